This design comes from an exercise in tuning for small area, a short achievable clock period and few clock cycles per item on the open sky130 flow, not from production work.
RTL that was checked went through simulation tests only; none was proved equivalent to the original.
The runs stand in the order in which they began. Some may have run side by side, so a run need not build on the results above it, and the first need not be the original design.
Some runs may be left out. An edit can pass the tests and still lose a function that they never use.
The RTL of runs 3 to 7 and 10 to 12 was laid out without a check of its function.

==> flow/run.sh <==
#!/bin/bash
# synth_recipe.tcl (not shown) runs the flow's synth.tcl, then flattens the netlist and writes it again
# the make line also repeats each setting of config.mk as NAME=value (left out here)
make -C /OpenROAD-flow-scripts/flow DESIGN_CONFIG=/design/flow/config.mk WORK_HOME=/design/flow/orfs CLKGATE_MAP_FILE= SYNTH_SCRIPT=/design/flow/synth_recipe.tcl finish
==> flow/config.mk <==
export PLATFORM = sky130hd
export DESIGN_NAME = block_peak_normaliser
export DESIGN_NICKNAME = block_peak_normaliser
export VERILOG_FILES = /design/flow/design.v
export SDC_FILE = /design/flow/constraint.sdc
export NUM_CORES = 4
export LEC_CHECK = 0
export CAP_MARGIN = 20
export CORE_MARGIN = 2
export CORE_UTILIZATION = 40
export SLEW_MARGIN = 20
==> flow/constraint.sdc <==
create_clock -name core_clock -period 10.0 [get_ports {i_clk}]
set_input_delay 2.0000 -clock core_clock [delete_from_list [all_inputs] [get_ports {i_clk}]]
set_output_delay 2.0000 -clock core_clock [all_outputs]
set_load 0.01 [all_outputs]
==> flow/design.v <==
`default_nettype none
package bpn_pkg;
    localparam int SAMPLE_W            = 16;
    localparam int PEAK_W              = SAMPLE_W + 1;
    localparam int FRAC_BITS           = SAMPLE_W - 1;
    localparam int DEFAULT_BLOCK_DEPTH = 64;
    localparam logic signed [SAMPLE_W-1:0] Q_POS_MAX = 16'sh7FFF;
    localparam logic signed [SAMPLE_W-1:0] Q_NEG_MAX = 16'sh8000;
    typedef struct packed {
        logic signed [SAMPLE_W-1:0] sample;
        logic                       end_of_block;
    } t_in_beat;
    typedef struct packed {
        logic signed [SAMPLE_W-1:0] norm_value;
        logic                       last_out;
        logic                       silent_block;
    } t_out_beat;
    typedef struct packed {
        logic                 start;
        logic [FRAC_BITS:0]   dividend;
        logic [PEAK_W-1:0]    divisor;
    } t_div_req;
    typedef struct packed {
        logic                 done;
        logic [FRAC_BITS-1:0] quot;
    } t_div_rsp;
endpackage
`default_nettype wire
`default_nettype none
module bpn_div (
    input  wire logic             i_clk,
    input  wire logic             i_rst_n,
    input  wire bpn_pkg::t_div_req i_req,
    output bpn_pkg::t_div_rsp     o_rsp
);
    localparam int PEAK_W = bpn_pkg::PEAK_W;
    localparam int FRAC_BITS = bpn_pkg::FRAC_BITS;
    localparam int CNT_W = $clog2(FRAC_BITS + 1);
    logic                 r_busy, n_busy;
    logic [CNT_W-1:0]     r_cnt, n_cnt;
    logic [PEAK_W-1:0]    r_rem, n_rem;
    logic [PEAK_W-1:0]    r_div, n_div;
    logic [FRAC_BITS-1:0] r_quot, n_quot;
    logic [PEAK_W:0]      w_shift;
    logic                 w_ge;
    logic                 w_fin;
    assign w_fin   = r_busy && (r_cnt == CNT_W'(FRAC_BITS));
    assign w_shift = {r_rem, 1'b0};
    assign w_ge    = w_shift >= {1'b0, r_div};
    always_comb begin
        n_busy = r_busy;
        n_cnt  = r_cnt;
        n_rem  = r_rem;
        n_div  = r_div;
        n_quot = r_quot;
        if (i_req.start) begin
            n_busy = 1'b1;
            n_cnt  = '0;
            n_rem  = PEAK_W'(i_req.dividend);
            n_div  = i_req.divisor;
        end else if (w_fin) begin
            n_busy = 1'b0;
        end else if (r_busy) begin
            n_rem  = w_ge ? PEAK_W'(w_shift - {1'b0, r_div}) : PEAK_W'(w_shift);
            n_quot = {r_quot[FRAC_BITS-2:0], w_ge};
            n_cnt  = CNT_W'(r_cnt + 1'b1);
        end
    end
    always_ff @(posedge i_clk) begin
        if (!i_rst_n) begin
            r_busy <= 1'b0;
            r_cnt  <= '0;
        end else begin
            r_busy <= n_busy;
            r_cnt  <= n_cnt;
        end
        r_rem  <= n_rem;
        r_div  <= n_div;
        r_quot <= n_quot;
    end
    assign o_rsp.done = w_fin;
    assign o_rsp.quot = r_quot;
endmodule
`default_nettype wire
`default_nettype none
module block_peak_normaliser #(
    parameter int BLOCK_DEPTH = bpn_pkg::DEFAULT_BLOCK_DEPTH
) (
    input  wire logic                          i_clk,
    input  wire logic                          i_rst_n,
    input  wire logic                          i_in_valid,
    output logic                               o_in_ready,
    input  wire logic [bpn_pkg::SAMPLE_W-1:0]  i_in_sample,
    input  wire logic                          i_in_end_of_block,
    output logic                               o_out_valid,
    input  wire logic                          i_out_ready,
    output logic [bpn_pkg::SAMPLE_W-1:0]       o_out_norm_value,
    output logic                               o_out_last,
    output logic                               o_out_silent_block
);
    localparam int SAMPLE_W  = bpn_pkg::SAMPLE_W;
    localparam int PEAK_W    = bpn_pkg::PEAK_W;
    localparam int FRAC_BITS = bpn_pkg::FRAC_BITS;
    localparam int ADDR_W    = (BLOCK_DEPTH > 1) ? $clog2(BLOCK_DEPTH) : 1;
    localparam int CNT_W     = $clog2(BLOCK_DEPTH + 1);
    typedef enum logic [4:0] {
        S_LOAD = 5'b00001,
        S_READ = 5'b00010,
        S_CALC = 5'b00100,
        S_DIV  = 5'b01000,
        S_PUT  = 5'b10000
    } t_state;
    t_state               r_state, n_state;
    logic [CNT_W-1:0]     r_fill, n_fill;
    logic [CNT_W-1:0]     r_idx, n_idx;
    logic [PEAK_W-1:0]    r_peak, n_peak;
    logic signed [SAMPLE_W-1:0] r_val, n_val;
    logic                 r_out_valid, n_out_valid;
    bpn_pkg::t_out_beat   r_out, n_out;
    logic signed [SAMPLE_W-1:0] r_store [BLOCK_DEPTH];
    logic signed [SAMPLE_W-1:0] r_rd_data;
    bpn_pkg::t_in_beat    w_in;
    logic                 w_in_acc;
    logic [CNT_W-1:0]     w_fill_inc;
    logic                 w_close;
    logic [PEAK_W-1:0]    w_in_mag;
    logic [PEAK_W-1:0]    w_rd_mag;
    logic                 w_silent;
    logic                 w_full_scale;
    logic                 w_last;
    logic                 w_out_free;
    bpn_pkg::t_div_req    w_div_req;
    bpn_pkg::t_div_rsp    w_div_rsp;
    function automatic logic [PEAK_W-1:0] f_mag(input logic signed [SAMPLE_W-1:0] s);
        logic [PEAK_W-1:0] ext;
        ext = {s[SAMPLE_W-1], s};
        f_mag = s[SAMPLE_W-1] ? PEAK_W'({PEAK_W{1'b0}} - ext) : ext;
    endfunction
    assign w_in.sample       = i_in_sample;
    assign w_in.end_of_block = i_in_end_of_block;
    assign o_in_ready = (r_state == S_LOAD);
    assign w_in_acc   = i_in_valid && o_in_ready;
    assign w_fill_inc = CNT_W'(r_fill + 1'b1);
    assign w_close    = w_in.end_of_block || (w_fill_inc == CNT_W'(BLOCK_DEPTH));
    assign w_in_mag   = f_mag(w_in.sample);
    assign w_rd_mag     = f_mag(r_rd_data);
    assign w_silent     = (r_peak == '0);
    assign w_full_scale = (w_rd_mag == r_peak);
    assign w_last       = (CNT_W'(r_idx + 1'b1) == r_fill);
    assign w_out_free   = !r_out_valid || i_out_ready;
    assign w_div_req.start    = (r_state == S_CALC) && !w_silent && !w_full_scale;
    assign w_div_req.dividend = w_rd_mag[FRAC_BITS:0];
    assign w_div_req.divisor  = r_peak;
    bpn_div u_div (
        .i_clk   (i_clk),
        .i_rst_n (i_rst_n),
        .i_req   (w_div_req),
        .o_rsp   (w_div_rsp)
    );
    always_comb begin
        n_state     = r_state;
        n_fill      = r_fill;
        n_idx       = r_idx;
        n_peak      = r_peak;
        n_val       = r_val;
        n_out_valid = r_out_valid;
        n_out       = r_out;
        if (r_out_valid && i_out_ready) begin
            n_out_valid = 1'b0;
        end
        case (r_state)
            S_LOAD: begin
                if (w_in_acc) begin
                    n_fill = w_fill_inc;
                    if (w_in_mag > r_peak) begin
                        n_peak = w_in_mag;
                    end
                    if (w_close) begin
                        n_idx   = '0;
                        n_state = S_READ;
                    end
                end
            end
            S_READ: begin
                n_state = S_CALC;
            end
            S_CALC: begin
                if (w_silent) begin
                    n_val   = '0;
                    n_state = S_PUT;
                end else if (w_full_scale) begin
                    n_val   = r_rd_data[SAMPLE_W-1] ? bpn_pkg::Q_NEG_MAX
                                                    : bpn_pkg::Q_POS_MAX;
                    n_state = S_PUT;
                end else begin
                    n_state = S_DIV;
                end
            end
            S_DIV: begin
                if (w_div_rsp.done) begin
                    n_val   = r_rd_data[SAMPLE_W-1]
                              ? SAMPLE_W'({SAMPLE_W{1'b0}} - {1'b0, w_div_rsp.quot})
                              : SAMPLE_W'({1'b0, w_div_rsp.quot});
                    n_state = S_PUT;
                end
            end
            S_PUT: begin
                if (w_out_free) begin
                    n_out_valid        = 1'b1;
                    n_out.norm_value   = r_val;
                    n_out.last_out     = w_last;
                    n_out.silent_block = w_silent;
                    if (w_last) begin
                        n_fill  = '0;
                        n_peak  = '0;
                        n_state = S_LOAD;
                    end else begin
                        n_idx   = CNT_W'(r_idx + 1'b1);
                        n_state = S_READ;
                    end
                end
            end
            default: begin
                n_state = S_LOAD;
            end
        endcase
    end
    always_ff @(posedge i_clk) begin
        if (!i_rst_n) begin
            r_state     <= S_LOAD;
            r_fill      <= '0;
            r_idx       <= '0;
            r_peak      <= '0;
            r_out_valid <= 1'b0;
        end else begin
            r_state     <= n_state;
            r_fill      <= n_fill;
            r_idx       <= n_idx;
            r_peak      <= n_peak;
            r_out_valid <= n_out_valid;
        end
        r_val <= n_val;
        r_out <= n_out;
    end
    always_ff @(posedge i_clk) begin
        if (w_in_acc) begin
            r_store[r_fill[ADDR_W-1:0]] <= w_in.sample;
        end
        r_rd_data <= r_store[r_idx[ADDR_W-1:0]];
    end
    assign o_out_valid        = r_out_valid;
    assign o_out_norm_value   = r_out.norm_value;
    assign o_out_last         = r_out.last_out;
    assign o_out_silent_block = r_out.silent_block;
endmodule
`default_nettype wire
==> results_dict.tcl, run 1 <==
set metrics [dict create \
    avgSynthCellArea_sq_um 20.1 \
    synth_top_cells_by_area "edfxtp_1, mux4_2, dfxtp_1" \
    drt-total-wl_mm 116 \
    fin_crit_ps 5880 \
    drv_cap 0 \
    synth_edf_count 1106 \
    path_common_cell "o21ai_0" \
    ys.flop_type "edfxtp_1" \
    path_max_fanout 68 \
    slew_violations 0 \
    initialDrtViolationCount 2437 \
    grt_setup_unrepaired "false" \
    ant_nets 0 \
    overflow 0 \
    clock-sinks 1165 \
    synth.distinct_cells 78 \
    grt_pass1_vias 24000 \
    worstMarginPinSlew_ps 1040 \
    routedWlPerCell_microns 28.4 \
    critPathBufInv 2 \
    first_pass_iters 6 \
    critPathMaxStageDelay_ps 860 \
    layout-drive-gt1-share_pct 26.1 \
    slew_headroom_pct 30.5 \
    grtUsageTotal_pct 19.3 \
    die-area_sq_um 121000 \
    ys_async_sr_fraction_pct 0 \
    synth_top_area_share_pct 70.5 \
    via_per_inst 5.72 \
    fp-row-count 125 \
    crit_path_end_kind "register" \
    syn_inst 2347 \
    gp_congestion 0.894 \
    area_delta_synth_final_pct 13.2 \
    clk_latency_ps 700 \
    post_cts_buffers 0 \
    worstPathArrival_ps 6480 \
    num-nets-final 2533 \
    start_util_pct 40.4 \
    grt_first_pass_wirelength_mm 168 \
    seq_area_frac_synth_pct 73.0 \
    grt_max_degree 69 \
    dpl.cell_count 3878 \
    hold_viol 0 \
    cts-resized-gates 0 \
    hp-class "register to register" \
    synth_nets 2409 \
    cts_root_buf "clkbuf_16" \
    cts_hold_buf 0 \
    critPathSlowestCell "nor4_2" \
    synth_seq_cells 1165 \
    hpwl_mm 69.4 \
    yosys.area.top_type "edfxtp_1" \
    cts.reportedPaths.clkPinSlew_ps 60 \
    dr_total_vias 23500 \
    synth_area_sq_um 47100 \
    die-height_microns 347 \
    cts_buffers 115 \
    tritoncts "done" \
    numPortBuffers 40 \
    status "finished clean" \
    final_cell_count_no_fill 4098 \
    clockBufferDepth 3 \
    cts-htree-levels 3 \
    critPathLaunchType "input pin" \
    max_clock_freq_ghz 0.170 \
    final-setup-viol-count 0 \
    antenna_found_initial 13 \
    fin_skew_ps 37.0 \
    setup_tns_ps 0 \
    period_share_pct 58.8 \
    path_class "input pin to register" \
    core_sq_um 117000 \
    critPathRequiredTime_ps 10600 \
    cpLargestDelayFamily "simple AND/OR/NAND/NOR gates" \
    crit_path_cell_trace "buf_2 > buf_4 > nor4_2 > nand2_1 > or3_1 > o31ai_1 > xnor2_1 > ha_1 > nand4_1 > nor3_1 > o21ai_0 > a21oi_1 > o21ai_0 > a21oi_4 > mux2i_1" \
    drc_errors 0 \
    dieWidth_microns 347 \
    ios 41 \
    yosys_warnings 2 \
]
-- registers in the layout, summed over array words and instances (netlist names), 15 cells and up --
signal	cells
r_out	18
r_store	1024
r_rd_data	16
r_val	16
u_div.r_rem	17
u_div.r_quot	15
u_div.r_div	17
r_peak	17
-- placed cells by master, fill, tap and decap left out, types with 10 or more instances in the layout --
cell type        netlist  routed
a21oi_1               58      58
buf_2                  5      16
buf_4                  0      86
clkbuf_1              81      28
clkbuf_16              0     119
clkdlybuf4s50_1        0      24
clkinv_1               2      32
clkinv_2               0      19
dfxtp_1               59      55
edfxtp_1            1106    1106
ha_1                  40      40
inv_1                 50      50
mux2i_1               42      42
mux4_2               336     336
nand2_1               68      68
nand3_1               14      14
nand4_1               11      11
nor2_1               132      91
nor2_2                 0      22
nor2_4                 1      20
nor3_1                19      19
nor4_1                11      10
o21ai_0               42      41
o22ai_1               15      15
o31ai_1               10      10
or3_1                 10      10
xnor2_1               38      38
xor2_1                25      25
-- through the flow --
| step | area, sq um | util, % | hold WS (ps) | worst slack [ps] |
|---|---|---|---|---|
| after global placement | 49600 | 42.6 | 410 | 2740 |
| final | 53300 | 45.8 | 420 | 4120 |
| after detailed placement | 49700 | 42.6 | 406 | 3220 |
| after CTS | 53300 | 45.7 | 422 | 3930 |
| after global routing | 53300 | 45.8 | 425 | 3920 |
| after floorplan | 47100 | - | 400 | 4900 |
-- cell usage after synthesis, types with 4 or more instances --
library cell  number
a211oi_1           4
a21o_1             8
a21oi_1           58
a31oi_1            6
a41oi_1            5
and2_1             7
and3_1             4
buf_1             29
buf_2              5
clkbuf_1          81
dfxtp_1           59
edfxtp_1        1106
ha_1              40
inv_1             50
mux2i_1           42
mux4_2           336
nand2_1           68
nand2b_1           9
nand3_1           14
nand3b_1           4
nand4_1           11
nor2_1           132
nor2b_1            8
nor3_1            19
nor3_2             4
nor4_1            11
o21a_1             9
o21ai_0           42
o22ai_1           15
o31ai_1           10
o41ai_1            6
or2_2              7
or3_1             10
or4_1              4
xnor2_1           38
xnor3_1            5
xor2_1            25
-- logic make-up (layout without fill, tap and decap cells) --
| logic type | Yosys count | count (layout) | share of synthesized area, % |
|---|---|---|---|
| xor gates and xnor gates | 69 | 69 | 1.47 |
| adders and majority gates | 41 | 41 | 1.10 |
| and+or+nand+nor | 328 | 328 | 3.35 |
| AOI/OAI and AO/OA | 191 | 191 | 2.60 |
| other | 1 | 4 | 0.00796 |
| buffers and inverters | 172 | 396 | 1.46 |
| DFF | 1165 | 1165 | 73.0 |
| muxes | 380 | 380 | 17.0 |
-- worst paths after layout --
path                        from            end  slack [ps]  cells past startpoint
setup / recovery  i_in_sample[3]      r_peak[5]        4120                     15
hold / removal          r_val[0]       r_out[2]         420                      0
setup reg to reg        r_idx[0]  r_rd_data[12]        5460                      5
hold reg to reg         r_val[0]       r_out[2]         420                      0
-- final cells by class --
| cell class | instances | area, sq um |
|---|---|---|
| Timing Repair Buffer | 127 | 977 |
| Inverter | 52 | 195 |
| Multi-Input combinational cell | 1010 | 12200 |
| Clock inverter | 68 | 495 |
| Sequential cell | 1165 | 34400 |
| Tap cell | 1524 | 1910 |
| Antenna cell | 3 | 7.51 |
| Fill cell | 9700 | 63200 |
| Clock buffer | 149 | 3100 |
-- metal layers --
layer | routed length, microns | track usage, % | share of wire (%)
met2 | 58700 | 32.8 | 50
met4 | 2680 | 5.45 | 2.3
met1 | 47900 | 26.0 | 41
met5 | 34 | 0 | 0.029
met3 | 6950 | 2.77 | 6.0
Testbench counts, summed over its fixed seeds: cycles 69,064, items 3,504.
Power of run 1 is not shown: the default activity estimate is doubtful for this run.
==> run 2, diff against run 1 <==
==> flow/design.v (replaced) <==
`default_nettype none
package bpn_pkg;
    localparam int SAMPLE_W            = 16;
    localparam int PEAK_W              = SAMPLE_W + 1;
    localparam int FRAC_BITS           = SAMPLE_W - 1;
    localparam int DEFAULT_BLOCK_DEPTH = 64;
    localparam int RING_TAP            = 64;
    localparam int DIV_STEPS           = 2;
    localparam int DIV_STAGES          = (FRAC_BITS + DIV_STEPS - 1) / DIV_STEPS;
    localparam int RING_LEN            = RING_TAP + DIV_STAGES + 4;
    localparam int MAX_BLOCKS          = 4;
    localparam logic signed [SAMPLE_W-1:0] Q_POS_MAX = 16'sh7FFF;
    localparam logic signed [SAMPLE_W-1:0] Q_NEG_MAX = 16'sh8000;
endpackage
`default_nettype wire
`default_nettype none
module bpn_div #(
    parameter int SIDE_W = 4
) (
    input  wire logic                        i_clk,
    input  wire logic                        i_rst_n,
    input  wire logic                        i_valid,
    input  wire logic [SIDE_W-1:0]           i_side,
    input  wire logic [bpn_pkg::SAMPLE_W-1:0] i_mag,      
    input  wire logic [bpn_pkg::SAMPLE_W-1:0] i_div,      
    output logic                             o_valid,
    output logic [SIDE_W-1:0]                o_side,
    output logic                             o_full,     
    output logic [bpn_pkg::FRAC_BITS-1:0]    o_quot
);
    localparam int W     = bpn_pkg::SAMPLE_W;      
    localparam int F     = bpn_pkg::FRAC_BITS;     
    localparam int S     = bpn_pkg::DIV_STEPS;
    localparam int NST   = bpn_pkg::DIV_STAGES;
    logic             r_v    [NST];
    logic [SIDE_W-1:0] r_side [NST];
    logic             r_full [NST];
    logic [F-1:0]     r_rem  [NST];
    logic [W-1:0]     r_div  [NST];
    logic [F-1:0]     r_quot [NST];
    function automatic logic [F:0] f_step(input logic [F-1:0] r, input logic [W-1:0] p);
        logic [W:0] t;
        logic [W-1:0] r2;
        r2 = {r, 1'b0};
        t  = {1'b0, r2} - {1'b0, p};
        f_step = t[W] ? {r2[F-1:0], 1'b0} : {t[F-1:0], 1'b1};
    endfunction
    genvar k;
    generate
        for (k = 0; k < NST; k++) begin : g_st
            logic [F-1:0] w_rem  [S+1];
            logic [F-1:0] w_quot [S+1];
            logic [F:0]   w_st   [S];
            logic [W-1:0] w_div;
            logic         w_v;
            logic [SIDE_W-1:0] w_side;
            logic         w_full;
            if (k == 0) begin : g_first
                assign w_rem[0]  = i_mag[F-1:0];
                assign w_quot[0] = '0;
                assign w_div     = i_div;
                assign w_v       = i_valid;
                assign w_side    = i_side;
                assign w_full    = (i_mag == i_div);
            end else begin : g_next
                assign w_rem[0]  = r_rem[k-1];
                assign w_quot[0] = r_quot[k-1];
                assign w_div     = r_div[k-1];
                assign w_v       = r_v[k-1];
                assign w_side    = r_side[k-1];
                assign w_full    = r_full[k-1];
            end
            for (genvar j = 0; j < S; j++) begin : g_step
                if (k * S + j < F) begin : g_do
                    assign w_st[j]     = f_step(w_rem[j], w_div);
                    assign w_rem[j+1]  = w_st[j][F:1];
                    assign w_quot[j+1] = {w_quot[j][F-2:0], w_st[j][0]};
                end else begin : g_skip
                    assign w_st[j]     = '0;
                    assign w_rem[j+1]  = w_rem[j];
                    assign w_quot[j+1] = w_quot[j];
                end
            end
            always_ff @(posedge i_clk) begin
                if (!i_rst_n) begin
                    r_v[k] <= 1'b0;
                end else begin
                    r_v[k] <= w_v;
                end
                r_side[k] <= w_side;
                r_full[k] <= w_full;
                r_rem[k]  <= w_rem[S];
                r_div[k]  <= w_div;
                r_quot[k] <= w_quot[S];
            end
        end
    endgenerate
    assign o_valid = r_v[NST-1];
    assign o_side  = r_side[NST-1];
    assign o_full  = r_full[NST-1];
    assign o_quot  = r_quot[NST-1];
endmodule
`default_nettype wire
`default_nettype none
module block_peak_normaliser #(
    parameter int BLOCK_DEPTH = bpn_pkg::DEFAULT_BLOCK_DEPTH
) (
    input  wire logic                          i_clk,
    input  wire logic                          i_rst_n,
    input  wire logic                          i_in_valid,
    output logic                               o_in_ready,
    input  wire logic [bpn_pkg::SAMPLE_W-1:0]  i_in_sample,
    input  wire logic                          i_in_end_of_block,
    output logic                               o_out_valid,
    input  wire logic                          i_out_ready,
    output logic [bpn_pkg::SAMPLE_W-1:0]       o_out_norm_value,
    output logic                               o_out_last,
    output logic                               o_out_silent_block
);
    localparam int W     = bpn_pkg::SAMPLE_W;           
    localparam int F     = bpn_pkg::FRAC_BITS;          
    localparam int N     = bpn_pkg::RING_LEN;
    localparam int TAP   = bpn_pkg::RING_TAP;
    localparam int K     = bpn_pkg::MAX_BLOCKS;
    localparam int PW    = $clog2(N);
    localparam int CW    = $clog2(N + 1);
    localparam int BW    = $clog2(BLOCK_DEPTH);
    localparam int RW    = W + 1;                       
    localparam int KW    = $clog2(K);
    localparam int HW    = KW + 1;
    localparam int SIDE_W = 4;                           
    function automatic logic [PW-1:0] f_inc(input logic [PW-1:0] x);
        f_inc = (x == PW'(N - 1)) ? '0 : PW'(x + 1'b1);
    endfunction
    function automatic logic [W-1:0] f_mag(input logic [W-1:0] s);
        f_mag = s[W-1] ? W'(~s + 1'b1) : s;
    endfunction
    logic [RW*N-1:0]  r_ring;
    logic [PW-1:0]    r_phw, r_pht;         
    logic [PW-1:0]    r_dist;               
    logic [PW-1:0]    r_lp, r_rp;           
    logic [CW-1:0]    r_occ, r_pend;        
    logic             r_gen;
    logic [W-1:0]     r_desc [K];
    logic [HW-1:0]    r_wh, r_lh, r_fh;
    logic [KW:0]      r_nblk;
    logic             r_open;
    logic [BW-1:0]    r_bc;
    logic             r_s1_v, r_s1_close, r_s1_first;
    logic [W-1:0]     r_s1_smp;
    logic             r_s2_v, r_s2_close, r_s2_first;
    logic [W-1:0]     r_s2_mag;
    logic [W-1:0]     r_acc;
    logic             r_p0_v;
    logic [SIDE_W-1:0] r_p0_side;
    logic [W-1:0]     r_p0_mag, r_p0_div;
    logic             r_o_v, r_o_last, r_o_zero;
    logic [W-1:0]     r_o_val;
    logic w_space, w_align, w_blk_ok, w_acc, w_close_in;
    assign w_align    = r_s1_v || (r_dist == PW'(1)) || (r_occ == '0);
    assign w_space    = (CW'(r_occ + r_s1_v) < CW'(N));
    assign w_blk_ok   = r_open || (r_nblk < (KW+1)'(K));
    assign o_in_ready = w_align && w_space && w_blk_ok;
    assign w_acc      = i_in_valid && o_in_ready;
    assign w_close_in = i_in_end_of_block || (r_bc == BW'(BLOCK_DEPTH - 1));
    logic [W-1:0] w_peak;
    assign w_peak = (r_s2_first || (r_s2_mag > r_acc)) ? r_s2_mag : r_acc;
    logic [RW-1:0] w_tap;
    logic          w_launch;
    logic [W-1:0]  w_ldiv;
    assign w_tap    = r_ring[RW*TAP +: RW];
    assign w_launch = (r_pht == r_lp) && (r_pend != '0) && (r_wh != r_lh);
    assign w_ldiv   = r_desc[r_lh[KW-1:0]];
    logic              w_dv, w_dfull;
    logic [SIDE_W-1:0] w_dside;
    logic [F-1:0]      w_dquot;
    bpn_div #(.SIDE_W(SIDE_W)) u_div (
        .i_clk   (i_clk),
        .i_rst_n (i_rst_n),
        .i_valid (r_p0_v),
        .i_side  (r_p0_side),
        .i_mag   (r_p0_mag),
        .i_div   (r_p0_div),
        .o_valid (w_dv),
        .o_side  (w_dside),
        .o_full  (w_dfull),
        .o_quot  (w_dquot)
    );
    logic         w_arr, w_free, w_take, w_drop;
    logic         w_rgen, w_rlast, w_rsign, w_rzero;
    logic [W-1:0] w_rval;
    assign {w_rgen, w_rlast, w_rsign, w_rzero} = w_dside;
    assign w_arr  = w_dv && (w_rgen == r_gen);
    assign w_free = !r_o_v || i_out_ready;
    assign w_take = w_arr && w_free;
    assign w_drop = w_arr && !w_free;
    always_comb begin
        if (w_rzero) begin
            w_rval = '0;
        end else if (w_rsign) begin
            w_rval = w_dfull ? bpn_pkg::Q_NEG_MAX : W'(~{1'b0, w_dquot} + 1'b1);
        end else begin
            w_rval = w_dfull ? bpn_pkg::Q_POS_MAX : {1'b0, w_dquot};
        end
    end
    logic w_wr;
    assign w_wr = r_s1_v;
    always_ff @(posedge i_clk) begin
        r_ring <= {r_ring[RW*(N-1)-1:0],
                   w_wr ? {r_s1_close, r_s1_smp} : r_ring[RW*(N-1) +: RW]};
    end
    always_ff @(posedge i_clk) begin
        if (!i_rst_n) begin
            r_phw  <= '0;
            r_pht  <= PW'(N - 1 - TAP);
            r_dist <= '0;
            r_lp   <= '0;
            r_rp   <= '0;
            r_occ  <= '0;
            r_pend <= '0;
            r_gen  <= 1'b0;
            r_wh   <= '0;
            r_lh   <= '0;
            r_fh   <= '0;
            r_nblk <= '0;
            r_open <= 1'b0;
            r_bc   <= '0;
            r_s1_v <= 1'b0;
            r_s2_v <= 1'b0;
            r_p0_v <= 1'b0;
            r_o_v  <= 1'b0;
        end else begin
            r_phw <= f_inc(r_phw);
            r_pht <= f_inc(r_pht);
            r_dist <= w_wr ? '0 : ((r_dist == '0) ? PW'(N - 1) : PW'(r_dist - 1'b1));
            r_s1_v <= w_acc;
            if (w_acc) begin
                r_open <= !w_close_in;
                r_bc   <= w_close_in ? '0 : BW'(r_bc + 1'b1);
            end
            r_nblk <= (KW+1)'(r_nblk + (w_acc && !r_open) - (w_take && w_rlast));
            r_s2_v <= r_s1_v;
            if (r_s2_v && r_s2_close) begin
                r_wh <= HW'(r_wh + 1'b1);
            end
            r_occ <= CW'(r_occ + w_wr - w_take);
            if (w_take) begin
                r_rp <= f_inc(r_rp);
                if (w_rlast) r_fh <= HW'(r_fh + 1'b1);
            end
            if (w_drop) begin
                r_gen  <= !r_gen;
                r_lp   <= r_rp;
                r_lh   <= r_fh;
                r_pend <= CW'(r_occ + w_wr);
            end else begin
                r_pend <= CW'(r_pend + w_wr - w_launch);
                if (w_launch) begin
                    r_lp <= f_inc(r_lp);
                    if (w_tap[W]) r_lh <= HW'(r_lh + 1'b1);
                end
            end
            if (w_wr && r_occ == '0) begin
                r_rp <= r_phw;
                r_lp <= r_phw;
            end
            r_p0_v <= w_launch;
            if (w_take) begin
                r_o_v <= 1'b1;
            end else if (i_out_ready) begin
                r_o_v <= 1'b0;
            end
        end
        r_s1_smp   <= i_in_sample;
        r_s1_close <= w_close_in;
        r_s1_first <= !r_open;
        r_s2_mag   <= f_mag(r_s1_smp);
        r_s2_close <= r_s1_close;
        r_s2_first <= r_s1_first;
        if (r_s2_v) r_acc <= w_peak;
        if (r_s2_v && r_s2_close) r_desc[r_wh[KW-1:0]] <= w_peak;
        r_p0_side <= {r_gen, w_tap[W], w_tap[W-1], (w_ldiv == '0)};
        r_p0_mag  <= f_mag(w_tap[W-1:0]);
        r_p0_div  <= w_ldiv;
        if (w_take) begin
            r_o_val  <= w_rval;
            r_o_last <= w_rlast;
            r_o_zero <= w_rzero;
        end
    end
    assign o_out_valid        = r_o_v;
    assign o_out_norm_value   = r_o_val;
    assign o_out_last         = r_o_last;
    assign o_out_silent_block = r_o_zero;
endmodule
`default_nettype wire
==> run 2 against run 1 <==
Global-route usage shrank 6.6 points; register-to-register slack got worse by 1100 ps; clock skew grew 38 ps; largest cell class unchanged; synthesized cell count up 80%; still clean; sequential share of layout area is 4.6 points lower; highest routed layer is now met4; critical path depth grew 3; critical endpoint is now u_div.r_rem[0][1].
==> results_dict.tcl, run 2 <==
set metrics [dict create \
    status "finished clean" \
    timing.rr.end "u_div.r_rem[0][1]" \
    crit_path_cell_trace "inv_1 > fa_1 > nand2b_1 > a21boi_1 > o21ai_1 > a211oi_2 > nor4_2 > o31a_2 > inv_2 > mux2_1 > ha_1 > a2111oi_0 > o21ai_1 > a311oi_1 > nor2_1 > a211o_1 > mux2_2 > a22o_1" \
    num-nets-final 4694 \
    synth_edf_count 98 \
    die-height_microns 375 \
    ys.flop_type "dfxtp_1" \
    core_sq_um 137000 \
    post_cts_buffers 0 \
    largest_register_ffs 1276 \
    yosys.cell_count.top_type "dfxtp_1" \
    synth-xor-area-share_pct 3.88 \
    final_cell_count_no_fill 6331 \
    final_cell_mix "dfxtp_1, ha_1, nor2_1" \
    yosys_warnings 32 \
    dr_total_vias 28800 \
    synth_top_cells_by_area "dfxtp_1, ha_1, edfxtp_1" \
    grt_setup_unrepaired "false" \
    min_path_cells 0 \
    drc_errors 0 \
    dpl.cell_count 6013 \
    rrSetupSlack_ps 4310 \
    via_per_inst 4.55 \
    synthMuxAreaShare_pct 4.01 \
    clk_latency_ps 800 \
    grtUsageTotal_pct 12.7 \
    die-area_sq_um 141000 \
    worstPathArrival_ps 6320 \
    post-place-ws_ps 4390 \
    synth_comb_area_leader "compound AO/OA/AOI/OAI gates" \
    synth_nets 4528 \
    ant_nets 0 \
    ys_async_sr_fraction_pct 0 \
    cts-resized-gates 0 \
    critPathBufInv 2 \
    first_pass_iters 5 \
    critPathMaxStageDelay_ps 550 \
    period_share_pct 56.9 \
    cts_buffers 171 \
    hpwl_mm 60.0 \
    fin_crit_ps 5690 \
    layout-drive-gt1-share_pct 11.4 \
    hold-path-endpoint "r_ring[795]" \
    clockBufferDepth 3 \
    start_util_pct 40.2 \
    numPortBuffers 40 \
    yosys.area_share.simple_pct 6.47 \
    clock-sinks 1854 \
    hold_ws_ps 266 \
    initialDrtViolationCount 1394 \
    cts_hold_buf 0 \
    synthTopCellsByCount "dfxtp_1, ha_1, nor2_1" \
    synthAdderAreaFrac_pct 6.50 \
    syn_inst 4226 \
    grt_max_degree 33 \
    setup_tns_ps 0 \
    path_max_fanout 20 \
    critPathSlowestCell "a211o_1" \
    slew_headroom_pct 34.9 \
    fin_skew_ps 75.1 \
    cts_root_buf "clkbuf_16" \
    critPathLaunchType "register" \
    fp-row-count 136 \
    hp-class "register to register" \
    gp_congestion 0.853 \
    hold_start "r_ring[778]" \
    tritoncts "done" \
    r2r_cells 18 \
    synth_seq_cells 1854 \
    drt-total-wl_mm 88.2 \
    cpLargestDelayFamily "compound AO/OA/AOI/OAI gates" \
    seq_area_frac_synth_pct 69.1 \
    synth_compound_area_share_pct 7.97 \
    cts.reportedPaths.clkPinSlew_ps 60 \
    yosys.area.top_type "dfxtp_1" \
    avgSynthCellArea_sq_um 13.0 \
    area_delta_synth_final_pct 15.5 \
    cts-htree-levels 4 \
    hold_viol 0 \
    antenna_found_initial 4 \
    dieWidth_microns 375 \
    critPathRequiredTime_ps 10640 \
    ios 41 \
    path_common_cell "o21ai_1" \
    overflow 0 \
    synth_top_area_share_pct 63.8 \
    crit_path_end_kind "register" \
    layout_setup_ws_ps 4310 \
    path_class "register to register" \
    routedWlPerCell_microns 13.9 \
    timing.rr.start "r_ring[1105]" \
    final-setup-viol-count 0 \
    worstMarginPinSlew_ps 974 \
    slew_violations 0 \
    grt_pass1_vias 28500 \
    layout_commonest_cell "dfxtp_1" \
    synth.distinct_cells 97 \
    drv_cap 0 \
    synth_area_sq_um 55100 \
    grt_first_pass_wirelength_mm 145 \
    max_clock_freq_ghz 0.176 \
]
==> run 2: cell types whose count changed after synthesis, moves of 135 or more <==
cell / delta
mux4_2: -320
dfxtp_1: +1697
mux2_2: +135
ha_1: +232
inv_1: +176
edfxtp_1: -1008
==> run 2: final cells by class <==
class                      count  area [sq um]
timing repair buffer          53           498
sequential                  1854         38100
clock buffer                 235          4990
fill                       12200         73500
antenna                        2          5.00
tap                         1794          2240
multi-input combinational   2083         15900
inverter                     229           860
clock inverter                81          1030
==> run 2: worst max path at each step <==
stage | slack, ps | cells after the start | startpoint | end
after floorplan | 5080 | 20 | u_div.r_div[1][0] | u_div.r_rem[2][10]
after global placement | 4450 | 18 | u_div.r_div[0][0] | u_div.r_rem[1][2]
after detailed placement | 4390 | 18 | u_div.r_div[3][0] | u_div.r_rem[4][12]
after CTS | 4350 | 18 | u_div.r_div[3][0] | u_div.r_rem[4][12]
after global routing | 3900 | 18 | u_div.r_div[3][0] | u_div.r_rem[4][10]
final | 4310 | 18 | r_ring[1105] | u_div.r_rem[0][1]
==> run 2: stage by stage <==
step | area, sq um | utilization (%)
3_3_place_gp | 57600 | 42.0
2_1_floorplan | 55100 | -
5_1_grt | 63600 | 46.4
3_5_place_dp | 57600 | 42.0
6_report | 63600 | 46.4
4_1_cts | 63600 | 46.4
==> run 2: metal layers <==
metal / track usage, % / vias up / routed length [microns]
met1: 17.4 / 13400 / 44100
met4: 4.63 / 0 / 2320
met2: 19.5 / 452 / 38000
li1: - / 14800 / -
met3: 2.82 / 167 / 3760
met5: 0 / - / 0
==> run 2: worst register-to-register path: stages, from the launching register on <==
cell	delay [ps]
dfxtp_1	420
inv_1	90
fa_1	440
nand2b_1	180
a21boi_1	240
o21ai_1	140
a211oi_2	320
nor4_2	120
o31a_2	430
inv_2	260
mux2_1	390
ha_1	240
a2111oi_0	500
o21ai_1	240
a311oi_1	350
nor2_1	120
a211o_1	550
mux2_2	390
a22o_1	170
==> run 2: cells by family after synthesis <==
| kind of cell | after synthesis |
|---|---|
| fa+ha+maj | 281 |
| mux | 178 |
| buf+inv | 289 |
| flops | 1854 |
| xor+xnor | 244 |
| simple gates | 726 |
| compound gates | 654 |
Testbench counts for the RTL of run 2, summed over its fixed seeds: cycles 4,187, items 3,504.
Power of run 2 is not shown: the default activity estimate is doubtful for this run.
==> run 3, diff against run 2 <==
--- a/flow/design.v
+++ b/flow/design.v
@@ -6,5 +6,5 @@
     localparam int DEFAULT_BLOCK_DEPTH = 64;
     localparam int RING_TAP            = 64;
-    localparam int DIV_STEPS           = 2;
+    localparam int DIV_STEPS           = 1;
     localparam int DIV_STAGES          = (FRAC_BITS + DIV_STEPS - 1) / DIV_STEPS;
     localparam int RING_LEN            = RING_TAP + DIV_STAGES + 4;
@@ -40,9 +40,27 @@
     logic [F-1:0]     r_quot [NST];
     function automatic logic [F:0] f_step(input logic [F-1:0] r, input logic [W-1:0] p);
-        logic [W:0] t;
-        logic [W-1:0] r2;
-        r2 = {r, 1'b0};
-        t  = {1'b0, r2} - {1'b0, p};
-        f_step = t[W] ? {r2[F-1:0], 1'b0} : {t[F-1:0], 1'b1};
+        logic [W-1:0] x, np, g, a, gg, aa, gn, an, c, d;
+        logic         ge;
+        x  = {r, 1'b0};
+        np = ~p;
+        g  = x & np;
+        a  = x ^ np;
+        g[0] = g[0] | a[0];
+        gg = g;
+        aa = a;
+        for (int s = 1; s < W; s = s * 2) begin
+            gn = gg;
+            an = aa;
+            for (int i = s; i < W; i++) begin
+                gn[i] = gg[i] | (aa[i] & gg[i-s]);
+                an[i] = aa[i] & aa[i-s];
+            end
+            gg = gn;
+            aa = an;
+        end
+        c  = {gg[W-2:0], 1'b1};
+        d  = a ^ c;
+        ge = gg[W-1];
+        f_step = ge ? {d[F-1:0], 1'b1} : {x[F-1:0], 1'b0};
     endfunction
     genvar k;
--- a/flow/config.mk
+++ b/flow/config.mk
@@ -6,6 +6,8 @@
 export NUM_CORES = 4
 export LEC_CHECK = 0
+export ABC_CLOCK_PERIOD_IN_PS = 3000
 export CAP_MARGIN = 20
 export CORE_MARGIN = 2
 export CORE_UTILIZATION = 40
+export CTS_BUF_LIST = sky130_fd_sc_hd__clkbuf_4 sky130_fd_sc_hd__clkbuf_8
 export SLEW_MARGIN = 20
==> run 3 against run 2 <==
Area after synthesis is 18% higher; first-iteration DRC count down 5.0%; via count is 18% higher; critical path type is now register to primary output.
==> results_dict.tcl, run 3 <==
set metrics [dict create \
    synth.distinct_cells 76 \
    ios 41 \
    tritoncts "done" \
    final_cell_mix "dfxtp_1, clkbuf_8, inv_1" \
    layout_commonest_cell "dfxtp_1" \
    grt_pass1_vias 34700 \
    initialDrtViolationCount 1324 \
    critPathLaunchType "register" \
    overflow 0 \
    cpLargestDelayFamily "buffers and inverters" \
    ys_async_sr_fraction_pct 0 \
    critPathBufInv 2 \
    avgSynthCellArea_sq_um 13.2 \
    critPathSlowestCell "clkdlybuf4s50_1" \
    area_delta_synth_final_pct 15.8 \
    worstPathArrival_ps 3650 \
    max_clock_freq_ghz 0.177 \
    fp-row-count 147 \
    post-place-ws_ps 5260 \
    grt_first_pass_wirelength_mm 167 \
    grtUsageTotal_pct 12.3 \
    routedWlPerCell_microns 13.0 \
    yosys_warnings 53 \
    yosys.area.top_type "dfxtp_1" \
    cts_hold_buf 0 \
    layout-drive-gt1-share_pct 14.8 \
    fin_crit_ps 5650 \
    crit_path_cell_trace "buf_4 > ha_1 > ha_1 > nor2_1 > a21oi_1 > o22ai_1 > a21o_1 > a21o_1 > and2_1 > clkdlybuf4s50_1" \
    syn_inst 4911 \
    drt-total-wl_mm 99.5 \
    setup_tns_ps 0 \
    seq_area_frac_synth_pct 71.6 \
    synth_top_area_share_pct 67.0 \
    cts-htree-levels 5 \
    drc_errors 0 \
    path_class "register to primary output" \
    status "finished clean" \
    grt_setup_unrepaired "false" \
    clk_latency_ps 1000 \
    grt_max_degree 78 \
    path_max_fanout 22 \
    dr_total_vias 33900 \
    critPathMaxStageDelay_ps 470 \
    synth_area_sq_um 64800 \
    hold_viol 0 \
    synth_nets 5225 \
    die-height_microns 406 \
    die-area_sq_um 165000 \
    crit_path_end_kind "primary output" \
    cts_buffers 348 \
    clock-sinks 2267 \
    largest_register_ffs 1381 \
    final_cell_count_no_fill 7660 \
    ant_nets 0 \
    first_pass_iters 5 \
    layout_setup_ws_ps 4350 \
    critPathRequiredTime_ps 8000 \
    gp_congestion 0.839 \
    via_per_inst 4.42 \
    cts.reportedPaths.clkPinSlew_ps 70 \
    cts-resized-gates 0 \
    yosys.cell_count.top_type "dfxtp_1" \
    dieWidth_microns 406 \
    final-setup-viol-count 0 \
    ys.flop_type "dfxtp_1" \
    synth_edf_count 98 \
    synth_top_cells_by_area "dfxtp_1, ha_1, edfxtp_1" \
    hp-class "register to register" \
    drv_cap 0 \
    cts_root_buf "clkbuf_8" \
    core_sq_um 161000 \
    numPortBuffers 40 \
    post_cts_buffers 0 \
    slew_violations 0 \
    hpwl_mm 64.5 \
    dpl.cell_count 7059 \
    synth_seq_cells 2267 \
    synthTopCellsByCount "dfxtp_1, inv_1, ha_1" \
    fin_skew_ps 82.8 \
    antenna_found_initial 3 \
    num-nets-final 5563 \
    start_util_pct 40.3 \
    clockBufferDepth 4 \
    period_share_pct 56.5 \
    worstMarginPinSlew_ps 1030 \
    slew_headroom_pct 31.5 \
]
==> run 3: cell types whose count changed after synthesis, moves of 16 or more <==
| cell | before | now |
|---|---|---|
| mux2_2 | 135 | 154 |
| dfxtp_1 | 1756 | 2169 |
| nor2_1 | 228 | 203 |
| xnor2_1 | 162 | 142 |
| nand2_1 | 156 | 206 |
| nor3_1 | 56 | 35 |
| o21ai_0 | 122 | 211 |
| inv_1 | 226 | 346 |
| a21oi_1 | 182 | 139 |
| o22ai_1 | 2 | 18 |
| nor2b_1 | 37 | 64 |
| mux2i_1 | 7 | 35 |
==> run 3: metal layers <==
layer / vias to the layer above / track usage [%] / wire length, microns
met5: - / 0 / 0
met4: 0 / 6.28 / 3410
met3: 276 / 2.94 / 4220
met2: 576 / 20.3 / 46300
met1: 15800 / 14.9 / 45600
li1: 17200 / - / -
==> run 3: logic make-up (layout without fill, tap and decap cells) <==
| logic type | Yosys count | count (layout) | synth area share (%) |
|---|---|---|---|
| adders and majority gates | 293 | 293 | 5.84 |
| DFF | 2267 | 2267 | 71.6 |
| AOI/OAI and AO/OA | 741 | 741 | 7.52 |
| and+or+nand+nor | 773 | 773 | 5.84 |
| xor gates and xnor gates | 224 | 224 | 3.03 |
| muxes | 205 | 205 | 3.77 |
| other | 0 | 5 | 0 |
| buffers and inverters | 408 | 992 | 2.42 |
==> run 3: per-stage QoR <==
step / util [%] / cell area (sq um) / hold WS, ps
floorplan: - / 64800 / 310
global placement: 42.1 / 67700 / 310
detailed placement: 42.1 / 67700 / 312
CTS: 46.7 / 75000 / 248
global route: 46.7 / 75000 / 251
finish: 46.7 / 75000 / 258
==> run 3: worst paths after layout <==
kind | cells past startpoint | from | to | slack [ps]
hold reg to reg | 0 | r_ring[1055] | r_ring[1072] | 260
setup reg to reg | 15 | r_s1_v | r_nblk[2] | 6520
hold / removal | 0 | r_ring[1055] | r_ring[1072] | 260
setup / recovery | 10 | r_s1_v | o_in_ready | 4350
==> run 3: cell type report <==
type,instances,area (sq um)
antenna,5,12.5
clock buffer,528,6600
clock inverter,68,721
fill,14300,85700
inverter,347,1300
multi-input combinational,2236,16900
sequential,2267,46400
tap,2160,2700
timing repair buffer,49,463
Power of run 3 is not shown: the default activity estimate is doubtful for this run.
==> run 4, diff against run 3 <==
--- a/flow/design.v
+++ b/flow/design.v
@@ -6,5 +6,5 @@
     localparam int DEFAULT_BLOCK_DEPTH = 64;
     localparam int RING_TAP            = 64;
-    localparam int DIV_STEPS           = 1;
+    localparam int DIV_STEPS           = 2;
     localparam int DIV_STAGES          = (FRAC_BITS + DIV_STEPS - 1) / DIV_STEPS;
     localparam int RING_LEN            = RING_TAP + DIV_STAGES + 4;
==> run 4 against run 3 <==
Register-to-register slack got worse by 2500 ps; maximum frequency is 5.1% lower; synthesized cell count shrank 15%; critical path type is now register to register; highest routed layer unchanged.
==> results_dict.tcl, run 4 <==
set metrics [dict create \
    cts-htree-levels 5 \
    critPathLaunchType "register" \
    ys.flop_type "dfxtp_1" \
    ios 41 \
    path_class "register to register" \
    crit_path_end_kind "register" \
    ant_nets 0 \
    numPortBuffers 40 \
    period_share_pct 59.5 \
    antenna_found_initial 4 \
    grt_max_degree 34 \
    grt_pass1_vias 30100 \
    gp_congestion 0.828 \
    avgSynthCellArea_sq_um 13.1 \
    synth_seq_cells 1854 \
    fp-row-count 135 \
    status "finished clean" \
    dieWidth_microns 374 \
    synth.distinct_cells 90 \
    synthAdderAreaFrac_pct 6.53 \
    yosys.area.top_type "dfxtp_1" \
    slew_headroom_pct 27.3 \
    syn_inst 4194 \
    synth_nets 4496 \
    seq_area_frac_synth_pct 69.4 \
    first_pass_iters 7 \
    fin_crit_ps 5950 \
    num-nets-final 4790 \
    start_util_pct 40.4 \
    max_clock_freq_ghz 0.168 \
    ys_async_sr_fraction_pct 0 \
    tritoncts "done" \
    cts-resized-gates 0 \
    grt_setup_unrepaired "false" \
    die-height_microns 374 \
    synth_top_cells_by_area "dfxtp_1, ha_1, edfxtp_1" \
    r2r_cells 18 \
    hold-path-endpoint "r_ring[1242]" \
    drt-total-wl_mm 89.7 \
    timing.rr.end "u_div.r_rem[5][9]" \
    clock-sinks 1854 \
    synthTopCellsByCount "dfxtp_1, ha_1, inv_1" \
    fin_skew_ps 84.2 \
    clk_latency_ps 970 \
    layout-drive-gt1-share_pct 15.7 \
    yosys_warnings 32 \
    synth_area_sq_um 54900 \
    synth_compound_area_share_pct 7.55 \
    hp-class "register to register" \
    hold_viol 0 \
    worstMarginPinSlew_ps 1090 \
    grtUsageTotal_pct 12.9 \
    min_path_cells 0 \
    synth-xor-area-share_pct 3.97 \
    synth_top_area_share_pct 64.0 \
    synthMuxAreaShare_pct 4.34 \
    dr_total_vias 29300 \
    yosys.cell_count.top_type "dfxtp_1" \
    cts_root_buf "clkbuf_8" \
    overflow 0 \
    cts.reportedPaths.clkPinSlew_ps 60 \
    largest_register_ffs 1276 \
    initialDrtViolationCount 1223 \
    slew_violations 0 \
    yosys.area_share.simple_pct 6.16 \
    drv_cap 0 \
    rrSetupSlack_ps 4050 \
    path_max_fanout 16 \
    cts_hold_buf 0 \
    hpwl_mm 59.0 \
    die-area_sq_um 140000 \
    routedWlPerCell_microns 13.8 \
    post_cts_buffers 0 \
    worstPathArrival_ps 6730 \
    final-setup-viol-count 0 \
    setup_tns_ps 0 \
    area_delta_synth_final_pct 15.9 \
    critPathRequiredTime_ps 10770 \
    grt_first_pass_wirelength_mm 149 \
    via_per_inst 4.53 \
    synth_edf_count 98 \
    clockBufferDepth 4 \
    synth_comb_area_leader "compound AO/OA/AOI/OAI gates" \
    hold_start "r_ring[1225]" \
    cts_buffers 300 \
    drc_errors 0 \
    layout_commonest_cell "dfxtp_1" \
    final.fill_count 12200 \
    core_sq_um 136000 \
    final_cell_mix "dfxtp_1, clkbuf_8, ha_1" \
    timing.rr.start "u_div.r_div[4][0]" \
]
==> run 4: layer usage <==
metal  track usage [%]  wire (microns)
met3              2.98            3320
met1              16.8           43900
met5                 0               0
met4              6.60            3170
met2              20.1           39300
==> run 4: worst max-delay path by stage <==
stage | startpoint | to | cells after the start
after floorplan | u_div.r_div[4][0] | u_div.r_rem[5][10] | 19
after global placement | u_div.r_div[4][0] | u_div.r_rem[5][2] | 18
after detailed placement | u_div.r_div[4][0] | u_div.r_rem[5][9] | 18
after CTS | u_div.r_div[4][0] | u_div.r_rem[5][13] | 18
after global routing | u_div.r_div[4][0] | u_div.r_rem[5][9] | 18
final | u_div.r_div[4][0] | u_div.r_rem[5][9] | 18
==> run 4: metrics by stage <==
| stage | util, % | hold WS, ps | cells | instance area, sq um | setup slack (ps) |
|---|---|---|---|---|---|
| 2_1_floorplan | - | 310 | 4194 | 54900 | 5120 |
| 3_3_place_gp | 42.2 | 310 | 5967 | 57300 | 4160 |
| 3_5_place_dp | 42.2 | 312 | 5967 | 57300 | 4100 |
| 4_1_cts | 46.8 | 249 | 6474 | 63600 | 4030 |
| 5_1_grt | 46.8 | 267 | 6481 | 63600 | 3530 |
| 6_report | 46.8 | 259 | 6481 | 63600 | 4050 |
==> run 4: critical path, cell delays in order, from the launching register on <==
cell	delay [ps]
dfxtp_1	420
inv_1	120
fa_1	490
a211oi_1	230
nor2_1	130
o211ai_1	250
a21oi_1	160
a31oi_1	800
buf_4	320
mux2_2	360
ha_1	220
a21o_1	150
a31o_2	210
and2_1	200
o311a_1	370
a31oi_1	220
a21oi_1	170
a31oi_4	550
mux2_2	410
==> run 4: cell families (layout without fill, tap and decap cells) <==
group | count (synthesis) | in the layout
AO/OA/AOI/OAI | 634 | 634
AND/OR/NAND/NOR | 695 | 695
other | 0 | 7
flip-flops | 1854 | 1854
buffers and inverters | 286 | 785
multiplexers | 195 | 195
adder cells (fa/ha/maj) | 281 | 281
XOR/XNOR | 249 | 249
==> run 4: area by class of cell <==
class | count | area, sq um | area share (%)
sequential | 1854 | 38100 | 59.9
multi-input combinational | 2054 | 15700 | 24.7
clock buffer | 454 | 5790 | 9.10
tap | 1781 | 2230 | 3.50
inverter | 227 | 852 | 1.34
timing repair buffer | 51 | 483 | 0.759
clock inverter | 53 | 464 | 0.730
antenna | 7 | 17.5 | 0.0275
Power of run 4 is not shown: the default activity estimate is doubtful for this run.
==> run 5, diff against run 4 <==
--- a/flow/design.v
+++ b/flow/design.v
@@ -5,9 +5,9 @@
     localparam int FRAC_BITS           = SAMPLE_W - 1;
     localparam int DEFAULT_BLOCK_DEPTH = 64;
-    localparam int RING_TAP            = 64;
-    localparam int DIV_STEPS           = 2;
+    localparam int RING_TAP            = 63;
+    localparam int DIV_STEPS           = 1;
     localparam int DIV_STAGES          = (FRAC_BITS + DIV_STEPS - 1) / DIV_STEPS;
     localparam int RING_LEN            = RING_TAP + DIV_STAGES + 4;
-    localparam int MAX_BLOCKS          = 4;
+    localparam int MAX_BLOCKS          = 6;
     localparam logic signed [SAMPLE_W-1:0] Q_POS_MAX = 16'sh7FFF;
     localparam logic signed [SAMPLE_W-1:0] Q_NEG_MAX = 16'sh8000;
@@ -146,9 +146,12 @@
     localparam int RW    = W + 1;                       
     localparam int KW    = $clog2(K);
-    localparam int HW    = KW + 1;
+    localparam int KC    = $clog2(K + 1);
     localparam int SIDE_W = 4;                           
     function automatic logic [PW-1:0] f_inc(input logic [PW-1:0] x);
         f_inc = (x == PW'(N - 1)) ? '0 : PW'(x + 1'b1);
     endfunction
+    function automatic logic [KW-1:0] f_kinc(input logic [KW-1:0] x);
+        f_kinc = (x == KW'(K - 1)) ? '0 : KW'(x + 1'b1);
+    endfunction
     function automatic logic [W-1:0] f_mag(input logic [W-1:0] s);
         f_mag = s[W-1] ? W'(~s + 1'b1) : s;
@@ -161,6 +164,7 @@
     logic             r_gen;
     logic [W-1:0]     r_desc [K];
-    logic [HW-1:0]    r_wh, r_lh, r_fh;
-    logic [KW:0]      r_nblk;
+    logic [KW-1:0]    r_wh, r_lh, r_fh;     
+    logic [KC-1:0]    r_cwl, r_cwf;         
+    logic [KC-1:0]    r_nblk;
     logic             r_open;
     logic [BW-1:0]    r_bc;
@@ -175,19 +179,28 @@
     logic             r_o_v, r_o_last, r_o_zero;
     logic [W-1:0]     r_o_val;
-    logic w_space, w_align, w_blk_ok, w_acc, w_close_in;
-    assign w_align    = r_s1_v || (r_dist == PW'(1)) || (r_occ == '0);
-    assign w_space    = (CW'(r_occ + r_s1_v) < CW'(N));
-    assign w_blk_ok   = r_open || (r_nblk < (KW+1)'(K));
-    assign o_in_ready = w_align && w_space && w_blk_ok;
-    assign w_acc      = i_in_valid && o_in_ready;
+    logic r_in_ready;
+    logic w_acc, w_close_in, w_ready_n;
+    logic [CW-1:0] w_occ_n;
+    logic          w_open_n;
+    assign o_in_ready = r_in_ready;
+    assign w_acc      = i_in_valid && r_in_ready;
     assign w_close_in = i_in_end_of_block || (r_bc == BW'(BLOCK_DEPTH - 1));
+    assign w_occ_n  = CW'(r_occ + w_wr - w_take);
+    assign w_open_n = w_acc ? !w_close_in : r_open;
+    assign w_ready_n = (w_acc || (!r_s1_v && r_dist == PW'(2)) || (r_occ == '0 && !r_s1_v))
+                    && (CW'(w_occ_n + w_acc) < CW'(N))
+                    && (w_open_n || (KC'(r_nblk + (w_acc && !r_open)) < KC'(K)));
     logic [W-1:0] w_peak;
     assign w_peak = (r_s2_first || (r_s2_mag > r_acc)) ? r_s2_mag : r_acc;
+    logic w_wr;
+    assign w_wr = r_s1_v;
     logic [RW-1:0] w_tap;
     logic          w_launch;
     logic [W-1:0]  w_ldiv;
     assign w_tap    = r_ring[RW*TAP +: RW];
-    assign w_launch = (r_pht == r_lp) && (r_pend != '0) && (r_wh != r_lh);
-    assign w_ldiv   = r_desc[r_lh[KW-1:0]];
+    logic w_closing;
+    assign w_closing = r_s2_v && r_s2_close && (r_cwl == '0);
+    assign w_launch  = (r_pht == r_lp) && (r_pend != '0) && ((r_cwl != '0) || w_closing);
+    assign w_ldiv    = w_closing ? w_peak : r_desc[r_lh];
     logic              w_dv, w_dfull;
     logic [SIDE_W-1:0] w_dside;
@@ -222,6 +235,4 @@
         end
     end
-    logic w_wr;
-    assign w_wr = r_s1_v;
     always_ff @(posedge i_clk) begin
         r_ring <= {r_ring[RW*(N-1)-1:0],
@@ -241,8 +252,11 @@
             r_lh   <= '0;
             r_fh   <= '0;
+            r_cwl  <= '0;
+            r_cwf  <= '0;
             r_nblk <= '0;
             r_open <= 1'b0;
             r_bc   <= '0;
             r_s1_v <= 1'b0;
+            r_in_ready <= 1'b0;
             r_s2_v <= 1'b0;
             r_p0_v <= 1'b0;
@@ -253,17 +267,19 @@
             r_dist <= w_wr ? '0 : ((r_dist == '0) ? PW'(N - 1) : PW'(r_dist - 1'b1));
             r_s1_v <= w_acc;
+            r_in_ready <= w_ready_n;
+            r_open <= w_open_n;
             if (w_acc) begin
-                r_open <= !w_close_in;
                 r_bc   <= w_close_in ? '0 : BW'(r_bc + 1'b1);
             end
-            r_nblk <= (KW+1)'(r_nblk + (w_acc && !r_open) - (w_take && w_rlast));
+            r_nblk <= KC'(r_nblk + (w_acc && !r_open) - (w_take && w_rlast));
             r_s2_v <= r_s1_v;
             if (r_s2_v && r_s2_close) begin
-                r_wh <= HW'(r_wh + 1'b1);
+                r_wh <= f_kinc(r_wh);
             end
-            r_occ <= CW'(r_occ + w_wr - w_take);
+            r_cwf <= KC'(r_cwf + (r_s2_v && r_s2_close) - (w_take && w_rlast));
+            r_occ <= w_occ_n;
             if (w_take) begin
                 r_rp <= f_inc(r_rp);
-                if (w_rlast) r_fh <= HW'(r_fh + 1'b1);
+                if (w_rlast) r_fh <= f_kinc(r_fh);
             end
             if (w_drop) begin
@@ -271,4 +287,5 @@
                 r_lp   <= r_rp;
                 r_lh   <= r_fh;
+                r_cwl  <= KC'(r_cwf + (r_s2_v && r_s2_close) - (w_take && w_rlast));
                 r_pend <= CW'(r_occ + w_wr);
             end else begin
@@ -276,6 +293,7 @@
                 if (w_launch) begin
                     r_lp <= f_inc(r_lp);
-                    if (w_tap[W]) r_lh <= HW'(r_lh + 1'b1);
+                    if (w_tap[W]) r_lh <= f_kinc(r_lh);
                 end
+                r_cwl <= KC'(r_cwl + (r_s2_v && r_s2_close) - (w_launch && w_tap[W]));
             end
             if (w_wr && r_occ == '0) begin
@@ -297,5 +315,5 @@
         r_s2_first <= r_s1_first;
         if (r_s2_v) r_acc <= w_peak;
-        if (r_s2_v && r_s2_close) r_desc[r_wh[KW-1:0]] <= w_peak;
+        if (r_s2_v && r_s2_close) r_desc[r_wh] <= w_peak;
         r_p0_side <= {r_gen, w_tap[W], w_tap[W-1], (w_ldiv == '0)};
         r_p0_mag  <= f_mag(w_tap[W-1:0]);
--- a/flow/config.mk
+++ b/flow/config.mk
@@ -9,5 +9,4 @@
 export CAP_MARGIN = 20
 export CORE_MARGIN = 2
-export CORE_UTILIZATION = 40
-export CTS_BUF_LIST = sky130_fd_sc_hd__clkbuf_4 sky130_fd_sc_hd__clkbuf_8
+export CORE_UTILIZATION = 60
 export SLEW_MARGIN = 20
==> run 5 against run 4 <==
First-iteration DRC count increased by 13%; area after synthesis increased by 19%; utilization increased by 22 points; highest routed layer unchanged.
==> results_dict.tcl, run 5 <==
set metrics [dict create \
    synth_comb_area_leader "simple AND/OR/NAND/NOR gates" \
    fin_skew_ps 54.1 \
    ios 41 \
    ys.flop_type "dfxtp_1" \
    tritoncts "done" \
    num-nets-final 5468 \
    synthMuxAreaShare_pct 2.97 \
    timing.rr.start "r_s2_v" \
    clockBufferDepth 3 \
    dpl.cell_count 6348 \
    critPathRequiredTime_ps 10640 \
    cts.reportedPaths.clkPinSlew_ps 70 \
    r2r_cells 15 \
    min_path_cells 0 \
    grt_max_degree 42 \
    slew_headroom_pct 29.4 \
    synth_seq_cells 2290 \
    dr_total_vias 33300 \
    initialDrtViolationCount 1383 \
    timing.rr.end "r_pend[6]" \
    core_sq_um 107000 \
    fin_crit_ps 4220 \
    synth.distinct_cells 67 \
    final-setup-viol-count 0 \
    dieWidth_microns 333 \
    layout_commonest_cell "dfxtp_1" \
    overflow 0 \
    synth_compound_area_share_pct 6.56 \
    hold_start "r_ring[1175]" \
    routedWlPerCell_microns 14.8 \
    synth_nets 5272 \
    numPortBuffers 40 \
    path_class "register to register" \
    ant_nets 0 \
    antenna_found_initial 0 \
    multi_input_area_sq_um 16600 \
    slew_violations 0 \
    clock-sinks 2290 \
    path_max_fanout 20 \
    final.fill_count 7597 \
    avgSynthCellArea_sq_um 13.1 \
    area_delta_synth_final_pct 14.0 \
    seqCellArea_sq_um 47100 \
    yosys.area_share.simple_pct 6.68 \
    ys_async_sr_fraction_pct 0 \
    drt-total-wl_mm 99.5 \
    setup_tns_ps 0 \
    start_util_pct 60.7 \
    cts-resized-gates 0 \
    die-height_microns 333 \
    yosys.cell_count.top_type "dfxtp_1" \
    grt_pass1_vias 34000 \
    final_cell_mix "dfxtp_1, nor2_1, inv_1" \
    fp-row-count 120 \
    gp_congestion 0.804 \
    grt_first_pass_wirelength_mm 166 \
    yosys.area.top_type "dfxtp_1" \
    cts_buffers 203 \
    worstPathArrival_ps 4860 \
    period_share_pct 42.2 \
    clk_latency_ps 790 \
    synthAdderAreaFrac_pct 5.88 \
    largest_register_ffs 1364 \
    cts_root_buf "clkbuf_16" \
    synthTopCellsByCount "dfxtp_1, nor2_1, inv_1" \
    drv_cap 0 \
    status "finished clean" \
    layout-drive-gt1-share_pct 9.90 \
    worstMarginPinSlew_ps 1060 \
    synth_top_cells_by_area "dfxtp_1, edfxtp_1, ha_1" \
    critPathLaunchType "register" \
    via_per_inst 4.95 \
    post_cts_buffers 0 \
    synth_edf_count 130 \
    hp-class "register to register" \
    hold_viol 0 \
    synth_top_area_share_pct 66.4 \
    cts-htree-levels 4 \
    first_pass_iters 5 \
    drc_errors 0 \
    cts_hold_buf 0 \
    syn_inst 4955 \
    final_cell_count_no_fill 6725 \
    grtUsageTotal_pct 18.3 \
    finish.instance_area_sq_um 74300 \
    dpl-instance-area_sq_um 67300 \
    hpwl_mm 62.9 \
    rrSetupSlack_ps 5780 \
    seq_area_frac_synth_pct 72.4 \
    synth_area_sq_um 65100 \
    yosys_warnings 53 \
    max_clock_freq_ghz 0.237 \
    die-area_sq_um 111000 \
    hold-path-endpoint "r_ring[1192]" \
    grt_setup_unrepaired "false" \
    synth-xor-area-share_pct 3.21 \
    crit_path_end_kind "register" \
]
## run 5: cell count changes after synthesis, moves of 58 or more
cell     before   now
a21oi_1     168   282
dfxtp_1    1756  2160
inv_1       227   319
mux2_2      164   106
nor2_1      224   338
nor3_1       43   122
o21ai_0     135    62
## run 5: how the worst max path moves through the flow
stage,from,to,slack (ps),depth (start not counted)
after floorplan,i_out_ready,r_in_ready,5250,12
after global placement,i_out_ready,r_cwl[2],5210,14
after detailed placement,i_out_ready,r_cwl[2],5210,14
after CTS,r_s2_v,r_pend[6],5790,15
after global routing,r_s2_v,r_pend[6],5390,15
final,r_s2_v,r_pend[6],5780,15
## run 5: layout make-up
type                       instances  share of cell area (%)
antenna                            1                 0.00337
clock buffer                     281                    7.75
clock inverter                    94                    1.63
inverter                         319                    1.61
multi-input combinational       2275                    22.4
sequential                      2290                    63.5
tap                             1403                    2.36
timing repair buffer              62                   0.772
## run 5: per-layer routing
metal	track usage, %	vias to the layer above	part of all wire, %
met2	32.1	396	49
met5	0	-	0
li1	-	17000	-
met3	3.35	181	3.2
met4	6.58	0	2.4
met1	22.5	15700	45
## run 5: cell families (layout without fill, tap and decap cells)
kind of cell / after synthesis / in the layout
flip-flops: 2290 / 2290
buffers and inverters: 390 / 756
multiplexers: 156 / 156
AND/OR/NAND/NOR: 910 / 910
XOR/XNOR: 239 / 239
AO/OA/AOI/OAI: 674 / 674
adder cells (fa/ha/maj): 296 / 296
other: 0 / 1
## run 5: critical path, stage by stage, from the launching register on
cell and delay [ps]:
dfxtp_1 1000, nand2_1 450, a211oi_1 660, ha_1 350
inv_1 50, ha_1 160, inv_1 60, fa_1 370
nand2b_1 180, a21oi_1 170, o21ai_0 120, a21oi_1 160
nor2_1 60, xnor2_1 120, a21oi_1 140, nor2_1 50
## run 5: metrics by stage
step	worst slack, ps	hold WS (ps)	util (%)
floorplan	5250	310	-
global placement	5210	310	62.7
detailed placement	5210	312	62.7
CTS	5790	292	69.2
global route	5390	305	69.2
finish	5780	296	69.2
Power of run 5 is not shown: the default activity estimate is doubtful for this run.
==> run 6, diff against run 5 <==
--- a/flow/config.mk
+++ b/flow/config.mk
@@ -6,7 +6,6 @@
 export NUM_CORES = 4
 export LEC_CHECK = 0
-export ABC_CLOCK_PERIOD_IN_PS = 3000
 export CAP_MARGIN = 20
 export CORE_MARGIN = 2
-export CORE_UTILIZATION = 60
+export CORE_UTILIZATION = 40
 export SLEW_MARGIN = 20
==> run 6 against run 5 <==
Maximum frequency increased by 0.50%; first-iteration DRC count grew 11%; final cell count up 12%; global-route usage shrank 6.5 points; register-to-register slack improved by 60 ps; clock skew up 58 ps; area after synthesis unchanged; critical path depth did not move; critical endpoint is now r_cwl[2].
==> results_dict.tcl, run 6 <==
set metrics [dict create \
    status "finished clean" \
    synth_area_sq_um 65100 \
    antenna_found_initial 0 \
    timing.rr.start "r_s2_v" \
    grtUsageTotal_pct 11.8 \
    fp-row-count 148 \
    max_clock_freq_ghz 0.238 \
    drc_errors 0 \
    cpLargestDelayFamily "buffers and inverters" \
    syn_inst 4955 \
    synthTopCellsByCount "dfxtp_1, nor2_1, inv_1" \
    grt_first_pass_wirelength_mm 163 \
    synth_top_cells_by_area "dfxtp_1, edfxtp_1, ha_1" \
    cts-htree-levels 4 \
    hp-class "register to register" \
    ys.flop_type "dfxtp_1" \
    gp_congestion 0.767 \
    synth_top_area_share_pct 66.4 \
    cp-startpoint "i_out_ready" \
    crit_path_end_kind "register" \
    synth_seq_cells 2290 \
    die-height_microns 407 \
    synth.distinct_cells 67 \
    crit_end "r_cwl[2]" \
    yosys.cell_count.top_type "dfxtp_1" \
    path_depth 15 \
    ys_async_sr_fraction_pct 0 \
    critPathBufInv 4 \
    critPathSlowestCell "clkdlybuf4s50_1" \
    post_cts_buffers 0 \
    final_cell_mix "dfxtp_1, nor2_1, inv_1" \
    cts_buffers 213 \
    final-setup-viol-count 0 \
    dr_total_vias 33400 \
    ant_nets 0 \
    cts_hold_buf 0 \
    setup_tns_ps 0 \
    cts.reportedPaths.clkPinSlew_ps 60 \
    overflow 0 \
    start_util_pct 40.1 \
    num-nets-final 5478 \
    via_per_inst 4.44 \
    area_delta_synth_final_pct 16.3 \
    clk_latency_ps 850 \
    synth_edf_count 130 \
    avgSynthCellArea_sq_um 13.1 \
    hpwl_mm 62.8 \
    critPathMaxStageDelay_ps 460 \
    drv_cap 0 \
    worstMarginPinSlew_ps 1050 \
    clock-sinks 2290 \
    largest_register_ffs 1364 \
    path_class "input pin to register" \
    grt_pass1_vias 33500 \
    path_max_fanout 30 \
    numPortBuffers 40 \
    grt_max_degree 37 \
    slew_headroom_pct 30.1 \
    die-area_sq_um 166000 \
    crit_path_cell_trace "clkdlybuf4s50_1 > nand2b_1 > and3_1 > buf_4 > and2_1 > ha_1 > inv_1 > ha_1 > inv_1 > fa_1 > xor2_1 > xnor2_1 > nor2_1 > a21oi_1 > nor2_1" \
    layout_commonest_cell "dfxtp_1" \
    clockBufferDepth 3 \
    yosys_warnings 53 \
    tritoncts "done" \
    fin_skew_ps 112 \
    critPathRequiredTime_ps 10720 \
    synth_nets 5272 \
    routedWlPerCell_microns 12.9 \
    cts-resized-gates 0 \
    drt-total-wl_mm 97.3 \
    final.fill_count 14300 \
    critPathLaunchType "input pin" \
    period_share_pct 42.0 \
    worstPathArrival_ps 4920 \
    timing.rr.end "r_pend[6]" \
    layout-drive-gt1-share_pct 10.3 \
    fin_crit_ps 4200 \
    yosys.area.top_type "dfxtp_1" \
    first_pass_iters 4 \
    core_sq_um 162000 \
    initialDrtViolationCount 1535 \
    slew_violations 0 \
    seq_area_frac_synth_pct 72.4 \
    hold_viol 0 \
    grt_setup_unrepaired "false" \
    rrSetupSlack_ps 5840 \
    cts_root_buf "clkbuf_16" \
    dieWidth_microns 407 \
    ios 41 \
    r2r_cells 15 \
]
[run 6: cell counts after synthesis]
No cell type changed its count.
[run 6: cells by family after synthesis]
group,Yosys count,share of synthesized area [%]
AOI/OAI and AO/OA,674,6.56
xor gates and xnor gates,239,3.21
adders and majority gates,296,5.88
buffers and inverters,390,2.29
DFF,2290,72.4
muxes,156,2.97
and+or+nand+nor,910,6.68
[run 6: through the flow]
step	setup slack (ps)	util [%]	cell area, sq um	std cells	hold WS, ps
6_report	5800	46.7	75700	7522	259
5_1_grt	5410	46.7	75700	7521	258
4_1_cts	5820	46.7	75700	7520	251
3_5_place_dp	4930	42.1	68200	7120	312
3_3_place_gp	4900	42.1	68200	7120	310
2_1_floorplan	5250	-	65100	4955	310
[run 6: final cells by class]
cell class / count / area (sq um) / area share, %
inverter: 319 / 1200 / 1.58
clock buffer: 304 / 6120 / 8.09
clock inverter: 96 / 1340 / 1.77
sequential: 2290 / 47100 / 62.3
antenna: 1 / 2.50 / 0.00331
tap: 2175 / 2720 / 3.59
multi-input combinational: 2275 / 16600 / 21.9
timing repair buffer: 62 / 569 / 0.752
[run 6: per-layer routing]
metal / track usage [%] / vias up / part of all wire [%]
met1: 15.0 / 15600 / 47
met3: 2.75 / 221 / 4.1
met5: 0 / - / 0
li1: - / 17100 / -
met4: 4.31 / 0 / 2.7
met2: 19.4 / 445 / 46
[run 6: worst register-to-register path, stage by stage (launching register included)]
cell      delay [ps]
dfxtp_1         1000
nand2_1          430
a211oi_1         620
ha_1             340
inv_1             50
ha_1             150
inv_1             50
fa_1             380
nand2b_1         170
a21oi_1          190
o21ai_0          130
a21oi_1          170
nor2_1            60
xnor2_1          120
a21oi_1          140
nor2_1            50
[run 6: worst min-delay path by stage]
stage	startpoint	end	slack, ps	cells past startpoint
floorplan	r_ring[983]	r_ring[1000]	310	0
global placement	r_ring[613]	r_ring[630]	310	0
detailed placement	r_ring[1020]	r_ring[1037]	310	0
CTS	r_ring[615]	r_ring[632]	250	0
global route	r_ring[716]	r_ring[733]	260	0
finish	r_ring[615]	r_ring[632]	260	0
Power of run 6 is not shown: the default activity estimate is doubtful for this run.
==> run 7, diff against run 6 <==
--- a/flow/design.v
+++ b/flow/design.v
@@ -6,5 +6,5 @@
     localparam int DEFAULT_BLOCK_DEPTH = 64;
     localparam int RING_TAP            = 63;
-    localparam int DIV_STEPS           = 1;
+    localparam int DIV_STEPS           = 2;
     localparam int DIV_STAGES          = (FRAC_BITS + DIV_STEPS - 1) / DIV_STEPS;
     localparam int RING_LEN            = RING_TAP + DIV_STAGES + 4;
@@ -36,17 +36,18 @@
     logic [SIDE_W-1:0] r_side [NST];
     logic             r_full [NST];
-    logic [F-1:0]     r_rem  [NST];
+    logic [W-1:0]     r_rem  [NST];      
     logic [W-1:0]     r_div  [NST];
     logic [F-1:0]     r_quot [NST];
-    function automatic logic [F:0] f_step(input logic [F-1:0] r, input logic [W-1:0] p);
-        logic [W-1:0] x, np, g, a, gg, aa, gn, an, c, d;
-        logic         ge;
-        x  = {r, 1'b0};
-        np = ~p;
-        g  = x & np;
-        a  = x ^ np;
-        g[0] = g[0] | a[0];
+    function automatic logic [W-1:0] f_step(input logic [W-1:0] r, input logic [W-1:0] p);
+        logic [W-1:0] a, b, g, h, gg, aa, gn, an, c;
+        logic         sub;
+        sub = !r[W-1];
+        a   = {r[W-2:0], 1'b0};
+        b   = sub ? ~p : p;
+        g   = a & b;
+        h   = a ^ b;
+        g[0] = g[0] | (h[0] & sub);
         gg = g;
-        aa = a;
+        aa = h;
         for (int s = 1; s < W; s = s * 2) begin
             gn = gg;
@@ -59,15 +60,12 @@
             aa = an;
         end
-        c  = {gg[W-2:0], 1'b1};
-        d  = a ^ c;
-        ge = gg[W-1];
-        f_step = ge ? {d[F-1:0], 1'b1} : {x[F-1:0], 1'b0};
+        c = {gg[W-2:0], sub};
+        f_step = h ^ c;
     endfunction
     genvar k;
     generate
         for (k = 0; k < NST; k++) begin : g_st
-            logic [F-1:0] w_rem  [S+1];
+            logic [W-1:0] w_rem  [S+1];
             logic [F-1:0] w_quot [S+1];
-            logic [F:0]   w_st   [S];
             logic [W-1:0] w_div;
             logic         w_v;
@@ -75,5 +73,5 @@
             logic         w_full;
             if (k == 0) begin : g_first
-                assign w_rem[0]  = i_mag[F-1:0];
+                assign w_rem[0]  = i_mag;
                 assign w_quot[0] = '0;
                 assign w_div     = i_div;
@@ -91,9 +89,7 @@
             for (genvar j = 0; j < S; j++) begin : g_step
                 if (k * S + j < F) begin : g_do
-                    assign w_st[j]     = f_step(w_rem[j], w_div);
-                    assign w_rem[j+1]  = w_st[j][F:1];
-                    assign w_quot[j+1] = {w_quot[j][F-2:0], w_st[j][0]};
+                    assign w_rem[j+1]  = f_step(w_rem[j], w_div);
+                    assign w_quot[j+1] = {w_quot[j][F-2:0], !w_rem[j+1][W-1]};
                 end else begin : g_skip
-                    assign w_st[j]     = '0;
                     assign w_rem[j+1]  = w_rem[j];
                     assign w_quot[j+1] = w_quot[j];
@@ -178,4 +174,5 @@
     logic [W-1:0]     r_p0_mag, r_p0_div;
     logic             r_o_v, r_o_last, r_o_zero;
+    logic             r_drop_d, r_tlast_d;    
     logic [W-1:0]     r_o_val;
     logic r_in_ready;
@@ -186,8 +183,16 @@
     assign w_acc      = i_in_valid && r_in_ready;
     assign w_close_in = i_in_end_of_block || (r_bc == BW'(BLOCK_DEPTH - 1));
-    assign w_occ_n  = CW'(r_occ + w_wr - w_take);
+    logic [CW-1:0] w_occ_w;
+    logic          w_sp00, w_sp01, w_sp10, w_sp11, w_space_n;
+    assign w_occ_w  = CW'(r_occ + w_wr);
+    assign w_occ_n  = w_take ? CW'(w_occ_w - 1'b1) : w_occ_w;
+    assign w_sp00   = (w_occ_w <= CW'(N - 1));
+    assign w_sp01   = (w_occ_w <= CW'(N - 2));
+    assign w_sp10   = (w_occ_w <= CW'(N));
+    assign w_sp11   = w_sp00;
+    assign w_space_n = w_take ? (w_acc ? w_sp11 : w_sp10) : (w_acc ? w_sp01 : w_sp00);
     assign w_open_n = w_acc ? !w_close_in : r_open;
     assign w_ready_n = (w_acc || (!r_s1_v && r_dist == PW'(2)) || (r_occ == '0 && !r_s1_v))
-                    && (CW'(w_occ_n + w_acc) < CW'(N))
+                    && w_space_n
                     && (w_open_n || (KC'(r_nblk + (w_acc && !r_open)) < KC'(K)));
     logic [W-1:0] w_peak;
@@ -201,5 +206,6 @@
     logic w_closing;
     assign w_closing = r_s2_v && r_s2_close && (r_cwl == '0);
-    assign w_launch  = (r_pht == r_lp) && (r_pend != '0) && ((r_cwl != '0) || w_closing);
+    assign w_launch  = (r_pht == r_lp) && (r_pend != '0) && ((r_cwl != '0) || w_closing)
+                    && !r_drop_d;
     assign w_ldiv    = w_closing ? w_peak : r_desc[r_lh];
     logic              w_dv, w_dfull;
@@ -262,5 +268,9 @@
             r_p0_v <= 1'b0;
             r_o_v  <= 1'b0;
+            r_drop_d  <= 1'b0;
+            r_tlast_d <= 1'b0;
         end else begin
+            r_drop_d  <= w_drop;
+            r_tlast_d <= w_take && w_rlast;
             r_phw <= f_inc(r_phw);
             r_pht <= f_inc(r_pht);
@@ -272,10 +282,10 @@
                 r_bc   <= w_close_in ? '0 : BW'(r_bc + 1'b1);
             end
-            r_nblk <= KC'(r_nblk + (w_acc && !r_open) - (w_take && w_rlast));
+            r_nblk <= KC'(r_nblk + (w_acc && !r_open) - r_tlast_d);
             r_s2_v <= r_s1_v;
             if (r_s2_v && r_s2_close) begin
                 r_wh <= f_kinc(r_wh);
             end
-            r_cwf <= KC'(r_cwf + (r_s2_v && r_s2_close) - (w_take && w_rlast));
+            r_cwf <= KC'(r_cwf + (r_s2_v && r_s2_close) - r_tlast_d);
             r_occ <= w_occ_n;
             if (w_take) begin
@@ -283,10 +293,10 @@
                 if (w_rlast) r_fh <= f_kinc(r_fh);
             end
-            if (w_drop) begin
-                r_gen  <= !r_gen;
+            if (w_drop) r_gen <= !r_gen;
+            if (r_drop_d) begin
                 r_lp   <= r_rp;
                 r_lh   <= r_fh;
-                r_cwl  <= KC'(r_cwf + (r_s2_v && r_s2_close) - (w_take && w_rlast));
-                r_pend <= CW'(r_occ + w_wr);
+                r_cwl  <= KC'(r_cwf + (r_s2_v && r_s2_close) - r_tlast_d);
+                r_pend <= w_occ_w;
             end else begin
                 r_pend <= CW'(r_pend + w_wr - w_launch);
==> flow/flow/run.sh (new file) <==
#!/bin/bash
set -euo pipefail
bash standard.sh SETUP_SLACK_MARGIN=6.5 finish > flow_make.log 2>&1
==> flow/standard.sh (new file) <==
#!/bin/bash
# synth_recipe.tcl (not shown) runs the flow's synth.tcl, then flattens the netlist and writes it again
# the make line also repeats each setting of config.mk as NAME=value (left out here)
make -C /OpenROAD-flow-scripts/flow DESIGN_CONFIG=/design/flow/config.mk WORK_HOME=/design/flow/orfs CLKGATE_MAP_FILE= SYNTH_SCRIPT=/design/flow/synth_recipe.tcl "${@:-finish}"
removed: flow/run.sh
==> run 7 against run 6 <==
Final area fell by 6.4%; utilization rose by 3.4 points; clock skew fell by 31 ps; final cell count fell by 9.5%; die area fell by 12%; largest cell class unchanged; highest routed layer unchanged.
==> results_dict.tcl, run 7 <==
set metrics [dict create \
    drt-total-wl_mm 98.4 \
    path_class "register to register" \
    ios 41 \
    antenna_found_initial 3 \
    critPathRequiredTime_ps 10660 \
    routedWlPerCell_microns 14.5 \
    final-setup-viol-count 0 \
    dr_total_vias 30600 \
    seq_area_frac_synth_pct 68.5 \
    ys_async_sr_fraction_pct 0 \
    slew_headroom_pct 30.1 \
    grtUsageTotal_pct 13.6 \
    hpwl_mm 62.3 \
    status "finished clean" \
    hold_viol 0 \
    hold-path-endpoint "r_ring[1262]" \
    ys.flop_type "dfxtp_1" \
    cts-htree-levels 4 \
    ant_nets 0 \
    synth_edf_count 130 \
    synth.distinct_cells 74 \
    rrSetupSlack_ps 5340 \
    synthTopCellsByCount "dfxtp_1, xnor2_1, ha_1" \
    clk_latency_ps 830 \
    tritoncts "done" \
    gp_congestion 0.806 \
    worstPathArrival_ps 5320 \
    final.fill_count 12000 \
    slew_violations 0 \
    area_delta_synth_final_pct 24.4 \
    synth_top_area_share_pct 61.7 \
    grt_max_degree 40 \
    period_share_pct 46.6 \
    timing.rr.start "u_div.r_rem[1][15]" \
    initialDrtViolationCount 1223 \
    timing.rr.end "u_div.r_rem[2][14]" \
    clock-sinks 1886 \
    synth_nets 4680 \
    path_max_fanout 6 \
    die-area_sq_um 146000 \
    fp-row-count 138 \
    grt_setup_unrepaired "true" \
    n_antenna_cell 0 \
    final_cell_mix "dfxtp_1, xnor2_1, ha_1" \
    setup_tns_ps 0 \
    yosys_warnings 24 \
    num-nets-final 5098 \
    clockBufferDepth 3 \
    hp-class "register to register" \
    critPathLaunchType "register" \
    synth_area_sq_um 57000 \
    drc_errors 0 \
    cts.reportedPaths.clkPinSlew_ps 60 \
    numPortBuffers 40 \
    synth_top_cells_by_area "dfxtp_1, edfxtp_1, ha_1" \
    cts_root_buf "clkbuf_16" \
    first_pass_iters 6 \
    worstMarginPinSlew_ps 1050 \
    overflow 0 \
    yosys.area.top_type "dfxtp_1" \
    synth_seq_cells 1886 \
    crit_path_end_kind "register" \
    start_util_pct 40.3 \
    via_per_inst 4.49 \
    cts_hold_buf 0 \
    yosys.cell_count.top_type "dfxtp_1" \
    drv_cap 0 \
    layout-drive-gt1-share_pct 20.1 \
    largest_register_ffs 1259 \
    grt_first_pass_wirelength_mm 161 \
    r2r_cells 24 \
    hold_start "r_ring[1245]" \
    layout_commonest_cell "dfxtp_1" \
    core_sq_um 141000 \
    grt_pass1_vias 31000 \
    fin_crit_ps 4660 \
    dieWidth_microns 381 \
    fin_skew_ps 81.7 \
    cts_buffers 175 \
    avgSynthCellArea_sq_um 13.1 \
    syn_inst 4351 \
    min_path_cells 0 \
    die-height_microns 381 \
    max_clock_freq_ghz 0.215 \
]
==> run 7: cell count changes after synthesis, moves of 67 or more <==
cell	before	now
xor2_1	79	165
nor2_1	338	208
dfxtp_1	2160	1756
mux2_2	106	38
xnor2_1	160	373
a21oi_1	282	195
inv_1	319	109
nand2_1	131	198
o21a_1	89	14
==> run 7: cells by family (layout without fill, tap and decap cells) <==
| logic type | after synthesis | count (layout) | synth area share (%) |
|---|---|---|---|
| flip-flops | 1886 | 1886 | 68.5 |
| adder cells (fa/ha/maj) | 308 | 308 | 6.99 |
| buffers and inverters | 188 | 754 | 1.29 |
| AND/OR/NAND/NOR | 762 | 762 | 6.39 |
| XOR/XNOR | 545 | 545 | 8.51 |
| AO/OA/AOI/OAI | 584 | 584 | 6.48 |
| multiplexers | 78 | 78 | 1.80 |
==> run 7: worst max-delay path by stage <==
stage,depth (start not counted),end,start,slack [ps]
final,24,u_div.r_rem[2][14],u_div.r_rem[1][15],5340
after CTS,24,u_div.r_rem[4][14],u_div.r_rem[3][15],5290
after detailed placement,21,u_div.r_quot[1][0],u_div.r_rem[0][15],4230
after global routing,23,u_div.r_rem[4][14],u_div.r_rem[3][15],5030
after global placement,22,u_div.r_rem[1][14],u_div.r_rem[0][15],4230
after floorplan,25,u_div.r_rem[1][14],u_div.r_rem[0][15],5240
==> run 7: final cells by class <==
cell class | count | area [sq um] | area share [%]
sequential | 1886 | 39100 | 55.2
multi-input combinational | 2277 | 19600 | 27.7
clock buffer | 242 | 5050 | 7.13
timing repair buffer | 320 | 3080 | 4.35
tap | 1890 | 2360 | 3.34
clock inverter | 83 | 1230 | 1.73
inverter | 109 | 440 | 0.621
==> run 7: worst max-delay path: stages, from the launching register on <==
cell	delay [ps]
dfxtp_4	360
buf_12	150
xnor2_4	140
ha_1	290
a21o_1	150
a21o_1	190
a31oi_4	170
o21ai_2	100
a311oi_2	240
o21bai_1	130
a21oi_2	250
xnor2_4	160
buf_12	170
clkinv_8	50
ha_4	160
fa_2	360
a21o_1	180
a21oi_2	160
o21bai_1	70
a21o_1	190
a21oi_2	180
o21ai_2	100
a2111oi_2	300
nor3_1	110
xor2_1	150
==> run 7: timing repair <==
item                                    in CTS  in global routing
gates cloned                                 5                  0
hold endpoints to repair                     0                  0
pin swaps                                  205                139
gates resized for setup                    245                147
setup buffers                              182                 73
endpoints found under the setup margin     295                228
==> run 7: per-stage QoR <==
step	std cells	hold slack [ps]	utilization, %	area, sq um	setup slack, ps
detailed placement	6222	312	42.8	60500	4230
CTS	6734	260	49.1	69500	5290
floorplan	4351	310	-	58100	5240
global placement	6222	310	42.8	60500	4230
finish	6807	271	50.1	70900	5340
global route	6807	270	50.1	70900	5030
==> run 7: layer usage <==
layer	up-vias	global-route usage (%)	share of wire, %
li1	15600	-	-
met1	14500	17.7	47
met2	343	22.2	47
met3	175	2.85	3.3
met4	0	4.87	2.8
met5	-	0	0
Power of run 7 is left out: the tool's default activity adds up to more than one toggle a clock period on the data nets, which glitch-free logic cannot reach.
==> run 8, diff against run 7 <==
--- a/flow/design.v
+++ b/flow/design.v
@@ -6,5 +6,5 @@
     localparam int DEFAULT_BLOCK_DEPTH = 64;
     localparam int RING_TAP            = 63;
-    localparam int DIV_STEPS           = 2;
+    localparam int DIV_STEPS           = 1;
     localparam int DIV_STAGES          = (FRAC_BITS + DIV_STEPS - 1) / DIV_STEPS;
     localparam int RING_LEN            = RING_TAP + DIV_STAGES + 4;
==> run 8 against run 7 <==
Final cell count rose by 5.8%; global-route usage decreased by 1.5 points; non-clock buffer count down 258; worst setup slack improved by 1300 ps; first-iteration DRC count is 8.0% higher; sequential share of layout area rose by 8.2 points; critical path depth decreased by 23; count of clock-buffer cells in the layout grew 67; clock skew fell by 4.1 ps; final area grew 5.7%.
==> results_dict.tcl, run 8 <==
set metrics [dict create \
    cts-htree-levels 4 \
    path_class "register to primary output" \
    num-nets-final 5180 \
    period_share_pct 34.1 \
    first_pass_iters 5 \
    cpLargestDelayFamily "flip-flops" \
    synth_top_cells_by_area "dfxtp_1, xnor2_1, edfxtp_1" \
    ys.flop_type "dfxtp_1" \
    core_sq_um 161000 \
    fin_crit_ps 3410 \
    hp-class "register to register" \
    wl_met2_mm 45.3 \
    layout-drive-gt1-share_pct 9.44 \
    crit_path_cell_trace "buf_2" \
    overflow 0 \
    routedWlPerCell_microns 13.5 \
    antenna_found_initial 1 \
    drt-total-wl_mm 97.3 \
    via_per_inst 4.37 \
    wl_met3_mm 3.85 \
    slew_violations 0 \
    cts_buffers 212 \
    hold_ws_ps 298 \
    layout_commonest_cell "dfxtp_1" \
    drv_cap 0 \
    synth_seq_cells 2306 \
    crit_path_end_kind "primary output" \
    highest_layer "met4" \
    die-height_microns 406 \
    dieWidth_microns 406 \
    worstMarginPinSlew_ps 1030 \
    critPathBufInv 1 \
    clockBufferDepth 3 \
    initialDrtViolationCount 1321 \
    critPathSlowestCell "edfxtp_1" \
    grt_first_pass_wirelength_mm 160 \
    dr_total_vias 31500 \
    clk_latency_ps 810 \
    avgSynthCellArea_sq_um 13.9 \
    drc_errors 0 \
    final_cell_mix "dfxtp_1, xnor2_1, ha_1" \
    critPathRequiredTime_ps 8000 \
    critPathMaxStageDelay_ps 450 \
    cts_hold_buf 0 \
    cts_root_buf "clkbuf_16" \
    synthTopCellsByCount "dfxtp_1, xnor2_1, ha_1" \
    start_util_pct 40.3 \
    synth_edf_count 130 \
    dpl-instance-area_sq_um 67800 \
    fin_skew_ps 77.5 \
    max_clock_freq_ghz 0.294 \
    wl_met1_mm 44.6 \
    ios 41 \
    yosys.area.top_type "dfxtp_1" \
    gp_congestion 0.787 \
    largest_register_ffs 1364 \
    syn_inst 4666 \
    hold_viol 0 \
    multi_input_area_sq_um 16600 \
    path_max_fanout 1 \
    seq_area_frac_synth_pct 73.3 \
    grt_setup_unrepaired "true" \
    fp-row-count 147 \
    seqCellArea_sq_um 47500 \
    clock-sinks 2306 \
    finish.instance_area_sq_um 75000 \
    die-area_sq_um 165000 \
    worstPathArrival_ps 1410 \
    hpwl_mm 63.5 \
    slew_headroom_pct 31.3 \
    utilization_pct 46.7 \
    final.fill_count 14100 \
    synth.distinct_cells 64 \
    status "finished clean" \
    setup_tns_ps 0 \
    synth_area_sq_um 64700 \
    area_delta_synth_final_pct 15.8 \
    grt_max_degree 42 \
    final-setup-viol-count 0 \
    grtUsageTotal_pct 12.1 \
    ys_async_sr_fraction_pct 0 \
    synth_nets 4979 \
    tritoncts "done" \
    grt_pass1_vias 31600 \
    ant_nets 0 \
    yosys.cell_count.top_type "dfxtp_1" \
    numPortBuffers 40 \
    synth_top_area_share_pct 67.3 \
    yosys_warnings 38 \
    critPathLaunchType "register" \
    cts.reportedPaths.clkPinSlew_ps 60 \
]
run 8: changes by cell type after synthesis, sizes merged, moves of 17 or more:
cell and delta:
xor2 -62, a21oi -17, dfxtp +420, o21ai -38, xnor2 +82, nand2 -65
run 8: path summary, 6_finish.rpt:
kind | from | end | slack, ps | depth (start not counted)
hold reg to reg | r_ring[814] | r_ring[831] | 300 | 0
hold / removal | r_ring[814] | r_ring[831] | 300 | 0
setup / recovery | r_o_val[10] | o_out_norm_value[10] | 6590 | 1
setup reg to reg | r_pht[3] | r_pend[6] | 6690 | 17
run 8: cell families (layout without fill, tap and decap cells):
logic type               Yosys count  in the layout  synth area share [%]
AO/OA/AOI/OAI                    521            521                  5.14
XOR/XNOR                         565            565                  7.65
adder cells (fa/ha/maj)          292            292                  5.84
buffers and inverters            192            568                  1.13
flip-flops                      2306           2306                  73.3
multiplexers                      76             76                  1.55
other                              0              1                     0
AND/OR/NAND/NOR                  714            714                  5.36
run 8: area by class of cell:
cell class / count / share of cell area, %
antenna: 1 / 0.00334
clock buffer: 309 / 8.29
clock inverter: 80 / 1.38
inverter: 117 / 0.586
multi-input combinational: 2168 / 22.1
sequential: 2306 / 63.3
tap: 2160 / 3.61
timing repair buffer: 62 / 0.651
run 8: worst reg2reg max path: cells and delay by family (launching register included):
family | cells | cell delay (ps)
compound gates | 4 | 640
flops | 1 | 430
simple gates | 6 | 960
xor+xnor | 2 | 180
fa+ha+maj | 3 | 760
mux | 1 | 260
buf+inv | 1 | 40
run 8: what timing repair did:
action | CTS | global route
setup buffers | 0 | 1
cloned | 0 | 0
endpoints found under the setup margin | 26 | 6
resized for setup | 76 | 4
pin swaps | 0 | 1
run 8: stage by stage:
step           setup WS, ps  instances
4_1_cts                6340       7201
2_1_floorplan          6570       4666
3_3_place_gp           5950       6812
6_report               6590       7203
3_5_place_dp           5940       6812
5_1_grt                6380       7202
run 8: metal layers:
layer / GRT usage [%] / up-vias
met5: 0 / -
met4: 5.43 / 0
met3: 2.96 / 212
met2: 20.0 / 411
met1: 14.8 / 14800
li1: - / 16100
Testbench counts for the RTL of run 8, summed over its fixed seeds: cycles 4,160, items 3,504.
Power of run 8 is not shown: the default activity estimate is doubtful for this run.
==> run 9, diff against run 8 <==
--- a/flow/config.mk
+++ b/flow/config.mk
@@ -9,3 +9,5 @@
 export CORE_MARGIN = 2
 export CORE_UTILIZATION = 40
+export CTS_CLUSTER_DIAMETER = 100
+export CTS_CLUSTER_SIZE = 30
 export SLEW_MARGIN = 20
==> run 9 against run 8 <==
Still clean; global-route usage decreased by 0.57 points; final area decreased by 6.3%; count of clock-buffer cells in the layout decreased by 205; worst setup slack got worse by 1.9 ps; register-to-register slack got worse by 30 ps; synthesized cell count unchanged; routed wire length decreased by 3.9%; final cell count decreased by 3.8%; critical path depth unchanged; utilization decreased by 2.9 points; largest cell class unchanged.
==> results_dict.tcl, run 9 <==
set metrics [dict create \
    cpLargestDelayFamily "flip-flops" \
    hpwl_mm 63.5 \
    tritoncts "done" \
    slew_violations 0 \
    first_pass_iters 5 \
    hp-class "register to register" \
    period_share_pct 34.1 \
    final-setup-viol-count 0 \
    drv_cap 0 \
    grtUsageTotal_pct 11.5 \
    yosys.cell_count.top_type "dfxtp_1" \
    synth_nets 4979 \
    grt_setup_unrepaired "true" \
    rrSetupSlack_ps 6660 \
    avgSynthCellArea_sq_um 13.9 \
    fp-row-count 147 \
    num-nets-final 5056 \
    layout-drive-gt1-share_pct 4.68 \
    via_per_inst 4.38 \
    dr_total_vias 30400 \
    die-area_sq_um 165000 \
    final_cell_mix "dfxtp_1, xnor2_1, ha_1" \
    yosys_warnings 38 \
    path_max_fanout 1 \
    overflow 0 \
    timing.rr.start "r_pht[3]" \
    start_util_pct 40.3 \
    gp_congestion 0.787 \
    synth.distinct_cells 64 \
    fin_skew_ps 69.8 \
    grt_first_pass_wirelength_mm 154 \
    slew_headroom_pct 31.2 \
    worstPathArrival_ps 1410 \
    critPathBufInv 1 \
    setup_tns_ps 0 \
    synth_area_sq_um 64700 \
    cp-startpoint "r_o_zero" \
    fin_crit_ps 3410 \
    initialDrtViolationCount 1355 \
    cts.reportedPaths.clkPinSlew_ps 120 \
    worstMarginPinSlew_ps 1030 \
    ios 41 \
    crit_end "o_out_silent_block" \
    cts_buffers 88 \
    cts_hold_buf 0 \
    crit_path_end_kind "primary output" \
    critPathSlowestCell "edfxtp_1" \
    timing.rr.end "r_pend[6]" \
    clock-sinks 2306 \
    path_class "register to primary output" \
    cts-htree-levels 3 \
    hold_viol 0 \
    crit_path_cell_trace "clkdlybuf4s15_1" \
    min_path_cells 0 \
    clockBufferDepth 3 \
    seq_area_frac_synth_pct 73.3 \
    max_clock_freq_ghz 0.293 \
    area_delta_synth_final_pct 8.54 \
    ys_async_sr_fraction_pct 0 \
    ys.flop_type "dfxtp_1" \
    grt_pass1_vias 30000 \
    ant_nets 0 \
    antenna_found_initial 1 \
    r2r_cells 17 \
    largest_register_ffs 1364 \
    critPathRequiredTime_ps 8000 \
    core_sq_um 161000 \
    synth_top_cells_by_area "dfxtp_1, xnor2_1, edfxtp_1" \
    grt_max_degree 42 \
    synth_seq_cells 2306 \
    synthTopCellsByCount "dfxtp_1, xnor2_1, ha_1" \
    drt-total-wl_mm 93.5 \
    critPathMaxStageDelay_ps 420 \
    clk_latency_ps 750 \
    synth_edf_count 130 \
    path_depth 1 \
    layout_commonest_cell "dfxtp_1" \
    die-height_microns 406 \
    routedWlPerCell_microns 13.5 \
    status "finished clean" \
    synth_top_area_share_pct 67.3 \
    cts_root_buf "clkbuf_16" \
    yosys.area.top_type "dfxtp_1" \
    syn_inst 4666 \
    numPortBuffers 40 \
    dieWidth_microns 406 \
    drc_errors 0 \
    critPathLaunchType "register" \
]
==> run 9: kinds of logic (layout without fill, tap and decap cells) <==
logic type	count (synthesis)	after routing	share of synthesized area, %
AND/OR/NAND/NOR	714	714	5.36
multiplexers	76	76	1.55
XOR/XNOR	565	565	7.65
flip-flops	2306	2306	73.3
adder cells (fa/ha/maj)	292	292	5.84
other	0	1	0
buffers and inverters	192	294	1.13
AO/OA/AOI/OAI	521	521	5.14
==> run 9: metal layers <==
metal	wire, microns	track usage (%)	up-vias
met5	0	0	-
met4	3290	4.22	0
met3	2550	2.04	163
met2	43500	19.5	266
met1	44100	14.6	14300
li1	-	-	15700
==> run 9: area by class of cell <==
cell class              count  area (sq um)
inverters                 117           439
clock inverters            11           233
repair buffers             62           528
clock buffers             104          2280
diodes                      1          2.50
multi-input cells        2168         16600
well taps                2160          2700
flip-flops and latches   2306         47500
fillers                 14500         90300
==> run 9: how the worst min path moves through the flow <==
stage          slack (ps)                   to                from
3_3_place_gp          310  u_div.r_side[10][1]  u_div.r_side[9][1]
2_1_floorplan         310         r_ring[1000]         r_ring[983]
4_1_cts               280          r_ring[950]         r_ring[933]
5_1_grt               300          r_ring[969]         r_ring[952]
6_report              290          r_ring[969]         r_ring[952]
3_5_place_dp          310         r_ring[1009]         r_ring[992]
==> run 9: what timing repair did <==
action                     4_1_cts  5_1_grt
setup endpoints to repair       28        7
gates resized for setup         53        5
pin swaps                        0        1
setup buffers                    0        1
==> run 9: through the flow <==
stage	hold WS [ps]	util [%]	instance area, sq um	cells	worst slack, ps
CTS	281	43.7	70200	6927	6330
finish	293	43.8	70300	6929	6590
detailed placement	312	42.2	67800	6812	5940
global route	301	43.8	70300	6928	6360
global placement	310	42.2	67800	6812	5950
floorplan	310	-	64700	4666	6570
Power of run 9 is not shown: the default activity estimate is doubtful for this run.
==> run 10, diff against run 9 <==
--- a/flow/design.v
+++ b/flow/design.v
@@ -5,5 +5,5 @@
     localparam int FRAC_BITS           = SAMPLE_W - 1;
     localparam int DEFAULT_BLOCK_DEPTH = 64;
-    localparam int RING_TAP            = 63;
+    localparam int RING_TAP            = 62;
     localparam int DIV_STEPS           = 1;
     localparam int DIV_STAGES          = (FRAC_BITS + DIV_STEPS - 1) / DIV_STEPS;
@@ -22,89 +22,63 @@
     input  wire logic                        i_valid,
     input  wire logic [SIDE_W-1:0]           i_side,
-    input  wire logic [bpn_pkg::SAMPLE_W-1:0] i_mag,      
-    input  wire logic [bpn_pkg::SAMPLE_W-1:0] i_div,      
+    input  wire logic [bpn_pkg::SAMPLE_W-1:0] i_smp,      
+    input  wire logic [bpn_pkg::SAMPLE_W-1:0] i_ndiv,     
     output logic                             o_valid,
     output logic [SIDE_W-1:0]                o_side,
-    output logic                             o_full,     
+    output logic                             o_sign,
+    output logic                             o_full,
     output logic [bpn_pkg::FRAC_BITS-1:0]    o_quot
 );
     localparam int W     = bpn_pkg::SAMPLE_W;      
     localparam int F     = bpn_pkg::FRAC_BITS;     
-    localparam int S     = bpn_pkg::DIV_STEPS;
-    localparam int NST   = bpn_pkg::DIV_STAGES;
+    localparam int NST   = bpn_pkg::DIV_STAGES;    
     logic             r_v    [NST];
     logic [SIDE_W-1:0] r_side [NST];
+    logic             r_sign [NST];
     logic             r_full [NST];
     logic [W-1:0]     r_rem  [NST];      
-    logic [W-1:0]     r_div  [NST];
+    logic [W-1:0]     r_ndiv [NST];
     logic [F-1:0]     r_quot [NST];
-    function automatic logic [W-1:0] f_step(input logic [W-1:0] r, input logic [W-1:0] p);
-        logic [W-1:0] a, b, g, h, gg, aa, gn, an, c;
-        logic         sub;
+    logic         w_sign0;
+    logic [W-1:0] w_x0, w_t0;
+    assign w_sign0 = i_smp[W-1];
+    assign w_x0    = i_smp ^ {W{w_sign0}};
+    assign w_t0    = W'({w_x0[W-2:0], w_sign0} + i_ndiv + W'(w_sign0));
+    function automatic logic [W-1:0] f_step(input logic [W-1:0] r, input logic [W-1:0] np);
+        logic sub;
         sub = !r[W-1];
-        a   = {r[W-2:0], 1'b0};
-        b   = sub ? ~p : p;
-        g   = a & b;
-        h   = a ^ b;
-        g[0] = g[0] | (h[0] & sub);
-        gg = g;
-        aa = h;
-        for (int s = 1; s < W; s = s * 2) begin
-            gn = gg;
-            an = aa;
-            for (int i = s; i < W; i++) begin
-                gn[i] = gg[i] | (aa[i] & gg[i-s]);
-                an[i] = aa[i] & aa[i-s];
-            end
-            gg = gn;
-            aa = an;
-        end
-        c = {gg[W-2:0], sub};
-        f_step = h ^ c;
+        f_step = W'({r[W-2:0], 1'b0} + (sub ? np : ~np) + W'(!sub));
     endfunction
     genvar k;
     generate
         for (k = 0; k < NST; k++) begin : g_st
-            logic [W-1:0] w_rem  [S+1];
-            logic [F-1:0] w_quot [S+1];
-            logic [W-1:0] w_div;
-            logic         w_v;
-            logic [SIDE_W-1:0] w_side;
-            logic         w_full;
+            logic [W-1:0] w_rem;
+            logic [F-1:0] w_quot;
             if (k == 0) begin : g_first
-                assign w_rem[0]  = i_mag;
-                assign w_quot[0] = '0;
-                assign w_div     = i_div;
-                assign w_v       = i_valid;
-                assign w_side    = i_side;
-                assign w_full    = (i_mag == i_div);
+                assign w_rem  = w_t0;
+                assign w_quot = F'(!w_t0[W-1]);
+                always_ff @(posedge i_clk) begin
+                    if (!i_rst_n) r_v[k] <= 1'b0;
+                    else          r_v[k] <= i_valid;
+                    r_side[k] <= i_side;
+                    r_sign[k] <= w_sign0;
+                    r_full[k] <= w_sign0 && (i_smp == i_ndiv);
+                    r_ndiv[k] <= i_ndiv;
+                end
             end else begin : g_next
-                assign w_rem[0]  = r_rem[k-1];
-                assign w_quot[0] = r_quot[k-1];
-                assign w_div     = r_div[k-1];
-                assign w_v       = r_v[k-1];
-                assign w_side    = r_side[k-1];
-                assign w_full    = r_full[k-1];
-            end
-            for (genvar j = 0; j < S; j++) begin : g_step
-                if (k * S + j < F) begin : g_do
-                    assign w_rem[j+1]  = f_step(w_rem[j], w_div);
-                    assign w_quot[j+1] = {w_quot[j][F-2:0], !w_rem[j+1][W-1]};
-                end else begin : g_skip
-                    assign w_rem[j+1]  = w_rem[j];
-                    assign w_quot[j+1] = w_quot[j];
+                assign w_rem  = f_step(r_rem[k-1], r_ndiv[k-1]);
+                assign w_quot = {r_quot[k-1][F-2:0], !w_rem[W-1]};
+                always_ff @(posedge i_clk) begin
+                    if (!i_rst_n) r_v[k] <= 1'b0;
+                    else          r_v[k] <= r_v[k-1];
+                    r_side[k] <= r_side[k-1];
+                    r_sign[k] <= r_sign[k-1];
+                    r_full[k] <= r_full[k-1];
+                    r_ndiv[k] <= r_ndiv[k-1];
                 end
             end
             always_ff @(posedge i_clk) begin
-                if (!i_rst_n) begin
-                    r_v[k] <= 1'b0;
-                end else begin
-                    r_v[k] <= w_v;
-                end
-                r_side[k] <= w_side;
-                r_full[k] <= w_full;
-                r_rem[k]  <= w_rem[S];
-                r_div[k]  <= w_div;
-                r_quot[k] <= w_quot[S];
+                r_rem[k]  <= w_rem;
+                r_quot[k] <= w_quot;
             end
         end
@@ -112,4 +86,5 @@
     assign o_valid = r_v[NST-1];
     assign o_side  = r_side[NST-1];
+    assign o_sign  = r_sign[NST-1];
     assign o_full  = r_full[NST-1];
     assign o_quot  = r_quot[NST-1];
@@ -143,5 +118,5 @@
     localparam int KW    = $clog2(K);
     localparam int KC    = $clog2(K + 1);
-    localparam int SIDE_W = 4;                           
+    localparam int SIDE_W = 3;                           
     function automatic logic [PW-1:0] f_inc(input logic [PW-1:0] x);
         f_inc = (x == PW'(N - 1)) ? '0 : PW'(x + 1'b1);
@@ -150,6 +125,6 @@
         f_kinc = (x == KW'(K - 1)) ? '0 : KW'(x + 1'b1);
     endfunction
-    function automatic logic [W-1:0] f_mag(input logic [W-1:0] s);
-        f_mag = s[W-1] ? W'(~s + 1'b1) : s;
+    function automatic logic [W-1:0] f_nmag(input logic [W-1:0] s);
+        f_nmag = s[W-1] ? s : W'(~s + 1'b1);
     endfunction
     logic [RW*N-1:0]  r_ring;
@@ -159,5 +134,5 @@
     logic [CW-1:0]    r_occ, r_pend;        
     logic             r_gen;
-    logic [W-1:0]     r_desc [K];
+    logic [W-1:0]     r_desc [K];           
     logic [KW-1:0]    r_wh, r_lh, r_fh;     
     logic [KC-1:0]    r_cwl, r_cwf;         
@@ -167,10 +142,8 @@
     logic             r_s1_v, r_s1_close, r_s1_first;
     logic [W-1:0]     r_s1_smp;
-    logic             r_s2_v, r_s2_close, r_s2_first;
-    logic [W-1:0]     r_s2_mag;
-    logic [W-1:0]     r_acc;
+    logic [W-1:0]     r_acc;                
     logic             r_p0_v;
     logic [SIDE_W-1:0] r_p0_side;
-    logic [W-1:0]     r_p0_mag, r_p0_div;
+    logic [W-1:0]     r_p0_ndiv;
     logic             r_o_v, r_o_last, r_o_zero;
     logic             r_drop_d, r_tlast_d;    
@@ -196,6 +169,9 @@
                     && w_space_n
                     && (w_open_n || (KC'(r_nblk + (w_acc && !r_open)) < KC'(K)));
-    logic [W-1:0] w_peak;
-    assign w_peak = (r_s2_first || (r_s2_mag > r_acc)) ? r_s2_mag : r_acc;
+    logic [W-1:0] w_nmag, w_npeak;
+    logic         w_s1_close;
+    assign w_nmag     = f_nmag(r_s1_smp);
+    assign w_npeak    = (r_s1_first || ($signed(w_nmag) < $signed(r_acc))) ? w_nmag : r_acc;
+    assign w_s1_close = r_s1_v && r_s1_close;
     logic w_wr;
     assign w_wr = r_s1_v;
@@ -205,9 +181,9 @@
     assign w_tap    = r_ring[RW*TAP +: RW];
     logic w_closing;
-    assign w_closing = r_s2_v && r_s2_close && (r_cwl == '0);
+    assign w_closing = w_s1_close && (r_cwl == '0);
     assign w_launch  = (r_pht == r_lp) && (r_pend != '0) && ((r_cwl != '0) || w_closing)
                     && !r_drop_d;
-    assign w_ldiv    = w_closing ? w_peak : r_desc[r_lh];
-    logic              w_dv, w_dfull;
+    assign w_ldiv    = w_closing ? w_npeak : r_desc[r_lh];
+    logic              w_dv, w_dfull, w_rsign;
     logic [SIDE_W-1:0] w_dside;
     logic [F-1:0]      w_dquot;
@@ -217,15 +193,16 @@
         .i_valid (r_p0_v),
         .i_side  (r_p0_side),
-        .i_mag   (r_p0_mag),
-        .i_div   (r_p0_div),
+        .i_smp   (r_ring[RW*(TAP+1) +: W]),
+        .i_ndiv  (r_p0_ndiv),
         .o_valid (w_dv),
         .o_side  (w_dside),
+        .o_sign  (w_rsign),
         .o_full  (w_dfull),
         .o_quot  (w_dquot)
     );
     logic         w_arr, w_free, w_take, w_drop;
-    logic         w_rgen, w_rlast, w_rsign, w_rzero;
+    logic         w_rgen, w_rlast, w_rzero;
     logic [W-1:0] w_rval;
-    assign {w_rgen, w_rlast, w_rsign, w_rzero} = w_dside;
+    assign {w_rgen, w_rlast, w_rzero} = w_dside;
     assign w_arr  = w_dv && (w_rgen == r_gen);
     assign w_free = !r_o_v || i_out_ready;
@@ -265,5 +242,4 @@
             r_s1_v <= 1'b0;
             r_in_ready <= 1'b0;
-            r_s2_v <= 1'b0;
             r_p0_v <= 1'b0;
             r_o_v  <= 1'b0;
@@ -283,9 +259,8 @@
             end
             r_nblk <= KC'(r_nblk + (w_acc && !r_open) - r_tlast_d);
-            r_s2_v <= r_s1_v;
-            if (r_s2_v && r_s2_close) begin
+            if (w_s1_close) begin
                 r_wh <= f_kinc(r_wh);
             end
-            r_cwf <= KC'(r_cwf + (r_s2_v && r_s2_close) - r_tlast_d);
+            r_cwf <= KC'(r_cwf + w_s1_close - r_tlast_d);
             r_occ <= w_occ_n;
             if (w_take) begin
@@ -297,5 +272,5 @@
                 r_lp   <= r_rp;
                 r_lh   <= r_fh;
-                r_cwl  <= KC'(r_cwf + (r_s2_v && r_s2_close) - r_tlast_d);
+                r_cwl  <= KC'(r_cwf + w_s1_close - r_tlast_d);
                 r_pend <= w_occ_w;
             end else begin
@@ -305,5 +280,5 @@
                     if (w_tap[W]) r_lh <= f_kinc(r_lh);
                 end
-                r_cwl <= KC'(r_cwl + (r_s2_v && r_s2_close) - (w_launch && w_tap[W]));
+                r_cwl <= KC'(r_cwl + w_s1_close - (w_launch && w_tap[W]));
             end
             if (w_wr && r_occ == '0) begin
@@ -321,12 +296,8 @@
         r_s1_close <= w_close_in;
         r_s1_first <= !r_open;
-        r_s2_mag   <= f_mag(r_s1_smp);
-        r_s2_close <= r_s1_close;
-        r_s2_first <= r_s1_first;
-        if (r_s2_v) r_acc <= w_peak;
-        if (r_s2_v && r_s2_close) r_desc[r_wh] <= w_peak;
-        r_p0_side <= {r_gen, w_tap[W], w_tap[W-1], (w_ldiv == '0)};
-        r_p0_mag  <= f_mag(w_tap[W-1:0]);
-        r_p0_div  <= w_ldiv;
+        if (r_s1_v) r_acc <= w_npeak;
+        if (w_s1_close) r_desc[r_wh] <= w_npeak;
+        r_p0_side <= {r_gen, w_tap[W], (w_ldiv == '0)};
+        r_p0_ndiv <= w_ldiv;
         if (w_take) begin
             r_o_val  <= w_rval;
--- a/flow/config.mk
+++ b/flow/config.mk
@@ -10,4 +10,4 @@
 export CORE_UTILIZATION = 40
 export CTS_CLUSTER_DIAMETER = 100
-export CTS_CLUSTER_SIZE = 30
+export CTS_CLUSTER_SIZE = 26
 export SLEW_MARGIN = 20
==> run 10 against run 9 <==
Still clean on timing, DRC and antenna; utilization up 0.53 points; flip-flop and latch count down 51; non-clock buffer count up 43; first-iteration DRC count down 13%; clock skew down 25 ps; sequential share of layout area down 1.3 points; via count down 0.58%; hold slack better by 18 ps.
==> results_dict.tcl, run 10 <==
set metrics [dict create \
    start_util_pct 40.3 \
    critPathRequiredTime_ps 10650 \
    largest_register_ffs 1362 \
    layout_commonest_cell "dfxtp_1" \
    ys_async_sr_fraction_pct 0 \
    layout-drive-gt1-share_pct 6.85 \
    period_share_pct 34.3 \
    final_cell_mix "dfxtp_1, xor2_1, ha_1" \
    critPathMaxStageDelay_ps 380 \
    die-height_microns 403 \
    synth_top_area_share_pct 66.8 \
    syn_inst 4588 \
    grt_first_pass_wirelength_mm 150 \
    slew_headroom_pct 49.8 \
    synth.distinct_cells 81 \
    crit_path_end_kind "register" \
    yosys.cell_count.top_type "dfxtp_1" \
    synth_nets 4902 \
    dieWidth_microns 403 \
    hold_viol 0 \
    num-nets-final 5032 \
    clock-sinks 2255 \
    worstPathArrival_ps 4080 \
    tritoncts "done" \
    crit_path_cell_trace "nor3_4 > nand2_2 > nor3b_4 > a31oi_1 > xor2_1 > ha_1 > and3_4 > nand3_4 > o211a_4 > a21o_4 > buf_12 > a311oi_2 > nand4_1 > nor4_2" \
    drc_errors 0 \
    drt-total-wl_mm 91.7 \
    antenna_found_initial 0 \
    yosys_warnings 9 \
    cts_root_buf "clkbuf_16" \
    max_clock_freq_ghz 0.291 \
    grt_setup_unrepaired "true" \
    cts_hold_buf 0 \
    critPathSlowestCell "dfxtp_4" \
    ant_nets 0 \
    synth_area_sq_um 63700 \
    clk_latency_ps 730 \
    cts_buffers 99 \
    setup_tns_ps 0 \
    avgSynthCellArea_sq_um 13.9 \
    slew_violations 0 \
    fin_skew_ps 44.7 \
    fp-row-count 146 \
    grtUsageTotal_pct 11.2 \
    fin_crit_ps 3430 \
    path_max_fanout 8 \
    grt_max_degree 49 \
    core_sq_um 158000 \
    status "finished clean" \
    numPortBuffers 40 \
    ios 41 \
    overflow 0 \
    critPathLaunchType "register" \
    gp_congestion 0.786 \
    ys.flop_type "dfxtp_1" \
    synth_seq_cells 2255 \
    synth_top_cells_by_area "dfxtp_1, edfxtp_1, ha_1" \
    dr_total_vias 30200 \
    cts.reportedPaths.clkPinSlew_ps 100 \
    seq_area_frac_synth_pct 72.9 \
    drv_cap 0 \
    area_delta_synth_final_pct 9.96 \
    routedWlPerCell_microns 13.4 \
    worstMarginPinSlew_ps 752 \
    synth_edf_count 130 \
    clockBufferDepth 3 \
    via_per_inst 4.42 \
    grt_pass1_vias 29900 \
    yosys.area.top_type "dfxtp_1" \
    first_pass_iters 5 \
    cts-htree-levels 3 \
    hp-class "register to register" \
    die-area_sq_um 162000 \
    hpwl_mm 61.3 \
    final-setup-viol-count 0 \
    path_class "register to register" \
    initialDrtViolationCount 1184 \
    synthTopCellsByCount "dfxtp_1, xor2_1, ha_1" \
]
-- run 10: final timing paths --
path	end	start	cells past startpoint	slack, ps
worst max-delay path	r_p0_side[0]	r_s1_smp[3]	14	6570
worst min-delay path	r_ring[553]	r_ring[536]	0	310
worst max register to register	r_p0_side[0]	r_s1_smp[3]	14	6570
worst min register to register	r_ring[553]	r_ring[536]	0	310
-- run 10: cell type report --
type	count	area, sq um
fillers	14300	88100
well taps	2072	2590
diodes	1	2.50
inverters	161	604
flip-flops and latches	2255	46500
repair buffers	105	923
multi-input cells	2096	16700
clock buffers	118	2560
clock inverters	11	240
-- run 10: kinds of logic after synthesis --
| logic type | synth area share, % |
|---|---|
| compound gates | 5.99 |
| xor+xnor | 7.33 |
| fa+ha+maj | 5.95 |
| buf+inv | 1.46 |
| flops | 72.9 |
| mux | 1.51 |
| simple gates | 4.87 |
-- run 10: what timing repair did --
item,4_1_cts,5_1_grt
setup buffers,19,13
gates resized for setup,78,34
endpoints found under the setup margin,150,117
gates cloned,1,2
pin swaps,15,33
-- run 10: worst max-delay path, delay by kind of cell, from the launching register on --
kind                       cells  cell delay, ps
xor gates and xnor gates       1             190
DFF                            1             380
buffers and inverters          1             150
AOI/OAI and AO/OA              4             930
adders and majority gates      1             340
and+or+nand+nor                7            1360
-- run 10: per-stage QoR --
step,instances,hold slack [ps],setup WS (ps),util (%),cell area (sq um)
after floorplan,4588,310,6640,-,63700
after global placement,6654,310,5380,42.1,66700
after detailed placement,6654,312,5400,42.1,66700
after CTS,6803,308,6500,44.1,69800
after global routing,6818,303,6420,44.3,70100
final,6819,310,6570,44.3,70100
-- run 10: per-layer routing --
| layer | track usage, % | part of all wire, % | vias up |
|---|---|---|---|
| li1 | - | - | 15500 |
| met1 | 14.3 | 47 | 14200 |
| met2 | 19.4 | 48 | 259 |
| met3 | 2.00 | 2.8 | 151 |
| met4 | 3.45 | 2.6 | 0 |
| met5 | 0 | 0 | - |
Power of run 10 is not shown: the default activity estimate is doubtful for this run.
==> run 11, diff against run 10 <==
--- a/flow/design.v
+++ b/flow/design.v
@@ -39,5 +39,5 @@
     logic [W-1:0]     r_rem  [NST];      
     logic [W-1:0]     r_ndiv [NST];
-    logic [F-1:0]     r_quot [NST];
+    logic [F-1:0]     r_quot [NST];      
     logic         w_sign0;
     logic [W-1:0] w_x0, w_t0;
@@ -57,5 +57,5 @@
             if (k == 0) begin : g_first
                 assign w_rem  = w_t0;
-                assign w_quot = F'(!w_t0[W-1]);
+                assign w_quot = '0;
                 always_ff @(posedge i_clk) begin
                     if (!i_rst_n) r_v[k] <= 1'b0;
@@ -68,5 +68,5 @@
             end else begin : g_next
                 assign w_rem  = f_step(r_rem[k-1], r_ndiv[k-1]);
-                assign w_quot = {r_quot[k-1][F-2:0], !w_rem[W-1]};
+                assign w_quot = {r_quot[k-1][F-2:0], !r_rem[k-1][W-1]};
                 always_ff @(posedge i_clk) begin
                     if (!i_rst_n) r_v[k] <= 1'b0;
@@ -88,5 +88,5 @@
     assign o_sign  = r_sign[NST-1];
     assign o_full  = r_full[NST-1];
-    assign o_quot  = r_quot[NST-1];
+    assign o_quot  = {r_quot[NST-1][F-2:0], !r_rem[NST-1][W-1]};
 endmodule
 `default_nettype wire
--- a/flow/config.mk
+++ b/flow/config.mk
@@ -8,5 +8,5 @@
 export CAP_MARGIN = 20
 export CORE_MARGIN = 2
-export CORE_UTILIZATION = 40
+export CORE_UTILIZATION = 55
 export CTS_CLUSTER_DIAMETER = 100
 export CTS_CLUSTER_SIZE = 26
==> run 11 against run 10 <==
Flip-flop and latch count fell by 14; utilization increased by 17 points; worst setup slack worse by 600 ps; maximum frequency decreased by 15%; clock skew is 11 ps lower; critical path type unchanged; critical endpoint unchanged.
==> results_dict.tcl, run 11 <==
set metrics [dict create \
    worstPathArrival_ps 4630 \
    drc_errors 0 \
    path_class "register to register" \
    syn_inst 4659 \
    met3_usage_pct 2.41 \
    critPathSlowestCell "a2111oi_0" \
    seq_area_frac_synth_pct 72.3 \
    critPathLaunchType "register" \
    period_share_pct 40.3 \
    dieWidth_microns 345 \
    dpl-instance-area_sq_um 66200 \
    num-nets-final 5107 \
    synth.distinct_cells 81 \
    hold_viol 0 \
    grt_pass1_vias 30100 \
    synthTopCellsByCount "dfxtp_1, xor2_1, ha_1" \
    via_per_inst 4.93 \
    max_clock_freq_ghz 0.248 \
    fin_skew_ps 33.8 \
    final-setup-viol-count 0 \
    hp-class "register to register" \
    initialDrtViolationCount 1727 \
    core_sq_um 115000 \
    tritoncts "done" \
    top_usage_layer "met2" \
    slew_violations 0 \
    status "finished clean" \
    crit_path_cell_trace "inv_4 > ha_4 > or4b_4 > nor4_2 > nor2_1 > xnor2_1 > inv_1 > ha_4 > nand4_1 > buf_4 > nor2_4 > nor3_2 > a31o_2 > buf_4 > buf_12 > a2111oi_0 > a311oi_2 > nand4_1 > nor4_2" \
    finish.instance_area_sq_um 70000 \
    cts.reportedPaths.clkPinSlew_ps 110 \
    grtUsageTotal_pct 16.7 \
    use_met1_pct 22.9 \
    antenna_found_initial 6 \
    clk_latency_ps 720 \
    clock-sinks 2241 \
    hold_ws_ps 311 \
    hpwl_mm 66.5 \
    ys_async_sr_fraction_pct 0 \
    overflow 0 \
    ys.flop_type "dfxtp_1" \
    die-area_sq_um 119000 \
    cts_buffers 96 \
    dr_total_vias 31200 \
    synth_nets 4973 \
    synth_top_cells_by_area "dfxtp_1, edfxtp_1, ha_1" \
    cts_root_buf "clkbuf_16" \
    clockBufferDepth 3 \
    synth_area_sq_um 63800 \
    path_max_fanout 18 \
    final_cell_mix "dfxtp_1, xor2_1, ha_1" \
    synth_edf_count 130 \
    rrSetupSlack_ps 5970 \
    final.fill_count 8958 \
    yosys.cell_count.top_type "dfxtp_1" \
    avgSynthCellArea_sq_um 13.7 \
    yosys_warnings 9 \
    largest_register_ffs 1362 \
    crit_path_end_kind "register" \
    critPathRequiredTime_ps 10590 \
    die-height_microns 345 \
    utilization_pct 61.0 \
    fp-row-count 124 \
    ios 41 \
    yosys.area.top_type "dfxtp_1" \
    ant_nets 0 \
    critPathBufInv 5 \
    start_util_pct 55.6 \
    slew_headroom_pct 18.4 \
    fin_crit_ps 4030 \
    setup_tns_ps 0 \
    drv_cap 0 \
    gp_congestion 0.797 \
    grt_setup_unrepaired "true" \
    area_delta_synth_final_pct 9.67 \
    layout-drive-gt1-share_pct 7.39 \
    first_pass_iters 5 \
    use_met2_pct 27.3 \
    layout_commonest_cell "dfxtp_1" \
    synth_top_area_share_pct 66.2 \
    synth_seq_cells 2241 \
    worstMarginPinSlew_ps 1220 \
    routedWlPerCell_microns 15.7 \
    grt_max_degree 42 \
    drt-total-wl_mm 99.6 \
    numPortBuffers 40 \
    grt_first_pass_wirelength_mm 158 \
    critPathMaxStageDelay_ps 630 \
    cts-htree-levels 3 \
    cpLargestDelayFamily "simple AND/OR/NAND/NOR gates" \
    n_antenna_cell 0 \
]
==> run 11: cell types whose count changed after synthesis, sizes merged, moves of 16 or more <==
| cell | before | now |
|---|---|---|
| a2111oi | 1 | 32 |
| a21oi | 158 | 133 |
| and3 | 29 | 51 |
| mux2 | 35 | 19 |
| nand2 | 108 | 85 |
| nor2 | 223 | 244 |
| nor2b | 11 | 36 |
| nor3 | 54 | 109 |
| or3 | 20 | 44 |
| xor2 | 312 | 293 |
==> run 11: cell families (layout without fill, tap and decap cells) <==
kind of cell	after synthesis	count (layout)	share of synthesized area, %
fa+ha+maj	293	293	5.94
flops	2241	2241	72.3
compound gates	534	536	5.77
simple gates	790	790	6.36
mux	59	59	1.28
buf+inv	238	394	1.42
xor+xnor	504	504	6.94
==> run 11: final timing paths <==
kind         cells past startpoint            to        start
min reg2reg                      0    r_ring[67]   r_ring[50]
min                              0    r_ring[67]   r_ring[50]
max reg2reg                     19  r_p0_side[0]  r_s1_smp[0]
max                             19  r_p0_side[0]  r_s1_smp[0]
==> run 11: cell type report <==
cell class	count	area, sq um	area share (%)
Tap cell	1512	1890	2.70
Timing Repair Buffer	116	1140	1.63
Inverter	156	592	0.845
Clock inverter	7	148	0.211
Multi-Input combinational cell	2182	17600	25.1
Clock buffer	115	2490	3.56
Sequential cell	2241	46200	66.0
==> run 11: stage by stage <==
stage	setup WS (ps)	instances
CTS	6190	6316
detailed placement	5100	6162
global placement	5130	6162
finish	5970	6329
global route	5770	6329
floorplan	6490	4659
==> run 11: repair_timing <==
action,in CTS,in global routing
gates resized for setup,103,87
endpoints found under the setup margin,155,140
pin swaps,21,30
setup buffers,28,12
cloned,4,1
hold buffers,0,0
==> run 11: per-layer routing <==
layer | share of wire (%) | up-vias
met5 | 0 | -
met4 | 3.0 | 0
met3 | 3.4 | 158
met2 | 45 | 374
met1 | 48 | 14700
li1 | - | 16000
==> run 11: worst reg2reg max path, delay by kind of cell, from the launching register on <==
kind | cells | cell delay (ps)
fa+ha+maj | 2 | 400
xor+xnor | 1 | 200
flops | 1 | 380
buf+inv | 5 | 660
compound gates | 3 | 1010
simple gates | 8 | 1280
Power of run 11 is not shown: the default activity estimate is doubtful for this run.
==> run 12, diff against run 11 <==
--- a/flow/design.v
+++ b/flow/design.v
@@ -143,4 +143,5 @@
     logic [W-1:0]     r_s1_smp;
     logic [W-1:0]     r_acc;                
+    logic             r_zero;               
     logic             r_p0_v;
     logic [SIDE_W-1:0] r_p0_side;
@@ -171,6 +172,13 @@
     logic [W-1:0] w_nmag, w_npeak;
     logic         w_s1_close;
+    logic [W-1:0] w_sacc;
+    logic         w_s1_new, w_s1_zero, w_zero_n;
     assign w_nmag     = f_nmag(r_s1_smp);
-    assign w_npeak    = (r_s1_first || ($signed(w_nmag) < $signed(r_acc))) ? w_nmag : r_acc;
+    assign w_sacc     = W'(r_s1_smp + r_acc);
+    assign w_s1_new   = r_s1_first || (r_s1_smp[W-1] ? ($signed(r_s1_smp) <= $signed(r_acc))
+                                                     : !w_sacc[W-1]);
+    assign w_npeak    = w_s1_new ? w_nmag : r_acc;
+    assign w_s1_zero  = (r_s1_smp == '0);
+    assign w_zero_n   = w_s1_zero && (r_s1_first || r_zero);
     assign w_s1_close = r_s1_v && r_s1_close;
     logic w_wr;
@@ -296,7 +304,10 @@
         r_s1_close <= w_close_in;
         r_s1_first <= !r_open;
-        if (r_s1_v) r_acc <= w_npeak;
+        if (r_s1_v) begin
+            r_acc  <= w_npeak;
+            r_zero <= w_zero_n;
+        end
         if (w_s1_close) r_desc[r_wh] <= w_npeak;
-        r_p0_side <= {r_gen, w_tap[W], (w_ldiv == '0)};
+        r_p0_side <= {r_gen, w_tap[W], w_closing ? w_zero_n : (r_desc[r_lh] == '0)};
         r_p0_ndiv <= w_ldiv;
         if (w_take) begin
==> flow/flow/run.sh (replaced) <==
#!/bin/bash
set -euo pipefail
bash standard.sh SETUP_SLACK_MARGIN=6.6 finish > flow_make.log 2>&1
--- a/flow/config.mk
+++ b/flow/config.mk
@@ -8,6 +8,6 @@
 export CAP_MARGIN = 20
 export CORE_MARGIN = 2
-export CORE_UTILIZATION = 55
+export CORE_UTILIZATION = 40
 export CTS_CLUSTER_DIAMETER = 100
-export CTS_CLUSTER_SIZE = 26
+export CTS_CLUSTER_SIZE = 28
 export SLEW_MARGIN = 20
==> run 12 against run 11 <==
Utilization fell by 17 points; worst setup slack improved by 710 ps; register-to-register slack improved by 810 ps; final area fell by 0.33%; still clean on timing, DRC and antenna; maximum frequency rose by 21%; flip-flop and latch count rose by 1; final cell count rose by 9.5%; via count rose by 0.55%; highest routed layer is now met5; non-clock buffer count fell by 46; die area rose by 38%; critical path depth fell by 18; sequential share of layout area rose by 0.25 points.
==> results_dict.tcl, run 12 <==
set metrics [dict create \
    fin_skew_ps 37.5 \
    num-nets-final 5142 \
    clockBufferDepth 3 \
    slew_violations 0 \
    die-area_sq_um 164000 \
    grt_setup_unrepaired "true" \
    initialDrtViolationCount 1440 \
    synth_seq_cells 2242 \
    drt-total-wl_mm 98.1 \
    routedWlPerCell_microns 14.2 \
    drv_cap 0 \
    seq_area_frac_synth_pct 72.0 \
    top_usage_layer "met2" \
    cts.reportedPaths.clkPinSlew_ps 100 \
    final_cell_mix "dfxtp_1, xor2_1, ha_1" \
    worstMarginPinSlew_ps 1090 \
    dieWidth_microns 405 \
    dpl.cell_count 6797 \
    fp-row-count 147 \
    final-setup-viol-count 0 \
    numPortBuffers 40 \
    core_sq_um 160000 \
    fin_crit_ps 3320 \
    synth-xor-area-share_pct 6.70 \
    path_max_fanout 1 \
    r2r_cells 8 \
    path_depth 1 \
    ys.flop_type "dfxtp_1" \
    clock-sinks 2242 \
    synthMuxAreaShare_pct 1.64 \
    clk_latency_ps 730 \
    critPathRequiredTime_ps 8000 \
    synth.distinct_cells 80 \
    synth_comb_area_leader "XOR/XNOR gates" \
    critPathMaxStageDelay_ps 440 \
    critPathLaunchType "register" \
    cts_root_buf "clkbuf_16" \
    path_class "register to primary output" \
    hpwl_mm 65.7 \
    yosys.cell_count.top_type "dfxtp_1" \
    largest_register_ffs 1362 \
    grt_pass1_vias 31100 \
    grtUsageTotal_pct 11.9 \
    timing.rr.end "r_desc[1][10]" \
    setup_tns_ps 0 \
    synth_compound_area_share_pct 6.49 \
    crit_end "o_out_last" \
    grt_max_degree 49 \
    critPathSlowestCell "edfxtp_1" \
    via_per_inst 4.53 \
    critPathBufInv 1 \
    yosys.area.top_type "dfxtp_1" \
    cpLargestDelayFamily "flip-flops" \
    final.fill_count 14500 \
    yosys_warnings 9 \
    use_met2_pct 20.0 \
    timing.rr.start "r_s1_smp[15]" \
    first_pass_iters 5 \
    slew_headroom_pct 27.4 \
    met3_usage_pct 1.89 \
    hold_viol 0 \
    synth_edf_count 131 \
    avgSynthCellArea_sq_um 13.6 \
    cts_buffers 91 \
    ys_async_sr_fraction_pct 0 \
    syn_inst 4725 \
    layout-drive-gt1-share_pct 5.18 \
    drc_errors 0 \
    synthAdderAreaFrac_pct 6.22 \
    tritoncts "done" \
    ios 41 \
    status "finished clean" \
    grt_first_pass_wirelength_mm 159 \
    final_cell_count_no_fill 6928 \
    die-height_microns 405 \
    area_delta_synth_final_pct 8.73 \
    antenna_found_initial 3 \
    use_met1_pct 15.3 \
    gp_congestion 0.832 \
    ant_nets 0 \
    hp-class "register to register" \
    cts-htree-levels 3 \
    yosys.area_share.simple_pct 5.72 \
    rrSetupSlack_ps 6780 \
    overflow 0 \
    synth_nets 5055 \
    crit_path_end_kind "primary output" \
    start_util_pct 40.1 \
    synth_top_cells_by_area "dfxtp_1, edfxtp_1, ha_1" \
    period_share_pct 33.2 \
    max_clock_freq_ghz 0.301 \
    crit_path_cell_trace "buf_6" \
    post-place-ws_ps 5670 \
    worstPathArrival_ps 1320 \
    cts_hold_buf 0 \
    layout_setup_ws_ps 6680 \
    synthTopCellsByCount "dfxtp_1, xor2_1, ha_1" \
    dr_total_vias 31400 \
    synth_top_area_share_pct 65.8 \
    layout_commonest_cell "dfxtp_1" \
    synth_area_sq_um 64200 \
    cp-startpoint "r_o_last" \
]
-- run 12: what timing repair did --
action / CTS / global route
endpoints found under the setup margin: 129 / 116
resized for setup: 98 / 20
pin swaps: 0 / 7
cloned: 0 / 3
setup buffers: 0 / 5
-- run 12: final cells by class --
| class | count | area [sq um] | area share [%] |
|---|---|---|---|
| Clock buffer | 110 | 2380 | 3.41 |
| Multi-Input combinational cell | 2281 | 17300 | 24.8 |
| Antenna cell | 1 | 2.50 | 0.00359 |
| Clock inverter | 12 | 199 | 0.285 |
| Inverter | 126 | 477 | 0.683 |
| Tap cell | 2086 | 2610 | 3.74 |
| Sequential cell | 2242 | 46200 | 66.2 |
| Timing Repair Buffer | 70 | 594 | 0.852 |
-- run 12: kinds of logic (layout without fill, tap and decap cells) --
kind of cell | after synthesis | count (layout)
buffers and inverters | 204 | 318
AND/OR/NAND/NOR | 752 | 754
multiplexers | 79 | 79
AO/OA/AOI/OAI | 648 | 648
XOR/XNOR | 491 | 491
flip-flops | 2242 | 2242
other | 0 | 1
adder cells (fa/ha/maj) | 309 | 309
-- run 12: per-stage QoR --
stage                     hold WS [ps]  util (%)  instance area (sq um)
after floorplan                    310         -                  64200
after global placement             310      41.9                  67100
after global routing               318      43.6                  69800
final                              315      43.6                  69800
after CTS                          315      43.5                  69600
after detailed placement           312      41.9                  67100
-- run 12: per-layer routing --
metal	part of all wire (%)	vias to the layer above	wire length [microns]
li1	-	16000	-
met1	47	14800	46100
met2	46	333	45600
met3	3.3	166	3260
met4	3.2	2	3180
met5	0.012	-	12
-- run 12: worst min path at each step --
stage	start	endpoint	slack (ps)	cells after the start
final	r_ring[119]	r_ring[136]	320	0
after global routing	r_ring[847]	r_ring[864]	320	0
after CTS	r_ring[271]	r_ring[288]	320	0
after detailed placement	r_ring[1125]	r_ring[1142]	310	0
after global placement	r_ring[751]	r_ring[768]	310	0
after floorplan	r_ring[983]	r_ring[1000]	310	0
Power of run 12 is not shown: the default activity estimate is doubtful for this run.
==> run 13, diff against run 12 <==
--- a/flow/design.v
+++ b/flow/design.v
@@ -27,4 +27,5 @@
     output logic [SIDE_W-1:0]                o_side,
     output logic                             o_sign,
+    output logic                             o_zero,     
     output logic                             o_full,
     output logic [bpn_pkg::FRAC_BITS-1:0]    o_quot
@@ -37,4 +38,5 @@
     logic             r_sign [NST];
     logic             r_full [NST];
+    logic             r_zero [NST];
     logic [W-1:0]     r_rem  [NST];      
     logic [W-1:0]     r_ndiv [NST];
@@ -64,4 +66,5 @@
                     r_sign[k] <= w_sign0;
                     r_full[k] <= w_sign0 && (i_smp == i_ndiv);
+                    r_zero[k] <= (i_ndiv == '0);
                     r_ndiv[k] <= i_ndiv;
                 end
@@ -75,4 +78,5 @@
                     r_sign[k] <= r_sign[k-1];
                     r_full[k] <= r_full[k-1];
+                    r_zero[k] <= r_zero[k-1];
                     r_ndiv[k] <= r_ndiv[k-1];
                 end
@@ -88,4 +92,5 @@
     assign o_sign  = r_sign[NST-1];
     assign o_full  = r_full[NST-1];
+    assign o_zero  = r_zero[NST-1];
     assign o_quot  = {r_quot[NST-1][F-2:0], !r_rem[NST-1][W-1]};
 endmodule
@@ -118,5 +123,5 @@
     localparam int KW    = $clog2(K);
     localparam int KC    = $clog2(K + 1);
-    localparam int SIDE_W = 3;                           
+    localparam int SIDE_W = 2;                           
     function automatic logic [PW-1:0] f_inc(input logic [PW-1:0] x);
         f_inc = (x == PW'(N - 1)) ? '0 : PW'(x + 1'b1);
@@ -143,5 +148,4 @@
     logic [W-1:0]     r_s1_smp;
     logic [W-1:0]     r_acc;                
-    logic             r_zero;               
     logic             r_p0_v;
     logic [SIDE_W-1:0] r_p0_side;
@@ -173,12 +177,10 @@
     logic         w_s1_close;
     logic [W-1:0] w_sacc;
-    logic         w_s1_new, w_s1_zero, w_zero_n;
+    logic         w_s1_new;
     assign w_nmag     = f_nmag(r_s1_smp);
     assign w_sacc     = W'(r_s1_smp + r_acc);
-    assign w_s1_new   = r_s1_first || (r_s1_smp[W-1] ? ($signed(r_s1_smp) <= $signed(r_acc))
+    assign w_s1_new   = r_s1_first || (r_s1_smp[W-1] ? ({~r_s1_smp[W-1], r_s1_smp[W-2:0]} <= {~r_acc[W-1], r_acc[W-2:0]})
                                                      : !w_sacc[W-1]);
     assign w_npeak    = w_s1_new ? w_nmag : r_acc;
-    assign w_s1_zero  = (r_s1_smp == '0);
-    assign w_zero_n   = w_s1_zero && (r_s1_first || r_zero);
     assign w_s1_close = r_s1_v && r_s1_close;
     logic w_wr;
@@ -193,5 +195,5 @@
                     && !r_drop_d;
     assign w_ldiv    = w_closing ? w_npeak : r_desc[r_lh];
-    logic              w_dv, w_dfull, w_rsign;
+    logic              w_dv, w_dfull, w_rsign, w_rzero;
     logic [SIDE_W-1:0] w_dside;
     logic [F-1:0]      w_dquot;
@@ -206,11 +208,12 @@
         .o_side  (w_dside),
         .o_sign  (w_rsign),
+        .o_zero  (w_rzero),
         .o_full  (w_dfull),
         .o_quot  (w_dquot)
     );
     logic         w_arr, w_free, w_take, w_drop;
-    logic         w_rgen, w_rlast, w_rzero;
+    logic         w_rgen, w_rlast;
     logic [W-1:0] w_rval;
-    assign {w_rgen, w_rlast, w_rzero} = w_dside;
+    assign {w_rgen, w_rlast} = w_dside;
     assign w_arr  = w_dv && (w_rgen == r_gen);
     assign w_free = !r_o_v || i_out_ready;
@@ -304,10 +307,7 @@
         r_s1_close <= w_close_in;
         r_s1_first <= !r_open;
-        if (r_s1_v) begin
-            r_acc  <= w_npeak;
-            r_zero <= w_zero_n;
-        end
+        if (r_s1_v) r_acc <= w_npeak;
         if (w_s1_close) r_desc[r_wh] <= w_npeak;
-        r_p0_side <= {r_gen, w_tap[W], w_closing ? w_zero_n : (r_desc[r_lh] == '0)};
+        r_p0_side <= {r_gen, w_tap[W]};
         r_p0_ndiv <= w_ldiv;
         if (w_take) begin
==> run 13 against run 12 <==
Still clean on timing, DRC and antenna; clock skew is 50 ps higher; via count is 2.1% lower; utilization is 0.29 points higher; final cell count is 1.4% lower; critical path depth is 8 higher; synthesized cell count is 1.6% lower; register-to-register slack worse by 60 ps; maximum frequency is 2.3% lower; sequential share of layout area is 0.092 points higher.
==> results_dict.tcl, run 13 <==
set metrics [dict create \
    tritoncts "done" \
    hpwl_mm 60.8 \
    die-area_sq_um 163000 \
    num-nets-final 5063 \
    synth_nets 4979 \
    final-setup-viol-count 0 \
    routedWlPerCell_microns 13.5 \
    final.fill_count 14300 \
    slew_violations 0 \
    cts_root_buf "clkbuf_16" \
    yosys.cell_count.top_type "dfxtp_1" \
    largest_register_ffs 1362 \
    status "finished clean" \
    layout-drive-gt1-share_pct 5.36 \
    clk_latency_ps 720 \
    cts.reportedPaths.clkPinSlew_ps 100 \
    max_clock_freq_ghz 0.294 \
    first_pass_iters 5 \
    grt_setup_unrepaired "true" \
    critPathMaxStageDelay_ps 470 \
    drv_cap 0 \
    drt-total-wl_mm 92.2 \
    ys.flop_type "dfxtp_1" \
    cts_hold_buf 0 \
    crit_path_end_kind "register" \
    avgSynthCellArea_sq_um 13.8 \
    seq_area_frac_synth_pct 72.2 \
    hold_viol 0 \
    synthTopCellsByCount "dfxtp_1, xor2_1, ha_1" \
    fp-row-count 146 \
    grtUsageTotal_pct 11.2 \
    synth_seq_cells 2240 \
    dr_total_vias 30700 \
    critPathSlowestCell "clkdlybuf4s50_1" \
    setup_tns_ps 0 \
    overflow 0 \
    gp_congestion 0.820 \
    dieWidth_microns 404 \
    via_per_inst 4.49 \
    start_util_pct 40.3 \
    hold_ws_ps 269 \
    synth_top_area_share_pct 66.0 \
    critPathBufInv 1 \
    grt_max_degree 46 \
    yosys_warnings 10 \
    rrSetupSlack_ps 6720 \
    antenna_found_initial 2 \
    final_cell_mix "dfxtp_1, xor2_1, ha_1" \
    cts-htree-levels 3 \
    crit_path_cell_trace "clkdlybuf4s50_1 > nand2_1 > nor2_2 > ha_2 > ha_4 > xor2_2 > a31oi_1 > and3_1 > o221a_2" \
    fin_skew_ps 87.4 \
    numPortBuffers 40 \
    cpLargestDelayFamily "simple AND/OR/NAND/NOR gates" \
    slew_headroom_pct 29.5 \
    syn_inst 4649 \
    clockBufferDepth 3 \
    synth_top_cells_by_area "dfxtp_1, edfxtp_1, ha_1" \
    ant_nets 0 \
    hp-class "register to register" \
    core_sq_um 159000 \
    worstMarginPinSlew_ps 1060 \
    area_delta_synth_final_pct 8.85 \
    path_class "input pin to register" \
    path_max_fanout 12 \
    ios 41 \
    synth.distinct_cells 72 \
    synth_edf_count 130 \
    die-height_microns 404 \
    grt_pass1_vias 30200 \
    utilization_pct 43.9 \
    ys_async_sr_fraction_pct 0 \
    grt_first_pass_wirelength_mm 151 \
    critPathLaunchType "input pin" \
    critPathRequiredTime_ps 10620 \
    period_share_pct 34.0 \
    drc_errors 0 \
    worstPathArrival_ps 4020 \
    fin_crit_ps 3400 \
    initialDrtViolationCount 1391 \
    yosys.area.top_type "dfxtp_1" \
    synth_area_sq_um 64000 \
    layout_commonest_cell "dfxtp_1" \
    cts_buffers 92 \
    clock-sinks 2240 \
]
## run 13: cell families (layout without fill, tap and decap cells)
| family | Yosys count | in the layout | synth area share (%) |
|---|---|---|---|
| AOI/OAI and AO/OA | 580 | 580 | 5.77 |
| xor gates and xnor gates | 519 | 519 | 7.11 |
| adders and majority gates | 309 | 309 | 6.24 |
| buffers and inverters | 211 | 321 | 1.30 |
| DFF | 2240 | 2240 | 72.2 |
| muxes | 87 | 87 | 1.81 |
| other | 0 | 1 | 0 |
| and+or+nand+nor | 703 | 705 | 5.62 |
## run 13: final timing paths
kind / startpoint / to / depth (start not counted)
min: r_ring[644] / r_ring[661] / 0
max reg2reg: r_acc[4] / r_desc[2][7] / 9
min reg2reg: r_ring[644] / r_ring[661] / 0
max: i_in_valid / r_in_ready / 9
## run 13: metrics by stage
stage | instance area, sq um | instances | worst slack, ps
global route | 69600 | 6833 | 6550
finish | 69600 | 6834 | 6600
global placement | 66900 | 6709 | 5470
CTS | 69600 | 6831 | 6510
detailed placement | 66900 | 6709 | 5470
floorplan | 64000 | 4649 | 6600
## run 13: cell type report
class                      count  area, sq um  share of cell area, %
tap                         2072         2590                   3.72
timing repair buffer          68          529                  0.760
antenna                        1         2.50                0.00359
multi-input combinational   2200        17200                   24.6
clock inverter                14          309                  0.444
inverter                     131          494                  0.710
sequential                  2240        46200                   66.3
clock buffer                 108         2380                   3.42
## run 13: metal layers
layer | global-route usage (%) | vias to the layer above | wire (microns)
li1 | - | 15800 | -
met1 | 14.6 | 14500 | 43900
met2 | 19.1 | 271 | 43500
met3 | 1.96 | 129 | 2670
met4 | 3.29 | 0 | 2180
met5 | 0 | - | 0
## run 13: what timing repair did
| item | CTS | global route |
|---|---|---|
| gates cloned | 0 | 2 |
| setup buffers | 0 | 0 |
| endpoints found under the setup margin | 135 | 63 |
| resized for setup | 92 | 12 |
| pin swaps | 0 | 1 |
Testbench counts for the RTL of run 13, summed over its fixed seeds: cycles 4,152, items 3,504.
Power of run 13 is not shown: the default activity estimate is doubtful for this run.
==> run 14, diff against run 13 <==
--- a/flow/design.v
+++ b/flow/design.v
@@ -27,5 +27,4 @@
     output logic [SIDE_W-1:0]                o_side,
     output logic                             o_sign,
-    output logic                             o_zero,     
     output logic                             o_full,
     output logic [bpn_pkg::FRAC_BITS-1:0]    o_quot
@@ -38,5 +37,4 @@
     logic             r_sign [NST];
     logic             r_full [NST];
-    logic             r_zero [NST];
     logic [W-1:0]     r_rem  [NST];      
     logic [W-1:0]     r_ndiv [NST];
@@ -66,5 +64,4 @@
                     r_sign[k] <= w_sign0;
                     r_full[k] <= w_sign0 && (i_smp == i_ndiv);
-                    r_zero[k] <= (i_ndiv == '0);
                     r_ndiv[k] <= i_ndiv;
                 end
@@ -78,5 +75,4 @@
                     r_sign[k] <= r_sign[k-1];
                     r_full[k] <= r_full[k-1];
-                    r_zero[k] <= r_zero[k-1];
                     r_ndiv[k] <= r_ndiv[k-1];
                 end
@@ -92,5 +88,4 @@
     assign o_sign  = r_sign[NST-1];
     assign o_full  = r_full[NST-1];
-    assign o_zero  = r_zero[NST-1];
     assign o_quot  = {r_quot[NST-1][F-2:0], !r_rem[NST-1][W-1]};
 endmodule
@@ -123,5 +118,5 @@
     localparam int KW    = $clog2(K);
     localparam int KC    = $clog2(K + 1);
-    localparam int SIDE_W = 2;                           
+    localparam int SIDE_W = 3;                           
     function automatic logic [PW-1:0] f_inc(input logic [PW-1:0] x);
         f_inc = (x == PW'(N - 1)) ? '0 : PW'(x + 1'b1);
@@ -148,4 +143,5 @@
     logic [W-1:0]     r_s1_smp;
     logic [W-1:0]     r_acc;                
+    logic             r_zero;               
     logic             r_p0_v;
     logic [SIDE_W-1:0] r_p0_side;
@@ -177,5 +173,5 @@
     logic         w_s1_close;
     logic [W-1:0] w_sacc;
-    logic         w_s1_new;
+    logic         w_s1_new, w_s1_zero, w_zero_n;
     assign w_nmag     = f_nmag(r_s1_smp);
     assign w_sacc     = W'(r_s1_smp + r_acc);
@@ -183,4 +179,6 @@
                                                      : !w_sacc[W-1]);
     assign w_npeak    = w_s1_new ? w_nmag : r_acc;
+    assign w_s1_zero  = (r_s1_smp == '0);
+    assign w_zero_n   = w_s1_zero && (r_s1_first || r_zero);
     assign w_s1_close = r_s1_v && r_s1_close;
     logic w_wr;
@@ -195,5 +193,5 @@
                     && !r_drop_d;
     assign w_ldiv    = w_closing ? w_npeak : r_desc[r_lh];
-    logic              w_dv, w_dfull, w_rsign, w_rzero;
+    logic              w_dv, w_dfull, w_rsign;
     logic [SIDE_W-1:0] w_dside;
     logic [F-1:0]      w_dquot;
@@ -208,12 +206,11 @@
         .o_side  (w_dside),
         .o_sign  (w_rsign),
-        .o_zero  (w_rzero),
         .o_full  (w_dfull),
         .o_quot  (w_dquot)
     );
     logic         w_arr, w_free, w_take, w_drop;
-    logic         w_rgen, w_rlast;
+    logic         w_rgen, w_rlast, w_rzero;
     logic [W-1:0] w_rval;
-    assign {w_rgen, w_rlast} = w_dside;
+    assign {w_rgen, w_rlast, w_rzero} = w_dside;
     assign w_arr  = w_dv && (w_rgen == r_gen);
     assign w_free = !r_o_v || i_out_ready;
@@ -307,7 +304,10 @@
         r_s1_close <= w_close_in;
         r_s1_first <= !r_open;
-        if (r_s1_v) r_acc <= w_npeak;
+        if (r_s1_v) begin
+            r_acc  <= w_npeak;
+            r_zero <= w_zero_n;
+        end
         if (w_s1_close) r_desc[r_wh] <= w_npeak;
-        r_p0_side <= {r_gen, w_tap[W]};
+        r_p0_side <= {r_gen, w_tap[W], w_closing ? w_zero_n : (r_desc[r_lh] == '0)};
         r_p0_ndiv <= w_ldiv;
         if (w_take) begin
==> run 14 against run 13 <==
Critical path depth grew 8; via count increased by 0.55%; hold slack gained 25 ps; area after synthesis about the same; final cell count is 0.59% higher; maximum frequency increased by 1.4%; critical path type is now register to register; largest cell class unchanged.
==> results_dict.tcl, run 14 <==
set metrics [dict create \
    slew_violations 0 \
    grt_pass1_vias 30800 \
    clk_latency_ps 750 \
    critPathRequiredTime_ps 10710 \
    core_sq_um 159000 \
    synth.distinct_cells 67 \
    syn_inst 4687 \
    grt_max_degree 41 \
    synth_area_sq_um 63900 \
    die-height_microns 404 \
    critPathMaxStageDelay_ps 440 \
    max_clock_freq_ghz 0.298 \
    via_per_inst 4.49 \
    seq_area_frac_synth_pct 72.3 \
    yosys_warnings 9 \
    hold_viol 0 \
    crit_path_cell_trace "inv_1 > ha_1 > nor4b_2 > a22o_1 > or3_4 > nor2_1 > ha_1 > inv_1 > ha_1 > fa_2 > a21oi_2 > o21bai_1 > a21oi_1 > o21bai_1 > xnor2_1 > mux2_2 > nor2_1" \
    drv_cap 0 \
    gp_congestion 0.828 \
    yosys.area.top_type "dfxtp_1" \
    setup_tns_ps 0 \
    critPathSlowestCell "or3_4" \
    cts_buffers 92 \
    path_class "register to register" \
    dieWidth_microns 404 \
    yosys.cell_count.top_type "dfxtp_1" \
    first_pass_iters 5 \
    grt_first_pass_wirelength_mm 159 \
    worstPathArrival_ps 4060 \
    clockBufferDepth 3 \
    cpLargestDelayFamily "adder cells" \
    synth_seq_cells 2242 \
    fp-row-count 146 \
    cts_hold_buf 0 \
    area_delta_synth_final_pct 9.07 \
    layout-drive-gt1-share_pct 5.91 \
    clock-sinks 2242 \
    synth_top_area_share_pct 66.1 \
    grtUsageTotal_pct 12.0 \
    multi_input_area_sq_um 17100 \
    ios 41 \
    critPathBufInv 2 \
    path_common_cell "ha_1" \
    fin_crit_ps 3360 \
    start_util_pct 40.3 \
    period_share_pct 33.6 \
    synth_top_cells_by_area "dfxtp_1, edfxtp_1, ha_1" \
    final.fill_count 14300 \
    cts_root_buf "clkbuf_16" \
    num-nets-final 5099 \
    die-area_sq_um 163000 \
    crit_path_end_kind "register" \
    cts.reportedPaths.clkPinSlew_ps 110 \
    final_cell_mix "dfxtp_1, xor2_1, ha_1" \
    ys_async_sr_fraction_pct 0 \
    hp-class "register to register" \
    drc_errors 0 \
    largest_register_ffs 1362 \
    status "finished clean" \
    ant_nets 0 \
    seqCellArea_sq_um 46200 \
    slew_headroom_pct 32.6 \
    drt-total-wl_mm 97.9 \
    critPathLaunchType "register" \
    grt_setup_unrepaired "true" \
    path_max_fanout 8 \
    overflow 0 \
    layout_commonest_cell "dfxtp_1" \
    initialDrtViolationCount 1376 \
    n_antenna_cell 0 \
    hpwl_mm 65.9 \
    synth_nets 5017 \
    synthTopCellsByCount "dfxtp_1, xor2_1, ha_1" \
    numPortBuffers 40 \
    cts-htree-levels 3 \
    ys.flop_type "dfxtp_1" \
    tritoncts "done" \
    dr_total_vias 30900 \
    routedWlPerCell_microns 14.2 \
    antenna_found_initial 2 \
    worstMarginPinSlew_ps 1000 \
    synth_edf_count 131 \
    avgSynthCellArea_sq_um 13.6 \
    final-setup-viol-count 0 \
    fin_skew_ps 73.9 \
]
==> run 14: area by class of cell <==
type / count / share of cell area [%]
Clock buffer: 112 / 3.41
Sequential cell: 2242 / 66.3
Timing Repair Buffer: 78 / 0.892
Clock inverter: 15 / 0.420
Multi-Input combinational cell: 2227 / 24.6
Tap cell: 2072 / 3.72
Inverter: 128 / 0.689
==> run 14: what timing repair did <==
| item | CTS | global route |
|---|---|---|
| setup buffers | 8 | 3 |
| resized for setup | 110 | 33 |
| gates cloned | 0 | 1 |
| endpoints found under the setup margin | 167 | 133 |
| pin swaps | 1 | 4 |
==> run 14: kinds of logic (layout without fill, tap and decap cells) <==
| kind of cell | after synthesis | after routing | synth area share [%] |
|---|---|---|---|
| simple gates | 725 | 726 | 5.60 |
| flops | 2242 | 2242 | 72.3 |
| fa+ha+maj | 309 | 309 | 6.25 |
| xor+xnor | 521 | 521 | 7.14 |
| buf+inv | 219 | 333 | 1.31 |
| mux | 62 | 62 | 1.33 |
| compound gates | 609 | 609 | 6.08 |
==> run 14: per-stage QoR <==
| stage | util, % | instance area (sq um) | hold WS (ps) | instances | setup WS (ps) |
|---|---|---|---|---|---|
| floorplan | - | 63900 | 310 | 4687 | 6610 |
| global placement | 42.1 | 66800 | 310 | 6735 | 5570 |
| detailed placement | 42.1 | 66800 | 312 | 6735 | 5570 |
| CTS | 43.8 | 69500 | 291 | 6870 | 6480 |
| global route | 44.0 | 69700 | 306 | 6874 | 6470 |
| finish | 44.0 | 69700 | 294 | 6874 | 6640 |
==> run 14: worst paths after layout <==
path | start | endpoint | slack [ps] | cells past startpoint
worst min register to register | u_div.r_quot[4][3] | u_div.r_quot[5][4] | 290 | 0
worst max-delay path | r_pend[4] | r_pend[6] | 6640 | 17
worst max register to register | r_pend[4] | r_pend[6] | 6640 | 17
worst min-delay path | u_div.r_quot[4][3] | u_div.r_quot[5][4] | 290 | 0
==> run 14: routing by layer <==
| metal | up-vias | part of all wire (%) | wire length (microns) | track usage, % |
|---|---|---|---|---|
| li1 | 15800 | - | - | - |
| met1 | 14600 | 46 | 45200 | 15.1 |
| met2 | 324 | 48 | 46700 | 20.9 |
| met3 | 170 | 3.1 | 3020 | 2.08 |
| met4 | 2 | 2.9 | 2850 | 3.78 |
| met5 | - | 0.012 | 12 | 0 |
Testbench counts for the RTL of run 14, summed over its fixed seeds: cycles 4,152, items 3,504.
Power of run 14 is not shown: the default activity estimate is doubtful for this run.
==> run 15, diff against run 14 <==
--- a/flow/design.v
+++ b/flow/design.v
@@ -5,8 +5,8 @@
     localparam int FRAC_BITS           = SAMPLE_W - 1;
     localparam int DEFAULT_BLOCK_DEPTH = 64;
-    localparam int RING_TAP            = 62;
+    localparam int RING_TAP            = 63;
     localparam int DIV_STEPS           = 1;
     localparam int DIV_STAGES          = (FRAC_BITS + DIV_STEPS - 1) / DIV_STEPS;
-    localparam int RING_LEN            = RING_TAP + DIV_STAGES + 4;
+    localparam int RING_LEN            = RING_TAP + DIV_STAGES + 3;
     localparam int MAX_BLOCKS          = 6;
     localparam logic signed [SAMPLE_W-1:0] Q_POS_MAX = 16'sh7FFF;
@@ -15,17 +15,15 @@
 `default_nettype wire
 `default_nettype none
-module bpn_div #(
-    parameter int SIDE_W = 4
-) (
+module bpn_div (
     input  wire logic                        i_clk,
     input  wire logic                        i_rst_n,
+    input  wire logic                        i_flush,    
     input  wire logic                        i_valid,
-    input  wire logic [SIDE_W-1:0]           i_side,
+    input  wire logic                        i_sign_out,  
     input  wire logic [bpn_pkg::SAMPLE_W-1:0] i_smp,      
     input  wire logic [bpn_pkg::SAMPLE_W-1:0] i_ndiv,     
     output logic                             o_valid,
-    output logic [SIDE_W-1:0]                o_side,
-    output logic                             o_sign,
-    output logic                             o_full,
+    output logic                             o_zero,     
+    output logic                             o_full,     
     output logic [bpn_pkg::FRAC_BITS-1:0]    o_quot
 );
@@ -34,7 +32,4 @@
     localparam int NST   = bpn_pkg::DIV_STAGES;    
     logic             r_v    [NST];
-    logic [SIDE_W-1:0] r_side [NST];
-    logic             r_sign [NST];
-    logic             r_full [NST];
     logic [W-1:0]     r_rem  [NST];      
     logic [W-1:0]     r_ndiv [NST];
@@ -59,9 +54,6 @@
                 assign w_quot = '0;
                 always_ff @(posedge i_clk) begin
-                    if (!i_rst_n) r_v[k] <= 1'b0;
-                    else          r_v[k] <= i_valid;
-                    r_side[k] <= i_side;
-                    r_sign[k] <= w_sign0;
-                    r_full[k] <= w_sign0 && (i_smp == i_ndiv);
+                    if (!i_rst_n || i_flush) r_v[k] <= 1'b0;
+                    else                     r_v[k] <= i_valid;
                     r_ndiv[k] <= i_ndiv;
                 end
@@ -70,9 +62,6 @@
                 assign w_quot = {r_quot[k-1][F-2:0], !r_rem[k-1][W-1]};
                 always_ff @(posedge i_clk) begin
-                    if (!i_rst_n) r_v[k] <= 1'b0;
-                    else          r_v[k] <= r_v[k-1];
-                    r_side[k] <= r_side[k-1];
-                    r_sign[k] <= r_sign[k-1];
-                    r_full[k] <= r_full[k-1];
+                    if (!i_rst_n || i_flush) r_v[k] <= 1'b0;
+                    else                     r_v[k] <= r_v[k-1];
                     r_ndiv[k] <= r_ndiv[k-1];
                 end
@@ -84,9 +73,15 @@
         end
     endgenerate
+    logic r_zero, r_p32k;
+    always_ff @(posedge i_clk) begin
+        r_zero <= (r_ndiv[NST-2] == '0);
+        r_p32k <= (r_ndiv[NST-2] == W'(16'h8000));
+    end
+    logic [F-1:0] w_q;
+    assign w_q = {r_quot[NST-1][F-2:0], !r_rem[NST-1][W-1]};
     assign o_valid = r_v[NST-1];
-    assign o_side  = r_side[NST-1];
-    assign o_sign  = r_sign[NST-1];
-    assign o_full  = r_full[NST-1];
-    assign o_quot  = {r_quot[NST-1][F-2:0], !r_rem[NST-1][W-1]};
+    assign o_full  = i_sign_out && ((w_q == '0) || ((&w_q) && !r_p32k));
+    assign o_zero  = r_zero;
+    assign o_quot  = w_q;
 endmodule
 `default_nettype wire
@@ -118,5 +113,5 @@
     localparam int KW    = $clog2(K);
     localparam int KC    = $clog2(K + 1);
-    localparam int SIDE_W = 3;                           
+    localparam int ARR   = TAP + 1 + bpn_pkg::DIV_STAGES;
     function automatic logic [PW-1:0] f_inc(input logic [PW-1:0] x);
         f_inc = (x == PW'(N - 1)) ? '0 : PW'(x + 1'b1);
@@ -129,9 +124,8 @@
     endfunction
     logic [RW*N-1:0]  r_ring;
-    logic [PW-1:0]    r_phw, r_pht;         
+    logic [PW-1:0]    r_phw;                
     logic [PW-1:0]    r_dist;               
-    logic [PW-1:0]    r_lp, r_rp;           
+    logic [PW-1:0]    r_lpt, r_rpt;
     logic [CW-1:0]    r_occ, r_pend;        
-    logic             r_gen;
     logic [W-1:0]     r_desc [K];           
     logic [KW-1:0]    r_wh, r_lh, r_fh;     
@@ -140,10 +134,9 @@
     logic             r_open;
     logic [BW-1:0]    r_bc;
-    logic             r_s1_v, r_s1_close, r_s1_first;
-    logic [W-1:0]     r_s1_smp;
+    logic             r_w1_v, r_w1_first;
+    logic [W-1:0]     w_w1_smp;
+    logic             w_w1_eob;
     logic [W-1:0]     r_acc;                
-    logic             r_zero;               
     logic             r_p0_v;
-    logic [SIDE_W-1:0] r_p0_side;
     logic [W-1:0]     r_p0_ndiv;
     logic             r_o_v, r_o_last, r_o_zero;
@@ -157,31 +150,33 @@
     assign w_acc      = i_in_valid && r_in_ready;
     assign w_close_in = i_in_end_of_block || (r_bc == BW'(BLOCK_DEPTH - 1));
-    logic [CW-1:0] w_occ_w;
     logic          w_sp00, w_sp01, w_sp10, w_sp11, w_space_n;
-    assign w_occ_w  = CW'(r_occ + w_wr);
-    assign w_occ_n  = w_take ? CW'(w_occ_w - 1'b1) : w_occ_w;
-    assign w_sp00   = (w_occ_w <= CW'(N - 1));
-    assign w_sp01   = (w_occ_w <= CW'(N - 2));
-    assign w_sp10   = (w_occ_w <= CW'(N));
+    assign w_occ_n  = CW'(r_occ + w_acc - w_take);
+    assign w_sp00   = (r_occ <= CW'(N - 1));
+    assign w_sp01   = (r_occ <= CW'(N - 2));
+    assign w_sp10   = (r_occ <= CW'(N));
     assign w_sp11   = w_sp00;
     assign w_space_n = w_take ? (w_acc ? w_sp11 : w_sp10) : (w_acc ? w_sp01 : w_sp00);
     assign w_open_n = w_acc ? !w_close_in : r_open;
-    assign w_ready_n = (w_acc || (!r_s1_v && r_dist == PW'(2)) || (r_occ == '0 && !r_s1_v))
+    assign w_ready_n = (w_acc || (r_dist == PW'(1)) || (r_occ == '0))
                     && w_space_n
                     && (w_open_n || (KC'(r_nblk + (w_acc && !r_open)) < KC'(K)));
     logic [W-1:0] w_nmag, w_npeak;
     logic         w_s1_close;
+    assign w_w1_smp = r_ring[W-1:0];
+    assign w_w1_eob = r_ring[W];
     logic [W-1:0] w_sacc;
-    logic         w_s1_new, w_s1_zero, w_zero_n;
-    assign w_nmag     = f_nmag(r_s1_smp);
-    assign w_sacc     = W'(r_s1_smp + r_acc);
-    assign w_s1_new   = r_s1_first || (r_s1_smp[W-1] ? ({~r_s1_smp[W-1], r_s1_smp[W-2:0]} <= {~r_acc[W-1], r_acc[W-2:0]})
+    logic         w_s1_new;
+    assign w_nmag     = f_nmag(w_w1_smp);
+    assign w_sacc     = W'(w_w1_smp + r_acc);
+    assign w_s1_new   = r_w1_first || (w_w1_smp[W-1] ? ({~w_w1_smp[W-1], w_w1_smp[W-2:0]} <= {~r_acc[W-1], r_acc[W-2:0]})
                                                      : !w_sacc[W-1]);
     assign w_npeak    = w_s1_new ? w_nmag : r_acc;
-    assign w_s1_zero  = (r_s1_smp == '0);
-    assign w_zero_n   = w_s1_zero && (r_s1_first || r_zero);
-    assign w_s1_close = r_s1_v && r_s1_close;
+    assign w_s1_close = r_w1_v && w_w1_eob;
     logic w_wr;
-    assign w_wr = r_s1_v;
+    assign w_wr = w_acc;
+    logic [PW:0]   w_phs;
+    logic [PW-1:0] w_pht;
+    assign w_phs = (PW+1)'(r_phw + (TAP + 1));
+    assign w_pht = (w_phs >= (PW+1)'(N)) ? PW'(w_phs - N) : PW'(w_phs);
     logic [RW-1:0] w_tap;
     logic          w_launch;
@@ -190,28 +185,28 @@
     logic w_closing;
     assign w_closing = w_s1_close && (r_cwl == '0);
-    assign w_launch  = (r_pht == r_lp) && (r_pend != '0) && ((r_cwl != '0) || w_closing)
+    assign w_launch  = (r_phw == r_lpt) && (r_pend != '0) && ((r_cwl != '0) || w_closing)
                     && !r_drop_d;
     assign w_ldiv    = w_closing ? w_npeak : r_desc[r_lh];
-    logic              w_dv, w_dfull, w_rsign;
-    logic [SIDE_W-1:0] w_dside;
+    logic              w_dv, w_dfull, w_rsign, w_rzero;
     logic [F-1:0]      w_dquot;
-    bpn_div #(.SIDE_W(SIDE_W)) u_div (
+    logic              w_rlast;
+    assign w_rsign = r_ring[RW*ARR + W-1];
+    assign w_rlast = r_ring[RW*ARR + W];
+    bpn_div u_div (
         .i_clk   (i_clk),
         .i_rst_n (i_rst_n),
+        .i_flush (w_drop),
         .i_valid (r_p0_v),
-        .i_side  (r_p0_side),
+        .i_sign_out (w_rsign),
         .i_smp   (r_ring[RW*(TAP+1) +: W]),
         .i_ndiv  (r_p0_ndiv),
         .o_valid (w_dv),
-        .o_side  (w_dside),
-        .o_sign  (w_rsign),
+        .o_zero  (w_rzero),
         .o_full  (w_dfull),
         .o_quot  (w_dquot)
     );
     logic         w_arr, w_free, w_take, w_drop;
-    logic         w_rgen, w_rlast, w_rzero;
     logic [W-1:0] w_rval;
-    assign {w_rgen, w_rlast, w_rzero} = w_dside;
-    assign w_arr  = w_dv && (w_rgen == r_gen);
+    assign w_arr  = w_dv;
     assign w_free = !r_o_v || i_out_ready;
     assign w_take = w_arr && w_free;
@@ -223,21 +218,19 @@
             w_rval = w_dfull ? bpn_pkg::Q_NEG_MAX : W'(~{1'b0, w_dquot} + 1'b1);
         end else begin
-            w_rval = w_dfull ? bpn_pkg::Q_POS_MAX : {1'b0, w_dquot};
+            w_rval = {1'b0, w_dquot};    
         end
     end
     always_ff @(posedge i_clk) begin
         r_ring <= {r_ring[RW*(N-1)-1:0],
-                   w_wr ? {r_s1_close, r_s1_smp} : r_ring[RW*(N-1) +: RW]};
+                   w_wr ? {w_close_in, i_in_sample} : r_ring[RW*(N-1) +: RW]};
     end
     always_ff @(posedge i_clk) begin
         if (!i_rst_n) begin
             r_phw  <= '0;
-            r_pht  <= PW'(N - 1 - TAP);
             r_dist <= '0;
-            r_lp   <= '0;
-            r_rp   <= '0;
+            r_lpt  <= '0;
+            r_rpt  <= '0;
             r_occ  <= '0;
             r_pend <= '0;
-            r_gen  <= 1'b0;
             r_wh   <= '0;
             r_lh   <= '0;
@@ -248,5 +241,5 @@
             r_open <= 1'b0;
             r_bc   <= '0;
-            r_s1_v <= 1'b0;
+            r_w1_v <= 1'b0;
             r_in_ready <= 1'b0;
             r_p0_v <= 1'b0;
@@ -258,7 +251,6 @@
             r_tlast_d <= w_take && w_rlast;
             r_phw <= f_inc(r_phw);
-            r_pht <= f_inc(r_pht);
             r_dist <= w_wr ? '0 : ((r_dist == '0) ? PW'(N - 1) : PW'(r_dist - 1'b1));
-            r_s1_v <= w_acc;
+            r_w1_v <= w_acc;
             r_in_ready <= w_ready_n;
             r_open <= w_open_n;
@@ -273,17 +265,16 @@
             r_occ <= w_occ_n;
             if (w_take) begin
-                r_rp <= f_inc(r_rp);
+                r_rpt <= f_inc(r_rpt);
                 if (w_rlast) r_fh <= f_kinc(r_fh);
             end
-            if (w_drop) r_gen <= !r_gen;
             if (r_drop_d) begin
-                r_lp   <= r_rp;
+                r_lpt  <= r_rpt;
                 r_lh   <= r_fh;
                 r_cwl  <= KC'(r_cwf + w_s1_close - r_tlast_d);
-                r_pend <= w_occ_w;
+                r_pend <= CW'(r_occ + w_wr);
             end else begin
                 r_pend <= CW'(r_pend + w_wr - w_launch);
                 if (w_launch) begin
-                    r_lp <= f_inc(r_lp);
+                    r_lpt <= f_inc(r_lpt);
                     if (w_tap[W]) r_lh <= f_kinc(r_lh);
                 end
@@ -291,8 +282,8 @@
             end
             if (w_wr && r_occ == '0) begin
-                r_rp <= r_phw;
-                r_lp <= r_phw;
+                r_rpt <= w_pht;
+                r_lpt <= w_pht;
             end
-            r_p0_v <= w_launch;
+            r_p0_v <= w_launch && !w_drop;
             if (w_take) begin
                 r_o_v <= 1'b1;
@@ -301,13 +292,7 @@
             end
         end
-        r_s1_smp   <= i_in_sample;
-        r_s1_close <= w_close_in;
-        r_s1_first <= !r_open;
-        if (r_s1_v) begin
-            r_acc  <= w_npeak;
-            r_zero <= w_zero_n;
-        end
+        r_w1_first <= !r_open;
+        if (r_w1_v) r_acc <= w_npeak;
         if (w_s1_close) r_desc[r_wh] <= w_npeak;
-        r_p0_side <= {r_gen, w_tap[W], w_closing ? w_zero_n : (r_desc[r_lh] == '0)};
         r_p0_ndiv <= w_ldiv;
         if (w_take) begin
==> run 15 against run 14 <==
Via count fell by 5.3%; highest routed layer is now met4; first-iteration DRC count fell by 22%; routed wire length fell by 8.7%; critical path type is now input pin to register; global-route usage fell by 0.66 points; synthesized cell count fell by 5.0%; area after synthesis fell by 3.3%; count of clock-buffer cells in the layout fell by 10; utilization barely moved; flip-flop and latch count fell by 71; clock skew fell by 34 ps; still clean on timing, DRC and antenna; die area fell by 3.2%; largest cell class unchanged; sequential share of layout area fell by 0.055 points.
==> results_dict.tcl, run 15 <==
set metrics [dict create \
    status "finished clean" \
    gp_congestion 0.778 \
    worstMarginPinSlew_ps 1070 \
    worstPathArrival_ps 3940 \
    slew_violations 0 \
    yosys.cell_count.top_type "dfxtp_1" \
    cts_buffers 88 \
    max_clock_freq_ghz 0.301 \
    setup_tns_ps 0 \
    area_delta_synth_final_pct 9.32 \
    numPortBuffers 40 \
    finish.instance_area_sq_um 67600 \
    layout-drive-gt1-share_pct 5.72 \
    dr_total_vias 29200 \
    drv_cap 0 \
    start_util_pct 40.2 \
    syn_inst 4451 \
    fin_skew_ps 40.3 \
    avgSynthCellArea_sq_um 13.9 \
    largest_register_ffs 1377 \
    critPathMaxStageDelay_ps 360 \
    cts_root_buf "clkbuf_16" \
    top_usage_layer "met2" \
    fp-row-count 144 \
    slew_headroom_pct 28.1 \
    critPathRequiredTime_ps 10620 \
    synth.distinct_cells 82 \
    n_antenna_cell 0 \
    path_class "input pin to register" \
    cts_hold_buf 0 \
    final_cell_mix "dfxtp_1, xor2_1, ha_1" \
    use_met1_pct 15.0 \
    hp-class "register to register" \
    drc_errors 0 \
    synthTopCellsByCount "dfxtp_1, xor2_1, ha_1" \
    first_pass_iters 5 \
    seq_area_frac_synth_pct 72.4 \
    clk_latency_ps 730 \
    routedWlPerCell_microns 13.5 \
    die-area_sq_um 158000 \
    ios 41 \
    antenna_found_initial 2 \
    fin_crit_ps 3320 \
    clock-sinks 2171 \
    cts.reportedPaths.clkPinSlew_ps 100 \
    layout_commonest_cell "dfxtp_1" \
    num-nets-final 4868 \
    synth_nets 4779 \
    via_per_inst 4.42 \
    synth_top_cells_by_area "dfxtp_1, edfxtp_1, ha_1" \
    met3_usage_pct 1.92 \
    yosys.area.top_type "dfxtp_1" \
    grt_first_pass_wirelength_mm 147 \
    clockBufferDepth 3 \
    ys_async_sr_fraction_pct 0 \
    critPathLaunchType "input pin" \
    grtUsageTotal_pct 11.3 \
    grt_max_degree 64 \
    hpwl_mm 59.6 \
    yosys_warnings 6 \
    path_max_fanout 8 \
    drt-total-wl_mm 89.4 \
    final-setup-viol-count 0 \
    hold_ws_ps 326 \
    synth_area_sq_um 61800 \
    initialDrtViolationCount 1076 \
    min_path_cells 0 \
    ant_nets 0 \
    tritoncts "done" \
    cts-htree-levels 3 \
    grt_pass1_vias 29000 \
    synth_seq_cells 2171 \
    use_met2_pct 19.0 \
    synth_top_area_share_pct 66.1 \
    utilization_pct 44.0 \
    period_share_pct 33.2 \
    ys.flop_type "dfxtp_1" \
    crit_path_end_kind "register" \
    synth_edf_count 130 \
    r2r_cells 10 \
    dieWidth_microns 397 \
    dpl-instance-area_sq_um 64800 \
    crit_path_cell_trace "buf_4 > nand2_8 > ha_4 > inv_2 > ha_4 > fa_2 > a21oi_2 > o21bai_2 > a21oi_2 > o21bai_1 > xnor2_1 > mux2i_1 > and2_1" \
    hold_viol 0 \
    grt_setup_unrepaired "true" \
    die-height_microns 397 \
    overflow 0 \
    critPathSlowestCell "fa_2" \
    core_sq_um 154000 \
]
## run 15: cell type report
class                   instances  area [sq um]
clock buffers                 102          2280
clock inverters                11           199
fillers                     13900         86100
inverters                     128           497
multi-input cells            2078         16600
flip-flops and latches       2171         44800
well taps                    2044          2560
repair buffers                 72           638
repair inverters                1          5.00
## run 15: kinds of logic after synthesis
kind of cell	count (synthesis)	share of synthesized area [%]
adders and majority gates	308	6.44
DFF	2171	72.4
xor gates and xnor gates	515	7.30
AOI/OAI and AO/OA	554	5.90
and+or+nand+nor	621	5.01
buffers and inverters	203	1.27
muxes	79	1.68
## run 15: metrics by stage
| step | setup slack, ps | std cells |
|---|---|---|
| finish | 6680 | 6607 |
| global route | 6590 | 6607 |
| CTS | 6530 | 6598 |
| detailed placement | 4960 | 6481 |
| global placement | 4950 | 6481 |
| floorplan | 5940 | 4451 |
## run 15: repair_timing
item / in CTS / in global routing
setup buffers: 2 / 7
pin swaps: 1 / 6
setup endpoints to repair: 80 / 146
resized for setup: 73 / 34
cloned: 2 / 0
## run 15: routing by layer
metal  share of wire [%]  routed length [microns]  vias to the layer above
met1                  49                    43500                    13800
met4                 2.3                     2070                        0
met3                 2.9                     2590                      141
met5                   0                        0                        -
li1                    -                        -                    15000
met2                  46                    41200                      267
## run 15: final timing paths
path / from / endpoint / slack [ps]
hold reg to reg: r_ring[1327] / r_ring[1344] / 330
setup / recovery: i_in_valid / r_pend[6] / 6680
setup reg to reg: u_div.r_rem[10][15] / u_div.r_rem[11][14] / 6800
hold / removal: r_ring[1327] / r_ring[1344] / 330
## run 15: critical path: cells and delay by family
kind,cells,cell delay (ps)
AND/OR/NAND/NOR,2,220
buffers and inverters,2,190
AO/OA/AOI/OAI,4,510
multiplexers,1,80
XOR/XNOR,1,170
adder cells (fa/ha/maj),3,780
Testbench counts for the RTL of run 15, summed over its fixed seeds: cycles 4,152, items 3,504.
Power of run 15 is not shown: the default activity estimate is doubtful for this run.
==> run 16, diff against run 15 <==
==> flow/flow/run.sh (replaced) <==
#!/bin/bash
set -euo pipefail
bash standard.sh SETUP_SLACK_MARGIN=6.8 finish > flow_make.log 2>&1
==> run 16 against run 15 <==
Still clean on timing, DRC and antenna; area after synthesis unchanged; via count decreased by 0.13%; maximum frequency decreased by 0.84%; worst setup slack got worse by 28 ps; global-route usage increased by 0.13 points; die area unchanged; routed wire length increased by 1.3%; critical endpoint unchanged.
==> results_dict.tcl, run 16 <==
set metrics [dict create \
    hp-class "register to register" \
    via_per_inst 4.41 \
    synth_seq_cells 2171 \
    syn_inst 4451 \
    critPathLaunchType "input pin" \
    worstPathArrival_ps 3990 \
    grt_max_degree 64 \
    antenna_found_initial 2 \
    critPathRequiredTime_ps 10640 \
    final-setup-viol-count 0 \
    start_util_pct 40.2 \
    fin_skew_ps 23.5 \
    grtUsageTotal_pct 11.5 \
    drc_errors 0 \
    grt_pass1_vias 29200 \
    cts.reportedPaths.clkPinSlew_ps 120 \
    synthTopCellsByCount "dfxtp_1, xor2_1, ha_1" \
    core_sq_um 154000 \
    grt_first_pass_wirelength_mm 148 \
    die-height_microns 397 \
    numPortBuffers 40 \
    cts_root_buf "clkbuf_16" \
    cts-htree-levels 3 \
    die-area_sq_um 158000 \
    yosys_warnings 6 \
    final_cell_count_no_fill 6620 \
    post-place-ws_ps 4970 \
    slew_headroom_pct 33.2 \
    crit_path_end_kind "register" \
    drt-total-wl_mm 90.6 \
    slew_violations 0 \
    setup_tns_ps 0 \
    synth_edf_count 130 \
    avgSynthCellArea_sq_um 13.9 \
    num-nets-final 4881 \
    initialDrtViolationCount 1078 \
    ys.flop_type "dfxtp_1" \
    yosys.area.top_type "dfxtp_1" \
    ant_nets 0 \
    period_share_pct 33.5 \
    path_class "input pin to register" \
    synth_top_cells_by_area "dfxtp_1, edfxtp_1, ha_1" \
    ios 41 \
    overflow 0 \
    layout_commonest_cell "dfxtp_1" \
    yosys.cell_count.top_type "dfxtp_1" \
    drv_cap 0 \
    largest_register_ffs 1377 \
    dr_total_vias 29200 \
    synth_area_sq_um 61800 \
    synth.distinct_cells 82 \
    ys_async_sr_fraction_pct 0 \
    hpwl_mm 59.6 \
    cts_hold_buf 0 \
    dpl.cell_count 6483 \
    layout_setup_ws_ps 6650 \
    first_pass_iters 5 \
    area_delta_synth_final_pct 9.61 \
    fp-row-count 144 \
    clock-sinks 2171 \
    grt_setup_unrepaired "true" \
    hold_viol 0 \
    synth_nets 4779 \
    max_clock_freq_ghz 0.298 \
    routedWlPerCell_microns 13.7 \
    dieWidth_microns 397 \
    seq_area_frac_synth_pct 72.4 \
    status "finished clean" \
    cts_buffers 87 \
    path_max_fanout 7 \
    worstMarginPinSlew_ps 1000 \
    tritoncts "done" \
    fin_crit_ps 3350 \
    clockBufferDepth 3 \
    gp_congestion 0.777 \
    clk_latency_ps 730 \
    layout-drive-gt1-share_pct 6.58 \
    final_cell_mix "dfxtp_1, xor2_1, ha_1" \
    synth_top_area_share_pct 66.1 \
]
-- run 16: cell counts after synthesis --
No cell type changed its count.
-- run 16: worst max-delay path, stage by stage --
cell	delay, ps
buf_4	160
nand2_8	90
ha_4	270
inv_2	40
ha_4	150
fa_2	380
a21oi_2	160
o21bai_2	100
a21oi_2	140
o21bai_1	90
xnor2_1	160
mux2i_1	80
and2_1	150
-- run 16: logic make-up after synthesis --
group	share of synthesized area [%]
buffers and inverters	1.27
AOI/OAI and AO/OA	5.90
DFF	72.4
adders and majority gates	6.44
xor gates and xnor gates	7.30
muxes	1.68
and+or+nand+nor	5.01
-- run 16: final timing paths --
check	startpoint	to	slack (ps)	cells past startpoint
worst max-delay path	i_in_valid	r_pend[6]	6650	13
worst min-delay path	u_div.r_quot[13][11]	u_div.r_quot[14][12]	320	0
worst max register to register	r_lpt[0]	r_pend[6]	6850	14
worst min register to register	u_div.r_quot[13][11]	u_div.r_quot[14][12]	320	0
-- run 16: layer usage --
metal / track usage [%] / routed length (microns)
met3: 2.02 / 2530
met5: 0 / 0
met1: 15.3 / 44500
met2: 19.1 / 41200
met4: 3.40 / 2310
-- run 16: final cells by class --
type	count	area [sq um]
Fill cell	13800	85900
Clock buffer	103	2250
Timing Repair inverter	2	13.8
Inverter	128	497
Timing Repair Buffer	85	726
Antenna cell	1	2.50
Multi-Input combinational cell	2078	16700
Tap cell	2044	2560
Clock inverter	8	189
Sequential cell	2171	44800
-- run 16: timing repair --
action,CTS,global route
cloned,2,2
endpoints found under the hold margin,0,0
gates resized for setup,118,54
pin swaps,2,4
setup buffers,6,12
setup endpoints to repair,180,132
-- run 16: stage by stage --
step | hold slack (ps) | utilization, % | cell area [sq um]
after global placement | 310 | 42.2 | 64800
after CTS | 323 | 43.8 | 67300
final | 323 | 44.1 | 67800
after floorplan | 310 | - | 62000
after detailed placement | 312 | 42.2 | 64800
after global routing | 327 | 44.1 | 67800
Power of run 16 is not shown: the default activity estimate is doubtful for this run.
==> run 17, diff against run 16 <==
--- a/flow/design.v
+++ b/flow/design.v
@@ -151,5 +151,14 @@
     assign w_close_in = i_in_end_of_block || (r_bc == BW'(BLOCK_DEPTH - 1));
     logic          w_sp00, w_sp01, w_sp10, w_sp11, w_space_n;
-    assign w_occ_n  = CW'(r_occ + w_acc - w_take);
+    logic [CW-1:0] w_occ_p1, w_occ_m1, w_pend_l, w_pend_lp1, w_occ_w;
+    logic [KC-1:0] w_nblk_b, w_nblk_bp1;
+    assign w_occ_p1  = CW'(r_occ + 1'b1);
+    assign w_occ_m1  = CW'(r_occ - 1'b1);
+    assign w_occ_n   = w_acc ? (w_take ? r_occ : w_occ_p1) : (w_take ? w_occ_m1 : r_occ);
+    assign w_occ_w   = w_acc ? w_occ_p1 : r_occ;
+    assign w_pend_l  = w_launch ? CW'(r_pend - 1'b1) : r_pend;
+    assign w_pend_lp1 = w_launch ? r_pend : CW'(r_pend + 1'b1);
+    assign w_nblk_b  = KC'(r_nblk - r_tlast_d);
+    assign w_nblk_bp1 = KC'(r_nblk + 1'b1 - r_tlast_d);
     assign w_sp00   = (r_occ <= CW'(N - 1));
     assign w_sp01   = (r_occ <= CW'(N - 2));
@@ -160,5 +169,5 @@
     assign w_ready_n = (w_acc || (r_dist == PW'(1)) || (r_occ == '0))
                     && w_space_n
-                    && (w_open_n || (KC'(r_nblk + (w_acc && !r_open)) < KC'(K)));
+                    && (w_open_n || ((w_acc && !r_open) ? (r_nblk < KC'(K - 1)) : (r_nblk < KC'(K))));
     logic [W-1:0] w_nmag, w_npeak;
     logic         w_s1_close;
@@ -258,5 +267,5 @@
                 r_bc   <= w_close_in ? '0 : BW'(r_bc + 1'b1);
             end
-            r_nblk <= KC'(r_nblk + (w_acc && !r_open) - r_tlast_d);
+            r_nblk <= (w_acc && !r_open) ? w_nblk_bp1 : w_nblk_b;
             if (w_s1_close) begin
                 r_wh <= f_kinc(r_wh);
@@ -272,7 +281,7 @@
                 r_lh   <= r_fh;
                 r_cwl  <= KC'(r_cwf + w_s1_close - r_tlast_d);
-                r_pend <= CW'(r_occ + w_wr);
+                r_pend <= w_occ_w;
             end else begin
-                r_pend <= CW'(r_pend + w_wr - w_launch);
+                r_pend <= w_acc ? w_pend_lp1 : w_pend_l;
                 if (w_launch) begin
                     r_lpt <= f_inc(r_lpt);
==> flow/flow/run.sh (replaced) <==
#!/bin/bash
set -euo pipefail
bash standard.sh SETUP_SLACK_MARGIN=6.6 finish > flow_make.log 2>&1
--- a/flow/config.mk
+++ b/flow/config.mk
@@ -8,5 +8,5 @@
 export CAP_MARGIN = 20
 export CORE_MARGIN = 2
-export CORE_UTILIZATION = 40
+export CORE_UTILIZATION = 50
 export CTS_CLUSTER_DIAMETER = 100
 export CTS_CLUSTER_SIZE = 28
==> run 17 against run 16 <==
Die area is 20% lower; highest routed layer unchanged; still clean; non-clock buffer count is 19 lower; via count is 0.44% lower.
==> results_dict.tcl, run 17 <==
set metrics [dict create \
    status "finished clean" \
    yosys.area.top_type "dfxtp_1" \
    antenna_found_initial 3 \
    layout_commonest_cell "dfxtp_1" \
    hp-class "register to register" \
    synthTopCellsByCount "dfxtp_1, xor2_1, ha_1" \
    slew_headroom_pct 27.0 \
    fin_crit_ps 3310 \
    grt_setup_unrepaired "true" \
    clock-sinks 2171 \
    drt-total-wl_mm 90.7 \
    yosys.cell_count.top_type "dfxtp_1" \
    synth_top_cells_by_area "dfxtp_1, edfxtp_1, ha_1" \
    drc_errors 0 \
    synth_seq_cells 2171 \
    cts-htree-levels 3 \
    path_class "input pin to register" \
    dieWidth_microns 355 \
    crit_path_cell_trace "clkdlybuf4s50_1 > nor2b_2 > nand2b_4 > clkinvlp_4 > nand2_1 > nor3_1 > a211oi_1 > a21oi_1 > nor3_1" \
    highest_layer "met4" \
    synth_top_area_share_pct 66.3 \
    final_cell_mix "dfxtp_1, xor2_1, ha_1" \
    ios 41 \
    core_sq_um 122000 \
    yosys_warnings 6 \
    path_max_fanout 13 \
    hold_viol 0 \
    final_cell_count_no_fill 6204 \
    ys.flop_type "dfxtp_1" \
    avgSynthCellArea_sq_um 13.8 \
    final.fill_count 10200 \
    seq_area_frac_synth_pct 72.7 \
    tritoncts "done" \
    wl_met1_mm 44.5 \
    final-setup-viol-count 0 \
    synth_edf_count 130 \
    fp-row-count 128 \
    clk_latency_ps 730 \
    drv_cap 0 \
    gp_congestion 0.809 \
    area_delta_synth_final_pct 8.25 \
    layout-drive-gt1-share_pct 4.39 \
    wl_met2_mm 40.9 \
    period_share_pct 33.1 \
    critPathRequiredTime_ps 10620 \
    layout_setup_ws_ps 6690 \
    post-place-ws_ps 4980 \
    dpl.cell_count 6078 \
    grtUsageTotal_pct 14.5 \
    worstPathArrival_ps 3930 \
    cts_hold_buf 0 \
    ant_nets 0 \
    rrSetupSlack_ps 6820 \
    initialDrtViolationCount 1471 \
    synth_nets 4795 \
    start_util_pct 50.5 \
    die-area_sq_um 126000 \
    first_pass_iters 5 \
    cts.reportedPaths.clkPinSlew_ps 100 \
    crit_path_end_kind "register" \
    clockBufferDepth 3 \
    critPathLaunchType "input pin" \
    via_per_inst 4.69 \
    die-height_microns 355 \
    critPathSlowestCell "clkdlybuf4s50_1" \
    grt_first_pass_wirelength_mm 149 \
    cpLargestDelayFamily "simple AND/OR/NAND/NOR gates" \
    synth_area_sq_um 61600 \
    routedWlPerCell_microns 14.6 \
    largest_register_ffs 1377 \
    slew_violations 0 \
    setup_tns_ps 0 \
    hpwl_mm 60.3 \
    grt_pass1_vias 28900 \
    ys_async_sr_fraction_pct 0 \
    numPortBuffers 40 \
    max_clock_freq_ghz 0.302 \
    path_common_cell "nor3_1" \
    critPathBufInv 2 \
    synth.distinct_cells 80 \
    dr_total_vias 29100 \
    grt_max_degree 48 \
    fin_skew_ps 34.5 \
    syn_inst 4470 \
    cts_buffers 89 \
    overflow 0 \
    worstMarginPinSlew_ps 1090 \
    critPathMaxStageDelay_ps 410 \
    num-nets-final 4875 \
    wl_met3_mm 3.02 \
    cts_root_buf "clkbuf_16" \
]
[run 17: changes by cell type after synthesis, moves of 16 or more]
cell and change:
a21oi_1 +26, nor2_1 +58, o21a_1 +23, a211oi_1 +21, and2_1 -16, o21ai_1 +34
o21ai_0 -20, nand3_1 -17
[run 17: stage by stage]
stage / hold WS (ps) / cell area (sq um) / utilization, %
6_report: 321 / 66700 / 54.6
5_1_grt: 325 / 66700 / 54.6
4_1_cts: 320 / 66700 / 54.6
3_5_place_dp: 312 / 64000 / 52.4
3_3_place_gp: 310 / 64000 / 52.4
2_1_floorplan: 310 / 61700 / -
[run 17: cell families (layout without fill, tap and decap cells)]
group                    count (synthesis)  in the layout  synth area share [%]
XOR/XNOR                               510            510                  7.26
AND/OR/NAND/NOR                        620            622                  4.83
adder cells (fa/ha/maj)                304            304                  6.38
other                                    0              2                     0
buffers and inverters                  207            312                  1.29
AO/OA/AOI/OAI                          587            587                  6.04
flip-flops                            2171           2171                  72.7
multiplexers                            71             71                  1.53
[run 17: final cells by class]
cell class | count | area, sq um | share of cell area, %
multi-input combinational | 2094 | 16200 | 24.3
inverter | 127 | 484 | 0.726
clock buffer | 102 | 2280 | 3.41
timing repair inverter | 1 | 7.51 | 0.0113
clock inverter | 16 | 293 | 0.439
antenna | 2 | 5.00 | 0.00750
timing repair buffer | 66 | 573 | 0.859
tap | 1625 | 2030 | 3.05
sequential | 2171 | 44800 | 67.1
[run 17: routing by layer]
metal,up-vias,global-route usage [%]
met2,339,23.6
met1,13600,19.8
li1,15000,-
met5,-,0
met4,0,4.08
met3,139,2.59
[run 17: final timing paths]
check | start | endpoint | depth (start not counted)
setup / recovery | i_out_ready | r_occ[3] | 9
hold / removal | r_ring[84] | r_ring[101] | 0
setup reg to reg | r_ring[15] | r_p0_ndiv[5] | 10
hold reg to reg | r_ring[84] | r_ring[101] | 0
[run 17: timing repair]
item,in CTS,in global routing
pin swaps,1,0
endpoints found under the setup margin,219,83
gates resized for setup,60,19
setup buffers,3,0
cloned,3,0
Testbench counts for the RTL of run 17, summed over its fixed seeds: cycles 4,152, items 3,504.
Power of run 17 is not shown: the default activity estimate is doubtful for this run.
==> run 18, diff against run 17 <==
--- a/flow/config.mk
+++ b/flow/config.mk
@@ -8,5 +8,5 @@
 export CAP_MARGIN = 20
 export CORE_MARGIN = 2
-export CORE_UTILIZATION = 50
+export CORE_UTILIZATION = 40
 export CTS_CLUSTER_DIAMETER = 100
 export CTS_CLUSTER_SIZE = 28
==> run 18 against run 17 <==
Global-route usage down 2.8 points; area after synthesis stayed put; hold slack worse by 12 ps; maximum frequency down 0.87%; final cell count rose by 6.7%; highest routed layer unchanged; critical path type is now register to primary output; final area increased by 0.61%.
==> results_dict.tcl, run 18 <==
set metrics [dict create \
    numPortBuffers 40 \
    num-nets-final 4875 \
    synthTopCellsByCount "dfxtp_1, xor2_1, ha_1" \
    period_share_pct 33.4 \
    path_class "register to primary output" \
    hold_viol 0 \
    gp_congestion 0.786 \
    cts.reportedPaths.clkPinSlew_ps 110 \
    slew_headroom_pct 27.2 \
    final_cell_count_no_fill 6618 \
    syn_inst 4470 \
    yosys.cell_count.top_type "dfxtp_1" \
    finish.instance_area_sq_um 67100 \
    core_sq_um 154000 \
    drv_cap 0 \
    crit_path_end_kind "primary output" \
    hp-class "register to register" \
    yosys.area.top_type "dfxtp_1" \
    setup_tns_ps 0 \
    cpLargestDelayFamily "flip-flops" \
    critPathBufInv 1 \
    status "finished clean" \
    rrSetupSlack_ps 6780 \
    hold_ws_ps 309 \
    largest_register_ffs 1377 \
    max_clock_freq_ghz 0.299 \
    layout-drive-gt1-share_pct 4.61 \
    dpl-instance-area_sq_um 64500 \
    fp-row-count 144 \
    synth_top_area_share_pct 66.3 \
    grtUsageTotal_pct 11.7 \
    synth_top_cells_by_area "dfxtp_1, edfxtp_1, ha_1" \
    dieWidth_microns 396 \
    ys_async_sr_fraction_pct 0 \
    start_util_pct 40.1 \
    worstMarginPinSlew_ps 1090 \
    first_pass_iters 7 \
    drc_errors 0 \
    critPathSlowestCell "edfxtp_1" \
    timing.rr.start "r_ring[15]" \
    antenna_found_initial 4 \
    fin_skew_ps 74.1 \
    ant_nets 0 \
    area_delta_synth_final_pct 8.91 \
    initialDrtViolationCount 1119 \
    timing.rr.end "r_p0_ndiv[15]" \
    overflow 0 \
    synth_nets 4795 \
    final.fill_count 13900 \
    critPathMaxStageDelay_ps 440 \
    hold-path-endpoint "r_ring[118]" \
    via_per_inst 4.41 \
    grt_pass1_vias 29300 \
    tritoncts "done" \
    crit_path_cell_trace "buf_2" \
    dpl.cell_count 6495 \
    ys.flop_type "dfxtp_1" \
    final-setup-viol-count 0 \
    synth_edf_count 130 \
    cts-htree-levels 3 \
    routedWlPerCell_microns 13.6 \
    worstPathArrival_ps 1340 \
    synth.distinct_cells 80 \
    slew_violations 0 \
    grt_first_pass_wirelength_mm 150 \
    synth_seq_cells 2171 \
    clockBufferDepth 3 \
    grt_setup_unrepaired "true" \
    dr_total_vias 29200 \
    cts_hold_buf 0 \
    critPathLaunchType "register" \
    fin_crit_ps 3340 \
    final_cell_mix "dfxtp_1, xor2_1, ha_1" \
    hpwl_mm 59.8 \
    die-height_microns 396 \
    avgSynthCellArea_sq_um 13.8 \
    seq_area_frac_synth_pct 72.7 \
    ios 41 \
    synth_area_sq_um 61600 \
    grt_max_degree 47 \
    die-area_sq_um 157000 \
    yosys_warnings 6 \
    min_path_cells 0 \
    critPathRequiredTime_ps 8000 \
    clk_latency_ps 740 \
    drt-total-wl_mm 90.3 \
    clock-sinks 2171 \
    cts_root_buf "clkbuf_16" \
    hold_start "r_ring[101]" \
    layout_commonest_cell "dfxtp_1" \
    r2r_cells 10 \
    cts_buffers 88 \
    path_max_fanout 1 \
]
[run 18: cell counts after synthesis]
Identical to the previous run, type by type.
[run 18: through the flow]
| step | utilization [%] | setup WS, ps |
|---|---|---|
| after detailed placement | 42.0 | 5080 |
| final | 43.7 | 6660 |
| after global routing | 43.7 | 6560 |
| after floorplan | - | 6030 |
| after CTS | 43.7 | 6500 |
| after global placement | 42.0 | 5080 |
[run 18: layout make-up]
| class | instances | area (sq um) | share of cell area, % |
|---|---|---|---|
| inverters | 127 | 480 | 0.716 |
| diodes | 1 | 2.50 | 0.00373 |
| well taps | 2044 | 2560 | 3.81 |
| multi-input cells | 2093 | 16200 | 24.2 |
| repair inverters | 1 | 7.51 | 0.0112 |
| repair buffers | 68 | 523 | 0.779 |
| clock inverters | 10 | 229 | 0.341 |
| clock buffers | 103 | 2290 | 3.41 |
| flip-flops and latches | 2171 | 44800 | 66.7 |
[run 18: timing repair]
item / in CTS / in global routing
pin swaps: 1 / 1
cloned: 2 / 0
setup buffers: 4 / 3
setup endpoints to repair: 183 / 137
gates resized for setup: 93 / 18
[run 18: worst register-to-register path: stages (launching register included)]
cell	delay [ps]
dfxtp_2	590
inv_2	120
ha_1	350
and3_1	220
nand2_1	100
a211oi_2	240
o31ai_1	110
a311o_1	370
a31o_4	340
mux2_4	410
mux2_2	270
[run 18: worst max-delay path by stage]
stage | start | to | slack [ps] | cells past startpoint
CTS | i_out_ready | r_o_last | 6500 | 4
global placement | i_out_ready | r_occ[3] | 5080 | 9
global route | r_o_val[13] | o_out_norm_value[13] | 6560 | 1
finish | r_o_val[13] | o_out_norm_value[13] | 6660 | 1
detailed placement | i_out_ready | r_occ[3] | 5080 | 9
floorplan | i_in_valid | r_pend[6] | 6030 | 13
[run 18: logic make-up after synthesis]
kind of cell / synth area share, %
xor gates and xnor gates: 7.26
and+or+nand+nor: 4.83
muxes: 1.53
buffers and inverters: 1.29
adders and majority gates: 6.38
DFF: 72.7
AOI/OAI and AO/OA: 6.04
[run 18: routing by layer]
metal / vias to the layer above / GRT usage (%) / wire, microns / share of wire (%)
li1: 15000 / - / - / -
met1: 13800 / 15.2 / 43300 / 48
met2: 258 / 19.8 / 42100 / 47
met3: 138 / 2.00 / 2540 / 2.8
met4: 0 / 3.45 / 2350 / 2.6
met5: - / 0 / 0 / 0
Power of run 18 is not shown: the default activity estimate is doubtful for this run.
==> run 19, diff against run 18 <==
==> flow/flow/run.sh (replaced) <==
#!/bin/bash
set -euo pipefail
bash standard.sh SETUP_SLACK_MARGIN=6.6 place > flow_make_place.log 2>&1
openroad -no_init -exit flow/swap_ports.tcl > swap_ports.log 2>&1
bash standard.sh SETUP_SLACK_MARGIN=6.6 finish > flow_make.log 2>&1
==> flow/flow/swap_ports.tcl (new file) <==
# Swap the port buffers that buffer_ports placed (a slow delay-style buffer
# on sky130hd) for plain buf_4 cells, which are narrower, at the same spot.
set res orfs/results/sky130hd/block_peak_normaliser/base
read_db $res/3_place.odb
set db [ord::get_db]
set block [ord::get_db_block]
set m [$db findMaster sky130_fd_sc_hd__buf_4]
set n 0
foreach i [$block getInsts] {
  set name [$i getName]
  if {[regexp {^(input|output)[0-9]+$} $name]} {
    set old [[$i getMaster] getName]
    if {[string match "*clkdlybuf*" $old] || [string match "*dlygate*" $old]} {
      $i swapMaster $m
      incr n
      puts "swapped $name $old"
    }
  }
}
puts "swapped $n port buffers"
write_db $res/3_place.odb
==> run 19 against run 18 <==
Still clean; count of clock-buffer cells in the layout stayed put; final cell count hardly changed; routed wire length is 0.50% lower; first-iteration DRC count is 1.3% higher; area after synthesis stayed put; utilization hardly changed; sequential share of layout area is 0.055 points higher; clock skew hardly changed; critical path depth stayed put; register-to-register slack hardly changed; hold slack worse by 0.69 ps; critical endpoint unchanged; largest cell class unchanged.
==> results_dict.tcl, run 19 <==
set metrics [dict create \
    status "finished clean" \
    hold_viol 0 \
    drc_errors 0 \
    synth_area_sq_um 61600 \
    clk_latency_ps 740 \
    start_util_pct 40.1 \
    synthTopCellsByCount "dfxtp_1, xor2_1, ha_1" \
    synth_top_cells_by_area "dfxtp_1, edfxtp_1, ha_1" \
    worstPathArrival_ps 1340 \
    synth_edf_count 130 \
    multi_input_area_sq_um 16200 \
    die-area_sq_um 157000 \
    dr_total_vias 29100 \
    layout_commonest_cell "dfxtp_1" \
    slew_violations 0 \
    clock-sinks 2171 \
    final.fill_count 13900 \
    core_sq_um 154000 \
    dieWidth_microns 396 \
    ant_nets 0 \
    path_class "register to primary output" \
    final_cell_mix "dfxtp_1, xor2_1, ha_1" \
    cts.reportedPaths.clkPinSlew_ps 110 \
    period_share_pct 33.4 \
    cts_root_buf "clkbuf_16" \
    grt_setup_unrepaired "true" \
    crit_path_cell_trace "buf_6" \
    die-height_microns 396 \
    routedWlPerCell_microns 13.6 \
    synth_top_area_share_pct 66.3 \
    num-nets-final 4870 \
    post-place-ws_ps 5080 \
    fin_skew_ps 73.9 \
    hpwl_mm 59.8 \
    antenna_found_initial 4 \
    area_delta_synth_final_pct 8.82 \
    ys_async_sr_fraction_pct 0 \
    gp_congestion 0.786 \
    hp-class "register to register" \
    final-setup-viol-count 0 \
    max_clock_freq_ghz 0.299 \
    tritoncts "done" \
    yosys_warnings 6 \
    critPathRequiredTime_ps 8000 \
    largest_register_ffs 1377 \
    seqCellArea_sq_um 44800 \
    initialDrtViolationCount 1133 \
    grtUsageTotal_pct 11.6 \
    cpLargestDelayFamily "flip-flops" \
    drv_cap 0 \
    setup_tns_ps 0 \
    syn_inst 4470 \
    fp-row-count 144 \
    yosys.cell_count.top_type "dfxtp_1" \
    crit_path_end_kind "primary output" \
    ios 41 \
    seq_area_frac_synth_pct 72.7 \
    grt_max_degree 47 \
    layout_setup_ws_ps 6660 \
    layout-drive-gt1-share_pct 4.93 \
    synth_seq_cells 2171 \
    via_per_inst 4.41 \
    cts-htree-levels 3 \
    path_max_fanout 1 \
    first_pass_iters 5 \
    yosys.area.top_type "dfxtp_1" \
    avgSynthCellArea_sq_um 13.8 \
    ys.flop_type "dfxtp_1" \
    synth_nets 4795 \
    slew_headroom_pct 27.6 \
    drt-total-wl_mm 89.8 \
    synth.distinct_cells 80 \
    clockBufferDepth 3 \
    grt_pass1_vias 29300 \
    numPortBuffers 40 \
    overflow 0 \
    critPathMaxStageDelay_ps 460 \
    critPathLaunchType "register" \
    fin_crit_ps 3340 \
    grt_first_pass_wirelength_mm 150 \
    cts_buffers 88 \
    critPathBufInv 1 \
    critPathSlowestCell "edfxtp_1" \
    worstMarginPinSlew_ps 1080 \
]
run 19: final cells by class:
| type | count | area share, % |
|---|---|---|
| Tap cell | 2044 | 3.81 |
| Multi-Input combinational cell | 2092 | 24.2 |
| Timing Repair inverter | 1 | 0.0112 |
| Timing Repair Buffer | 64 | 0.722 |
| Inverter | 127 | 0.717 |
| Clock inverter | 10 | 0.342 |
| Antenna cell | 2 | 0.00747 |
| Sequential cell | 2171 | 66.8 |
| Clock buffer | 103 | 3.42 |
run 19: routing by layer:
layer	up-vias	GRT usage, %	part of all wire [%]
met5	-	0	0
met4	0	3.46	2.6
met3	138	1.99	2.9
met2	264	19.8	47
met1	13700	15.1	48
li1	15000	-	-
run 19: worst reg2reg max path: cells and delay by family (launching register included):
family                     cells  cell delay, ps
AOI/OAI and AO/OA              4            1050
adders and majority gates      1             350
buffers and inverters          1             120
DFF                            1             580
muxes                          1             520
and+or+nand+nor                2             320
run 19: path summary, 6_finish.rpt:
check / from / to / slack, ps / cells past startpoint
worst max register to register: r_ring[15] / r_desc[5][4] / 6780 / 9
worst max-delay path: r_o_val[13] / o_out_norm_value[13] / 6660 / 1
worst min register to register: r_ring[101] / r_ring[118] / 310 / 0
worst min-delay path: r_ring[101] / r_ring[118] / 310 / 0
run 19: what timing repair did:
action                                  4_1_cts  5_1_grt
hold buffers                                  0        0
resized for setup                            10       15
pin swaps                                     0        1
cloned                                        1        0
setup buffers                                 3        0
endpoints found under the setup margin      143      141
run 19: through the flow:
stage	hold slack, ps	instance area (sq um)	instances	util (%)
finish	308	67000	6614	43.7
global route	306	67000	6612	43.7
CTS	312	67000	6612	43.6
detailed placement	312	64500	6495	42.0
global placement	310	64500	6495	42.0
floorplan	310	61700	4470	-
run 19: logic make-up (layout without fill, tap and decap cells):
logic type,count (synthesis),count (layout),share of synthesized area (%)
buffers and inverters,207,305,1.29
AOI/OAI and AO/OA,587,587,6.04
other,0,2,0
xor gates and xnor gates,510,510,7.26
and+or+nand+nor,620,620,4.83
adders and majority gates,304,304,6.38
DFF,2171,2171,72.7
muxes,71,71,1.53
Power of run 19 is not shown: the default activity estimate is doubtful for this run.
==> run 20, diff against run 19 <==
--- a/flow/design.v
+++ b/flow/design.v
@@ -127,9 +127,10 @@
     logic [PW-1:0]    r_dist;               
     logic [PW-1:0]    r_lpt, r_rpt;
-    logic [CW-1:0]    r_occ, r_pend;        
+    logic [CW-1:0]    r_occl, r_pend;
+    logic             r_tk_d;
     logic [W-1:0]     r_desc [K];           
     logic [KW-1:0]    r_wh, r_lh, r_fh;     
     logic [KC-1:0]    r_cwl, r_cwf;         
-    logic [KC-1:0]    r_nblk;
+    logic [KC-1:0]    r_nblkl;              
     logic             r_open;
     logic [BW-1:0]    r_bc;
@@ -145,5 +146,6 @@
     logic r_in_ready;
     logic w_acc, w_close_in, w_ready_n;
-    logic [CW-1:0] w_occ_n;
+    logic [CW-1:0] w_occ_e;
+    logic [KC-1:0] w_nblk_e;
     logic          w_open_n;
     assign o_in_ready = r_in_ready;
@@ -151,23 +153,15 @@
     assign w_close_in = i_in_end_of_block || (r_bc == BW'(BLOCK_DEPTH - 1));
     logic          w_sp00, w_sp01, w_sp10, w_sp11, w_space_n;
-    logic [CW-1:0] w_occ_p1, w_occ_m1, w_pend_l, w_pend_lp1, w_occ_w;
-    logic [KC-1:0] w_nblk_b, w_nblk_bp1;
-    assign w_occ_p1  = CW'(r_occ + 1'b1);
-    assign w_occ_m1  = CW'(r_occ - 1'b1);
-    assign w_occ_n   = w_acc ? (w_take ? r_occ : w_occ_p1) : (w_take ? w_occ_m1 : r_occ);
-    assign w_occ_w   = w_acc ? w_occ_p1 : r_occ;
-    assign w_pend_l  = w_launch ? CW'(r_pend - 1'b1) : r_pend;
-    assign w_pend_lp1 = w_launch ? r_pend : CW'(r_pend + 1'b1);
-    assign w_nblk_b  = KC'(r_nblk - r_tlast_d);
-    assign w_nblk_bp1 = KC'(r_nblk + 1'b1 - r_tlast_d);
-    assign w_sp00   = (r_occ <= CW'(N - 1));
-    assign w_sp01   = (r_occ <= CW'(N - 2));
-    assign w_sp10   = (r_occ <= CW'(N));
+    assign w_occ_e   = CW'(r_occl + r_w1_v - r_tk_d);
+    assign w_nblk_e  = KC'(r_nblkl + (r_w1_v && r_w1_first));
+    assign w_sp00   = (w_occ_e <= CW'(N - 1));
+    assign w_sp01   = (w_occ_e <= CW'(N - 2));
+    assign w_sp10   = (w_occ_e <= CW'(N));
     assign w_sp11   = w_sp00;
     assign w_space_n = w_take ? (w_acc ? w_sp11 : w_sp10) : (w_acc ? w_sp01 : w_sp00);
     assign w_open_n = w_acc ? !w_close_in : r_open;
-    assign w_ready_n = (w_acc || (r_dist == PW'(1)) || (r_occ == '0))
+    assign w_ready_n = (w_acc || (r_dist == PW'(1)) || (w_occ_e == '0))
                     && w_space_n
-                    && (w_open_n || ((w_acc && !r_open) ? (r_nblk < KC'(K - 1)) : (r_nblk < KC'(K))));
+                    && (w_open_n || ((w_acc && !r_open) ? (w_nblk_e < KC'(K - 1)) : (w_nblk_e < KC'(K))));
     logic [W-1:0] w_nmag, w_npeak;
     logic         w_s1_close;
@@ -240,5 +234,6 @@
             r_lpt  <= '0;
             r_rpt  <= '0;
-            r_occ  <= '0;
+            r_occl <= '0;
+            r_tk_d <= 1'b0;
             r_pend <= '0;
             r_wh   <= '0;
@@ -247,5 +242,5 @@
             r_cwl  <= '0;
             r_cwf  <= '0;
-            r_nblk <= '0;
+            r_nblkl <= '0;
             r_open <= 1'b0;
             r_bc   <= '0;
@@ -267,10 +262,11 @@
                 r_bc   <= w_close_in ? '0 : BW'(r_bc + 1'b1);
             end
-            r_nblk <= (w_acc && !r_open) ? w_nblk_bp1 : w_nblk_b;
+            r_nblkl <= KC'(w_nblk_e - r_tlast_d);
             if (w_s1_close) begin
                 r_wh <= f_kinc(r_wh);
             end
             r_cwf <= KC'(r_cwf + w_s1_close - r_tlast_d);
-            r_occ <= w_occ_n;
+            r_occl <= w_occ_e;
+            r_tk_d <= w_take;
             if (w_take) begin
                 r_rpt <= f_inc(r_rpt);
@@ -281,7 +277,7 @@
                 r_lh   <= r_fh;
                 r_cwl  <= KC'(r_cwf + w_s1_close - r_tlast_d);
-                r_pend <= w_occ_w;
+                r_pend <= w_occ_e;
             end else begin
-                r_pend <= w_acc ? w_pend_lp1 : w_pend_l;
+                r_pend <= CW'(r_pend + r_w1_v - w_launch);
                 if (w_launch) begin
                     r_lpt <= f_inc(r_lpt);
@@ -290,5 +286,5 @@
                 r_cwl <= KC'(r_cwl + w_s1_close - (w_launch && w_tap[W]));
             end
-            if (w_wr && r_occ == '0) begin
+            if (w_wr && w_occ_e == '0) begin
                 r_rpt <= w_pht;
                 r_lpt <= w_pht;
==> run 20 against run 19 <==
Worst setup slack improved by 24 ps; die area up 1.1%; highest routed layer is now met5; maximum frequency grew 0.71%; area after synthesis is 1.2% higher; via count increased by 3.5%; largest cell class unchanged; register-to-register slack hardly changed; final cell count increased by 1.1%.
==> results_dict.tcl, run 20 <==
set metrics [dict create \
    setup_tns_ps 0 \
    overflow 0 \
    die-area_sq_um 159000 \
    crit_path_cell_trace "buf_4" \
    area_delta_synth_final_pct 8.83 \
    dr_total_vias 30200 \
    ios 41 \
    synthTopCellsByCount "dfxtp_1, xor2_1, ha_1" \
    yosys.cell_count.top_type "dfxtp_1" \
    cts-htree-levels 3 \
    clk_latency_ps 740 \
    hold_ws_ps 300 \
    drt-total-wl_mm 93.1 \
    timing.rr.end "r_pend[6]" \
    clockBufferDepth 3 \
    cts_buffers 89 \
    fin_crit_ps 3320 \
    timing.rr.start "r_pend[2]" \
    rrSetupSlack_ps 6770 \
    fp-row-count 144 \
    synth.distinct_cells 77 \
    min_path_cells 0 \
    hold_start "r_ring[904]" \
    tritoncts "done" \
    dieWidth_microns 399 \
    yosys.area.top_type "dfxtp_1" \
    antenna_found_initial 8 \
    dpl.cell_count 6562 \
    initialDrtViolationCount 1313 \
    critPathRequiredTime_ps 8000 \
    critPathBufInv 1 \
    synth_top_cells_by_area "dfxtp_1, edfxtp_1, ha_1" \
    grtUsageTotal_pct 11.9 \
    synth_nets 4864 \
    ys.flop_type "dfxtp_1" \
    cts_root_buf "clkbuf_16" \
    final-setup-viol-count 0 \
    grt_first_pass_wirelength_mm 154 \
    dpl-instance-area_sq_um 65200 \
    ys_async_sr_fraction_pct 0 \
    crit_path_end_kind "primary output" \
    cpLargestDelayFamily "flip-flops" \
    hp-class "register to register" \
    final_cell_mix "dfxtp_1, xor2_1, ha_1" \
    worstPathArrival_ps 1320 \
    path_class "register to primary output" \
    multi_input_area_sq_um 16900 \
    syn_inst 4532 \
    yosys_warnings 6 \
    grt_setup_unrepaired "true" \
    routedWlPerCell_microns 13.9 \
    core_sq_um 154000 \
    max_clock_freq_ghz 0.301 \
    first_pass_iters 7 \
    synth_seq_cells 2172 \
    final.fill_count 13900 \
    seqCellArea_sq_um 44800 \
    numPortBuffers 40 \
    die-height_microns 399 \
    period_share_pct 33.2 \
    r2r_cells 16 \
    synth_area_sq_um 62300 \
    via_per_inst 4.51 \
    num-nets-final 4951 \
    synth_top_area_share_pct 65.6 \
    fin_skew_ps 34.5 \
    seq_area_frac_synth_pct 71.9 \
    drv_cap 0 \
    synth_edf_count 130 \
    layout-drive-gt1-share_pct 5.60 \
    grt_max_degree 49 \
    slew_violations 0 \
    grt_pass1_vias 30000 \
    path_max_fanout 3 \
    worstMarginPinSlew_ps 1050 \
    cts_hold_buf 0 \
    final_cell_count_no_fill 6687 \
    drc_errors 0 \
    largest_register_ffs 1377 \
    hold-path-endpoint "r_ring[921]" \
    ant_nets 0 \
    start_util_pct 40.4 \
    gp_congestion 0.789 \
    critPathSlowestCell "dfxtp_1" \
    cts.reportedPaths.clkPinSlew_ps 100 \
    status "finished clean" \
    critPathMaxStageDelay_ps 430 \
    hold_viol 0 \
    clock-sinks 2172 \
    slew_headroom_pct 30.2 \
    finish.instance_area_sq_um 67800 \
    layout_commonest_cell "dfxtp_1" \
    critPathLaunchType "register" \
    hpwl_mm 62.7 \
    avgSynthCellArea_sq_um 13.7 \
]
[run 20: through the flow]
stage | utilization (%) | worst slack [ps]
3_5_place_dp | 42.2 | 4910
4_1_cts | 43.8 | 6620
3_3_place_gp | 42.2 | 4900
6_report | 43.9 | 6680
5_1_grt | 43.9 | 6510
2_1_floorplan | - | 6640
[run 20: timing repair]
| item | 4_1_cts | 5_1_grt |
|---|---|---|
| pin swaps | 2 | 3 |
| gates resized for setup | 17 | 15 |
| endpoints found under the setup margin | 143 | 108 |
| cloned | 1 | 1 |
| setup buffers | 4 | 4 |
[run 20: cell families (layout without fill, tap and decap cells)]
| family | after synthesis | after routing | share of synthesized area [%] |
|---|---|---|---|
| flops | 2172 | 2172 | 71.9 |
| simple gates | 664 | 665 | 5.28 |
| compound gates | 616 | 616 | 6.69 |
| xor+xnor | 480 | 480 | 6.75 |
| fa+ha+maj | 312 | 312 | 6.48 |
| buf+inv | 216 | 324 | 1.33 |
| mux | 72 | 72 | 1.60 |
| other cells | 0 | 2 | 0 |
[run 20: how the worst max path moves through the flow]
| stage | startpoint | end | slack, ps | depth (start not counted) |
|---|---|---|---|---|
| 3_3_place_gp | i_in_valid | r_lpt[4] | 4900 | 5 |
| 6_report | r_in_ready | o_in_ready | 6680 | 1 |
| 4_1_cts | r_w1_v | r_pend[6] | 6620 | 15 |
| 5_1_grt | r_pend[3] | r_pend[6] | 6510 | 16 |
| 3_5_place_dp | i_in_valid | r_lpt[4] | 4910 | 5 |
| 2_1_floorplan | i_out_ready | r_rpt[5] | 6640 | 7 |
[run 20: worst register-to-register path, cell delays in order, from the launching register on]
cell,delay (ps)
dfxtp_1,350
inv_1,60
ha_1,180
nor4b_1,140
a22o_1,250
nor4_2,360
ha_1,180
inv_1,40
ha_1,200
fa_1,410
a21oi_1,150
o21bai_1,110
a21oi_1,170
o21bai_1,90
xnor2_1,130
mux2_2,260
nor2_1,80
[run 20: final cells by class]
class                           instances  share of cell area, %
Multi-Input combinational cell       2145                   24.9
Clock buffer                          102                   3.39
Inverter                              139                  0.771
Timing Repair Buffer                   72                  0.852
Tap cell                             2044                   3.77
Clock inverter                         11                  0.295
Antenna cell                            2                0.00738
Sequential cell                      2172                   66.1
[run 20: layer usage]
layer	global-route usage, %	share of wire, %	up-vias
li1	-	-	15400
met1	16.3	50	14300
met2	19.1	44	310
met3	2.17	3.5	132
met4	3.40	2.5	4
met5	0	0.023	-
Testbench counts for the RTL of run 20, summed over its fixed seeds: cycles 4,152, items 3,504.
Power of run 20 is not shown: the default activity estimate is doubtful for this run.
==> run 21, diff against run 20 <==
--- a/flow/config.mk
+++ b/flow/config.mk
@@ -6,4 +6,5 @@
 export NUM_CORES = 4
 export LEC_CHECK = 0
+export ABC_AREA = 1
 export CAP_MARGIN = 20
 export CORE_MARGIN = 2
==> run 21 against run 20 <==
Critical path depth stayed put; via count rose by 5.6%; worst setup slack worse by 1.2 ps; final area rose by 0.23%; critical path type unchanged; critical endpoint is now o_out_norm_value[5].
==> results_dict.tcl, run 21 <==
set metrics [dict create \
    status "finished clean" \
    wl_met3_mm 3.12 \
    grt_max_degree 50 \
    syn_inst 5014 \
    synth-xor-area-share_pct 7.10 \
    grt_pass1_vias 31900 \
    path_max_fanout 1 \
    via_per_inst 4.44 \
    fin_crit_ps 3320 \
    die-height_microns 399 \
    first_pass_iters 5 \
    synth_comb_area_leader "XOR/XNOR gates" \
    setup_tns_ps 0 \
    wl_met2_mm 45.8 \
    cts.reportedPaths.clkPinSlew_ps 100 \
    layout_commonest_cell "dfxtp_1" \
    ys_async_sr_fraction_pct 0 \
    final.fill_count 14300 \
    cpLargestDelayFamily "flip-flops" \
    overflow 0 \
    cts_buffers 89 \
    synthTopCellsByCount "dfxtp_1, nand2_1, xor2_1" \
    highest_layer "met4" \
    cts_hold_buf 0 \
    timing.rr.start "r_lpt[2]" \
    tritoncts "done" \
    critPathBufInv 1 \
    start_util_pct 40.2 \
    ys.flop_type "dfxtp_1" \
    die-area_sq_um 159000 \
    drv_cap 0 \
    crit_path_cell_trace "buf_6" \
    crit_path_end_kind "primary output" \
    timing.rr.end "r_pend[6]" \
    ant_nets 0 \
    seqCellArea_sq_um 44800 \
    path_depth 1 \
    max_clock_freq_ghz 0.301 \
    fp-row-count 145 \
    path_class "register to primary output" \
    dr_total_vias 31900 \
    clock-sinks 2172 \
    drt-total-wl_mm 98.0 \
    synthMuxAreaShare_pct 0 \
    r2r_cells 17 \
    final_cell_count_no_fill 7177 \
    grt_first_pass_wirelength_mm 162 \
    numPortBuffers 40 \
    yosys.area_share.simple_pct 6.69 \
    synth_top_cells_by_area "dfxtp_1, edfxtp_1, ha_1" \
    period_share_pct 33.2 \
    multi_input_area_sq_um 16300 \
    yosys_warnings 6 \
    grtUsageTotal_pct 12.4 \
    crit_end "o_out_norm_value[5]" \
    dieWidth_microns 399 \
    gp_congestion 0.866 \
    synth.distinct_cells 52 \
    final_cell_mix "dfxtp_1, nand2_1, xor2_1" \
    cts-htree-levels 3 \
    synth_compound_area_share_pct 5.65 \
    yosys.area.top_type "dfxtp_1" \
    clk_latency_ps 770 \
    critPathRequiredTime_ps 8000 \
    num-nets-final 5427 \
    core_sq_um 156000 \
    ios 41 \
    critPathLaunchType "register" \
    seq_area_frac_synth_pct 71.6 \
    layout-drive-gt1-share_pct 4.14 \
    cts_root_buf "clkbuf_16" \
    clockBufferDepth 3 \
    rrSetupSlack_ps 6830 \
    slew_headroom_pct 28.1 \
    critPathSlowestCell "edfxtp_1" \
    avgSynthCellArea_sq_um 12.5 \
    largest_register_ffs 1377 \
    hp-class "register to register" \
    grt_setup_unrepaired "true" \
    yosys.cell_count.top_type "dfxtp_1" \
    area_delta_synth_final_pct 8.75 \
    synth_area_sq_um 62500 \
    routedWlPerCell_microns 13.7 \
    utilization_pct 43.7 \
    initialDrtViolationCount 1458 \
    worstMarginPinSlew_ps 1080 \
    antenna_found_initial 3 \
    hold_viol 0 \
    synth_top_area_share_pct 65.4 \
    synth_nets 5346 \
    drc_errors 0 \
    cp-startpoint "r_o_val[5]" \
    slew_violations 0 \
    wl_met1_mm 45.9 \
    hpwl_mm 67.6 \
    dpl.cell_count 7059 \
    hold_start "r_ring[301]" \
    fin_skew_ps 55.9 \
    synth_seq_cells 2172 \
    final-setup-viol-count 0 \
    synthAdderAreaFrac_pct 6.44 \
    synth_edf_count 130 \
    hold_ws_ps 291 \
    critPathMaxStageDelay_ps 440 \
    worstPathArrival_ps 1320 \
]
-- run 21: per-layer routing --
layer	global-route usage, %	vias up
li1	-	16400
met1	15.8	14900
met2	21.2	396
met3	2.00	184
met4	4.60	0
met5	0	-
-- run 21: logic make-up after synthesis --
group | Yosys count
buf+inv | 401
flops | 2172
compound gates | 638
simple gates | 986
fa+ha+maj | 311
xor+xnor | 506
-- run 21: worst min-delay path by stage --
stage	endpoint	cells after the start
after detailed placement	r_ring[1186]	0
after CTS	r_ring[318]	0
after global placement	r_ring[240]	0
final	r_ring[318]	0
after global routing	r_ring[250]	0
after floorplan	r_ring[1000]	0
-- run 21: final cells by class --
type                            instances  area share (%)
Inverter                              324            1.79
Timing Repair Buffer                   67           0.762
Clock buffer                          102            3.36
Antenna cell                            1         0.00368
Multi-Input combinational cell       2441            23.9
Clock inverter                         12           0.464
Tap cell                             2058            3.79
Sequential cell                      2172            65.9
-- run 21: what timing repair did --
action / in CTS / in global routing
pin swaps: 0 / 2
resized for setup: 6 / 14
setup endpoints to repair: 35 / 128
setup buffers: 1 / 1
hold endpoints to repair: 0 / 0
-- run 21: through the flow --
| stage | setup WS, ps | cell area, sq um |
|---|---|---|
| final | 6680 | 68000 |
| after global routing | 6530 | 68000 |
| after CTS | 6530 | 67900 |
| after detailed placement | 5200 | 65400 |
| after global placement | 5280 | 65400 |
| after floorplan | 6720 | 62500 |
Power of run 21 is not shown: the default activity estimate is doubtful for this run.
==> run 22, diff against run 21 <==
--- a/flow/config.mk
+++ b/flow/config.mk
@@ -6,9 +6,8 @@
 export NUM_CORES = 4
 export LEC_CHECK = 0
-export ABC_AREA = 1
 export CAP_MARGIN = 20
 export CORE_MARGIN = 2
 export CORE_UTILIZATION = 40
 export CTS_CLUSTER_DIAMETER = 100
-export CTS_CLUSTER_SIZE = 28
+export CTS_CLUSTER_SIZE = 32
 export SLEW_MARGIN = 20
==> run 22 against run 21 <==
Non-clock buffer count is 6 higher; critical path depth stayed put; synthesized cell count is 9.6% lower; via count is 5.9% lower; register-to-register slack worse by 30 ps.
==> results_dict.tcl, run 22 <==
set metrics [dict create \
    initialDrtViolationCount 1182 \
    hp-class "register to register" \
    r2r_cells 11 \
    numPortBuffers 40 \
    core_sq_um 154000 \
    ys_async_sr_fraction_pct 0 \
    cts.reportedPaths.clkPinSlew_ps 120 \
    fin_crit_ps 3250 \
    cp-startpoint "r_o_val[12]" \
    clockBufferDepth 3 \
    clk_latency_ps 750 \
    overflow 0 \
    num-nets-final 4942 \
    critPathLaunchType "register" \
    crit_path_end_kind "primary output" \
    area_delta_synth_final_pct 8.61 \
    largest_register_ffs 1377 \
    ios 41 \
    synth_top_cells_by_area "dfxtp_1, edfxtp_1, ha_1" \
    status "finished clean" \
    cts_buffers 79 \
    grt_max_degree 49 \
    worstMarginPinSlew_ps 1080 \
    cts_root_buf "clkbuf_16" \
    critPathMaxStageDelay_ps 390 \
    die-area_sq_um 159000 \
    slew_headroom_pct 28.3 \
    fp-row-count 144 \
    period_share_pct 32.5 \
    first_pass_iters 5 \
    via_per_inst 4.49 \
    yosys.cell_count.top_type "dfxtp_1" \
    yosys_warnings 6 \
    critPathRequiredTime_ps 8000 \
    fin_skew_ps 49.9 \
    max_clock_freq_ghz 0.308 \
    worstPathArrival_ps 1250 \
    syn_inst 4532 \
    path_depth 1 \
    grtUsageTotal_pct 11.8 \
    grt_pass1_vias 29900 \
    crit_end "o_out_norm_value[12]" \
    cts-htree-levels 3 \
    timing.rr.end "r_desc[2][11]" \
    synth_nets 4864 \
    setup_tns_ps 0 \
    grt_setup_unrepaired "false" \
    antenna_found_initial 8 \
    layout-drive-gt1-share_pct 5.63 \
    cts_hold_buf 0 \
    drc_errors 0 \
    final-setup-viol-count 0 \
    hpwl_mm 62.7 \
    ys.flop_type "dfxtp_1" \
    hold_viol 0 \
    seq_area_frac_synth_pct 71.9 \
    critPathBufInv 1 \
    synth.distinct_cells 77 \
    synth_top_area_share_pct 65.6 \
    cpLargestDelayFamily "flip-flops" \
    routedWlPerCell_microns 13.9 \
    ant_nets 0 \
    synth_area_sq_um 62300 \
    clock-sinks 2172 \
    slew_violations 0 \
    yosys.area.top_type "dfxtp_1" \
    drt-total-wl_mm 92.5 \
    critPathSlowestCell "edfxtp_1" \
    path_class "register to primary output" \
    path_max_fanout 1 \
    synth_edf_count 130 \
    synthTopCellsByCount "dfxtp_1, xor2_1, ha_1" \
    drv_cap 0 \
    dr_total_vias 30000 \
    crit_path_cell_trace "buf_4" \
    die-height_microns 399 \
    timing.rr.start "r_acc[9]" \
    dieWidth_microns 399 \
    tritoncts "done" \
    layout_commonest_cell "dfxtp_1" \
    final_cell_mix "dfxtp_1, xor2_1, ha_1" \
    grt_first_pass_wirelength_mm 152 \
    rrSetupSlack_ps 6800 \
    avgSynthCellArea_sq_um 13.7 \
    gp_congestion 0.789 \
    synth_seq_cells 2172 \
    start_util_pct 40.4 \
]
-- run 22: cell count changes after synthesis, moves of 43 or more --
cell,before,now
xor2_1,392,300
and2_1,10,53
xnor2_1,113,180
inv_1,322,137
a21o_1,15,69
o21ai_0,198,85
a21oi_1,309,171
nand2_1,554,136
-- run 22: stage by stage --
step / hold slack [ps] / utilization [%] / instances / cell area [sq um] / setup slack [ps]
floorplan: 310 / - / 4532 / 62300 / 6640
global placement: 310 / 42.2 / 6562 / 65200 / 4900
detailed placement: 312 / 42.2 / 6562 / 65200 / 4910
CTS: 305 / 43.7 / 6672 / 67500 / 6610
global route: 311 / 43.8 / 6678 / 67700 / 6580
finish: 311 / 43.8 / 6680 / 67700 / 6750
-- run 22: logic make-up after synthesis --
logic type               after synthesis  synth area share, %
XOR/XNOR                             480                 6.75
AO/OA/AOI/OAI                        616                 6.69
adder cells (fa/ha/maj)              312                 6.48
buffers and inverters                216                 1.33
flip-flops                          2172                 71.9
multiplexers                          72                 1.60
AND/OR/NAND/NOR                      664                 5.28
-- run 22: timing repair --
action	in CTS	in global routing
pin swaps	3	5
cloned	1	1
setup endpoints to repair	145	109
setup buffers	4	5
resized for setup	18	24
-- run 22: worst min path at each step --
stage,startpoint,to,cells past startpoint
3_3_place_gp,r_ring[1156],r_ring[1173],0
5_1_grt,r_ring[420],r_ring[437],0
3_5_place_dp,r_ring[1070],r_ring[1087],0
4_1_cts,r_ring[1051],r_ring[1068],0
6_report,r_ring[118],r_ring[135],0
2_1_floorplan,r_ring[983],r_ring[1000],0
-- run 22: layout make-up --
cell class / instances / area (sq um)
flip-flops and latches: 2172 / 44800
inverters: 139 / 524
diodes: 2 / 5.00
clock buffers: 89 / 2010
fillers: 13900 / 86700
multi-input cells: 2145 / 16900
clock inverters: 16 / 297
well taps: 2044 / 2560
repair buffers: 73 / 586
-- run 22: per-layer routing --
| layer | up-vias | global-route usage, % | part of all wire, % |
|---|---|---|---|
| met5 | - | 0 | 0.024 |
| met4 | 4 | 3.05 | 2.2 |
| met3 | 126 | 2.19 | 3.3 |
| met2 | 291 | 19.0 | 44 |
| met1 | 14100 | 16.2 | 50 |
| li1 | 15400 | - | - |
Power of run 22 is not shown: the default activity estimate is doubtful for this run.
==> run 23, diff against run 22 <==
==> flow/flow/run.sh (replaced) <==
#!/bin/bash
set -euo pipefail
bash standard.sh SETUP_SLACK_MARGIN=6.75 place > flow_make_place.log 2>&1
openroad -no_init -exit flow/swap_ports.tcl > swap_ports.log 2>&1
bash standard.sh SETUP_SLACK_MARGIN=6.75 finish > flow_make.log 2>&1
--- a/flow/config.mk
+++ b/flow/config.mk
@@ -10,4 +10,4 @@
 export CORE_UTILIZATION = 40
 export CTS_CLUSTER_DIAMETER = 100
-export CTS_CLUSTER_SIZE = 32
+export CTS_CLUSTER_SIZE = 28
 export SLEW_MARGIN = 20
==> run 23 against run 22 <==
Critical path type unchanged; sequential share of layout area down 0.18 points; still clean; synthesized cell count is the same; largest cell class unchanged; flip-flop and latch count unchanged; critical endpoint is now o_out_norm_value[2].
==> results_dict.tcl, run 23 <==
set metrics [dict create \
    status "finished clean" \
    antenna_found_initial 7 \
    die-area_sq_um 159000 \
    routedWlPerCell_microns 13.8 \
    syn_inst 4532 \
    drv_cap 0 \
    first_pass_iters 8 \
    path_class "register to primary output" \
    core_sq_um 154000 \
    layout-drive-gt1-share_pct 5.99 \
    grt_pass1_vias 29500 \
    timing.rr.end "r_lh[2]" \
    clk_latency_ps 740 \
    via_per_inst 4.48 \
    num-nets-final 4953 \
    area_delta_synth_final_pct 8.95 \
    clock-sinks 2172 \
    hold-path-endpoint "u_div.r_quot[11][3]" \
    cts-htree-levels 3 \
    synth_edf_count 130 \
    critPathSlowestCell "edfxtp_1" \
    ant_nets 0 \
    largest_register_ffs 1377 \
    synth_top_cells_by_area "dfxtp_1, edfxtp_1, ha_1" \
    dieWidth_microns 399 \
    cts_root_buf "clkbuf_16" \
    cpLargestDelayFamily "flip-flops" \
    crit_path_end_kind "primary output" \
    hold_start "u_div.r_quot[10][2]" \
    dpl.cell_count 6561 \
    yosys.cell_count.top_type "dfxtp_1" \
    drt-total-wl_mm 92.3 \
    r2r_cells 9 \
    critPathRequiredTime_ps 8000 \
    initialDrtViolationCount 1456 \
    start_util_pct 40.4 \
    fp-row-count 144 \
    ys_async_sr_fraction_pct 0 \
    rrSetupSlack_ps 6890 \
    hpwl_mm 62.1 \
    post-place-ws_ps 5310 \
    overflow 0 \
    timing.rr.start "r_pend[2]" \
    worstPathArrival_ps 1270 \
    max_clock_freq_ghz 0.306 \
    critPathLaunchType "register" \
    final-setup-viol-count 0 \
    yosys.area.top_type "dfxtp_1" \
    dr_total_vias 29900 \
    grtUsageTotal_pct 11.7 \
    synth_top_area_share_pct 65.6 \
    hold_viol 0 \
    cts.reportedPaths.clkPinSlew_ps 100 \
    numPortBuffers 40 \
    gp_congestion 0.826 \
    fin_crit_ps 3270 \
    path_max_fanout 1 \
    final_cell_count_no_fill 6690 \
    min_path_cells 0 \
    setup_tns_ps 0 \
    yosys_warnings 6 \
    synth.distinct_cells 77 \
    synth_nets 4864 \
    layout_commonest_cell "dfxtp_1" \
    ios 41 \
    fin_skew_ps 37.5 \
    synthTopCellsByCount "dfxtp_1, xor2_1, ha_1" \
    slew_headroom_pct 27.3 \
    critPathBufInv 1 \
    grt_first_pass_wirelength_mm 151 \
    die-height_microns 399 \
    grt_setup_unrepaired "true" \
    hold_ws_ps 305 \
    critPathMaxStageDelay_ps 400 \
    worstMarginPinSlew_ps 1090 \
    cts_buffers 87 \
    drc_errors 0 \
    tritoncts "done" \
    crit_path_cell_trace "buf_6" \
    final_cell_mix "dfxtp_1, xor2_1, ha_1" \
    slew_violations 0 \
    ys.flop_type "dfxtp_1" \
    synth_area_sq_um 62300 \
    seq_area_frac_synth_pct 71.9 \
    hp-class "register to register" \
    cts_hold_buf 0 \
    period_share_pct 32.7 \
    layout_setup_ws_ps 6730 \
    clockBufferDepth 3 \
    avgSynthCellArea_sq_um 13.7 \
    grt_max_degree 49 \
    synth_seq_cells 2172 \
]
## run 23: cell counts after synthesis
Identical to the previous run, type by type.
## run 23: layout make-up
class                           instances  area (sq um)
Fill cell                           14000         86500
Sequential cell                      2172         44800
Multi-Input combinational cell       2145         16900
Tap cell                             2044          2560
Clock buffer                          102          2230
Timing Repair Buffer                   76           637
Inverter                              139           527
Clock inverter                         10           190
Antenna cell                            2          5.00
## run 23: what timing repair did
| item | 4_1_cts | 5_1_grt |
|---|---|---|
| resized for setup | 20 | 46 |
| setup endpoints to repair | 180 | 160 |
| setup buffers | 6 | 8 |
| pin swaps | 4 | 5 |
| cloned | 1 | 0 |
## run 23: stage by stage
stage               area [sq um]  util (%)
finish                     67900      44.0
global route               67900      44.0
CTS                        67700      43.8
detailed placement         65200      42.2
global placement           65200      42.2
floorplan                  62300         -
## run 23: how the worst max path moves through the flow
stage | from | endpoint | cells after the start
3_5_place_dp | i_in_valid | r_bc[5] | 6
2_1_floorplan | i_out_ready | r_in_ready | 7
6_report | r_o_val[2] | o_out_norm_value[2] | 1
4_1_cts | r_o_val[8] | o_out_norm_value[8] | 1
5_1_grt | r_o_val[8] | o_out_norm_value[8] | 1
3_3_place_gp | i_in_valid | r_bc[3] | 7
## run 23: cells by family after synthesis
group	Yosys count	share of synthesized area (%)
AND/OR/NAND/NOR	664	5.28
XOR/XNOR	480	6.75
buffers and inverters	216	1.33
AO/OA/AOI/OAI	616	6.69
flip-flops	2172	71.9
multiplexers	72	1.60
adder cells (fa/ha/maj)	312	6.48
## run 23: layer usage
layer,global-route usage (%),routed length [microns]
met5,0,23
met4,2.87,1740
met3,2.25,2790
met2,19.0,40800
met1,16.1,46900
Power of run 23 is not shown: the default activity estimate is doubtful for this run.

-- static timing again, ports no longer ideal --
No port has a modelled driver above. Below, the same layouts with a new extraction and two added sets of constraints. Step 1: set_driving_cell puts a clkbuf_16 on i_clk and a buf_2 on each other input, an assumption about the parent block. Step 2, shift: input delay + t, output delay - t, t = (earliest + latest rising clock arrival at the registers) / 2. This alone moves slack from input paths to output paths. Slacks: no drivers / after step 1 / after step 2; pairs: no drivers / after step 1.
| run | t (ns) | slack for setup (ns) | hold WS [ns] | worst register clock-pin slew, ns | worst data-port slew with drivers (ns) |
|---|---|---|---|---|---|
| run 1 | 0.754 | 4.123 / 4.169 / 3.415 | 0.420 / 0.420 / 0.420 | 0.07 / 0.07 | 0.06 |
| run 2 | 0.828 | 4.313 / 4.313 / 4.313 | 0.266 / 0.266 / 0.266 | 0.07 / 0.07 | 0.04 |
| run 3 | 1.022 | 4.347 / 4.278 / 5.253 | 0.258 / 0.258 / 0.258 | 0.07 / 0.07 | 0.03 |
| run 4 | 0.996 | 4.046 / 4.046 / 4.046 | 0.259 / 0.259 / 0.259 | 0.07 / 0.07 | 0.04 |
| run 5 | 0.835 | 5.779 / 5.779 / 5.198 | 0.296 / 0.296 / 0.296 | 0.07 / 0.07 | 0.05 |
| run 6 | 0.861 | 5.800 / 5.841 / 4.990 | 0.259 / 0.259 / 0.259 | 0.07 / 0.07 | 0.04 |
| run 7 | 0.856 | 5.340 / 5.340 / 5.340 | 0.271 / 0.271 / 0.271 | 0.07 / 0.07 | 0.05 |
| run 8 | 0.852 | 6.594 / 6.515 / 5.983 | 0.298 / 0.298 / 0.298 | 0.07 / 0.07 | 0.07 |
| run 9 | 0.788 | 6.592 / 6.515 / 6.007 | 0.293 / 0.293 / 0.293 | 0.12 / 0.12 | 0.07 |
| run 10 | 0.785 | 6.568 / 6.517 / 5.900 | 0.310 / 0.310 / 0.310 | 0.10 / 0.10 | 0.07 |
| run 11 | 0.768 | 5.967 / 5.967 / 5.943 | 0.311 / 0.311 / 0.311 | 0.11 / 0.11 | 0.05 |
| run 12 | 0.796 | 6.675 / 6.598 / 5.981 | 0.315 / 0.315 / 0.315 | 0.11 / 0.11 | 0.06 |
| run 13 | 0.767 | 6.597 / 6.629 / 5.868 | 0.269 / 0.269 / 0.269 | 0.11 / 0.11 | 0.09 |
| run 14 | 0.795 | 6.645 / 6.604 / 5.932 | 0.294 / 0.294 / 0.294 | 0.12 / 0.12 | 0.06 |
| run 15 | 0.784 | 6.677 / 6.618 / 5.931 | 0.326 / 0.326 / 0.326 | 0.11 / 0.11 | 0.07 |
| run 16 | 0.791 | 6.649 / 6.623 / 5.894 | 0.323 / 0.323 / 0.323 | 0.12 / 0.12 | 0.14 |
| run 17 | 0.776 | 6.686 / 6.622 / 5.957 | 0.321 / 0.321 / 0.321 | 0.11 / 0.11 | 0.08 |
| run 18 | 0.775 | 6.656 / 6.586 / 6.004 | 0.309 / 0.309 / 0.309 | 0.11 / 0.11 | 0.07 |
| run 19 | 0.775 | 6.658 / 6.587 / 5.960 | 0.308 / 0.308 / 0.308 | 0.11 / 0.11 | 0.07 |
| run 20 | 0.796 | 6.681 / 6.608 / 6.075 | 0.300 / 0.300 / 0.300 | 0.12 / 0.12 | 0.24 |
| run 21 | 0.807 | 6.680 / 6.605 / 6.068 | 0.291 / 0.291 / 0.291 | 0.11 / 0.11 | 0.09 |
| run 22 | 0.792 | 6.754 / 6.685 / 6.020 | 0.311 / 0.311 / 0.311 | 0.12 / 0.12 | 0.24 |
| run 23 | 0.798 | 6.728 / 6.655 / 6.260 | 0.305 / 0.305 / 0.305 | 0.11 / 0.11 | 0.19 |
After both steps setup and hold are still met in every run listed. For run 6, which loses most, drivers alone change the setup slack by +0.041 ns; drivers and shift together by -0.810 ns.
